This design comes from an exercise in tuning for small area, a short achievable clock period and few clock cycles on the open sky130 flow, not from production work. Only simulation tests tie the RTL to the original design; equivalence was not proved. Order is by start time. A run may have started before the one above it ended, and the first run may already hold edits. The series may have gaps, and a smaller design here may also do less where the tests do not look. No activity file was given, so power comes from the tool's default toggle rates.

==> flow/design.v <==
package isa_pkg;
  localparam int OPCODE_W   = 6;
  localparam int FUNCT_W    = 6;
  localparam int REG_ADDR_W = 5;
  localparam int SHAMT_W    = 5;
  localparam int IMM_W      = 16;
  localparam int JIDX_W     = 26;   
  typedef enum logic [OPCODE_W-1:0] {
    OP_RTYPE = 6'h00,
    OP_J     = 6'h02,
    OP_BEQ   = 6'h04,
    OP_BNE   = 6'h05,
    OP_ADDIU = 6'h09,
    OP_SLTI  = 6'h0A,
    OP_ANDI  = 6'h0C,
    OP_ORI   = 6'h0D,
    OP_XORI  = 6'h0E,
    OP_LUI   = 6'h0F,
    OP_LW    = 6'h23,
    OP_SW    = 6'h2B
  } opcode_t;
  typedef enum logic [FUNCT_W-1:0] {
    F_SLL  = 6'h00,
    F_SRL  = 6'h02,
    F_JR   = 6'h08,
    F_ADDU = 6'h21,
    F_SUBU = 6'h23,
    F_AND  = 6'h24,
    F_OR   = 6'h25,
    F_XOR  = 6'h26,
    F_SLT  = 6'h2A
  } funct_t;
endpackage
package cpu_pkg;
  typedef enum logic [2:0] {
    S_FETCH,
    S_DECODE,
    S_EXEC,
    S_MEM,
    S_WB,
    S_HALT
  } state_t;
  typedef enum logic [3:0] {
    A_ADD, A_SUB, A_AND, A_OR, A_XOR, A_SLT, A_SLL, A_SRL, A_LUI
  } alu_op_t;
endpackage
module fsm (
  input  logic             clk,
  input  logic             rst_i,
  input  logic             stall_i,
  input  logic             is_mem_i,
  input  logic             is_halt_i,
  output cpu_pkg::state_t  state_o,
  output logic             active_o
);
  cpu_pkg::state_t state_q, state_d;
  always_comb begin
    state_d = state_q;
    case (state_q)
      cpu_pkg::S_FETCH:  if (!stall_i) state_d = cpu_pkg::S_DECODE;
      cpu_pkg::S_DECODE: state_d = cpu_pkg::S_EXEC;
      cpu_pkg::S_EXEC: begin
        if (is_halt_i) state_d = cpu_pkg::S_HALT;
        else if (is_mem_i) state_d = cpu_pkg::S_MEM;
        else state_d = cpu_pkg::S_WB;
      end
      cpu_pkg::S_MEM:    if (!stall_i) state_d = is_mem_i ? cpu_pkg::S_WB : cpu_pkg::S_FETCH;
      cpu_pkg::S_WB:     state_d = cpu_pkg::S_FETCH;
      cpu_pkg::S_HALT:   if (active_o) state_d = cpu_pkg::S_FETCH;   
      default:  state_d = cpu_pkg::S_FETCH;
    endcase
  end
  always_ff @(posedge clk) begin
    if (rst_i) begin
      state_q  <= cpu_pkg::S_HALT;   
      active_o <= 1'b1;
    end else begin
      state_q <= state_d;
      if (state_d == cpu_pkg::S_HALT) active_o <= 1'b0;
    end
  end
  assign state_o = state_q;
endmodule
module control (
  input  cpu_pkg::state_t   state_i,
  input  isa_pkg::opcode_t  opcode_i,
  input  isa_pkg::funct_t   funct_i,
  input  logic              halt_jump_i,
  output logic              pc_wen_o, ir_wen_o, reg_wen_o, reg_dst_rd_o, reg_from_mem_o,
  output logic              alu_src_imm_o, mem_addr_sel_o,
  output logic              branch_eq_o, branch_ne_o, jump_o, jump_reg_o,
  output logic              read_o, write_o, is_mem_o, is_halt_o,
  output cpu_pkg::alu_op_t  alu_op_o
);
  logic rtype, is_load, is_store, writes_reg;
  assign rtype    = (opcode_i == isa_pkg::OP_RTYPE);
  assign is_load  = (opcode_i == isa_pkg::OP_LW);
  assign is_store = (opcode_i == isa_pkg::OP_SW);
  assign branch_eq_o = (opcode_i == isa_pkg::OP_BEQ);
  assign branch_ne_o = (opcode_i == isa_pkg::OP_BNE);
  assign jump_o      = (opcode_i == isa_pkg::OP_J);
  assign jump_reg_o  = rtype && (funct_i == isa_pkg::F_JR);
  assign alu_src_imm_o  = !rtype && !branch_eq_o && !branch_ne_o;
  assign reg_dst_rd_o   = rtype;
  assign reg_from_mem_o = is_load;
  assign writes_reg = rtype ? !jump_reg_o
                            : !(is_load || is_store || branch_eq_o || branch_ne_o || jump_o);
  assign ir_wen_o       = (state_i == cpu_pkg::S_FETCH);
  assign pc_wen_o       = (state_i == cpu_pkg::S_EXEC);   
  assign mem_addr_sel_o = (state_i == cpu_pkg::S_MEM);
  assign read_o  = (state_i == cpu_pkg::S_FETCH) || (state_i == cpu_pkg::S_MEM && is_load);
  assign write_o = (state_i == cpu_pkg::S_MEM) && is_store;
  assign reg_wen_o = (state_i == cpu_pkg::S_WB && writes_reg) || (state_i == cpu_pkg::S_MEM && is_load);
  assign is_mem_o  = (state_i == cpu_pkg::S_MEM) ? is_load : (is_load || is_store);
  assign is_halt_o = (state_i == cpu_pkg::S_EXEC) && halt_jump_i;
  always_comb begin
    alu_op_o = cpu_pkg::A_ADD;   
    case (opcode_i)
      isa_pkg::OP_RTYPE: begin
        case (funct_i)
          isa_pkg::F_SUBU:  alu_op_o = cpu_pkg::A_SUB;
          isa_pkg::F_AND:   alu_op_o = cpu_pkg::A_AND;
          isa_pkg::F_OR:    alu_op_o = cpu_pkg::A_OR;
          isa_pkg::F_XOR:   alu_op_o = cpu_pkg::A_XOR;
          isa_pkg::F_SLT:   alu_op_o = cpu_pkg::A_SLT;
          isa_pkg::F_SLL:   alu_op_o = cpu_pkg::A_SLL;
          isa_pkg::F_SRL:   alu_op_o = cpu_pkg::A_SRL;
          default: alu_op_o = cpu_pkg::A_ADD;
        endcase
      end
      isa_pkg::OP_BEQ, isa_pkg::OP_BNE: alu_op_o = cpu_pkg::A_SUB;
      isa_pkg::OP_SLTI: alu_op_o = cpu_pkg::A_SLT;
      isa_pkg::OP_ANDI: alu_op_o = cpu_pkg::A_AND;
      isa_pkg::OP_ORI:  alu_op_o = cpu_pkg::A_OR;
      isa_pkg::OP_XORI: alu_op_o = cpu_pkg::A_XOR;
      isa_pkg::OP_LUI:  alu_op_o = cpu_pkg::A_LUI;
      default: alu_op_o = cpu_pkg::A_ADD;
    endcase
  end
endmodule
module pc #(
  parameter logic [31:0] RESET_VECTOR = 32'hBFC00000
) (
  input  logic        clk,
  input  logic        rst_i,
  input  logic        wen_i,
  input  logic        branch_eq_i, branch_ne_i, jump_i, jump_reg_i, zero_i,
  input  logic [31:0] offset_i, target_i, rs_data_i,
  output logic [31:0] pc_o,
  output logic        halt_jump_o
);
  logic [31:0] pc_q, pc_plus4, pc_next;
  logic        taken;
  assign pc_plus4 = pc_q + 32'd4;
  assign taken    = (branch_eq_i && zero_i) || (branch_ne_i && !zero_i);
  always_comb begin
    if (jump_reg_i) pc_next = rs_data_i;
    else if (jump_i) pc_next = {pc_plus4[31:28], target_i[27:0]};   
    else if (taken) pc_next = pc_plus4 + {offset_i[29:0], 2'b00};
    else pc_next = pc_plus4;
  end
  always_ff @(posedge clk) begin
    if (rst_i) pc_q <= RESET_VECTOR;
    else if (wen_i) pc_q <= pc_next;
  end
  assign halt_jump_o = (jump_i || jump_reg_i) && (pc_next == 32'd0);
  assign pc_o        = pc_q;
endmodule
module ir (
  input  logic                            clk,
  input  logic                            rst_i,
  input  logic                            wen_i,
  input  logic [31:0]                     instr_i,
  output isa_pkg::opcode_t                opcode_o,
  output isa_pkg::funct_t                 funct_o,
  output logic [isa_pkg::REG_ADDR_W-1:0]  rs_o, rt_o, rd_o,
  output logic [isa_pkg::SHAMT_W-1:0]     shamt_o,
  output logic [31:0]                     imm_sext_o, imm_zext_o, jtarget_o
);
  logic [31:0]      instr_q;
  logic [isa_pkg::IMM_W-1:0] imm;
  always_ff @(posedge clk) begin
    if (rst_i) instr_q <= '0;
    else if (wen_i) instr_q <= instr_i;
  end
  assign opcode_o = isa_pkg::opcode_t'(instr_q[31 -: isa_pkg::OPCODE_W]);
  assign rs_o     = instr_q[25:21];
  assign rt_o     = instr_q[20:16];
  assign rd_o     = instr_q[15:11];
  assign shamt_o  = instr_q[10:6];
  assign funct_o  = isa_pkg::funct_t'(instr_q[isa_pkg::FUNCT_W-1:0]);
  assign imm        = instr_q[isa_pkg::IMM_W-1:0];
  assign imm_sext_o = {{(32 - isa_pkg::IMM_W){imm[isa_pkg::IMM_W-1]}}, imm};
  assign imm_zext_o = {{(32 - isa_pkg::IMM_W){1'b0}}, imm};
  assign jtarget_o  = {{(30 - isa_pkg::JIDX_W){1'b0}}, instr_q[isa_pkg::JIDX_W-1:0], 2'b00};   
endmodule
module regfile (
  input  logic                            clk,
  input  logic                            rst_i,
  input  logic                            wen_i,
  input  logic [isa_pkg::REG_ADDR_W-1:0]  addr_1_i, addr_2_i, addr_3_i,
  input  logic [31:0]                     write_data_3_i,
  output logic [31:0]                     read_data_1_o, read_data_2_o, v0_o
);
  localparam int NREGS = 2 ** isa_pkg::REG_ADDR_W;
  logic [31:0] regs [NREGS];
  always_ff @(posedge clk) begin
    if (rst_i) begin
      for (int i = 0; i < NREGS; i++) begin
        regs[i] <= '0;
      end
    end else if (wen_i && addr_3_i != '0) begin   
      regs[addr_3_i] <= write_data_3_i;
    end
  end
  assign read_data_1_o = regs[addr_1_i];
  assign read_data_2_o = regs[addr_2_i];
  assign v0_o          = regs[2];
endmodule
module alu (
  input  cpu_pkg::alu_op_t  op_i,
  input  logic              src_imm_i,
  input  logic              logic_imm_i,
  input  logic              from_mem_i,
  input  logic [31:0]       a_i, b_i, imm_sext_i, imm_zext_i, mem_data_i,
  input  logic [4:0]        shamt_i,
  output logic [31:0]       result_o, wb_data_o,
  output logic              zero_o
);
  logic [31:0] imm, op_b;
  assign imm  = logic_imm_i ? imm_zext_i : imm_sext_i;
  assign op_b = src_imm_i ? imm : b_i;
  always_comb begin
    case (op_i)
      cpu_pkg::A_ADD:   result_o = a_i + op_b;
      cpu_pkg::A_SUB:   result_o = a_i - op_b;
      cpu_pkg::A_AND:   result_o = a_i & op_b;
      cpu_pkg::A_OR:    result_o = a_i | op_b;
      cpu_pkg::A_XOR:   result_o = a_i ^ op_b;
      cpu_pkg::A_SLT:   result_o = {31'd0, $signed(a_i) < $signed(op_b)};
      cpu_pkg::A_SLL:   result_o = op_b << shamt_i;   
      cpu_pkg::A_SRL:   result_o = op_b >> shamt_i;
      cpu_pkg::A_LUI:   result_o = {op_b[15:0], 16'h0000};
      default: result_o = a_i + op_b;
    endcase
  end
  assign zero_o = (a_i == op_b);
  assign wb_data_o = from_mem_i ? mem_data_i : result_o;
endmodule
module mips_cpu_bus #(
  parameter logic [31:0] RESET_VECTOR = 32'hBFC00000
) (
  input  logic        clk,
  input  logic        rst_i,
  output logic        active_o,
  output logic [31:0] register_v0_o,
  output logic [31:0] address_o,
  output logic        write_o,
  output logic        read_o,
  input  logic        waitrequest_i,
  output logic [31:0] writedata_o,
  input  logic [31:0] readdata_i
);
  cpu_pkg::state_t  state;
  isa_pkg::opcode_t opcode;
  isa_pkg::funct_t  funct;
  cpu_pkg::alu_op_t alu_op;
  logic is_mem, is_halt, halt_jump;
  logic pc_wen, ir_wen, reg_wen, reg_dst_rd, reg_from_mem, alu_src_imm, mem_addr_sel;
  logic branch_eq, branch_ne, jump, jump_reg;
  logic xfer_wait, ir_load, reg_load, logic_imm, alu_zero;
  logic [isa_pkg::REG_ADDR_W-1:0] rs, rt, rd, reg_waddr;
  logic [isa_pkg::SHAMT_W-1:0] shamt;
  logic [31:0] pc_q, imm_sext, imm_zext, jtarget;
  logic [31:0] rdata_1, rdata_2, alu_result, wb_data;
  assign xfer_wait = (read_o | write_o) & waitrequest_i;
  assign ir_load   = ir_wen & ~xfer_wait;
  assign reg_load  = reg_wen & ~xfer_wait;
  assign reg_waddr = reg_dst_rd ? rd : rt;
  assign logic_imm = (alu_op == cpu_pkg::A_AND) || (alu_op == cpu_pkg::A_OR) || (alu_op == cpu_pkg::A_XOR);   
  fsm u_fsm (
    .clk(clk), .rst_i(rst_i), .stall_i(waitrequest_i), .is_mem_i(is_mem),
    .is_halt_i(is_halt), .state_o(state), .active_o(active_o)
  );
  control u_control (
    .state_i(state), .opcode_i(opcode), .funct_i(funct), .halt_jump_i(halt_jump),
    .pc_wen_o(pc_wen), .ir_wen_o(ir_wen), .reg_wen_o(reg_wen), .reg_dst_rd_o(reg_dst_rd),
    .reg_from_mem_o(reg_from_mem), .alu_src_imm_o(alu_src_imm),
    .mem_addr_sel_o(mem_addr_sel), .branch_eq_o(branch_eq), .branch_ne_o(branch_ne),
    .jump_o(jump), .jump_reg_o(jump_reg), .read_o(read_o), .write_o(write_o),
    .is_mem_o(is_mem), .is_halt_o(is_halt), .alu_op_o(alu_op)
  );
  pc #(.RESET_VECTOR(RESET_VECTOR)) u_pc (
    .clk(clk), .rst_i(rst_i), .wen_i(pc_wen), .branch_eq_i(branch_eq),
    .branch_ne_i(branch_ne), .jump_i(jump), .jump_reg_i(jump_reg), .zero_i(alu_zero),
    .offset_i(imm_sext), .target_i(jtarget), .rs_data_i(rdata_1),
    .pc_o(pc_q), .halt_jump_o(halt_jump)
  );
  ir u_ir (
    .clk(clk), .rst_i(rst_i), .wen_i(ir_load), .instr_i(readdata_i),
    .opcode_o(opcode), .funct_o(funct), .rs_o(rs), .rt_o(rt), .rd_o(rd), .shamt_o(shamt),
    .imm_sext_o(imm_sext), .imm_zext_o(imm_zext), .jtarget_o(jtarget)
  );
  regfile u_regfile (
    .clk(clk), .rst_i(rst_i), .wen_i(reg_load), .addr_1_i(rs), .addr_2_i(rt),
    .addr_3_i(reg_waddr), .write_data_3_i(wb_data), .read_data_1_o(rdata_1),
    .read_data_2_o(rdata_2), .v0_o(register_v0_o)
  );
  alu u_alu (
    .op_i(alu_op), .src_imm_i(alu_src_imm), .logic_imm_i(logic_imm),
    .from_mem_i(reg_from_mem), .a_i(rdata_1), .b_i(rdata_2), .imm_sext_i(imm_sext),
    .imm_zext_i(imm_zext), .mem_data_i(readdata_i), .shamt_i(shamt),
    .result_o(alu_result), .wb_data_o(wb_data), .zero_o(alu_zero)
  );
  assign address_o   = mem_addr_sel ? alu_result : pc_q;   
  assign writedata_o = rdata_2;
endmodule
==> flow/run.sh <==
#!/bin/bash
# synth_recipe.tcl (not shown) runs the flow's synth.tcl, then flattens the netlist and writes it again
# the make line also repeats each setting of config.mk as NAME=value (left out here)
make -C /OpenROAD-flow-scripts/flow DESIGN_CONFIG=/design/flow/config.mk WORK_HOME=/design/flow/orfs CLKGATE_MAP_FILE= SYNTH_SCRIPT=/design/flow/synth_recipe.tcl finish
==> flow/config.mk <==
export PLATFORM = sky130hd
export DESIGN_NAME = mips_cpu_bus
export DESIGN_NICKNAME = mips_cpu_bus
export VERILOG_FILES = /design/flow/design.v
export SDC_FILE = /design/flow/constraint.sdc
export NUM_CORES = 4
export LEC_CHECK = 0
export CAP_MARGIN = 20
export CORE_MARGIN = 2
export CORE_UTILIZATION = 30
export PLACE_DENSITY = 0.55
export SLEW_MARGIN = 20
==> flow/constraint.sdc <==
create_clock -name core_clock -period 12.0 [get_ports {clk}]
set_input_delay 2.4000 -clock core_clock [delete_from_list [all_inputs] [get_ports {clk}]]
set_output_delay 2.4000 -clock core_clock [all_outputs]
set_load 0.01 [all_outputs]
==> summary.txt, run 1 <==
Routing
  – Total detailed-routing wirelength: about 360000 µm
  – Initial drt markers: roughly 11000
  – Met1 wire length: ~130000 µm
  – Via/cell ratio: 6.47
  – Met2 WL post-DR: approximately 150000 µm
  – Detail Route Antenna Nets: 0
  – Highest metal used: met5
  – Drt first pass iters: 7
  – Via Count: around 61000
  – WL met3: 49400 µm
  – Wire length per cell: about 38 µm
  – Number of remaining DRC errors: 0

Floorplanning
  – Die height: 483 µm
  – Die area: approximately 230000 µm²
  – Die width: about 480 µm
  – Core area: roughly 230000 µm²
  – Initial Util: 30.2%
  – Number of I/O pins: around 130
  – Std cell rows: roughly 180

STA
  – Max Transition Viols Final: 0
  – RSZ-0062 raised after global routing: false
  – Post-route setup slack: roughly 0.55 ns
  – Slew @ Worst Pin: roughly 1.2 ns
  – TNS Setup: 0 ns
  – Final hold slack: around 0.51 ns
  – Clk_skew: between 0.04 and 0.05 ns
  – Relative slew slack: around a fifth
  – Fmax: roughly 0.087 GHz
  – Final min period: approximately 11 ns
  – # setup viols final: 0
  – Period utilization: 95.4%
  – Final hold vios: 0

Global route
  – Overflow after GRT: 0
  – Initial antenna violation count: 11
  – Number of global-route vias before repair: about 57000
  – Largest net degree at the start of global routing: a little over 90
  – GRT Total Usage: 29.7%
  – First-pass GRT wire length: just under 500000 µm

Pwr
  – Peak supply drop: 128 µV
  – Net Switching: between 4000 and 5000 µW
  – Sequential share of power: between 30 and 40%
  – Internal Power: 7400 µW
  – Logic pwr share: a little under a third
  – Switch share: between 30% and 40%
  – Clock Power Share: around a third
  – Pwr/cell area: ~150 nW/µm²
  – Leakage power: 0.0258 µW

Yosys
  – YS warnings: 6
  – Synth Instances: 6348
  – Post-Syn Area: roughly 70000 µm²
  – Sequential fraction of the synthesis area: a little under half
  – Distinct cells, synth: 91
  – Synth Flop Type: edfxtp_1
  – Post-synth EDFFs: approximately 1000
  – Synth Register Bits: 1102
  – Asr flop ratio synth: 0%
  – Mapped Avg Cell Area: 10.8 µm²

Job
  – Maximum capacitance violations: 0

Critical path
  – Worst-path fanout max: 20
  – Setup CP Type: reg -> out
  – Crit-path slowest cell: o31ai_1
  – Buf+Inv Stages, Crit Path: 2
  – CP cell instances: and4b_2 > a22oi_1 > nand4_1 > o31ai_1 > inv_1 > ha_1 > o21bai_1 > a21oi_1 > o21ai_0 > a31oi_1 > a21o_1 > a221oi_1 > nor4_1 > o21a_1 > nor3_1 > o21ai_0 > nand2_1 > clkdlybuf4s50_1
  – Req. time, crit path: 9.60 ns
  – Arrival time at the worst endpoint: 9.05 ns
  – Most used cell along the critical path: o21ai_0
  – Critical path capture point type: output port
  – CP max stage delay: roughly 0.95 ns
  – Critical Path Source Type: flip-flop
  – Cell class contributing the biggest share of worst-path delay: compound AO/OA/AOI/OAI gates

Layout
  – FF/Latch Area: between 30000 and 40000 µm²
  – Net count reported at finish: 6468
  – Fraction of layout instances using a drive strength above 1: roughly 15%
  – Final core occ: 34.4%
  – Fill count: around 23000
  – Area grow syn2layout: 13.8%
  – Multi-input gate area: 34200 µm²

Hold path
  – Hold/Removal Path Class: reg -> reg

Clock network
  – Post-CTS Setup Bufs: 0
  – Resized Gates After CTS: 0
  – Clock Pin Slew Worst Setup and Hold Paths: ~0.060 ns
  – # hold bufs at CTS: 0
  – Clk sinks: 1102
  – Clock latency on the worst-skew pair: between 0.8 and 0.9 ns
  – Bufs on Longest Clock Path: 3
  – Htree depth: 3
  – Clock root buffer: clkbuf_16
  – CTS tree: done
  – CTS Buf Count: 120

Place
  – Place WS: 1.70 ns
  – Hpwl dp: 232000 µm
  – Port bufs: 133
  – Routability congestion estimate: 1.04

Outcome
  – Outcome: no timing/DRC/antenna violations
worst reg2reg max path: cells and delay by family, from the launching register on:
kind,cells,cell delay (ns)
and+or+nand+nor,8,3.14
AOI/OAI and AO/OA,6,2.55
buffers and inverters,2,1.29
DFF,1,0.84
muxes,2,0.58
adders and majority gates,1,0.43
synth_stat cells, types with 17 or more instances:
| library cell | instances | share of area [%] |
|---|---|---|
| nor2b_1 | 28 | 0.25 |
| o21bai_1 | 22 | 0.24 |
| o21ai_0 | 150 | 1.1 |
| buf_1 | 58 | 0.32 |
| edfxtp_1 | 1024 | 45 |
| and3_1 | 25 | 0.23 |
| o31ai_1 | 46 | 0.50 |
| inv_1 | 128 | 0.70 |
| a21o_1 | 48 | 0.52 |
| o211ai_1 | 46 | 0.50 |
| a22oi_1 | 291 | 3.2 |
| a211oi_1 | 94 | 1.0 |
| dfxtp_1 | 78 | 2.3 |
| nand4_1 | 89 | 0.81 |
| and2_1 | 27 | 0.25 |
| nor3_1 | 202 | 1.5 |
| or3_1 | 26 | 0.24 |
| buf_2 | 116 | 0.84 |
| mux2_2 | 18 | 0.29 |
| mux2i_1 | 647 | 9.4 |
| clkbuf_1 | 425 | 2.3 |
| xor2_1 | 21 | 0.27 |
| nor2_1 | 1099 | 6.0 |
| ha_1 | 126 | 2.3 |
| a221oi_1 | 31 | 0.39 |
| xnor2_1 | 45 | 0.57 |
| o22ai_1 | 49 | 0.45 |
| a31oi_1 | 28 | 0.25 |
| a21oi_1 | 239 | 1.7 |
| o221ai_1 | 22 | 0.28 |
| nor4_1 | 32 | 0.29 |
| nand3_1 | 68 | 0.49 |
| nand2_1 | 389 | 2.1 |
| mux4_2 | 294 | 9.6 |
| nand2b_1 | 27 | 0.25 |
| a2111oi_0 | 17 | 0.22 |
| o21a_1 | 20 | 0.22 |
| a211o_1 | 17 | 0.22 |
routing by layer:
metal  up-vias  track usage [%]
met5         -                0
li1      24026                -
met2      5243             43.6
met4         8             18.0
met3      1105             8.79
met1     30592             38.5
flip-flops by register name (all words and copies together), names as in the netlist, named ones only:
| signal | cells |
|---|---|
| u_fsm.state_q | 3 |
| u_ir.instr_q | 32 |
| u_pc.pc_q | 32 |
| u_fsm.active_o | 1 |
| u_regfile.regs | 1024 |
layout make-up:
type / instances / area share (%)
Clock buffer: 145 / 3.97
Sequential cell: 1102 / 41.3
Multi-Input combinational cell: 4536 / 43.7
Timing Repair Buffer: 412 / 4.54
Tap cell: 3009 / 4.81
Antenna cell: 4 / 0.0128
Inverter: 132 / 0.635
Clock inverter: 81 / 1.03
through the flow:
stage	std cells	power (µW)	area, µm²
2_1_floorplan	6379	6400	68900
3_3_place_gp	9191	8010	74300
3_5_place_dp	9191	8000	74300
4_1_cts	9417	11700	78200
5_1_grt	9417	12100	78200
6_report	9421	11900	78200
power by group through the flow:
stage                     clock [µW]  combinational [µW]  sequential [µW]
after floorplan                    0                1950             4450
after detailed placement           0                3500             4490
after global placement             0                3520             4490
after CTS                       3790                3510             4410
after global routing            3920                3730             4430
final                           3780                3680             4420
worst paths after layout:
| check | start | slack (ns) | to | cells past startpoint |
|---|---|---|---|---|
| setup reg to reg | flip-flop | 3.05 | u_fsm.active_o | 19 |
| hold / removal | u_fsm.active_o | 0.51 | u_fsm.active_o | 2 |
| setup / recovery | flip-flop | 0.55 | address_o[18] | 18 |
| hold reg to reg | u_fsm.active_o | 0.51 | u_fsm.active_o | 2 |
cell families after synthesis:
family | share of synthesized area (%)
and+or+nand+nor | 13.3
muxes | 19.3
AOI/OAI and AO/OA | 12.8
DFF | 47.0
xor gates and xnor gates | 0.841
adders and majority gates | 2.38
buffers and inverters | 4.31
other | 0.00545
cells in the final DEF, fill, tap and decap left out, types with 47 or more instances in the layout:
master	count
a21oi_1	239
nand3_1	67
nand2_1	326
inv_1	126
o22ai_1	47
nor2_1	1089
buf_4	270
a21o_1	48
a22oi_1	290
mux4_2	294
clkbuf_16	120
edfxtp_1	1024
o21ai_0	149
nor3_1	198
nand4_1	89
mux2i_1	642
nand2_2	63
dfxtp_1	68
a211oi_1	90
ha_1	126
clkdlybuf4s50_1	132
Testbench counts, summed over its fixed seeds: cycles 175,587.
==> run 2: changes to the inputs <==
==> flow/design.v (replaced) <==
package isa_pkg;
  localparam int OPCODE_W   = 6;
  localparam int FUNCT_W    = 6;
  localparam int REG_ADDR_W = 5;
  localparam int SHAMT_W    = 5;
  localparam int IMM_W      = 16;
  localparam int JIDX_W     = 26;   
  typedef enum logic [OPCODE_W-1:0] {
    OP_RTYPE = 6'h00,
    OP_J     = 6'h02,
    OP_BEQ   = 6'h04,
    OP_BNE   = 6'h05,
    OP_ADDIU = 6'h09,
    OP_SLTI  = 6'h0A,
    OP_ANDI  = 6'h0C,
    OP_ORI   = 6'h0D,
    OP_XORI  = 6'h0E,
    OP_LUI   = 6'h0F,
    OP_LW    = 6'h23,
    OP_SW    = 6'h2B
  } opcode_t;
  typedef enum logic [FUNCT_W-1:0] {
    F_SLL  = 6'h00,
    F_SRL  = 6'h02,
    F_JR   = 6'h08,
    F_ADDU = 6'h21,
    F_SUBU = 6'h23,
    F_AND  = 6'h24,
    F_OR   = 6'h25,
    F_XOR  = 6'h26,
    F_SLT  = 6'h2A
  } funct_t;
endpackage
package cpu_pkg;
  typedef enum logic [2:0] {
    S_FETCH,
    S_DECODE,
    S_EXEC,
    S_MEM,
    S_WB,
    S_HALT
  } state_t;
  typedef enum logic [3:0] {
    A_ADD, A_SUB, A_AND, A_OR, A_XOR, A_SLT, A_SLL, A_SRL, A_LUI
  } alu_op_t;
endpackage
module regfile (
  input  logic        clk,
  input  logic        rst_i,
  input  logic        wen_i,
  input  logic [31:1] sel_1_i, sel_2_i,
  input  logic [4:0]  addr_3_i,
  input  logic [31:0] write_data_3_i,
  output logic [31:0] read_data_1_o, read_data_2_o, v0_o
);
  logic [31:0] regs [1:31];
  logic [31:1] valid_q;
  logic [31:1] we;
  logic [31:0] raw_1, raw_2;
  logic        valid_1, valid_2;
  always_comb begin
    for (int i = 1; i < 32; i++) we[i] = wen_i && (addr_3_i == 5'(i));
  end
  always_ff @(posedge clk) begin
    for (int i = 1; i < 32; i++) begin
      if (we[i]) regs[i] <= write_data_3_i;
    end
  end
  always_ff @(posedge clk) begin
    if (rst_i) valid_q <= '0;
    else valid_q <= valid_q | we;
  end
  always_comb begin
    raw_1 = '0;
    raw_2 = '0;
    for (int i = 1; i < 32; i++) begin
      raw_1 = raw_1 | ({32{sel_1_i[i]}} & regs[i]);
      raw_2 = raw_2 | ({32{sel_2_i[i]}} & regs[i]);
    end
  end
  assign valid_1 = |(sel_1_i & valid_q);
  assign valid_2 = |(sel_2_i & valid_q);
  assign read_data_1_o = {32{valid_1}} & raw_1;
  assign read_data_2_o = {32{valid_2}} & raw_2;
  assign v0_o          = {32{valid_q[2]}} & regs[2];
endmodule
module alu (
  input  logic [2:0]  sel_i,
  input  logic        sub_i,
  input  logic        shift_i,
  input  logic        shift_right_i,
  input  logic [4:0]  shamt_i,
  input  logic [31:0] a_i, b_i,
  output logic [31:0] sum_o,
  output logic [31:0] result_o
);
  logic [31:0] b_x, shin, shl, shres;
  logic [32:0] sum_c;
  logic        slt;
  assign b_x   = b_i ^ {32{sub_i}};
  assign sum_c = {a_i, 1'b1} + {b_x, sub_i};
  assign sum_o = sum_c[32:1];
  assign slt   = (a_i[31] ^ b_i[31]) ? a_i[31] : sum_o[31];
  always_comb begin
    for (int i = 0; i < 32; i++) shin[i] = shift_right_i ? b_i[31-i] : b_i[i];
  end
  assign shl = shin << shamt_i;
  always_comb begin
    for (int i = 0; i < 32; i++) shres[i] = shift_right_i ? shl[31-i] : shl[i];
  end
  always_comb begin
    if (shift_i) result_o = shres;
    else begin
      case (sel_i)
        3'b010:  result_o = {31'd0, slt};
        3'b100:  result_o = a_i & b_i;
        3'b101:  result_o = a_i | b_i;
        3'b110:  result_o = a_i ^ b_i;
        3'b111:  result_o = {b_i[15:0], 16'h0000};
        default: result_o = sum_o;
      endcase
    end
  end
endmodule
module mips_cpu_bus #(
  parameter logic [31:0] RESET_VECTOR = 32'hBFC00000
) (
  input  logic        clk,
  input  logic        rst_i,
  output logic        active_o,
  output logic [31:0] register_v0_o,
  output logic [31:0] address_o,
  output logic        write_o,
  output logic        read_o,
  input  logic        waitrequest_i,
  output logic [31:0] writedata_o,
  input  logic [31:0] readdata_i
);
  logic        started_q, halted_q, ir_v_q, mem_pend_q, mem_wr_q;
  logic [31:0] ir_q, wdata_q, res_q;
  logic [31:1] sel_1_q, sel_2_q;   
  logic        fwd_1_q, fwd_2_q;   
  logic        w_v_q;              
  logic [4:0]  w_dest_q;
  logic [29:0] pc_q, daddr_q;      
  logic [5:0]  op, fn;
  logic [4:0]  rs, rt, rd, shamt;
  logic [15:0] imm;
  logic        is_mem, is_store, is_imm, is_r, is_j, is_br, is_jr, is_shift, is_ctl, writes;
  logic [2:0]  sel;
  logic        sub;
  assign op    = ir_q[31:26];
  assign rs    = ir_q[25:21];
  assign rt    = ir_q[20:16];
  assign rd    = ir_q[15:11];
  assign shamt = ir_q[10:6];
  assign fn    = ir_q[5:0];
  assign imm   = ir_q[15:0];
  assign is_mem   = op[5];
  assign is_store = op[5] & op[3];
  assign is_imm   = ~op[5] & op[3];
  assign is_r     = ~op[5] & ~op[3] & ~op[2] & ~op[1];
  assign is_j     = ~op[5] & ~op[3] & ~op[2] & op[1];
  assign is_br    = ~op[5] & ~op[3] & op[2];
  assign is_jr    = is_r & ~fn[5] & fn[3];
  assign is_shift = is_r & ~fn[5] & ~fn[3];
  assign is_ctl   = is_br | is_j | is_jr;
  assign writes   = is_imm | (is_r & ~fn[3]) | (is_r & fn[5]);
  assign sel      = is_r ? fn[2:0] : op[2:0];
  assign sub      = ~op[5] & sel[1] & ~sel[2];
  logic go, do_mem, do_exec, do_fetch, stall, adv;
  logic halt_jump;
  assign go       = started_q & ~halted_q;
  assign do_mem   = go & mem_pend_q;
  assign do_exec  = go & ~mem_pend_q & ir_v_q;
  assign do_fetch = go & ~mem_pend_q & ~(ir_v_q & is_ctl);
  assign read_o      = do_fetch | (do_mem & ~mem_wr_q);
  assign write_o     = do_mem & mem_wr_q;
  assign address_o   = {mem_pend_q ? daddr_q : pc_q, 2'b00};
  assign writedata_o = wdata_q;
  assign stall       = waitrequest_i & (read_o | write_o);
  assign adv         = ~stall;
  assign active_o    = ~halted_q;
  logic [31:0] a_rf, b_rf, a, b_reg, b, alu_res, sum;
  logic [4:0]  wa;
  logic        ld_done;
  assign a     = fwd_1_q ? res_q : a_rf;
  assign b_reg = fwd_2_q ? res_q : b_rf;
  assign b     = is_r ? b_reg : {{16{imm[15] & ~op[2]}}, imm};
  assign wa    = is_r ? rd : rt;
  regfile u_regfile (
    .clk(clk), .rst_i(rst_i), .wen_i(w_v_q), .sel_1_i(sel_1_q), .sel_2_i(sel_2_q),
    .addr_3_i(w_dest_q), .write_data_3_i(res_q), .read_data_1_o(a_rf),
    .read_data_2_o(b_rf), .v0_o(register_v0_o)
  );
  alu u_alu (
    .sel_i(sel), .sub_i(sub), .shift_i(is_shift), .shift_right_i(fn[1]), .shamt_i(shamt),
    .a_i(a), .b_i(b), .sum_o(sum), .result_o(alu_res)
  );
  logic [29:0] br_target, j_target, ctl_target;
  logic        taken;
  assign br_target  = pc_q + {{14{imm[15]}}, imm};   
  assign j_target   = {pc_q[29:26], ir_q[25:0]};
  assign taken      = is_br & ((a == b_reg) ^ op[0]);
  assign halt_jump  = (is_j & (j_target == 30'd0)) | (is_jr & (a == 32'd0));
  assign ctl_target = is_j ? j_target : (is_jr ? a[31:2] : br_target);
  always_ff @(posedge clk) begin
    if (rst_i) begin
      started_q  <= 1'b0;
      halted_q   <= 1'b0;
      ir_v_q     <= 1'b0;
      mem_pend_q <= 1'b0;
      w_v_q      <= 1'b0;
      pc_q       <= RESET_VECTOR[31:2];
    end else begin
      started_q <= 1'b1;
      if (do_exec & halt_jump) halted_q <= 1'b1;
      if (do_fetch & adv) begin
        ir_v_q <= 1'b1;
        pc_q   <= pc_q + 30'd1;
      end else if (do_exec & is_ctl) begin
        ir_v_q <= 1'b0;
        if (is_j | is_jr | taken) pc_q <= ctl_target;
      end
      if (do_mem & adv) mem_pend_q <= 1'b0;
      else if (do_exec & is_mem & adv) mem_pend_q <= 1'b1;
      if (adv) w_v_q <= (do_exec & writes) | (do_mem & ~mem_wr_q);
    end
  end
  always_ff @(posedge clk) begin
    if (do_mem & adv) begin
      fwd_1_q <= ~mem_wr_q & (rs == w_dest_q) & (rs != 5'd0);
      fwd_2_q <= ~mem_wr_q & (rt == w_dest_q) & (rt != 5'd0);
    end else if (do_fetch & adv) begin
      fwd_1_q <= do_exec & writes & (readdata_i[25:21] == wa) & (wa != 5'd0);
      fwd_2_q <= do_exec & writes & (readdata_i[20:16] == wa) & (wa != 5'd0);
    end
  end
  always_ff @(posedge clk) begin
    if (do_fetch & adv) begin
      ir_q <= readdata_i;
      for (int i = 1; i < 32; i++) begin
        sel_1_q[i] <= (readdata_i[25:21] == 5'(i));
        sel_2_q[i] <= (readdata_i[20:16] == 5'(i));
      end
    end
    if (do_exec & writes & adv) begin
      res_q    <= alu_res;
      w_dest_q <= wa;
    end else if (do_mem & ~mem_wr_q & adv) begin
      res_q <= readdata_i;
    end
    if (do_exec & is_mem & adv) begin
      daddr_q  <= sum[31:2];
      wdata_q  <= b_reg;
      mem_wr_q <= is_store;
      if (~is_store) w_dest_q <= rt;
    end
  end
endmodule
--- a/flow/config.mk
+++ b/flow/config.mk
@@ -5,8 +5,9 @@
 export SDC_FILE = /design/flow/constraint.sdc
 export NUM_CORES = 4
 export LEC_CHECK = 0
-export CAP_MARGIN = 20
+export CAP_MARGIN = 40
 export CORE_MARGIN = 2
 export CORE_UTILIZATION = 30
 export PLACE_DENSITY = 0.55
-export SLEW_MARGIN = 20
+export SETUP_SLACK_MARGIN = 5
+export SLEW_MARGIN = 30
==> run 2 against run 1 <==
  * Cell area is 7.0% lower
  * Utilization is 1.3 points higher
  * Clock power is 14% higher
  * Register-to-register slack better by 2.2 ns
  * Critical endpoint is now res_q[31]
  * Combinational power is 75% lower
  * Clock-buffer cell count is 19 higher
  * Largest cell class is now sequential cells
  * Worst hold slack worse by 0.027 ns
  * Die area is 11% lower
  * Critical path type is now reg -> reg
==> summary.txt, run 2 <==
Layout
  – Reg with most FFs: u_regfile.regs (unchanged)
  – Most frequent cells in the layout: 1182 x edfxtp_1, 601 x a22oi_1, 336 x nor2_1 (was 1089 x nor2_1, 1024 x edfxtp_1, 642 x mux2i_1)
  – Area grow syn2layout: 18.4% (was 13.8%)
  – Net count reported at finish: 5295 (was 6468)
  – Fraction of layout instances using a drive strength above 1: 13.6% (was 14.6%)
  – Top flop regs: u_regfile.regs: 992 flops, res_q: 32 flops, wdata_q: 32 flops (was u_regfile.regs: 1024 flops, u_ir.instr_q: 32 flops, u_pc.pc_q: 32 flops)
  – Commonest non-fill, non-tap cell in the layout: edfxtp_1 (was nor2_1)
  – Fin area: 72700 µm² (was 78200 µm²)
  – Max FFs per register: 992 (was 1024)
  – Fill count: 19694 (was 22764)

STA
  – Final hold vios: 0 (unchanged)
  – Max Transition Viols Final: 0 (unchanged)
  – Final min period: 6.80 ns (was 11.45 ns)
  – Period utilization: 56.6% (was 95.4%)
  – # setup viols final: 0 (unchanged)
  – Fmax: 0.147 GHz (was 0.0873 GHz)
  – Relative slew slack: 31.0% (was 20.9%)
  – Slew @ Worst Pin: 1.04 ns (was 1.18 ns)
  – RSZ-0062 raised after global routing: false (unchanged)
  – Clk_skew: 0.0634 ns (was 0.0463 ns)
  – TNS Setup: 0 ns (unchanged)

Global route
  – Met3 Use GR: 12.8% (was 8.79%)
  – First-pass GRT wire length: 442000 µm (was 481000 µm)
  – Met2 Usage GRT: 44.8% (was 43.6%)
  – Number of global-route vias before repair: 51004 (was 57348)
  – Initial antenna violation count: 21 (was 11)
  – Overflow after GRT: 0 (unchanged)
  – GRT Total Usage: 30.7% (was 29.7%)
  – Largest net degree at the start of global routing: 64 (was 93)
  – Layer with the highest usage: met2 (unchanged)
  – M1 GR Usage: 37.4% (was 38.5%)

Clock network
  – CTS Buf Count: 136 (was 120)
  – CTS tree: done (unchanged)
  – Clock Pin Slew Worst Setup and Hold Paths: 0.06 ns (about the same)
  – Htree depth: 4 (was 3)
  – Clk sinks: 1253 (was 1102)
  – # hold bufs at CTS: 0 (unchanged)
  – Bufs on Longest Clock Path: 3 (unchanged)
  – Clock root buffer: clkbuf_16 (unchanged)
  – Clock latency on the worst-skew pair: 0.84 ns (was 0.81 ns)

Critical path
  – Req. time, crit path: 12.66 ns (was 9.60 ns)
  – Worst reg2reg startpoint: sel_1_q[17]
  – Crit path launch: sel_1_q[17]
  – CP max stage delay: 0.59 ns (was 0.95 ns)
  – Critical Path Source Type: flip-flop (unchanged)
  – Setup CP Type: reg -> reg (was reg -> out)
  – R2R Setup Slk: 5.20 ns (was 3.05 ns)
  – Critical path capture point type: flip-flop (was output port)
  – Arrival time at the worst endpoint: 7.46 ns (was 9.05 ns)
  – RR Endpoint: res_q[31] (was u_fsm.active_o)
  – CP endpoint: res_q[31] (was address_o[18])
  – CP cell instances: buf_4 > buf_4 > a222oi_1 > nand3_1 > o41ai_4 > buf_8 > a2bb2oi_2 > inv_1 > ha_1 > nand2_1 > a21o_1 > a21oi_1 > nand3_1 > a211o_1 > o21bai_1 > nand3_1 > a21oi_1 > or3_1 > a31oi_2 > mux2i_1 > a21oi_1 > o21ai_1 (was and4b_2 > a22oi_1 > nand4_1 > o31ai_1 > inv_1 > ha_1 > o21bai_1 > a21oi_1 > o21ai_0 > a31oi_1 > a21o_1 > a221oi_1 > nor4_1 > o21a_1 > nor3_1 > o21ai_0 > nand2_1 > clkdlybuf4s50_1)
  – FF-to-FF path depth: 22 (was 19)
  – Crit-path slowest cell: a2bb2oi_2 (was o31ai_1)
  – Worst-path fanout max: 32 (was 20)

Job
  – Maximum capacitance violations: 0 (unchanged)

Yosys
  – Post-Syn Area: 61500 µm² (was 68800 µm²)
  – Post-synth EDFFs: 1182 (was 1024)
  – Synth Register Bits: 1253 (was 1102)
  – Post-synthesis xor/xnor area fraction: 2.01% (was 0.841%)
  – Synth Flop Type: edfxtp_1 (unchanged)
  – Top post-synthesis cells by area: edfxtp_1 58%, a22oi_1 7.3%, a22o_1 2.7% (was edfxtp_1 45%, mux4_2 9.6%, mux2i_1 9.4%)
  – Adder-cell share of the synthesized area: 2.58% (was 2.38%)
  – Mapped Avg Cell Area: 12.6 µm² (was 10.8 µm²)
  – Simple-gate area share of the yosys netlist: 8.88% (was 13.3%)
  – Compound-cell area share of the yosys netlist: 21.0% (was 12.8%)
  – Fraction of synthesized area in multiplexers: 2.51% (was 19.3%)
  – Sequential fraction of the synthesis area: 60.1% (was 47.0%)
  – Synth Instances: 4888 (was 6348)
  – Top-count cell post-synth: edfxtp_1 (was nor2_1)
  – Share of the synthesized area in the top cell type: 57.8% (was 44.7%)
  – Asr flop ratio synth: 0% (unchanged)
  – Largest family of logic cells by synthesized area: compound AO/OA/AOI/OAI gates (was multiplexers)
  – Top cells by count, synth: 1182 x edfxtp_1, 601 x a22oi_1, 369 x nor2_1, 266 x clkbuf_1, 205 x a21oi_1 (was 1099 x nor2_1, 1024 x edfxtp_1, 647 x mux2i_1, 425 x clkbuf_1, 389 x nand2_1)
  – YS warnings: 4 (was 6)
  – Distinct cells, synth: 99 (was 91)
  – Leading area contributor after synthesis: edfxtp_1 (unchanged)

Floorplanning
  – Initial Util: 30.1% (was 30.2%)
  – Number of I/O pins: 134 (unchanged)
  – Die area: 208000 µm² (was 233000 µm²)
  – Die width: 457 µm (was 483 µm)
  – Core area: 204000 µm² (was 228000 µm²)
  – Die height: 457 µm (was 483 µm)
  – Std cell rows: 166 (was 175)

Outcome
  – Outcome: no timing/DRC/antenna violations (unchanged)

Routing
  – Wire length per cell: 41.9 µm (was 37.9 µm)
  – Drt first pass iters: 14 (was 7)
  – Via Count: 54595 (was 60974)
  – Detail Route Antenna Nets: 0 (unchanged)
  – Number of remaining DRC errors: 0 (unchanged)
  – Total detailed-routing wirelength: 333000 µm (was 357000 µm)
  – Initial drt markers: 12834 (was 10672)
  – Via/cell ratio: 6.88 (was 6.47)

Hold path
  – Hold path startpoint: halted_q (was u_fsm.active_o)
  – Hold/Removal Path Class: reg -> reg (unchanged)

Place
  – Hpwl dp: 211000 µm (was 232000 µm)
  – Port bufs: 131 (was 133)
  – Routability congestion estimate: 1.03 (was 1.04)
  – Area post-placement: 68000 µm² (was 74300 µm²)

Pwr
  – Peak supply drop: 162 µV (was 128 µV)
  – Leakage power: 0.0243 µW (was 0.0258 µW)
  – Pwr/cell area: 138 nW/µm² (was 152 nW/µm²)
-- run 2: changes by cell type in the layout (fill, tap and decap cells not counted), moves of 158 or more --
cell / delta
mux4_2: -266
a22o_1: +183
mux2i_1: -599
a22oi_1: +311
nor2_1: -753
nand2_1: -170
edfxtp_1: +158
-- run 2: layout make-up --
cell class / count / area, µm² / area share, %
multi-input cells: 3179 / 23200 / 31.8
clock inverters: 81 / 882 / 1.21
well taps: 2688 / 3360 / 4.62
flip-flops and latches: 1253 / 36900 / 50.7
diodes: 5 / 12.5 / 0.0172
clock buffers: 164 / 3610 / 4.97
repair buffers: 448 / 4360 / 5.99
inverters: 116 / 438 / 0.602
-- run 2: where the power goes --
part	switching (µW)	internal (µW)	leakage, µW
Combinational	645	289	0.0108
Clock	1910	2410	0.00219
Sequential	48.7	4770	0.0113
Total	2600	7470	0.0243
-- run 2: worst min-delay path by stage --
stage	endpoint	depth (start not counted)
finish	halted_q	2
global route	halted_q	2
CTS	halted_q	2
detailed placement	halted_q	2
global placement	halted_q	2
floorplan	u_regfile.valid_q[19]	2
-- run 2: timing repair --
action	4_1_cts	5_1_grt
endpoints found under the setup margin	3	8
setup buffers	0	11
pin swaps	0	1
gates resized for setup	1	8
-- run 2: metal layers --
metal / routed length (µm) / part of all wire [%]
met4: 26700 / 8.0
met3: 50500 / 15
met1: 117000 / 35
met2: 138000 / 42
met5: 315 / 0.095
-- run 2: cells by family after synthesis --
kind of cell | Yosys count
simple gates | 1109
fa+ha+maj | 126
other cells | 1
mux | 114
buf+inv | 457
xor+xnor | 141
flops | 1253
compound gates | 1687
-- run 2: metrics by stage --
stage / total power [µW] / cells / hold slack, ns / setup slack [ns] / util, %
6_report: 10100 / 7934 / 0.486 / 5.20 / 35.6
3_3_place_gp: 5780 / 7609 / 0.473 / 4.89 / 32.8
5_1_grt: 10300 / 7929 / 0.517 / 5.00 / 35.6
3_5_place_dp: 5780 / 7663 / 0.480 / 4.94 / 33.3
4_1_cts: 10000 / 7908 / 0.486 / 5.16 / 35.5
2_1_floorplan: 5380 / 4889 / 0.463 / 5.44 / -
-- run 2: critical path, delay by kind of cell, from the launching register on --
| kind | cells | cell delay, ns |
|---|---|---|
| compound gates | 11 | 3.19 |
| buf+inv | 4 | 1.19 |
| flops | 1 | 0.39 |
| fa+ha+maj | 1 | 0.40 |
| simple gates | 5 | 0.99 |
| mux | 1 | 0.36 |
Testbench counts for the RTL of run 2, summed over its fixed seeds: cycles 74,021.
==> run 3: changes to the inputs <==
--- a/flow/design.v
+++ b/flow/design.v
@@ -49,15 +49,16 @@
   input  logic        rst_i,
   input  logic        wen_i,
   input  logic [31:1] sel_1_i, sel_2_i,
+  input  logic        sel_x_1_i, sel_x_2_i,
+  input  logic [31:0] x_i,
   input  logic [4:0]  addr_3_i,
   input  logic [31:0] write_data_3_i,
+  output logic [31:1] valid_o,    
   output logic [31:0] read_data_1_o, read_data_2_o, v0_o
 );
   logic [31:0] regs [1:31];
   logic [31:1] valid_q;
   logic [31:1] we;
-  logic [31:0] raw_1, raw_2;
-  logic        valid_1, valid_2;
   always_comb begin
     for (int i = 1; i < 32; i++) we[i] = wen_i && (addr_3_i == 5'(i));
   end
@@ -70,19 +71,16 @@
     if (rst_i) valid_q <= '0;
     else valid_q <= valid_q | we;
   end
-  always_comb begin
-    raw_1 = '0;
-    raw_2 = '0;
+  assign valid_o = valid_q | we;
+  always_comb begin
+    read_data_1_o = {32{sel_x_1_i}} & x_i;
+    read_data_2_o = {32{sel_x_2_i}} & x_i;
     for (int i = 1; i < 32; i++) begin
-      raw_1 = raw_1 | ({32{sel_1_i[i]}} & regs[i]);
-      raw_2 = raw_2 | ({32{sel_2_i[i]}} & regs[i]);
-    end
-  end
-  assign valid_1 = |(sel_1_i & valid_q);
-  assign valid_2 = |(sel_2_i & valid_q);
-  assign read_data_1_o = {32{valid_1}} & raw_1;
-  assign read_data_2_o = {32{valid_2}} & raw_2;
-  assign v0_o          = {32{valid_q[2]}} & regs[2];
+      read_data_1_o = read_data_1_o | ({32{sel_1_i[i]}} & regs[i]);
+      read_data_2_o = read_data_2_o | ({32{sel_2_i[i]}} & regs[i]);
+    end
+  end
+  assign v0_o = {32{valid_q[2]}} & regs[2];
 endmodule
 module alu (
   input  logic [2:0]  sel_i,
@@ -137,12 +135,14 @@
   input  logic [31:0] readdata_i
 );
   logic        started_q, halted_q, ir_v_q, mem_pend_q, mem_wr_q;
-  logic [31:0] ir_q, wdata_q, res_q;
+  logic [31:0] ir_q, res_q;
   logic [31:1] sel_1_q, sel_2_q;   
   logic        fwd_1_q, fwd_2_q;   
   logic        w_v_q;              
   logic [4:0]  w_dest_q;
   logic [29:0] pc_q, daddr_q;      
+  logic [29:0] tgt_q;              
+  logic        jz_q;               
   logic [5:0]  op, fn;
   logic [4:0]  rs, rt, rd, shamt;
   logic [15:0] imm;
@@ -164,46 +164,48 @@
   assign is_br    = ~op[5] & ~op[3] & op[2];
   assign is_jr    = is_r & ~fn[5] & fn[3];
   assign is_shift = is_r & ~fn[5] & ~fn[3];
-  assign is_ctl   = is_br | is_j | is_jr;
+  assign is_ctl   = is_jr | (is_j & jz_q);   
   assign writes   = is_imm | (is_r & ~fn[3]) | (is_r & fn[5]);
   assign sel      = is_r ? fn[2:0] : op[2:0];
   assign sub      = ~op[5] & sel[1] & ~sel[2];
-  logic go, do_mem, do_exec, do_fetch, stall, adv;
+  logic [29:0] fetch_addr, fetch_next;
+  logic        go, do_mem, do_exec, do_fetch, stall, adv;
   logic halt_jump;
   assign go       = started_q & ~halted_q;
   assign do_mem   = go & mem_pend_q;
   assign do_exec  = go & ~mem_pend_q & ir_v_q;
   assign do_fetch = go & ~mem_pend_q & ~(ir_v_q & is_ctl);
+  assign fetch_addr = (ir_v_q & (is_br | is_j)) ? tgt_q : pc_q;
+  assign fetch_next = fetch_addr + 30'd1;
   assign read_o      = do_fetch | (do_mem & ~mem_wr_q);
   assign write_o     = do_mem & mem_wr_q;
-  assign address_o   = {mem_pend_q ? daddr_q : pc_q, 2'b00};
-  assign writedata_o = wdata_q;
+  assign address_o   = {mem_pend_q ? daddr_q : fetch_addr, 2'b00};
+  assign writedata_o = b_reg;   
   assign stall       = waitrequest_i & (read_o | write_o);
   assign adv         = ~stall;
   assign active_o    = ~halted_q;
-  logic [31:0] a_rf, b_rf, a, b_reg, b, alu_res, sum;
+  logic [31:0] a, b_reg, b, alu_res, sum;
+  logic [31:1] rf_valid;
   logic [4:0]  wa;
-  logic        ld_done;
-  assign a     = fwd_1_q ? res_q : a_rf;
-  assign b_reg = fwd_2_q ? res_q : b_rf;
   assign b     = is_r ? b_reg : {{16{imm[15] & ~op[2]}}, imm};
   assign wa    = is_r ? rd : rt;
   regfile u_regfile (
     .clk(clk), .rst_i(rst_i), .wen_i(w_v_q), .sel_1_i(sel_1_q), .sel_2_i(sel_2_q),
-    .addr_3_i(w_dest_q), .write_data_3_i(res_q), .read_data_1_o(a_rf),
-    .read_data_2_o(b_rf), .v0_o(register_v0_o)
+    .sel_x_1_i(fwd_1_q), .sel_x_2_i(fwd_2_q), .x_i(res_q),
+    .addr_3_i(w_dest_q), .write_data_3_i(res_q), .valid_o(rf_valid),
+    .read_data_1_o(a), .read_data_2_o(b_reg), .v0_o(register_v0_o)
   );
   alu u_alu (
     .sel_i(sel), .sub_i(sub), .shift_i(is_shift), .shift_right_i(fn[1]), .shamt_i(shamt),
     .a_i(a), .b_i(b), .sum_o(sum), .result_o(alu_res)
   );
-  logic [29:0] br_target, j_target, ctl_target;
-  logic        taken;
-  assign br_target  = pc_q + {{14{imm[15]}}, imm};   
-  assign j_target   = {pc_q[29:26], ir_q[25:0]};
-  assign taken      = is_br & ((a == b_reg) ^ op[0]);
-  assign halt_jump  = (is_j & (j_target == 30'd0)) | (is_jr & (a == 32'd0));
-  assign ctl_target = is_j ? j_target : (is_jr ? a[31:2] : br_target);
+  logic [29:0] in_br_target, in_j_target;
+  logic        in_j, drop;
+  assign in_j         = ~readdata_i[31] & ~readdata_i[29] & ~readdata_i[28] & readdata_i[27];
+  assign in_br_target = fetch_next + {{14{readdata_i[15]}}, readdata_i[15:0]};
+  assign in_j_target  = {fetch_next[29:26], readdata_i[25:0]};
+  assign drop      = ir_v_q & is_br & ~((a == b_reg) ^ op[0]);
+  assign halt_jump = (is_j & jz_q) | (is_jr & (a == 32'd0));
   always_ff @(posedge clk) begin
     if (rst_i) begin
       started_q  <= 1'b0;
@@ -216,33 +218,49 @@
       started_q <= 1'b1;
       if (do_exec & halt_jump) halted_q <= 1'b1;
       if (do_fetch & adv) begin
-        ir_v_q <= 1'b1;
-        pc_q   <= pc_q + 30'd1;
-      end else if (do_exec & is_ctl) begin
+        ir_v_q <= ~drop;
+        if (~drop) pc_q <= fetch_next;
+      end else if (do_exec & is_jr) begin
         ir_v_q <= 1'b0;
-        if (is_j | is_jr | taken) pc_q <= ctl_target;
+        pc_q   <= a[31:2];
       end
       if (do_mem & adv) mem_pend_q <= 1'b0;
       else if (do_exec & is_mem & adv) mem_pend_q <= 1'b1;
       if (adv) w_v_q <= (do_exec & writes) | (do_mem & ~mem_wr_q);
     end
   end
-  always_ff @(posedge clk) begin
-    if (do_mem & adv) begin
-      fwd_1_q <= ~mem_wr_q & (rs == w_dest_q) & (rs != 5'd0);
-      fwd_2_q <= ~mem_wr_q & (rt == w_dest_q) & (rt != 5'd0);
-    end else if (do_fetch & adv) begin
-      fwd_1_q <= do_exec & writes & (readdata_i[25:21] == wa) & (wa != 5'd0);
-      fwd_2_q <= do_exec & writes & (readdata_i[20:16] == wa) & (wa != 5'd0);
-    end
-  end
+  logic fwd_1_in, fwd_2_in, fwd_1_ld, fwd_2_ld;
+  assign fwd_1_in = do_exec & writes & (readdata_i[25:21] == wa) & (wa != 5'd0);
+  assign fwd_2_in = do_exec & writes & (readdata_i[20:16] == wa) & (wa != 5'd0);
+  assign fwd_1_ld = (rs == w_dest_q) & (rs != 5'd0);
+  assign fwd_2_ld = (rt == w_dest_q) & (rt != 5'd0);
   always_ff @(posedge clk) begin
     if (do_fetch & adv) begin
-      ir_q <= readdata_i;
+      fwd_1_q <= fwd_1_in;
       for (int i = 1; i < 32; i++) begin
-        sel_1_q[i] <= (readdata_i[25:21] == 5'(i));
-        sel_2_q[i] <= (readdata_i[20:16] == 5'(i));
-      end
+        sel_1_q[i] <= (readdata_i[25:21] == 5'(i)) & rf_valid[i] & ~fwd_1_in;
+      end
+    end else if (do_mem & ~mem_wr_q & adv) begin
+      fwd_1_q <= fwd_1_ld;
+      if (fwd_1_ld) sel_1_q <= '0;
+    end
+    if (do_fetch & adv & ~(do_exec & is_store)) begin
+      fwd_2_q <= fwd_2_in;
+      for (int i = 1; i < 32; i++) begin
+        sel_2_q[i] <= (readdata_i[20:16] == 5'(i)) & rf_valid[i] & ~fwd_2_in;
+      end
+    end else if (do_mem & adv) begin
+      fwd_2_q <= ~mem_wr_q & fwd_2_ld;
+      for (int i = 1; i < 32; i++) begin
+        sel_2_q[i] <= (rt == 5'(i)) & rf_valid[i] & ~(~mem_wr_q & fwd_2_ld);
+      end
+    end
+  end
+  always_ff @(posedge clk) begin
+    if (do_fetch & adv) begin
+      ir_q  <= readdata_i;
+      tgt_q <= in_j ? in_j_target : in_br_target;
+      jz_q  <= in_j_target == 30'd0;
     end
     if (do_exec & writes & adv) begin
       res_q    <= alu_res;
@@ -252,7 +270,6 @@
     end
     if (do_exec & is_mem & adv) begin
       daddr_q  <= sum[31:2];
-      wdata_q  <= b_reg;
       mem_wr_q <= is_store;
       if (~is_store) w_dest_q <= rt;
     end
==> flow/flow/run.sh (new file) <==
#!/bin/bash
set -euo pipefail
bash standard.sh SETUP_SLACK_MARGIN=7 finish > flow_make.log 2>&1
==> flow/standard.sh (new file) <==
#!/bin/bash
# synth_recipe.tcl (not shown) runs the flow's synth.tcl, then flattens the netlist and writes it again
# the make line also repeats each setting of config.mk as NAME=value (left out here)
make -C /OpenROAD-flow-scripts/flow DESIGN_CONFIG=/design/flow/config.mk WORK_HOME=/design/flow/orfs CLKGATE_MAP_FILE= SYNTH_SCRIPT=/design/flow/synth_recipe.tcl "${@:-finish}"
--- a/flow/config.mk
+++ b/flow/config.mk
@@ -9,5 +9,4 @@
 export CORE_MARGIN = 2
 export CORE_UTILIZATION = 30
 export PLACE_DENSITY = 0.55
-export SETUP_SLACK_MARGIN = 5
 export SLEW_MARGIN = 30
removed: flow/run.sh
==> run 3 against run 2 <==
  * Combinational power is 37% higher
  * Fmax is 24% higher
  * Utilization is 4.2 points higher
  * Cell count is 11% higher
  * Clock skew is 0.014 ns higher
  * Clock power is 4% higher
  * First-iteration DRC count is 16% higher
  * Synthesized cell count is 6.0% higher
  * Setup slack better by 1.3 ns
  * Routed wire length is 12% higher
  * Sequential cell count is 1 lower
  * Area after synthesis is 1.6% higher
==> summary.txt, run 3 <==
Clock network
  – Clk sinks: 1252 (was 1253)
  – Htree depth: 4 (unchanged)
  – Clock latency on the worst-skew pair: 0.86 ns (was 0.84 ns)
  – CTS tree: done (unchanged)
  – Bufs on Longest Clock Path: 3 (unchanged)
  – CTS Buf Count: 140 (was 136)
  – Clock Pin Slew Worst Setup and Hold Paths: 0.07 ns (was 0.06 ns)
  – Clock root buffer: clkbuf_16 (unchanged)

Global route
  – Largest net degree at the start of global routing: 62 (was 64)
  – Overflow after GRT: 0 (unchanged)
  – First-pass GRT wire length: 485000 µm (was 442000 µm)
  – Initial antenna violation count: 25 (was 21)
  – Number of global-route vias before repair: 55302 (was 51004)
  – GRT Total Usage: 33.6% (was 30.7%)

Yosys
  – Simple-gate area share of the yosys netlist: 10.3% (was 8.88%)
  – Post-Syn Area: 62400 µm² (was 61500 µm²)
  – Adder-cell share of the synthesized area: 2.54% (was 2.58%)
  – Sequential fraction of the synthesis area: 59.1% (was 60.1%)
  – Post-synthesis xor/xnor area fraction: 2.29% (was 2.01%)
  – Fraction of synthesized area in multiplexers: 2.48% (was 2.51%)
  – Top-count cell post-synth: edfxtp_1 (unchanged)
  – YS warnings: 4 (unchanged)
  – Compound-cell area share of the yosys netlist: 20.0% (was 21.0%)
  – Leading area contributor after synthesis: edfxtp_1 (unchanged)
  – Post-synth EDFFs: 1181 (was 1182)
  – Asr flop ratio synth: 0% (unchanged)
  – Mapped Avg Cell Area: 12.1 µm² (was 12.6 µm²)
  – Distinct cells, synth: 91 (was 99)
  – Largest family of logic cells by synthesized area: compound AO/OA/AOI/OAI gates (unchanged)
  – Synth Instances: 5180 (was 4888)
  – Synth Flop Type: edfxtp_1 (unchanged)
  – Synth Register Bits: 1252 (was 1253)
  – Top post-synthesis cells by area: edfxtp_1 57%, a22oi_1 12%, nand4_1 2.8% (was edfxtp_1 58%, a22oi_1 7.3%, a22o_1 2.7%)
  – Share of the synthesized area in the top cell type: 56.8% (was 57.8%)
  – Top cells by count, synth: 1181 x edfxtp_1, 1023 x a22oi_1, 331 x nor2_1, 276 x nand4_1, 258 x nand2_1 (was 1182 x edfxtp_1, 601 x a22oi_1, 369 x nor2_1, 266 x clkbuf_1, 205 x a21oi_1)

Layout
  – Fraction of layout instances using a drive strength above 1: 26.5% (was 13.6%)
  – Fill count: 19246 (was 19694)
  – Final core occ: 39.8% (was 35.6%)
  – Net count reported at finish: 6009 (was 5295)
  – Post-Layout Cell Count: 8775 (was 7934)
  – Reg with most FFs: u_regfile.regs (unchanged)
  – Fin area: 82500 µm² (was 72700 µm²)
  – Most frequent cells in the layout: 1181 x edfxtp_1, 888 x a22oi_1, 450 x buf_4 (was 1182 x edfxtp_1, 601 x a22oi_1, 336 x nor2_1)
  – Top flop regs: u_regfile.regs: 992 flops, res_q: 32 flops (was u_regfile.regs: 992 flops, res_q: 32 flops, wdata_q: 32 flops)
  – Area grow syn2layout: 32.1% (was 18.4%)
  – Commonest non-fill, non-tap cell in the layout: edfxtp_1 (unchanged)
  – Max FFs per register: 992 (unchanged)

Hold path
  – Cell count of the worst hold path: 1 (was 2)
  – Hold Crit Endpoint: pc_q[25] (was halted_q)
  – Hold path startpoint: pc_q[25] (was halted_q)
  – Hold/Removal Path Class: reg -> reg (unchanged)

STA
  – Relative slew slack: 27.3% (was 31.0%)
  – Post-route setup slack: 6.52 ns (was 5.20 ns)
  – Max Transition Viols Final: 0 (unchanged)
  – RSZ-0062 raised after global routing: true (was false)
  – Fmax: 0.182 GHz (was 0.147 GHz)
  – TNS Setup: 0 ns (unchanged)
  – # setup viols final: 0 (unchanged)
  – Period utilization: 45.7% (was 56.6%)
  – Final min period: 5.48 ns (was 6.80 ns)
  – Slew @ Worst Pin: 1.08 ns (was 1.04 ns)
  – Clk_skew: 0.0774 ns (was 0.0634 ns)
  – Final hold vios: 0 (unchanged)

Floorplanning
  – Die area: 212000 µm² (was 208000 µm²)
  – Number of I/O pins: 134 (unchanged)
  – Core area: 207000 µm² (was 204000 µm²)
  – Initial Util: 30.2% (was 30.1%)
  – Std cell rows: 167 (was 166)
  – Die height: 460 µm (was 457 µm)
  – Die width: 460 µm (was 457 µm)

Routing
  – Drt first pass iters: 12 (was 14)
  – Via Count: 61837 (was 54595)
  – Wire length per cell: 42.6 µm (was 41.9 µm)
  – Total detailed-routing wirelength: 374000 µm (was 333000 µm)
  – Via/cell ratio: 7.05 (was 6.88)
  – Number of remaining DRC errors: 0 (unchanged)
  – Detail Route Antenna Nets: 0 (unchanged)
  – Initial drt markers: 14936 (was 12834)

Critical path
  – Arrival time at the worst endpoint: 5.99 ns (was 7.46 ns)
  – Most used cell along the critical path: buf_4
  – CP max stage delay: 0.44 ns (was 0.59 ns)
  – Critical path capture point type: flip-flop (unchanged)
  – Setup CP Type: reg -> reg (unchanged)
  – Req. time, crit path: 12.51 ns (was 12.66 ns)
  – Cell class contributing the biggest share of worst-path delay: compound AO/OA/AOI/OAI gates (unchanged)
  – Worst-path fanout max: 17 (was 32)
  – RR Endpoint: daddr_q[16] (was res_q[31])
  – Crit path launch: sel_1_q[17] (unchanged)
  – R2R Setup Slk: 6.52 ns (was 5.20 ns)
  – Crit-path slowest cell: buf_4 (was a2bb2oi_2)
  – CP cell instances: buf_4 > buf_4 > a22oi_1 > nand4_1 > nor4_2 > buf_4 > inv_1 > ha_1 > a21oi_4 > a2bb2oi_2 > o211ai_1 > a32oi_2 > o31ai_4 > buf_4 > a21oi_4 > nor2b_1 > o21a_1 > or3_1 > and2_1 (was buf_4 > buf_4 > a222oi_1 > nand3_1 > o41ai_4 > buf_8 > a2bb2oi_2 > inv_1 > ha_1 > nand2_1 > a21o_1 > a21oi_1 > nand3_1 > a211o_1 > o21bai_1 > nand3_1 > a21oi_1 > or3_1 > a31oi_2 > mux2i_1 > a21oi_1 > o21ai_1)
  – Buf+Inv Stages, Crit Path: 5 (was 4)
  – FF-to-FF path depth: 19 (was 22)
  – Critical Path Source Type: flip-flop (unchanged)
  – Worst reg2reg startpoint: sel_1_q[17] (unchanged)

Job
  – Maximum capacitance violations: 0 (unchanged)

Place
  – Dpl cells: 8059 (was 7663)
  – Routability congestion estimate: 1.01 (was 1.03)
  – Area post-placement: 69500 µm² (was 68000 µm²)
  – Port bufs: 131 (unchanged)
  – Hpwl dp: 214000 µm (was 211000 µm)
  – Place WS: 5.62 ns (was 4.94 ns)

Pwr
  – Peak supply drop: 167 µV (was 162 µV)
  – Pwr/cell area: 129 nW/µm² (was 138 nW/µm²)
  – Leakage power: 0.0277 µW (was 0.0243 µW)

Outcome
  – Outcome: no timing/DRC/antenna violations (unchanged)
==> run 3: what timing repair did <==
| item | CTS | global route |
|---|---|---|
| resized for setup | 791 | 341 |
| pin swaps | 123 | 147 |
| endpoints found under the setup margin | 223 | 187 |
| setup buffers | 255 | 124 |
| gates cloned | 42 | 9 |
| hold buffers | 0 | 0 |
| hold endpoints to repair | 0 | 0 |
==> run 3: kinds of logic after synthesis <==
logic type,after synthesis
compound gates,1735
xor+xnor,163
fa+ha+maj,126
buf+inv,501
flops,1252
mux,123
other cells,1
simple gates,1279
==> run 3: metal layers <==
metal  up-vias  part of all wire, %  wire [µm]  global-route usage (%)
met5         -                 0.26        975                    1.72
met4        32                   10      37700                    24.1
met3      2310                   18      68500                    18.8
met2      7133                   38     144000                    45.5
met1     30019                   33     123000                    39.4
li1      22343                    -          -                       -
==> run 3: worst max-delay path by stage <==
stage	endpoint	cells after the start
floorplan	tgt_q[28]	13
global placement	tgt_q[26]	14
detailed placement	tgt_q[26]	14
CTS	writedata_o[14]	7
global route	res_q[24]	24
finish	daddr_q[16]	19
==> run 3: through the flow <==
step | total power [µW] | hold WS (ns)
final | 10600 | 0.458
after global routing | 10800 | 0.489
after CTS | 10400 | 0.462
after detailed placement | 5880 | 0.447
after global placement | 5870 | 0.443
after floorplan | 5450 | 0.427
==> run 3: cell type report <==
cell class | instances | area (µm²) | area share [%]
timing repair buffer | 890 | 10300 | 12.5
sequential | 1252 | 36900 | 44.7
antenna | 23 | 57.6 | 0.0698
clock inverter | 88 | 1000 | 1.22
multi-input combinational | 3428 | 26500 | 32.1
clock buffer | 170 | 3690 | 4.47
tap | 2788 | 3490 | 4.23
inverter | 136 | 532 | 0.645
==> run 3: where the power goes <==
part	internal (µW)	leakage [µW]	switching, µW
Sequential	4780	0.0113	56.8
Clock	2480	0.00228	2010
Combinational	461	0.0142	823
Total	7720	0.0277	2890
Testbench counts for the RTL of run 3, summed over its fixed seeds: cycles 70,736.
==> run 4: changes to the inputs <==
--- a/flow/design.v
+++ b/flow/design.v
@@ -92,20 +92,26 @@
   output logic [31:0] sum_o,
   output logic [31:0] result_o
 );
-  logic [31:0] b_x, shin, shl, shres;
+  logic [31:0] b_x, shres;
+  logic [62:0] fun;
+  logic [46:0] f16;
+  logic [38:0] f8;
+  logic [34:0] f4;
+  logic [32:0] f2;
+  logic [4:0]  k;
   logic [32:0] sum_c;
   logic        slt;
   assign b_x   = b_i ^ {32{sub_i}};
   assign sum_c = {a_i, 1'b1} + {b_x, sub_i};
   assign sum_o = sum_c[32:1];
   assign slt   = (a_i[31] ^ b_i[31]) ? a_i[31] : sum_o[31];
-  always_comb begin
-    for (int i = 0; i < 32; i++) shin[i] = shift_right_i ? b_i[31-i] : b_i[i];
-  end
-  assign shl = shin << shamt_i;
-  always_comb begin
-    for (int i = 0; i < 32; i++) shres[i] = shift_right_i ? shl[31-i] : shl[i];
-  end
+  assign fun   = shift_right_i ? {31'd0, b_i} : {b_i, 31'd0};
+  assign k     = shift_right_i ? shamt_i : ~shamt_i;
+  assign f16   = k[4] ? fun[62:16] : fun[46:0];
+  assign f8    = k[3] ? f16[46:8]  : f16[38:0];
+  assign f4    = k[2] ? f8[38:4]   : f8[34:0];
+  assign f2    = k[1] ? f4[34:2]   : f4[32:0];
+  assign shres = k[0] ? f2[32:1]   : f2[31:0];
   always_comb begin
     if (shift_i) result_o = shres;
     else begin
@@ -114,7 +120,6 @@
         3'b100:  result_o = a_i & b_i;
         3'b101:  result_o = a_i | b_i;
         3'b110:  result_o = a_i ^ b_i;
-        3'b111:  result_o = {b_i[15:0], 16'h0000};
         default: result_o = sum_o;
       endcase
     end
@@ -146,7 +151,7 @@
   logic [5:0]  op, fn;
   logic [4:0]  rs, rt, rd, shamt;
   logic [15:0] imm;
-  logic        is_mem, is_store, is_imm, is_r, is_j, is_br, is_jr, is_shift, is_ctl, writes;
+  logic        is_mem, is_store, is_imm, is_r, is_lui, is_j, is_br, is_jr, is_shift, is_ctl, writes;
   logic [2:0]  sel;
   logic        sub;
   assign op    = ir_q[31:26];
@@ -164,6 +169,7 @@
   assign is_br    = ~op[5] & ~op[3] & op[2];
   assign is_jr    = is_r & ~fn[5] & fn[3];
   assign is_shift = is_r & ~fn[5] & ~fn[3];
+  assign is_lui   = is_imm & (op[2:0] == 3'b111);
   assign is_ctl   = is_jr | (is_j & jz_q);   
   assign writes   = is_imm | (is_r & ~fn[3]) | (is_r & fn[5]);
   assign sel      = is_r ? fn[2:0] : op[2:0];
@@ -187,7 +193,7 @@
   logic [31:0] a, b_reg, b, alu_res, sum;
   logic [31:1] rf_valid;
   logic [4:0]  wa;
-  assign b     = is_r ? b_reg : {{16{imm[15] & ~op[2]}}, imm};
+  assign b     = b_reg | ({32{~is_r}} & {{16{imm[15] & ~op[2]}}, imm});
   assign wa    = is_r ? rd : rt;
   regfile u_regfile (
     .clk(clk), .rst_i(rst_i), .wen_i(w_v_q), .sel_1_i(sel_1_q), .sel_2_i(sel_2_q),
@@ -196,7 +202,8 @@
     .read_data_1_o(a), .read_data_2_o(b_reg), .v0_o(register_v0_o)
   );
   alu u_alu (
-    .sel_i(sel), .sub_i(sub), .shift_i(is_shift), .shift_right_i(fn[1]), .shamt_i(shamt),
+    .sel_i(sel), .sub_i(sub), .shift_i(is_shift | is_lui), .shift_right_i(is_r & fn[1]),
+    .shamt_i(is_r ? shamt : 5'd16),
     .a_i(a), .b_i(b), .sum_o(sum), .result_o(alu_res)
   );
   logic [29:0] in_br_target, in_j_target;
@@ -244,16 +251,29 @@
       fwd_1_q <= fwd_1_ld;
       if (fwd_1_ld) sel_1_q <= '0;
     end
-    if (do_fetch & adv & ~(do_exec & is_store)) begin
-      fwd_2_q <= fwd_2_in;
-      for (int i = 1; i < 32; i++) begin
-        sel_2_q[i] <= (readdata_i[20:16] == 5'(i)) & rf_valid[i] & ~fwd_2_in;
-      end
-    end else if (do_mem & adv) begin
-      fwd_2_q <= ~mem_wr_q & fwd_2_ld;
-      for (int i = 1; i < 32; i++) begin
-        sel_2_q[i] <= (rt == 5'(i)) & rf_valid[i] & ~(~mem_wr_q & fwd_2_ld);
-      end
+    if ((do_fetch | do_mem) & adv) begin
+      fwd_2_q <= rt_fwd;
+      for (int i = 1; i < 32; i++) sel_2_q[i] <= (rt_src == 5'(i)) & rt_used & rf_valid[i] & ~rt_fwd;
+    end
+  end
+  logic [4:0] rt_src;
+  logic       rt_used, rt_fwd;
+  logic in_reads_rt, ir_reads_rt;
+  assign in_reads_rt = ~readdata_i[31] & ~readdata_i[29] & (readdata_i[28] | ~readdata_i[27]);
+  assign ir_reads_rt = ~op[5] & ~op[3] & (op[2] | ~op[1]);
+  always_comb begin
+    if (do_exec & is_store) begin
+      rt_src  = rt;
+      rt_used = 1'b1;
+      rt_fwd  = 1'b0;
+    end else if (do_fetch) begin
+      rt_src  = readdata_i[20:16];
+      rt_used = in_reads_rt;
+      rt_fwd  = rt_used & fwd_2_in;
+    end else begin
+      rt_src  = rt;
+      rt_used = ir_reads_rt;
+      rt_fwd  = rt_used & ~mem_wr_q & fwd_2_ld;
     end
   end
   always_ff @(posedge clk) begin
--- a/flow/config.mk
+++ b/flow/config.mk
@@ -8,5 +8,6 @@
 export CAP_MARGIN = 40
 export CORE_MARGIN = 2
 export CORE_UTILIZATION = 30
+export CTS_BUF_LIST = sky130_fd_sc_hd__clkbuf_8
 export PLACE_DENSITY = 0.55
 export SLEW_MARGIN = 30
==> run 4 against run 3 <==
  * Still clean
  * First-iteration DRC count decreased by 9.0%
  * Clock skew rose by 0.0057 ns
  * Via count decreased by 6.1%
  * Area after synthesis is 2.0% lower
  * Register-to-register slack improved by 0.07 ns
  * Worst hold slack better by 0.022 ns
  * Setup slack got worse by 0.096 ns
  * Global-route usage shrank 1.9 points
  * Sequential power barely moved
  * Sequential share of layout area grew 2.0 points
  * Utilization down 0.82 points
  * Critical path type is now reg -> out
  * Largest cell class unchanged
  * Largest power group unchanged
==> summary.txt, run 4 <==
Yosys
  – Fraction of synthesized area in multiplexers: 2.22% (was 2.48%)
  – Top-count cell post-synth: edfxtp_1 (unchanged)
  – Synth Register Bits: 1252 (unchanged)
  – Asr flop ratio synth: 0% (unchanged)
  – Compound-cell area share of the yosys netlist: 19.3% (was 20.0%)
  – Leading area contributor after synthesis: edfxtp_1 (unchanged)
  – Mapped Avg Cell Area: 12.3 µm² (was 12.1 µm²)
  – Largest family of logic cells by synthesized area: compound AO/OA/AOI/OAI gates (unchanged)
  – YS warnings: 4 (unchanged)
  – Distinct cells, synth: 92 (was 91)
  – Top post-synthesis cells by area: edfxtp_1 58%, a22oi_1 11%, nand4_1 2.8% (was edfxtp_1 57%, a22oi_1 12%, nand4_1 2.8%)
  – Share of the synthesized area in the top cell type: 58.0% (was 56.8%)
  – Post-synthesis xor/xnor area fraction: 2.28% (was 2.29%)
  – Top cells by count, synth: 1181 x edfxtp_1, 918 x a22oi_1, 277 x nor2_1, 273 x nand4_1, 241 x nand2_1 (was 1181 x edfxtp_1, 1023 x a22oi_1, 331 x nor2_1, 276 x nand4_1, 258 x nand2_1)
  – Post-Syn Area: 61200 µm² (was 62400 µm²)
  – Synth Instances: 4984 (was 5180)
  – Adder-cell share of the synthesized area: 2.59% (was 2.54%)
  – Sequential fraction of the synthesis area: 60.3% (was 59.1%)
  – Simple-gate area share of the yosys netlist: 10.4% (was 10.3%)
  – Synth Flop Type: edfxtp_1 (unchanged)
  – Post-synth EDFFs: 1181 (unchanged)

Global route
  – Initial antenna violation count: 25 (unchanged)
  – Overflow after GRT: 0 (unchanged)
  – Layer with the highest usage: met2 (unchanged)
  – Number of global-route vias before repair: 53315 (was 55302)
  – GRT Total Usage: 31.7% (was 33.6%)
  – Met3 Use GR: 14.7% (was 18.8%)
  – Largest net degree at the start of global routing: 76 (was 62)
  – Met2 Usage GRT: 44.7% (was 45.5%)
  – M1 GR Usage: 37.5% (was 39.4%)
  – First-pass GRT wire length: 455000 µm (was 485000 µm)

Layout
  – Top flop regs: u_regfile.regs: 992 flops, res_q: 32 flops (unchanged)
  – Post-Layout Cell Count: 8505 (was 8775)
  – Fraction of layout instances using a drive strength above 1: 25.8% (was 26.5%)
  – Fin area: 79000 µm² (was 82500 µm²)
  – Commonest non-fill, non-tap cell in the layout: edfxtp_1 (unchanged)
  – Reg with most FFs: u_regfile.regs (unchanged)
  – Area grow syn2layout: 29.1% (was 32.1%)
  – Max FFs per register: 992 (unchanged)
  – Most frequent cells in the layout: 1181 x edfxtp_1, 844 x a22oi_1, 424 x buf_4 (was 1181 x edfxtp_1, 888 x a22oi_1, 450 x buf_4)
  – Net count reported at finish: 5818 (was 6009)

Place
  – Area post-placement: 67800 µm² (was 69500 µm²)
  – Dpl cells: 7760 (was 8059)
  – Routability congestion estimate: 0.972 (was 1.01)
  – Hpwl dp: 210000 µm (was 214000 µm)
  – Port bufs: 131 (unchanged)

Clock network
  – Clock root buffer: clkbuf_8 (was clkbuf_16)
  – CTS Buf Count: 197 (was 140)
  – # hold bufs at CTS: 0 (unchanged)
  – CTS tree: done (unchanged)
  – Clk sinks: 1252 (unchanged)
  – Htree depth: 4 (unchanged)
  – Clock latency on the worst-skew pair: 1.04 ns (was 0.86 ns)
  – Clock Pin Slew Worst Setup and Hold Paths: 0.06 ns (was 0.07 ns)
  – Bufs on Longest Clock Path: 3 (unchanged)

Floorplanning
  – Core area: 203000 µm² (was 207000 µm²)
  – Die area: 208000 µm² (was 212000 µm²)
  – Die width: 456 µm (was 460 µm)
  – Initial Util: 30.2% (about the same)
  – Die height: 456 µm (was 460 µm)
  – Number of I/O pins: 134 (unchanged)
  – Std cell rows: 165 (was 167)

Critical path
  – Worst-path fanout max: 16 (was 17)
  – FF-to-FF path depth: 23 (was 19)
  – Req. time, crit path: 9.60 ns (was 12.51 ns)
  – Arrival time at the worst endpoint: 3.18 ns (was 5.99 ns)
  – Setup CP Type: reg -> out (was reg -> reg)
  – Critical Path Source Type: flip-flop (unchanged)
  – Critical path capture point type: output port (was flip-flop)

STA
  – Relative slew slack: 37.8% (was 27.3%)
  – TNS Setup: 0 ns (unchanged)
  – Final hold slack: 0.480 ns (was 0.458 ns)
  – Clk_skew: 0.0831 ns (was 0.0774 ns)
  – Final hold vios: 0 (unchanged)
  – # setup viols final: 0 (unchanged)
  – Fmax: 0.179 GHz (was 0.182 GHz)
  – Max Transition Viols Final: 0 (unchanged)
  – Final min period: 5.58 ns (was 5.48 ns)
  – Period utilization: 46.5% (was 45.7%)
  – RSZ-0062 raised after global routing: true (unchanged)
  – Slew @ Worst Pin: 0.924 ns (was 1.08 ns)

Pwr
  – Pwr/cell area: 120 nW/µm² (was 129 nW/µm²)
  – Peak supply drop: 135 µV (was 167 µV)
  – Leakage power: 0.0269 µW (was 0.0277 µW)

Hold path
  – Cell count of the worst hold path: 2 (was 1)
  – Hold/Removal Path Class: reg -> reg (unchanged)

Routing
  – Initial drt markers: 13587 (was 14936)
  – Number of remaining DRC errors: 0 (unchanged)
  – Total detailed-routing wirelength: 348000 µm (was 374000 µm)
  – Via Count: 58057 (was 61837)
  – Wire length per cell: 40.9 µm (was 42.6 µm)
  – Detail Route Antenna Nets: 0 (unchanged)
  – Drt first pass iters: 12 (unchanged)
  – Via/cell ratio: 6.83 (was 7.05)

Outcome
  – Outcome: no timing/DRC/antenna violations (unchanged)

Job
  – Maximum capacitance violations: 0 (unchanged)
==> run 4: final timing paths <==
kind,slack [ns],to,from
setup / recovery,6.42,writedata_o[24],sel_2_q[13]
setup reg to reg,6.59,res_q[30],sel_2_q[30]
hold reg to reg,0.48,u_regfile.valid_q[12],u_regfile.valid_q[12]
hold / removal,0.48,u_regfile.valid_q[12],u_regfile.valid_q[12]
==> run 4: stage by stage <==
| step | worst slack [ns] | utilization (%) | total power, µW |
|---|---|---|---|
| global route | 6.50 | 39.0 | 9640 |
| detailed placement | 5.35 | 33.5 | 5620 |
| global placement | 4.75 | 33.1 | 5610 |
| finish | 6.42 | 39.0 | 9470 |
| floorplan | 6.93 | - | 5290 |
| CTS | 6.50 | 37.7 | 9310 |
==> run 4: area by class of cell <==
class,count,area [µm²]
Fill cell,19078,124000
Sequential cell,1252,36900
Multi-Input combinational cell,3276,25700
Timing Repair Buffer,806,8710
Tap cell,2672,3340
Clock buffer,201,2770
Clock inverter,155,1020
Inverter,124,497
Antenna cell,19,47.5
==> run 4: repair_timing <==
action                     in CTS  in global routing
pin swaps                     135                196
resized for setup             837                318
setup endpoints to repair     163                128
gates cloned                   18                  5
setup buffers                 226                115
==> run 4: layer usage <==
metal / part of all wire (%) / wire, µm
met3: 17 / 57600
met1: 33 / 116000
met2: 40 / 139000
met4: 9.8 / 34000
met5: 0.094 / 325
==> run 4: cell families after synthesis <==
| family | count (synthesis) |
|---|---|
| mux | 134 |
| other cells | 1 |
| simple gates | 1221 |
| fa+ha+maj | 126 |
| xor+xnor | 159 |
| flops | 1252 |
| compound gates | 1633 |
| buf+inv | 458 |
==> run 4: report_power, final <==
group	leakage, µW	internal [µW]	switching [µW]
clock	0.00218	1810	1890
sequential	0.0112	4780	58.1
combinational	0.0135	335	603
total	0.0269	6920	2550
==> run 4: critical path, stage by stage (launching register included) <==
cell and delay (ns):
edfxtp_1 0.40, buf_6 0.22, a22oi_1 0.31, nand4_1 0.15, nor4_2 0.35, buf_4 0.28, clkinvlp_4 0.22, buf_6 0.17
Testbench counts for the RTL of run 4, summed over its fixed seeds: cycles 70,736.
==> run 5: changes to the inputs <==
--- a/flow/design.v
+++ b/flow/design.v
@@ -140,7 +140,8 @@
   input  logic [31:0] readdata_i
 );
   logic        started_q, halted_q, ir_v_q, mem_pend_q, mem_wr_q;
-  logic [31:0] ir_q, res_q;
+  logic [31:0] ir_q, res_q, wdata_q;
+  logic        fa_tgt_q;           
   logic [31:1] sel_1_q, sel_2_q;   
   logic        fwd_1_q, fwd_2_q;   
   logic        w_v_q;              
@@ -181,19 +182,19 @@
   assign do_mem   = go & mem_pend_q;
   assign do_exec  = go & ~mem_pend_q & ir_v_q;
   assign do_fetch = go & ~mem_pend_q & ~(ir_v_q & is_ctl);
-  assign fetch_addr = (ir_v_q & (is_br | is_j)) ? tgt_q : pc_q;
+  assign fetch_addr = fa_tgt_q ? tgt_q : pc_q;
   assign fetch_next = fetch_addr + 30'd1;
   assign read_o      = do_fetch | (do_mem & ~mem_wr_q);
   assign write_o     = do_mem & mem_wr_q;
   assign address_o   = {mem_pend_q ? daddr_q : fetch_addr, 2'b00};
-  assign writedata_o = b_reg;   
+  assign writedata_o = wdata_q;
   assign stall       = waitrequest_i & (read_o | write_o);
   assign adv         = ~stall;
   assign active_o    = ~halted_q;
   logic [31:0] a, b_reg, b, alu_res, sum;
   logic [31:1] rf_valid;
   logic [4:0]  wa;
-  assign b     = b_reg | ({32{~is_r}} & {{16{imm[15] & ~op[2]}}, imm});
+  assign b     = (b_reg & {32{~is_store}}) | ({32{~is_r}} & {{16{imm[15] & ~op[2]}}, imm});
   assign wa    = is_r ? rd : rt;
   regfile u_regfile (
     .clk(clk), .rst_i(rst_i), .wen_i(w_v_q), .sel_1_i(sel_1_q), .sel_2_i(sel_2_q),
@@ -218,6 +219,7 @@
       started_q  <= 1'b0;
       halted_q   <= 1'b0;
       ir_v_q     <= 1'b0;
+      fa_tgt_q   <= 1'b0;
       mem_pend_q <= 1'b0;
       w_v_q      <= 1'b0;
       pc_q       <= RESET_VECTOR[31:2];
@@ -225,10 +227,12 @@
       started_q <= 1'b1;
       if (do_exec & halt_jump) halted_q <= 1'b1;
       if (do_fetch & adv) begin
-        ir_v_q <= ~drop;
+        ir_v_q   <= ~drop;
+        fa_tgt_q <= ~drop & ~readdata_i[31] & ~readdata_i[29] & (readdata_i[28] | readdata_i[27]);
         if (~drop) pc_q <= fetch_next;
       end else if (do_exec & is_jr) begin
-        ir_v_q <= 1'b0;
+        ir_v_q   <= 1'b0;
+        fa_tgt_q <= 1'b0;
         pc_q   <= a[31:2];
       end
       if (do_mem & adv) mem_pend_q <= 1'b0;
@@ -251,31 +255,20 @@
       fwd_1_q <= fwd_1_ld;
       if (fwd_1_ld) sel_1_q <= '0;
     end
-    if ((do_fetch | do_mem) & adv) begin
-      fwd_2_q <= rt_fwd;
-      for (int i = 1; i < 32; i++) sel_2_q[i] <= (rt_src == 5'(i)) & rt_used & rf_valid[i] & ~rt_fwd;
-    end
-  end
-  logic [4:0] rt_src;
-  logic       rt_used, rt_fwd;
+    if (do_fetch & adv) begin
+      fwd_2_q <= in_reads_rt & fwd_2_in;
+      for (int i = 1; i < 32; i++) begin
+        sel_2_q[i] <= (readdata_i[20:16] == 5'(i)) & in_reads_rt & rf_valid[i] & ~fwd_2_in;
+      end
+    end else if (do_mem & ~mem_wr_q & adv) begin
+      fwd_2_q <= ir_reads_rt & fwd_2_ld;
+      if (fwd_2_ld) sel_2_q <= '0;
+    end
+  end
   logic in_reads_rt, ir_reads_rt;
-  assign in_reads_rt = ~readdata_i[31] & ~readdata_i[29] & (readdata_i[28] | ~readdata_i[27]);
-  assign ir_reads_rt = ~op[5] & ~op[3] & (op[2] | ~op[1]);
-  always_comb begin
-    if (do_exec & is_store) begin
-      rt_src  = rt;
-      rt_used = 1'b1;
-      rt_fwd  = 1'b0;
-    end else if (do_fetch) begin
-      rt_src  = readdata_i[20:16];
-      rt_used = in_reads_rt;
-      rt_fwd  = rt_used & fwd_2_in;
-    end else begin
-      rt_src  = rt;
-      rt_used = ir_reads_rt;
-      rt_fwd  = rt_used & ~mem_wr_q & fwd_2_ld;
-    end
-  end
+  assign in_reads_rt = (~readdata_i[31] & ~readdata_i[29] & (readdata_i[28] | ~readdata_i[27]))
+                     | (readdata_i[31] & readdata_i[29]);
+  assign ir_reads_rt = (~op[5] & ~op[3] & (op[2] | ~op[1])) | (op[5] & op[3]);
   always_ff @(posedge clk) begin
     if (do_fetch & adv) begin
       ir_q  <= readdata_i;
@@ -290,6 +283,7 @@
     end
     if (do_exec & is_mem & adv) begin
       daddr_q  <= sum[31:2];
+      wdata_q  <= b_reg;
       mem_wr_q <= is_store;
       if (~is_store) w_dest_q <= rt;
     end
==> run 5 against run 4 <==
  * Fmax increased by 4.7%
  * Global-route usage decreased by 0.36 points
  * Combinational power increased by 8%
  * Still clean on timing, DRC and antenna
  * Clock-buffer cell count increased by 14
  * Largest power group unchanged
  * Non-clock buffer count decreased by 92
==> summary.txt, run 5 <==
Critical path
  – Most used cell along the critical path: buf_4 (was buf_6)
  – Critical Path Source Type: flip-flop (unchanged)
  – Worst-path fanout max: 20 (was 16)
  – CP cell instances: buf_4 > buf_4 > a22oi_1 > nand4_1 > nor4_1 > buf_4 > inv_1 > ha_1 > a21o_1 > a21oi_4 > o21ai_2 > a311oi_2 > and3_4 > o31ai_4 > buf_4 > o21ai_4 > o21a_4 > o21bai_1 > xor2_1 > a221o_1 (was buf_6 > a22oi_1 > nand4_1 > nor4_2 > buf_4 > clkinvlp_4 > buf_6)
  – Crit-path slowest cell: nor4_1 (was edfxtp_1)
  – CP max stage delay: 0.53 ns (was 0.40 ns)
  – Req. time, crit path: 12.70 ns (was 9.60 ns)
  – Setup CP Type: reg -> reg (was reg -> out)
  – Arrival time at the worst endpoint: 6.03 ns (was 3.18 ns)
  – Critical path capture point type: flip-flop (was output port)

Clock network
  – Clk sinks: 1285 (was 1252)
  – Clock latency on the worst-skew pair: 1.02 ns (was 1.04 ns)
  – # hold bufs at CTS: 0 (unchanged)
  – Clock root buffer: clkbuf_8 (unchanged)
  – Htree depth: 4 (unchanged)
  – CTS tree: done (unchanged)
  – CTS Buf Count: 211 (was 197)
  – Bufs on Longest Clock Path: 3 (unchanged)
  – Clock Pin Slew Worst Setup and Hold Paths: 0.07 ns (was 0.06 ns)

Layout
  – Commonest non-fill, non-tap cell in the layout: edfxtp_1 (unchanged)
  – Max FFs per register: 992 (unchanged)
  – Multi-input gate area: 24100 µm² (was 25700 µm²)
  – Reg with most FFs: u_regfile.regs (unchanged)
  – Top flop regs: u_regfile.regs: 992 flops, res_q: 32 flops, wdata_q: 32 flops (was u_regfile.regs: 992 flops, res_q: 32 flops)
  – Fraction of layout instances using a drive strength above 1: 21.3% (was 25.8%)
  – Fill count: 19469 (was 19078)
  – Most frequent cells in the layout: 1213 x edfxtp_1, 1000 x a22oi_1, 402 x buf_4 (was 1181 x edfxtp_1, 844 x a22oi_1, 424 x buf_4)
  – FF/Latch Area: 37900 µm² (was 36900 µm²)
  – Area grow syn2layout: 25.8% (was 29.1%)
  – Net count reported at finish: 5731 (was 5818)
  – Fin area: 77800 µm² (was 79000 µm²)

Routing
  – Drt first pass iters: 22 (was 12)
  – Number of remaining DRC errors: 0 (unchanged)
  – Detail Route Antenna Nets: 0 (unchanged)
  – Via Count: 58358 (was 58057)
  – Wire length per cell: 41.1 µm (was 40.9 µm)
  – Via/cell ratio: 6.89 (was 6.83)
  – Initial drt markers: 14549 (was 13587)
  – Total detailed-routing wirelength: 348000 µm (about the same)

Yosys
  – Asr flop ratio synth: 0% (unchanged)
  – Share of the synthesized area in the top cell type: 58.8% (was 58.0%)
  – Top post-synthesis cells by area: edfxtp_1 59%, a22oi_1 12%, nand4_1 2.8% (was edfxtp_1 58%, a22oi_1 11%, nand4_1 2.8%)
  – Synth Register Bits: 1285 (was 1252)
  – Synth Flop Type: edfxtp_1 (unchanged)
  – YS warnings: 4 (unchanged)
  – Post-Syn Area: 61900 µm² (was 61200 µm²)
  – Mapped Avg Cell Area: 12.4 µm² (was 12.3 µm²)
  – Post-synth EDFFs: 1213 (was 1181)
  – Leading area contributor after synthesis: edfxtp_1 (unchanged)
  – Distinct cells, synth: 84 (was 92)
  – Synth Instances: 4988 (was 4984)
  – Top cells by count, synth: 1213 x edfxtp_1, 1018 x a22oi_1, 284 x nor2_1, 278 x nand4_1, 257 x clkbuf_1 (was 1181 x edfxtp_1, 918 x a22oi_1, 277 x nor2_1, 273 x nand4_1, 241 x nand2_1)
  – Sequential fraction of the synthesis area: 61.2% (was 60.3%)
  – Top-count cell post-synth: edfxtp_1 (unchanged)

Place
  – Routability congestion estimate: 1.01 (was 0.972)
  – Port bufs: 131 (unchanged)
  – Area post-placement: 68900 µm² (was 67800 µm²)
  – Hpwl dp: 207000 µm (was 210000 µm)

Pwr
  – Logic pwr share: 10.1% (was 9.9%)
  – Peak supply drop: 108 µV (was 135 µV)
  – Pwr/cell area: 129 nW/µm² (was 120 nW/µm²)
  – Net Switching: 2730 µW (was 2550 µW)
  – Clock Power Share: 40.4% (was 39.1%)
  – Leakage power: 0.0265 µW (was 0.0269 µW)
  – Internal Power: 7280 µW (was 6920 µW)
  – Sequential share of power: 49.5% (was 51.0%)
  – Switch share: 27.3% (was 27.0%)

STA
  – Relative slew slack: 32.8% (was 37.8%)
  – Period utilization: 44.4% (was 46.5%)
  – Slew @ Worst Pin: 0.998 ns (was 0.924 ns)
  – Clk_skew: 0.0907 ns (was 0.0831 ns)
  – Max Transition Viols Final: 0 (unchanged)
  – TNS Setup: 0 ns (unchanged)
  – Fmax: 0.188 GHz (was 0.179 GHz)
  – # setup viols final: 0 (unchanged)
  – RSZ-0062 raised after global routing: true (unchanged)
  – Final min period: 5.33 ns (was 5.58 ns)
  – Final hold vios: 0 (unchanged)

Outcome
  – Outcome: no timing/DRC/antenna violations (unchanged)

Job
  – Maximum capacitance violations: 0 (unchanged)

Global route
  – First-pass GRT wire length: 455000 µm (about the same)
  – Number of global-route vias before repair: 53341 (was 53315)
  – Overflow after GRT: 0 (unchanged)
  – Largest net degree at the start of global routing: 89 (was 76)
  – GRT Total Usage: 31.3% (was 31.7%)
  – Initial antenna violation count: 22 (was 25)

Floorplanning
  – Initial Util: 30.2% (about the same)
  – Die height: 458 µm (was 456 µm)
  – Die area: 210000 µm² (was 208000 µm²)
  – Die width: 458 µm (was 456 µm)
  – Number of I/O pins: 134 (unchanged)
  – Std cell rows: 166 (was 165)
  – Core area: 205000 µm² (was 203000 µm²)

Hold path
  – Hold/Removal Path Class: reg -> reg (unchanged)
run 5: power groups by stage:
| stage | Clock (µW) | Combinational [µW] | Sequential (µW) |
|---|---|---|---|
| final | 4050 | 1010 | 4960 |
| after global routing | 4240 | 1030 | 4960 |
| after CTS | 4040 | 878 | 4960 |
| after detailed placement | 0 | 803 | 5060 |
| after global placement | 0 | 794 | 5060 |
| after floorplan | 0 | 471 | 5030 |
run 5: through the flow:
stage | hold WS (ns) | utilization (%) | instances | setup slack [ns] | power [µW]
5_1_grt | 0.496 | 38.0 | 8444 | 6.70 | 10200
4_1_cts | 0.471 | 36.8 | 8286 | 6.89 | 9870
2_1_floorplan | 0.437 | - | 4989 | 6.82 | 5500
3_3_place_gp | 0.449 | 33.1 | 7724 | 5.21 | 5860
3_5_place_dp | 0.456 | 33.6 | 7776 | 5.36 | 5860
6_report | 0.476 | 38.0 | 8465 | 6.67 | 10000
run 5: worst max-delay path, delay by kind of cell, from the launching register on:
family / cells / cell delay, ns
compound gates: 10 / 2.10
xor+xnor: 1 / 0.16
fa+ha+maj: 1 / 0.30
buf+inv: 5 / 1.19
flops: 1 / 0.36
simple gates: 3 / 0.93
run 5: kinds of logic (layout without fill, tap and decap cells):
family          count (synthesis)  after routing  share of synthesized area [%]
compound gates               1625           1625                           18.8
xor+xnor                      173            173                           2.45
fa+ha+maj                     126            126                           2.56
buf+inv                       489           1252                           3.15
flops                        1285           1285                           61.2
mux                           130            130                           2.26
other cells                     1             27                        0.00606
simple gates                 1159           1159                           9.65
run 5: layout make-up:
cell class	instances	area share [%]
inverter	143	0.696
timing repair buffer	714	9.79
antenna	25	0.0804
clock inverter	180	1.73
clock buffer	215	3.80
tap	2688	4.32
sequential	1285	48.7
multi-input combinational	3215	30.9
run 5: path summary, 6_finish.rpt:
| path | to | cells past startpoint | slack (ns) | start |
|---|---|---|---|---|
| setup / recovery | res_q[26] | 20 | 6.67 | sel_1_q[25] |
| hold / removal | u_regfile.valid_q[1] | 2 | 0.48 | u_regfile.valid_q[1] |
| setup reg to reg | res_q[26] | 20 | 6.67 | sel_1_q[25] |
| hold reg to reg | u_regfile.valid_q[1] | 2 | 0.48 | u_regfile.valid_q[1] |
run 5: repair_timing:
action                     CTS  global route
setup buffers              105           130
setup endpoints to repair  129            81
gates resized for setup    276           230
cloned                      10            11
pin swaps                   44           107
run 5: metal layers:
layer / track usage, % / up-vias / routed length [µm]
li1: - / 21356 / -
met1: 37.2 / 28001 / 116000
met2: 44.1 / 6828 / 138000
met3: 15.5 / 2145 / 60400
met4: 20.9 / 28 / 32800
met5: 1.54 / - / 665
Testbench counts for the RTL of run 5, summed over its fixed seeds: cycles 70,736.
==> run 6: changes to the inputs <==
--- a/flow/config.mk
+++ b/flow/config.mk
@@ -8,6 +8,5 @@
 export CAP_MARGIN = 40
 export CORE_MARGIN = 2
 export CORE_UTILIZATION = 30
-export CTS_BUF_LIST = sky130_fd_sc_hd__clkbuf_8
 export PLACE_DENSITY = 0.55
 export SLEW_MARGIN = 30
==> run 6 against run 5 <==
  * Utilization grew 0.15 points
  * Clock skew shrank 0.018 ns
  * First-iteration DRC count grew 0.50%
  * Register-to-register slack gained 0.16 ns
  * Clock-buffer cell count shrank 53
  * Synthesized cell count is the same
  * Sequential cell count is the same
  * Total power grew 5.3%
  * Cell count shrank 2.0%
  * Critical path type is now in -> reg
  * Highest routed layer unchanged
==> summary.txt, run 6 <==
Critical path
  – CP max stage delay: 0.87 ns (was 0.53 ns)
  – Cell class contributing the biggest share of worst-path delay: simple AND/OR/NAND/NOR gates (was compound AO/OA/AOI/OAI gates)
  – Critical path capture point type: flip-flop (unchanged)
  – Crit-path slowest cell: nor3_1 (was nor4_1)
  – Worst-path fanout max: 9 (was 20)
  – Critical Path Source Type: input pin (was flip-flop)
  – Buf+Inv Stages, Crit Path: 1 (was 5)
  – CP cell instances: clkdlybuf4s50_1 > nand2b_2 > a21o_1 > nor2b_1 > nand3b_1 > nor3_1 (was buf_4 > buf_4 > a22oi_1 > nand4_1 > nor4_1 > buf_4 > inv_1 > ha_1 > a21o_1 > a21oi_4 > o21ai_2 > a311oi_2 > and3_4 > o31ai_4 > buf_4 > o21ai_4 > o21a_4 > o21bai_1 > xor2_1 > a221o_1)
  – Setup CP Type: in -> reg (was reg -> reg)
  – Arrival time at the worst endpoint: 5.70 ns (was 6.03 ns)
  – Req. time, crit path: 12.52 ns (was 12.70 ns)

Global route
  – Number of global-route vias before repair: 52407 (was 53341)
  – GRT Total Usage: 31.2% (was 31.3%)
  – Overflow after GRT: 0 (unchanged)
  – First-pass GRT wire length: 453000 µm (was 455000 µm)
  – Largest net degree at the start of global routing: 89 (unchanged)
  – Initial antenna violation count: 11 (was 22)

Clock network
  – Clock Pin Slew Worst Setup and Hold Paths: 0.07 ns (about the same)
  – CTS Buf Count: 140 (was 211)
  – # hold bufs at CTS: 0 (unchanged)
  – Bufs on Longest Clock Path: 3 (unchanged)
  – Htree depth: 4 (unchanged)
  – Clk sinks: 1285 (unchanged)
  – Clock latency on the worst-skew pair: 0.85 ns (was 1.02 ns)
  – CTS tree: done (unchanged)
  – Clock root buffer: clkbuf_16 (was clkbuf_8)

Layout
  – Commonest non-fill, non-tap cell in the layout: edfxtp_1 (unchanged)
  – Area grow syn2layout: 26.2% (was 25.8%)
  – Top flop regs: u_regfile.regs: 992 flops, res_q: 32 flops, wdata_q: 32 flops (unchanged)
  – Most frequent cells in the layout: 1213 x edfxtp_1, 998 x a22oi_1, 384 x buf_4 (was 1213 x edfxtp_1, 1000 x a22oi_1, 402 x buf_4)
  – Net count reported at finish: 5643 (was 5731)
  – Max FFs per register: 992 (unchanged)
  – Fraction of layout instances using a drive strength above 1: 20.1% (was 21.3%)
  – Reg with most FFs: u_regfile.regs (unchanged)

Place
  – Routability congestion estimate: 1.01 (unchanged)
  – Hpwl dp: 207000 µm (unchanged)
  – Port bufs: 131 (unchanged)

Floorplanning
  – Number of I/O pins: 134 (unchanged)
  – Std cell rows: 166 (unchanged)
  – Core area: 205000 µm² (unchanged)
  – Die width: 458 µm (unchanged)
  – Initial Util: 30.2% (unchanged)
  – Die height: 458 µm (unchanged)
  – Die area: 210000 µm² (unchanged)

Yosys
  – Top post-synthesis cells by area: edfxtp_1 59%, a22oi_1 12%, nand4_1 2.8% (unchanged)
  – Leading area contributor after synthesis: edfxtp_1 (unchanged)
  – Post-synth EDFFs: 1213 (unchanged)
  – Sequential fraction of the synthesis area: 61.2% (unchanged)
  – Asr flop ratio synth: 0% (unchanged)
  – Synth Instances: 4988 (unchanged)
  – Synth Flop Type: edfxtp_1 (unchanged)
  – Top cells by count, synth: 1213 x edfxtp_1, 1018 x a22oi_1, 284 x nor2_1, 278 x nand4_1, 257 x clkbuf_1 (unchanged)
  – Synth Register Bits: 1285 (unchanged)
  – Distinct cells, synth: 84 (unchanged)
  – Mapped Avg Cell Area: 12.4 µm² (unchanged)
  – Share of the synthesized area in the top cell type: 58.8% (unchanged)
  – YS warnings: 4 (unchanged)
  – Top-count cell post-synth: edfxtp_1 (unchanged)
  – Post-Syn Area: 61900 µm² (unchanged)

Routing
  – Highest metal used: met5 (unchanged)
  – Met1 wire length: 116000 µm (about the same)
  – Initial drt markers: 14622 (was 14549)
  – Detail Route Antenna Nets: 0 (unchanged)
  – Total detailed-routing wirelength: 345000 µm (was 348000 µm)
  – Via Count: 57448 (was 58358)
  – Via/cell ratio: 6.93 (was 6.89)
  – Wire length per cell: 41.7 µm (was 41.1 µm)
  – Drt first pass iters: 17 (was 22)
  – WL met3: 60300 µm (was 60400 µm)
  – Met2 WL post-DR: 137000 µm (was 138000 µm)
  – Number of remaining DRC errors: 0 (unchanged)

STA
  – Final min period: 5.18 ns (was 5.33 ns)
  – Max Transition Viols Final: 0 (unchanged)
  – Fmax: 0.193 GHz (was 0.188 GHz)
  – Slew @ Worst Pin: 1.13 ns (was 0.998 ns)
  – Period utilization: 43.2% (was 44.4%)
  – Clk_skew: 0.0731 ns (was 0.0907 ns)
  – RSZ-0062 raised after global routing: true (unchanged)
  – Relative slew slack: 24.0% (was 32.8%)
  – TNS Setup: 0 ns (unchanged)
  – Final hold slack: 0.472 ns (was 0.476 ns)
  – # setup viols final: 0 (unchanged)
  – Final hold vios: 0 (unchanged)

Outcome
  – Outcome: no timing/DRC/antenna violations (unchanged)

Hold path
  – Hold/Removal Path Class: reg -> reg (unchanged)

Job
  – Maximum capacitance violations: 0 (unchanged)

Pwr
  – Pwr/cell area: 135 nW/µm² (was 129 nW/µm²)
  – Leakage power: 0.0263 µW (was 0.0265 µW)
  – Peak supply drop: 145 µV (was 108 µV)
[run 6: path summary, 6_finish.rpt]
check | end | slack (ns) | start | cells after the start
min | u_regfile.valid_q[4] | 0.47 | u_regfile.valid_q[4] | 2
max | sel_2_q[10] | 6.82 | waitrequest_i | 6
min reg2reg | u_regfile.valid_q[4] | 0.47 | u_regfile.valid_q[4] | 2
max reg2reg | res_q[26] | 6.83 | sel_2_q[12] | 22
[run 6: through the flow]
stage	std cells	cell area, µm²	total power (µW)	setup WS [ns]	util, %
2_1_floorplan	4989	62100	5500	6.82	-
3_3_place_gp	7724	67800	5860	5.21	33.1
3_5_place_dp	7776	68900	5860	5.36	33.6
4_1_cts	8146	75800	10400	6.99	37.0
5_1_grt	8284	78100	10700	6.83	38.1
6_report	8295	78200	10500	6.82	38.2
[run 6: layout make-up]
cell class | count | area, µm²
clock buffer | 162 | 3680
timing repair buffer | 697 | 7540
tap | 2688 | 3360
fill | 19319 | 127000
sequential | 1285 | 37900
clock inverter | 93 | 1110
antenna | 12 | 30.0
multi-input combinational | 3215 | 24000
inverter | 143 | 542
[run 6: tightest hold or removal path, cell delays in order (launching register included)]
cell and delay, ns:
dfxtp_1 0.31, nor2_1 0.06, nor2_1 0.07
[run 6: logic make-up after synthesis]
group	after synthesis	share of synthesized area [%]
other cells	1	0.00606
buf+inv	489	3.15
flops	1285	61.2
fa+ha+maj	126	2.56
mux	130	2.26
simple gates	1159	9.65
xor+xnor	173	2.45
compound gates	1625	18.8
[run 6: what timing repair did]
| item | 4_1_cts | 5_1_grt |
|---|---|---|
| gates cloned | 11 | 7 |
| endpoints found under the setup margin | 123 | 65 |
| setup buffers | 104 | 122 |
| gates resized for setup | 272 | 204 |
| pin swaps | 43 | 101 |
[run 6: where the power goes]
group / switching (µW) / total (µW) / leakage [µW] / internal, µW
sequential: 52.4 / 4960 / 0.0116 / 4900
clock: 2010 / 4580 / 0.00229 / 2560
combinational: 662 / 1010 / 0.0125 / 349
[run 6: metal layers]
layer | vias up | track usage [%]
met4 | 20 | 19.9
met3 | 2062 | 15.6
met2 | 6521 | 43.9
li1 | 21146 | -
met5 | - | 1.61
met1 | 27699 | 37.5
==> run 7: changes to the inputs <==
==> flow/flow/run.sh (replaced) <==
#!/bin/bash
set -euo pipefail
bash standard.sh SETUP_SLACK_MARGIN=7.5 finish > flow_make.log 2>&1
==> run 7 against run 6 <==
  * Worst hold slack improved by 0.0041 ns
  * Still clean
  * Largest power group unchanged
  * Utilization increased by 1.5 points
  * Combinational power increased by 12%
  * Critical endpoint is now res_q[28]
  * Sequential share of layout area decreased by 1.9 points
  * Sequential cell count unchanged
==> summary.txt, run 7 <==
Outcome
  – Outcome: no timing/DRC/antenna violations (unchanged)

Routing
  – Number of remaining DRC errors: 0 (unchanged)
  – Via/cell ratio: 6.95 (was 6.93)
  – Wire length per cell: 41.5 µm (was 41.7 µm)
  – Drt first pass iters: 13 (was 17)
  – Total detailed-routing wirelength: 352000 µm (was 345000 µm)
  – Via Count: 58876 (was 57448)
  – Detail Route Antenna Nets: 0 (unchanged)
  – Initial drt markers: 14464 (was 14622)

STA
  – Final min period: 5.13 ns (was 5.18 ns)
  – Max Transition Viols Final: 0 (unchanged)
  – Clk_skew: 0.0858 ns (was 0.0731 ns)
  – Fmax: 0.195 GHz (was 0.193 GHz)
  – TNS Setup: 0 ns (unchanged)
  – Final hold vios: 0 (unchanged)
  – Slew @ Worst Pin: 1.00 ns (was 1.13 ns)
  – RSZ-0062 raised after global routing: true (unchanged)
  – # setup viols final: 0 (unchanged)
  – Period utilization: 42.7% (was 43.2%)
  – Relative slew slack: 33.3% (was 24.0%)
  – Final hold slack: 0.476 ns (was 0.472 ns)
  – Post-route setup slack: 6.87 ns (was 6.82 ns)

Layout
  – Area grow syn2layout: 31.3% (was 26.2%)
  – FF/Latch Area: 37900 µm² (about the same)
  – Commonest non-fill, non-tap cell in the layout: edfxtp_1 (unchanged)
  – Final core occ: 39.7% (was 38.2%)
  – Most frequent cells in the layout: 1213 x edfxtp_1, 969 x a22oi_1, 466 x buf_4 (was 1213 x edfxtp_1, 998 x a22oi_1, 384 x buf_4)
  – Multi-input gate area: 25200 µm² (was 24000 µm²)
  – Top flop regs: u_regfile.regs: 992 flops, res_q: 32 flops, wdata_q: 32 flops (unchanged)
  – Max FFs per register: 992 (unchanged)
  – Net count reported at finish: 5819 (was 5643)
  – Fill count: 19088 (was 19319)
  – Fraction of layout instances using a drive strength above 1: 25.7% (was 20.1%)
  – Reg with most FFs: u_regfile.regs (unchanged)

Global route
  – Initial antenna violation count: 33 (was 11)
  – Number of global-route vias before repair: 54345 (was 52407)
  – Largest net degree at the start of global routing: 67 (was 89)
  – GRT Total Usage: 32.0% (was 31.2%)
  – Overflow after GRT: 0 (unchanged)
  – First-pass GRT wire length: 464000 µm (was 453000 µm)

Critical path
  – CP max stage delay: 0.64 ns (was 0.87 ns)
  – RR Endpoint: res_q[28] (was res_q[26])
  – FF-to-FF path depth: 21 (was 22)
  – Crit path launch: sel_2_q[6] (was waitrequest_i)
  – Worst reg2reg startpoint: sel_2_q[6] (was sel_2_q[12])
  – Most used cell along the critical path: o21ai_4
  – Critical path capture point type: flip-flop (unchanged)
  – Crit-path slowest cell: nor4_4 (was nor3_1)
  – Critical Path Source Type: flip-flop (was input pin)
  – R2R Setup Slk: 6.87 ns (was 6.83 ns)
  – Setup CP Type: reg -> reg (was in -> reg)
  – Req. time, crit path: 12.55 ns (was 12.52 ns)
  – Worst-path fanout max: 13 (was 9)
  – Arrival time at the worst endpoint: 5.68 ns (was 5.70 ns)
  – CP cell instances: buf_12 > buf_8 > a22oi_2 > nand4_1 > nor4_4 > buf_4 > o21ai_4 > xnor2_2 > ha_2 > a21o_1 > a21oi_2 > nor2b_2 > a311oi_2 > and3_4 > o31ai_4 > o21ai_4 > buf_6 > o21ai_2 > xor2_1 > or2_4 > a32o_1 (was clkdlybuf4s50_1 > nand2b_2 > a21o_1 > nor2b_1 > nand3b_1 > nor3_1)

Place
  – Place WS: 5.58 ns (was 5.36 ns)
  – Hpwl dp: 205000 µm (was 207000 µm)
  – Port bufs: 131 (unchanged)
  – Routability congestion estimate: 1.00 (was 1.01)

Yosys
  – Synth Register Bits: 1285 (unchanged)
  – Top cells by count, synth: 1213 x edfxtp_1, 1018 x a22oi_1, 284 x nor2_1, 278 x nand4_1, 257 x clkbuf_1 (unchanged)
  – Share of the synthesized area in the top cell type: 58.8% (unchanged)
  – Top post-synthesis cells by area: edfxtp_1 59%, a22oi_1 12%, nand4_1 2.8% (unchanged)
  – YS warnings: 4 (unchanged)
  – Synth Flop Type: edfxtp_1 (unchanged)
  – Distinct cells, synth: 84 (unchanged)
  – Top-count cell post-synth: edfxtp_1 (unchanged)
  – Asr flop ratio synth: 0% (unchanged)
  – Post-Syn Area: 61900 µm² (unchanged)
  – Synth Instances: 4988 (unchanged)
  – Post-synth EDFFs: 1213 (unchanged)
  – Mapped Avg Cell Area: 12.4 µm² (unchanged)
  – Leading area contributor after synthesis: edfxtp_1 (unchanged)
  – Sequential fraction of the synthesis area: 61.2% (unchanged)

Clock network
  – Bufs on Longest Clock Path: 3 (unchanged)
  – Htree depth: 4 (unchanged)
  – Clock Pin Slew Worst Setup and Hold Paths: 0.07 ns (about the same)
  – Clk sinks: 1285 (unchanged)
  – Clock root buffer: clkbuf_16 (unchanged)
  – CTS tree: done (unchanged)
  – CTS Buf Count: 135 (was 140)
  – Clock latency on the worst-skew pair: 0.84 ns (was 0.85 ns)

Hold path
  – Cell count of the worst hold path: 2 (unchanged)
  – Hold/Removal Path Class: reg -> reg (unchanged)
  – Hold path startpoint: u_regfile.valid_q[26] (was u_regfile.valid_q[4])
  – Hold Crit Endpoint: u_regfile.valid_q[26] (was u_regfile.valid_q[4])

Floorplanning
  – Die area: 210000 µm² (unchanged)
  – Number of I/O pins: 134 (unchanged)
  – Initial Util: 30.2% (unchanged)
  – Die width: 458 µm (unchanged)
  – Die height: 458 µm (unchanged)
  – Core area: 205000 µm² (unchanged)
  – Std cell rows: 166 (unchanged)

Pwr
  – Total Power: 10500 µW (about the same)
  – Peak supply drop: 161 µV (was 145 µV)
  – Leakage power: 0.0278 µW (was 0.0263 µW)
  – Pwr/cell area: 130 nW/µm² (was 135 nW/µm²)

Job
  – Maximum capacitance violations: 0 (unchanged)
## run 7: layer usage
metal	global-route usage, %	vias to the layer above	part of all wire, %
li1	-	21530	-
met1	37.6	28356	33
met2	45.1	6767	40
met3	16.1	2191	17
met4	22.3	32	9.6
met5	0.781	-	0.17
## run 7: where the power goes
part	total, µW	leakage [µW]	switching, µW	internal (µW)
Clock	4460	0.00221	2000	2460
Sequential	4960	0.0116	56.2	4900
Combinational	1130	0.0140	702	423
Total	10500	0.0278	2760	7790
## run 7: layout make-up
cell class	instances	area share, %
clock inverters	83	1.33
repair buffers	877	11.8
repair inverters	1	0.00616
flip-flops and latches	1285	46.6
well taps	2688	4.14
clock buffers	165	4.37
diodes	19	0.0585
inverters	143	0.689
multi-input cells	3215	31.0
## run 7: what timing repair did
item,CTS,global route
setup endpoints to repair,233,180
resized for setup,791,218
setup buffers,331,67
hold buffers,0,0
pin swaps,169,131
hold endpoints to repair,0,0
cloned,21,3
## run 7: critical path, delay by kind of cell (launching register included)
family | cells | cell delay (ns)
XOR/XNOR | 2 | 0.31
AO/OA/AOI/OAI | 9 | 1.53
flip-flops | 1 | 0.53
adder cells (fa/ha/maj) | 1 | 0.22
AND/OR/NAND/NOR | 5 | 1.42
buffers and inverters | 4 | 0.79
## run 7: worst max path at each step
stage / to / depth (start not counted)
2_1_floorplan: tgt_q[29] / 27
4_1_cts: tgt_q[29] / 23
3_3_place_gp: res_q[30] / 20
6_report: res_q[28] / 21
5_1_grt: tgt_q[29] / 23
3_5_place_dp: res_q[30] / 20
## run 7: cells by family after synthesis
group / synth area share (%)
adder cells (fa/ha/maj): 2.56
AND/OR/NAND/NOR: 9.65
buffers and inverters: 3.15
multiplexers: 2.26
other: 0.00606
AO/OA/AOI/OAI: 18.8
XOR/XNOR: 2.45
flip-flops: 61.2
## run 7: stage by stage
step	cells	instance area, µm²
finish	8476	81300
global route	8460	81300
CTS	8385	79800
detailed placement	7785	68900
global placement	7723	67900
floorplan	4989	62200
==> run 8: changes to the inputs <==
==> flow/flow/run.sh (replaced) <==
#!/bin/bash
set -euo pipefail
bash standard.sh SETUP_SLACK_MARGIN=7 finish > flow_make.log 2>&1
--- a/flow/config.mk
+++ b/flow/config.mk
@@ -8,5 +8,5 @@
 export CAP_MARGIN = 40
 export CORE_MARGIN = 2
 export CORE_UTILIZATION = 30
-export PLACE_DENSITY = 0.55
+export PLACE_DENSITY = 0.62
 export SLEW_MARGIN = 30
==> run 8 against run 7 <==
  * Still clean
  * Clock-buffer cell count rose by 6
  * Via count fell by 4.1%
  * Clock power barely moved
  * Largest power group unchanged
==> summary.txt, run 8 <==
Outcome
  – Outcome: no timing/DRC/antenna violations (unchanged)

Global route
  – Number of global-route vias before repair: 52137 (was 54345)
  – Layer with the highest usage: met2 (unchanged)
  – M1 GR Usage: 35.4% (was 37.6%)
  – GRT Total Usage: 29.6% (was 32.0%)
  – Met2 Usage GRT: 42.4% (was 45.1%)
  – Initial antenna violation count: 17 (was 33)
  – Met3 Use GR: 13.7% (was 16.1%)
  – Overflow after GRT: 0 (unchanged)
  – Largest net degree at the start of global routing: 88 (was 67)
  – First-pass GRT wire length: 433000 µm (was 464000 µm)

Yosys
  – Top cells by count, synth: 1213 x edfxtp_1, 1018 x a22oi_1, 284 x nor2_1, 278 x nand4_1, 257 x clkbuf_1 (unchanged)
  – Top-count cell post-synth: edfxtp_1 (unchanged)
  – Simple-gate area share of the yosys netlist: 9.65% (unchanged)
  – Share of the synthesized area in the top cell type: 58.8% (unchanged)
  – Distinct cells, synth: 84 (unchanged)
  – Post-synth EDFFs: 1213 (unchanged)
  – Sequential fraction of the synthesis area: 61.2% (unchanged)
  – Synth Flop Type: edfxtp_1 (unchanged)
  – Asr flop ratio synth: 0% (unchanged)
  – Compound-cell area share of the yosys netlist: 18.8% (unchanged)
  – Leading area contributor after synthesis: edfxtp_1 (unchanged)
  – Post-synthesis xor/xnor area fraction: 2.45% (unchanged)
  – Synth Register Bits: 1285 (unchanged)
  – Synth Instances: 4988 (unchanged)
  – Adder-cell share of the synthesized area: 2.56% (unchanged)
  – Mapped Avg Cell Area: 12.4 µm² (unchanged)
  – Top post-synthesis cells by area: edfxtp_1 59%, a22oi_1 12%, nand4_1 2.8% (unchanged)
  – Fraction of synthesized area in multiplexers: 2.26% (unchanged)
  – YS warnings: 4 (unchanged)
  – Post-Syn Area: 61900 µm² (unchanged)
  – Largest family of logic cells by synthesized area: compound AO/OA/AOI/OAI gates (unchanged)

STA
  – Relative slew slack: 30.0% (was 33.3%)
  – Fmax: 0.196 GHz (was 0.195 GHz)
  – Period utilization: 42.6% (was 42.7%)
  – # setup viols final: 0 (unchanged)
  – TNS Setup: 0 ns (unchanged)
  – RSZ-0062 raised after global routing: true (unchanged)
  – Final hold vios: 0 (unchanged)
  – Max Transition Viols Final: 0 (unchanged)
  – Final min period: 5.11 ns (was 5.13 ns)
  – Slew @ Worst Pin: 1.05 ns (was 1.00 ns)
  – Clk_skew: 0.0530 ns (was 0.0858 ns)

Clock network
  – # hold bufs at CTS: 0 (unchanged)
  – Clock root buffer: clkbuf_16 (unchanged)
  – Clock Pin Slew Worst Setup and Hold Paths: 0.06 ns (was 0.07 ns)
  – Clock latency on the worst-skew pair: 0.84 ns (about the same)
  – CTS tree: done (unchanged)
  – CTS Buf Count: 135 (unchanged)
  – Clk sinks: 1285 (unchanged)
  – Bufs on Longest Clock Path: 3 (unchanged)
  – Htree depth: 4 (unchanged)

Pwr
  – Peak supply drop: 156 µV (was 161 µV)
  – Net Switching: 2650 µW (was 2760 µW)
  – Logic pwr share: 9.1% (was 10.7%)
  – Internal Power: 7710 µW (was 7790 µW)
  – Pwr/cell area: 135 nW/µm² (was 130 nW/µm²)
  – Total Power: 10400 µW (was 10500 µW)
  – Sequential share of power: 47.8% (was 47.0%)
  – Leakage power: 0.0254 µW (was 0.0278 µW)
  – Clock Power Share: 43.1% (was 42.3%)
  – Switch share: 25.6% (was 26.2%)

Layout
  – Max FFs per register: 992 (unchanged)
  – Most frequent cells in the layout: 1213 x edfxtp_1, 999 x a22oi_1, 306 x buf_4 (was 1213 x edfxtp_1, 969 x a22oi_1, 466 x buf_4)
  – Area grow syn2layout: 23.5% (was 31.3%)
  – Commonest non-fill, non-tap cell in the layout: edfxtp_1 (unchanged)
  – Fraction of layout instances using a drive strength above 1: 18.0% (was 25.7%)
  – Top flop regs: u_regfile.regs: 992 flops, res_q: 32 flops, wdata_q: 32 flops (unchanged)
  – Fill count: 19478 (was 19088)
  – Net count reported at finish: 5536 (was 5819)
  – Reg with most FFs: u_regfile.regs (unchanged)
  – Fin area: 76500 µm² (was 81300 µm²)

Critical path
  – Most used cell along the critical path: mux2i_1 (was o21ai_4)
  – Critical path capture point type: output port (was flip-flop)
  – Cell class contributing the biggest share of worst-path delay: buffers and inverters (was compound AO/OA/AOI/OAI gates)
  – Levels on crit path: 5 (was 21)
  – CP max stage delay: 0.53 ns (was 0.64 ns)
  – CP endpoint: address_o[21] (was res_q[28])
  – RR Endpoint: res_q[1] (was res_q[28])
  – Arrival time at the worst endpoint: 2.71 ns (was 5.68 ns)
  – Crit path launch: fa_tgt_q (was sel_2_q[6])
  – Setup CP Type: reg -> out (was reg -> reg)
  – Buf+Inv Stages, Crit Path: 3 (was 4)
  – R2R Setup Slk: 6.94 ns (was 6.87 ns)
  – Critical Path Source Type: flip-flop (unchanged)
  – Req. time, crit path: 9.60 ns (was 12.55 ns)
  – Worst-path fanout max: 10 (was 13)
  – Worst reg2reg startpoint: sel_2_q[26] (was sel_2_q[6])
  – CP cell instances: buf_4 > buf_12 > mux2i_1 > mux2i_1 > clkdlybuf4s50_1 (was buf_12 > buf_8 > a22oi_2 > nand4_1 > nor4_4 > buf_4 > o21ai_4 > xnor2_2 > ha_2 > a21o_1 > a21oi_2 > nor2b_2 > a311oi_2 > and3_4 > o31ai_4 > o21ai_4 > buf_6 > o21ai_2 > xor2_1 > or2_4 > a32o_1)
  – Crit-path slowest cell: clkdlybuf4s50_1 (was nor4_4)
  – FF-to-FF path depth: 14 (was 21)

Routing
  – Drt first pass iters: 13 (unchanged)
  – Total detailed-routing wirelength: 328000 µm (was 352000 µm)
  – Detail Route Antenna Nets: 0 (unchanged)
  – Number of remaining DRC errors: 0 (unchanged)
  – Initial drt markers: 13930 (was 14464)
  – Via/cell ratio: 6.89 (was 6.95)
  – Wire length per cell: 40.1 µm (was 41.5 µm)
  – Via Count: 56446 (was 58876)

Place
  – Hpwl dp: 202000 µm (was 205000 µm)
  – Routability congestion estimate: 1.00 (about the same)
  – Area post-placement: 68700 µm² (was 68900 µm²)
  – Port bufs: 131 (unchanged)

Floorplanning
  – Core area: 205000 µm² (unchanged)
  – Std cell rows: 166 (unchanged)
  – Die width: 458 µm (unchanged)
  – Die area: 210000 µm² (unchanged)
  – Die height: 458 µm (unchanged)
  – Initial Util: 30.2% (unchanged)
  – Number of I/O pins: 134 (unchanged)

Job
  – Maximum capacitance violations: 0 (unchanged)

Hold path
  – Hold/Removal Path Class: reg -> reg (unchanged)
==> run 8: cell counts after synthesis <==
Identical to the previous run, type by type.
==> run 8: power by group through the flow <==
stage / Sequential [µW] / Combinational [µW] / Clock, µW
5_1_grt: 4960 / 962 / 4620
6_report: 4950 / 942 / 4460
3_5_place_dp: 5050 / 797 / 0
4_1_cts: 4950 / 834 / 4450
2_1_floorplan: 5030 / 471 / 0
3_3_place_gp: 5050 / 789 / 0
==> run 8: metal layers <==
| layer | up-vias | share of wire [%] |
|---|---|---|
| li1 | 20910 | - |
| met1 | 27000 | 33 |
| met2 | 6486 | 40 |
| met3 | 2030 | 17 |
| met4 | 20 | 9.3 |
| met5 | - | 0.12 |
==> run 8: how the worst min path moves through the flow <==
| stage | start | to | slack (ns) | cells past startpoint |
|---|---|---|---|---|
| global placement | u_regfile.valid_q[24] | u_regfile.valid_q[24] | 0.45 | 2 |
| CTS | u_regfile.valid_q[24] | u_regfile.valid_q[24] | 0.48 | 2 |
| finish | u_regfile.valid_q[12] | u_regfile.valid_q[12] | 0.48 | 2 |
| floorplan | u_regfile.valid_q[31] | u_regfile.valid_q[31] | 0.44 | 2 |
| detailed placement | u_regfile.valid_q[24] | u_regfile.valid_q[24] | 0.46 | 2 |
| global route | pc_q[20] | pc_q[20] | 0.51 | 1 |
==> run 8: cell type report <==
type	instances	area [µm²]	area share, %
Multi-Input combinational cell	3215	23700	31.0
Clock inverter	77	1030	1.35
Antenna cell	13	32.5	0.0425
Timing Repair Buffer	595	6320	8.27
Tap cell	2688	3360	4.40
Inverter	143	547	0.715
Sequential cell	1285	37900	49.5
Clock buffer	171	3560	4.66
==> run 8: cell families after synthesis <==
kind of cell | count (synthesis)
AOI/OAI and AO/OA | 1625
DFF | 1285
and+or+nand+nor | 1159
buffers and inverters | 489
xor gates and xnor gates | 173
muxes | 130
adders and majority gates | 126
other | 1
==> run 8: worst reg2reg max path, stage by stage, from the launching register on <==
cell      delay [ns]
edfxtp_1        0.44
buf_4           0.21
buf_6           0.26
a22oi_1         0.22
nand4_1         0.16
nor4_2          0.50
buf_4           0.40
o21ai_0         0.35
mux2i_1         0.59
mux2i_1         0.14
mux2i_1         0.19
or3_1           0.13
o21ai_1         0.10
o221ai_1        0.57
o21ai_1         0.42
==> run 8: metrics by stage <==
stage | worst slack (ns) | cells | utilization (%) | hold WS [ns]
finish | 6.89 | 8187 | 37.3 | 0.480
detailed placement | 5.53 | 7766 | 33.5 | 0.462
global route | 6.82 | 8174 | 37.3 | 0.507
floorplan | 6.82 | 4989 | - | 0.437
CTS | 6.99 | 8076 | 36.4 | 0.477
global placement | 5.52 | 7722 | 33.1 | 0.452
==> run 8: what timing repair did <==
item | CTS | global route
setup buffers | 60 | 84
hold endpoints to repair | 0 | 0
gates resized for setup | 176 | 240
gates cloned | 2 | 7
pin swaps | 26 | 67
setup endpoints to repair | 119 | 60
==> run 9: changes to the inputs <==
==> flow/flow/run.sh (replaced) <==
#!/bin/bash
set -euo pipefail
bash standard.sh SETUP_SLACK_MARGIN=6.5 finish > flow_make.log 2>&1
--- a/flow/config.mk
+++ b/flow/config.mk
@@ -8,5 +8,5 @@
 export CAP_MARGIN = 40
 export CORE_MARGIN = 2
 export CORE_UTILIZATION = 30
-export PLACE_DENSITY = 0.62
+export PLACE_DENSITY = 0.55
 export SLEW_MARGIN = 30
==> run 9 against run 8 <==
  * Register-to-register slack got worse by 0.49 ns
  * Via count decreased by 2.2%
  * Critical endpoint is now res_q[13]
  * Utilization decreased by 0.87 points
  * Still clean on timing, DRC and antenna
  * Sequential share of layout area increased by 1.2 points
  * Critical path type is now reg -> reg
  * Area after synthesis unchanged
  * Routed wire length increased by 1.9%
  * Critical path depth increased by 12
  * Global-route usage increased by 0.91 points
  * Synthesized cell count unchanged
  * Non-clock buffer count decreased by 91
==> summary.txt, run 9 <==
Outcome
  – Outcome: no timing/DRC/antenna violations (unchanged)

STA
  – Max Transition Viols Final: 0 (unchanged)
  – Fmax: 0.180 GHz (was 0.196 GHz)
  – RSZ-0062 raised after global routing: false (was true)
  – Final min period: 5.55 ns (was 5.11 ns)
  – Relative slew slack: 37.9% (was 30.0%)
  – Final hold vios: 0 (unchanged)
  – Period utilization: 46.3% (was 42.6%)
  – TNS Setup: 0 ns (unchanged)
  – Slew @ Worst Pin: 0.932 ns (was 1.05 ns)
  – Final hold slack: 0.469 ns (was 0.480 ns)
  – # setup viols final: 0 (unchanged)
  – Clk_skew: 0.0867 ns (was 0.0530 ns)

Routing
  – Number of remaining DRC errors: 0 (unchanged)
  – Via Count: 55214 (was 56446)
  – Detail Route Antenna Nets: 0 (unchanged)
  – Initial drt markers: 13198 (was 13930)
  – Via/cell ratio: 6.83 (was 6.89)
  – Drt first pass iters: 11 (was 13)
  – Total detailed-routing wirelength: 335000 µm (was 328000 µm)
  – Wire length per cell: 41.4 µm (was 40.1 µm)

Layout
  – Reg with most FFs: u_regfile.regs (unchanged)
  – Final core occ: 36.5% (was 37.3%)
  – Fin area: 74700 µm² (was 76500 µm²)
  – Most frequent cells in the layout: 1213 x edfxtp_1, 1015 x a22oi_1, 278 x nand4_1 (was 1213 x edfxtp_1, 999 x a22oi_1, 306 x buf_4)
  – Area grow syn2layout: 20.6% (was 23.5%)
  – Commonest non-fill, non-tap cell in the layout: edfxtp_1 (unchanged)
  – Max FFs per register: 992 (unchanged)
  – Fraction of layout instances using a drive strength above 1: 14.7% (was 18.0%)
  – Top flop regs: u_regfile.regs: 992 flops, res_q: 32 flops, wdata_q: 32 flops (unchanged)
  – Fill count: 19740 (was 19478)
  – Net count reported at finish: 5448 (was 5536)

Clock network
  – Clock latency on the worst-skew pair: 0.87 ns (was 0.84 ns)
  – CTS Buf Count: 138 (was 135)
  – Bufs on Longest Clock Path: 3 (unchanged)
  – CTS tree: done (unchanged)
  – Clk sinks: 1285 (unchanged)
  – Htree depth: 4 (unchanged)
  – Clock root buffer: clkbuf_16 (unchanged)
  – Clock Pin Slew Worst Setup and Hold Paths: 0.06 ns (about the same)

Hold path
  – Hold/Removal Path Class: reg -> reg (unchanged)

Pwr
  – Pwr/cell area: 140 nW/µm² (was 135 nW/µm²)
  – Peak supply drop: 150 µV (was 156 µV)
  – Leakage power: 0.0245 µW (was 0.0254 µW)

Yosys
  – Distinct cells, synth: 84 (unchanged)
  – Post-Syn Area: 61900 µm² (unchanged)
  – Leading area contributor after synthesis: edfxtp_1 (unchanged)
  – Share of the synthesized area in the top cell type: 58.8% (unchanged)
  – YS warnings: 4 (unchanged)
  – Top post-synthesis cells by area: edfxtp_1 59%, a22oi_1 12%, nand4_1 2.8% (unchanged)
  – Mapped Avg Cell Area: 12.4 µm² (unchanged)
  – Top-count cell post-synth: edfxtp_1 (unchanged)
  – Asr flop ratio synth: 0% (unchanged)
  – Synth Instances: 4988 (unchanged)
  – Top cells by count, synth: 1213 x edfxtp_1, 1018 x a22oi_1, 284 x nor2_1, 278 x nand4_1, 257 x clkbuf_1 (unchanged)
  – Sequential fraction of the synthesis area: 61.2% (unchanged)
  – Synth Flop Type: edfxtp_1 (unchanged)
  – Post-synth EDFFs: 1213 (unchanged)
  – Synth Register Bits: 1285 (unchanged)

Place
  – Port bufs: 131 (unchanged)
  – Area post-placement: 68900 µm² (was 68700 µm²)
  – Routability congestion estimate: 0.977 (was 1.00)
  – Hpwl dp: 205000 µm (was 202000 µm)

Critical path
  – Worst-path fanout max: 26 (was 10)
  – Critical path capture point type: flip-flop (was output port)
  – Setup CP Type: reg -> reg (was reg -> out)
  – R2R Setup Slk: 6.45 ns (was 6.94 ns)
  – Critical Path Source Type: flip-flop (unchanged)
  – Buf+Inv Stages, Crit Path: 4 (was 3)
  – Cell class contributing the biggest share of worst-path delay: compound AO/OA/AOI/OAI gates (was buffers and inverters)
  – CP cell instances: buf_4 > a22oi_1 > nand4_1 > nor4_1 > buf_4 > inv_1 > ha_2 > a21o_1 > a21oi_4 > inv_1 > a2111o_1 > nand3_2 > nand2_2 > o31a_1 > xor2_1 > a21oi_1 > a311oi_2 (was buf_4 > buf_12 > mux2i_1 > mux2i_1 > clkdlybuf4s50_1)
  – Arrival time at the worst endpoint: 6.07 ns (was 2.71 ns)
  – Crit-path slowest cell: edfxtp_1 (was clkdlybuf4s50_1)
  – Req. time, crit path: 12.51 ns (was 9.60 ns)
  – CP max stage delay: 0.69 ns (was 0.53 ns)

Global route
  – First-pass GRT wire length: 443000 µm (was 433000 µm)
  – Met3 Use GR: 13.0% (was 13.7%)
  – Met2 Usage GRT: 43.7% (was 42.4%)
  – Largest net degree at the start of global routing: 74 (was 88)
  – Layer with the highest usage: met2 (unchanged)
  – GRT Total Usage: 30.6% (was 29.6%)
  – Initial antenna violation count: 12 (was 17)
  – M1 GR Usage: 37.2% (was 35.4%)
  – Overflow after GRT: 0 (unchanged)
  – Number of global-route vias before repair: 51372 (was 52137)

Floorplanning
  – Die height: 458 µm (unchanged)
  – Core area: 205000 µm² (unchanged)
  – Std cell rows: 166 (unchanged)
  – Initial Util: 30.2% (unchanged)
  – Die width: 458 µm (unchanged)
  – Die area: 210000 µm² (unchanged)
  – Number of I/O pins: 134 (unchanged)

Job
  – Maximum capacitance violations: 0 (unchanged)
## run 9: cell counts after synthesis
No cell type changed its count.
## run 9: repair_timing
action	4_1_cts	5_1_grt
cloned	2	2
hold buffers	0	0
pin swaps	10	12
gates resized for setup	68	50
setup buffers	25	17
setup endpoints to repair	70	31
endpoints found under the hold margin	0	0
## run 9: area by class of cell
cell class	instances	area, µm²	area share [%]
Sequential cell	1285	37900	50.7
Clock buffer	169	3620	4.85
Clock inverter	83	1150	1.53
Tap cell	2688	3360	4.50
Timing Repair Buffer	504	5140	6.89
Inverter	143	542	0.726
Antenna cell	2	5.00	0.00670
Multi-Input combinational cell	3215	23000	30.8
## run 9: power by group
| group | total (µW) | switching (µW) | internal, µW | leakage (µW) |
|---|---|---|---|---|
| registers | 4960 | 51.3 | 4900 | 0.0116 |
| logic | 901 | 619 | 282 | 0.0107 |
| clock network | 4590 | 2010 | 2580 | 0.00229 |
## run 9: worst paths after layout
path	from	to	cells past startpoint
max	sel_1_q[9]	res_q[13]	17
min	u_regfile.valid_q[8]	u_regfile.valid_q[8]	2
max reg2reg	sel_1_q[9]	res_q[13]	17
min reg2reg	u_regfile.valid_q[8]	u_regfile.valid_q[8]	2
## run 9: routing by layer
layer | vias up | wire [µm] | share of wire [%]
li1 | 20700 | - | -
met5 | - | 63 | 0.019
met3 | 1670 | 54500 | 16
met1 | 27052 | 114000 | 34
met4 | 8 | 29200 | 8.7
met2 | 5784 | 136000 | 41
## run 9: cell families after synthesis
logic type / count (synthesis) / share of synthesized area [%]
AO/OA/AOI/OAI: 1625 / 18.8
flip-flops: 1285 / 61.2
other: 1 / 0.00606
XOR/XNOR: 173 / 2.45
multiplexers: 130 / 2.26
adder cells (fa/ha/maj): 126 / 2.56
buffers and inverters: 489 / 3.15
AND/OR/NAND/NOR: 1159 / 9.65
## run 9: worst register-to-register path, cell delays in order, from the launching register on
cell and delay (ns):
edfxtp_1 0.69, buf_4 0.52, a22oi_1 0.34, nand4_1 0.13, nor4_1 0.34, buf_4 0.26, inv_1 0.16, ha_2 0.36
a21o_1 0.22, a21oi_4 0.20, inv_1 0.06, a2111o_1 0.42, nand3_2 0.15, nand2_2 0.10, o31a_1 0.30, xor2_1 0.33
a21oi_1 0.18, a311oi_2 0.49
## run 9: per-stage QoR
step	total power, µW	setup slack, ns	cells
after floorplan	5490	6.52	4989
after global placement	5860	5.07	7720
after detailed placement	5870	5.40	7782
after CTS	10400	6.50	8061
after global routing	10600	6.47	8088
final	10400	6.45	8089
==> run 10: changes to the inputs <==
==> flow/flow/run.sh (replaced) <==
#!/bin/bash
set -euo pipefail
bash standard.sh SETUP_SLACK_MARGIN=7 finish > flow_make.log 2>&1
--- a/flow/config.mk
+++ b/flow/config.mk
@@ -8,5 +8,5 @@
 export CAP_MARGIN = 40
 export CORE_MARGIN = 2
 export CORE_UTILIZATION = 30
-export PLACE_DENSITY = 0.55
+export PLACE_DENSITY = 0.66
 export SLEW_MARGIN = 30
==> run 10 against run 9 <==
  * Setup slack better by 0.49 ns
  * Non-clock buffer count rose by 177
  * Utilization rose by 1.5 points
  * Clock power is 2% lower
  * Clock-buffer cell count shrank 15
  * Fmax rose by 9.8%
  * Sequential share of layout area down 2.0 points
  * Cell count up 2.4%
  * Still clean on timing, DRC and antenna
  * Critical endpoint is now res_q[21]
  * Cell area grew 4.2%
  * Sequential cell count unchanged
  * Largest cell class unchanged
  * Total power grew 0.34%
  * Global-route usage is 0.37 points lower
==> summary.txt, run 10 <==
Outcome
  – Outcome: no timing/DRC/antenna violations (unchanged)

Critical path
  – Crit path launch: sel_1_q[25] (was sel_1_q[9])
  – CP cell instances: buf_6 > a22oi_1 > nand4_1 > nor4_4 > buf_6 > inv_1 > ha_2 > a21oi_4 > inv_1 > a2111o_1 > nand3_2 > nand2_2 > o311a_1 > or3_1 > a21oi_1 > o31ai_1 > buf_2 (was buf_4 > a22oi_1 > nand4_1 > nor4_1 > buf_4 > inv_1 > ha_2 > a21o_1 > a21oi_4 > inv_1 > a2111o_1 > nand3_2 > nand2_2 > o31a_1 > xor2_1 > a21oi_1 > a311oi_2)
  – R2R Setup Slk: 6.94 ns (was 6.45 ns)
  – Req. time, crit path: 12.56 ns (was 12.51 ns)
  – FF-to-FF path depth: 17 (unchanged)
  – Buf+Inv Stages, Crit Path: 5 (was 4)
  – Critical path capture point type: flip-flop (unchanged)
  – Critical Path Source Type: flip-flop (unchanged)
  – Arrival time at the worst endpoint: 5.62 ns (was 6.07 ns)
  – Setup CP Type: reg -> reg (unchanged)
  – Crit-path slowest cell: edfxtp_1 (unchanged)
  – RR Endpoint: res_q[21] (was res_q[13])
  – CP max stage delay: 0.54 ns (was 0.69 ns)
  – Worst-path fanout max: 24 (was 26)
  – Worst reg2reg startpoint: sel_1_q[25] (was sel_1_q[9])
  – Cell class contributing the biggest share of worst-path delay: compound AO/OA/AOI/OAI gates (unchanged)

Yosys
  – Synth Flop Type: edfxtp_1 (unchanged)
  – Fraction of synthesized area in multiplexers: 2.26% (unchanged)
  – Leading area contributor after synthesis: edfxtp_1 (unchanged)
  – Distinct cells, synth: 84 (unchanged)
  – Largest family of logic cells by synthesized area: compound AO/OA/AOI/OAI gates (unchanged)
  – Top cells by count, synth: 1213 x edfxtp_1, 1018 x a22oi_1, 284 x nor2_1, 278 x nand4_1, 257 x clkbuf_1 (unchanged)
  – Post-synthesis xor/xnor area fraction: 2.45% (unchanged)
  – Top post-synthesis cells by area: edfxtp_1 59%, a22oi_1 12%, nand4_1 2.8% (unchanged)
  – Share of the synthesized area in the top cell type: 58.8% (unchanged)
  – Synth Instances: 4988 (unchanged)
  – Post-Syn Area: 61900 µm² (unchanged)
  – Mapped Avg Cell Area: 12.4 µm² (unchanged)
  – Sequential fraction of the synthesis area: 61.2% (unchanged)
  – Compound-cell area share of the yosys netlist: 18.8% (unchanged)
  – Asr flop ratio synth: 0% (unchanged)
  – Synth Register Bits: 1285 (unchanged)
  – Simple-gate area share of the yosys netlist: 9.65% (unchanged)
  – Adder-cell share of the synthesized area: 2.56% (unchanged)
  – Top-count cell post-synth: edfxtp_1 (unchanged)
  – YS warnings: 4 (unchanged)
  – Post-synth EDFFs: 1213 (unchanged)

STA
  – TNS Setup: 0 ns (unchanged)
  – Final min period: 5.06 ns (was 5.55 ns)
  – Final hold vios: 0 (unchanged)
  – Relative slew slack: 33.1% (was 37.9%)
  – Max Transition Viols Final: 0 (unchanged)
  – Fmax: 0.198 GHz (was 0.180 GHz)
  – Period utilization: 42.2% (was 46.3%)
  – # setup viols final: 0 (unchanged)
  – Clk_skew: 0.0502 ns (was 0.0867 ns)
  – RSZ-0062 raised after global routing: true (was false)
  – Slew @ Worst Pin: 0.988 ns (was 0.932 ns)

Job
  – Maximum capacitance violations: 0 (unchanged)

Floorplanning
  – Std cell rows: 166 (unchanged)
  – Die width: 458 µm (unchanged)
  – Die height: 458 µm (unchanged)
  – Number of I/O pins: 134 (unchanged)
  – Core area: 205000 µm² (unchanged)
  – Die area: 210000 µm² (unchanged)
  – Initial Util: 30.2% (unchanged)

Global route
  – First-pass GRT wire length: 440000 µm (was 443000 µm)
  – Overflow after GRT: 0 (unchanged)
  – Initial antenna violation count: 31 (was 12)
  – Largest net degree at the start of global routing: 69 (was 74)
  – Number of global-route vias before repair: 52704 (was 51372)
  – GRT Total Usage: 30.2% (was 30.6%)

Layout
  – Commonest non-fill, non-tap cell in the layout: edfxtp_1 (unchanged)
  – Most frequent cells in the layout: 1213 x edfxtp_1, 994 x a22oi_1, 349 x buf_4 (was 1213 x edfxtp_1, 1015 x a22oi_1, 278 x nand4_1)
  – Net count reported at finish: 5620 (was 5448)
  – Reg with most FFs: u_regfile.regs (unchanged)
  – Final core occ: 38.0% (was 36.5%)
  – Top flop regs: u_regfile.regs: 992 flops, res_q: 32 flops, wdata_q: 32 flops (unchanged)
  – Area grow syn2layout: 25.7% (was 20.6%)
  – Fraction of layout instances using a drive strength above 1: 19.4% (was 14.7%)
  – Max FFs per register: 992 (unchanged)

Hold path
  – Cell count of the worst hold path: 2 (unchanged)
  – Hold Crit Endpoint: u_regfile.valid_q[10] (was u_regfile.valid_q[8])
  – Hold/Removal Path Class: reg -> reg (unchanged)
  – Hold path startpoint: u_regfile.valid_q[10] (was u_regfile.valid_q[8])

Routing
  – Via Count: 59143 (was 55214)
  – Number of remaining DRC errors: 0 (unchanged)
  – Wire length per cell: 41.0 µm (was 41.4 µm)
  – Total detailed-routing wirelength: 340000 µm (was 335000 µm)
  – Detail Route Antenna Nets: 0 (unchanged)
  – Drt first pass iters: 17 (was 11)
  – Initial drt markers: 15959 (was 13198)
  – Via/cell ratio: 7.14 (was 6.83)

Pwr
  – Net Switching: 2670 µW (was 2680 µW)
  – Pwr/cell area: 135 nW/µm² (was 140 nW/µm²)
  – Logic pwr share: 9.6% (was 8.6%)
  – Internal Power: 7820 µW (was 7770 µW)
  – Clock Power Share: 43.1% (was 43.9%)
  – Leakage power: 0.0261 µW (was 0.0245 µW)
  – Switch share: 25.4% (was 25.6%)
  – Peak supply drop: 173 µV (was 150 µV)
  – Sequential share of power: 47.3% (was 47.4%)

Place
  – Port bufs: 131 (unchanged)
  – Hpwl dp: 193000 µm (was 205000 µm)
  – Routability congestion estimate: 0.996 (was 0.977)

Clock network
  – Clock latency on the worst-skew pair: 0.83 ns (was 0.87 ns)
  – CTS tree: done (unchanged)
  – Clk sinks: 1285 (unchanged)
  – CTS Buf Count: 133 (was 138)
  – Clock Pin Slew Worst Setup and Hold Paths: 0.06 ns (about the same)
  – Htree depth: 4 (unchanged)
  – Bufs on Longest Clock Path: 3 (unchanged)
  – Clock root buffer: clkbuf_16 (unchanged)
  – # hold bufs at CTS: 0 (unchanged)
-- run 10: cell types whose count changed in the layout (fill, tap and decap cells not counted), sizes merged, moves of 3 or more --
cell | previous run | this run
buf | 369 | 524
bufbuf | 2 | 11
clkdlybuf4s50 | 130 | 108
clkinv | 51 | 58
diode | 2 | 23
dlygate4sd2 | 0 | 14
dlymetal6s2s | 0 | 6
inv | 149 | 146
-- run 10: worst reg2reg max path: stages, from the launching register on --
cell and delay, ns:
edfxtp_1 0.54, buf_6 0.35, a22oi_1 0.38, nand4_1 0.26, nor4_4 0.41, buf_6 0.25, inv_1 0.11, ha_2 0.34
a21oi_4 0.21, inv_1 0.06, a2111o_1 0.40, nand3_2 0.13, nand2_2 0.10, o311a_1 0.37, or3_1 0.35, a21oi_1 0.16
o31ai_1 0.12, buf_2 0.24
-- run 10: worst max path at each step --
| stage | endpoint | slack, ns | cells past startpoint |
|---|---|---|---|
| after floorplan | tgt_q[29] | 6.82 | 27 |
| after global placement | tgt_q[29] | 5.59 | 13 |
| after detailed placement | res_q[30] | 5.60 | 21 |
| after CTS | address_o[27] | 6.96 | 4 |
| after global routing | res_q[29] | 6.84 | 22 |
| final | res_q[21] | 6.94 | 17 |
-- run 10: final cells by class --
cell class	instances	area (µm²)
Antenna cell	23	57.6
Clock buffer	154	3530
Clock inverter	91	1130
Fill cell	19162	127000
Inverter	143	547
Multi-Input combinational cell	3215	23700
Sequential cell	1285	37900
Tap cell	2688	3360
Timing Repair Buffer	681	7540
-- run 10: stage by stage --
step	setup slack, ns	hold WS [ns]	area, µm²	cells	power [µW]
after detailed placement	5.60	0.459	68700	7760	5850
after global placement	5.59	0.448	67600	7703	5850
after global routing	6.84	0.504	77800	8263	10600
after CTS	6.96	0.473	75300	8107	10300
after floorplan	6.82	0.437	62100	4989	5500
final	6.94	0.475	77800	8280	10500
-- run 10: power by group through the flow --
stage                     Clock, µW  Sequential [µW]  Combinational, µW
after global routing           4670             4960               1010
final                          4520             4960               1010
after floorplan                   0             5030                471
after detailed placement          0             5050                801
after CTS                      4480             4950                863
after global placement            0             5060                789
-- run 10: per-layer routing --
metal | share of wire, % | GRT usage, % | routed length [µm] | vias up
met2 | 38 | 41.2 | 130000 | 7329
met4 | 11 | 20.4 | 35900 | 55
met5 | 0.62 | 3.77 | 2110 | -
met1 | 32 | 34.8 | 108000 | 28000
li1 | - | - | - | 21117
met3 | 19 | 18.0 | 64400 | 2642
-- run 10: timing repair --
item	4_1_cts	5_1_grt
gates cloned	12	14
endpoints found under the setup margin	116	81
setup buffers	90	124
gates resized for setup	218	235
pin swaps	30	73
-- run 10: logic make-up (layout without fill, tap and decap cells) --
family | after synthesis | after routing
flip-flops | 1285 | 1285
buffers and inverters | 489 | 1069
XOR/XNOR | 173 | 173
AO/OA/AOI/OAI | 1625 | 1625
multiplexers | 130 | 130
other | 1 | 25
adder cells (fa/ha/maj) | 126 | 126
AND/OR/NAND/NOR | 1159 | 1159

==> separate check: timing with driven ports <==
The flow's constraints put no driver on any port. The routed layouts listed below were extracted and timed again, unchanged, in two steps.
Step 1: set_driving_cell puts a clkbuf_16 on clk and a buf_2 on each other input, an assumption about the parent block.
Step 2 also shifts input and output timing later by t, the mid clock arrival at the registers, as if the neighbouring blocks saw the same clock.
a / b / c = no drivers / after step 1 / after step 2; a / b = the first two.
| run | shift t [ns] | setup slack, ns | worst setup path at the end |
|---|---|---|---|
| run 1 | 0.880 | 0.549 / 0.452 / 1.332 | register to output |
| run 2 | 0.897 | 5.204 / 5.204 / 5.204 | register to register |
| run 3 | 0.916 | 6.520 / 6.439 / 6.314 | input to register |
| run 4 | 1.095 | 6.424 / 6.330 / 5.964 | input to register |
| run 5 | 1.068 | 6.673 / 6.673 / 5.970 | input to register |
| run 6 | 0.902 | 6.822 / 6.833 / 5.988 | input to register |
| run 7 | 0.887 | 6.874 / 6.874 / 6.279 | input to register |
| run 8 | 0.897 | 6.887 / 6.801 / 6.277 | input to register |
| run 9 | 0.910 | 6.445 / 6.445 / 5.876 | input to register |
| run 10 | 0.897 | 6.940 / 6.918 / 6.070 | input to register |
After both steps setup and hold are still met in every run listed. For run 10, which loses most, drivers alone change the setup slack by -0.022 ns; drivers and shift together by -0.870 ns.
